From an optimization exercise on the open Yosys and OpenROAD flow, aimed at small area and a short achievable clock period; shortcuts taken in it are not production practice.
RTL that was checked went through simulation tests only; none was proved equivalent to the original.
Order is by start time. A run may have started before the one above it ended, and the first run may already hold edits.
Not every run is shown, and edits may drop behaviour that the tests do not exercise.
The RTL of runs 2, 3, 5, 6, 13 to 16, 18 and 19 was laid out without a check of its function.
No activity file was given, so power comes from the tool's default toggle rates.

`design/flow/design.v`:
```
package rv_isa_pkg;
    localparam int xlen = 32;
    typedef logic [4:0] reg_addr_t;
    typedef enum logic [6:0] {
        op_reg   = 7'b0110011,
        op_imm   = 7'b0010011,
        op_lui   = 7'b0110111,
        op_load  = 7'b0000011,
        op_store = 7'b0100011
    } opcode_t;
    localparam logic [2:0] f3_add_sub = 3'b000;
    localparam logic [2:0] f3_sll     = 3'b001;
    localparam logic [2:0] f3_slt     = 3'b010;
    localparam logic [2:0] f3_xor     = 3'b100;
    localparam logic [2:0] f3_srl_sra = 3'b101;
    localparam logic [2:0] f3_or      = 3'b110;
    localparam logic [2:0] f3_and     = 3'b111;
    localparam logic [2:0] f3_word    = 3'b010;
    localparam logic [6:0] f7_base = 7'b0000000;
    localparam logic [6:0] f7_alt  = 7'b0100000;
    typedef struct packed {
        logic [6:0] funct7;
        reg_addr_t  rs2;
        reg_addr_t  rs1;
        logic [2:0] funct3;
        reg_addr_t  rd;
        logic [6:0] opcode;
    } r_fmt_t;
    typedef struct packed {
        logic [11:0] imm;
        reg_addr_t   rs1;
        logic [2:0]  funct3;
        reg_addr_t   rd;
        logic [6:0]  opcode;
    } i_fmt_t;
    typedef struct packed {
        logic [6:0] imm_hi;
        reg_addr_t  rs2;
        reg_addr_t  rs1;
        logic [2:0] funct3;
        logic [4:0] imm_lo;
        logic [6:0] opcode;
    } s_fmt_t;
    typedef struct packed {
        logic [19:0] imm;
        reg_addr_t   rd;
        logic [6:0]  opcode;
    } u_fmt_t;
    typedef union packed {
        r_fmt_t r_fmt;
        i_fmt_t i_fmt;
        s_fmt_t s_fmt;
        u_fmt_t u_fmt;
    } instr_t;
endpackage
package core_pkg;
    typedef enum logic [3:0] {
        alu_add,
        alu_sub,
        alu_and,
        alu_or,
        alu_xor,
        alu_sll,
        alu_srl,
        alu_sra,
        alu_slt,
        alu_pass_b
    } alu_op_t;
    typedef struct packed {
        alu_op_t                      alu_op;
        logic                         use_imm;
        logic                         reg_write;
        logic                         mem_read;
        logic                         mem_write;
        logic                         legal;
        logic [4:0]                   rd;
        logic [4:0]                   rs1;
        logic [4:0]                   rs2;
        logic [31:0]                  imm;
    } ctrl_t;
    typedef struct packed {
        logic                         valid;
        logic [31:0]                  pc;
        logic [31:0]                  instr;
        logic                         we;
        logic [4:0]                   rd;
        logic [31:0]                  value;
    } retire_t;
    typedef struct packed {
        logic        valid;
        logic [15:0] addr;
        logic [31:0] word;
    } prog_load_t;
endpackage
module fetch_unit #(
    parameter int imem_depth = 32
) (
    input  logic                         clk,
    input  logic                         reset,
    input  logic                         run,
    input  core_pkg::prog_load_t         prog,
    output logic                         prog_ready,
    output logic [rv_isa_pkg::xlen-1:0]  pc,
    output rv_isa_pkg::instr_t           instr
);
    localparam int idx_w = $clog2(imem_depth);
    logic [rv_isa_pkg::xlen-1:0] imem [imem_depth];
    logic            imem_we;
    assign prog_ready = !run;
    assign imem_we = prog.valid && prog_ready && (prog.addr < imem_depth);
    always_ff @(posedge clk) begin
        if (imem_we) begin
            imem[prog.addr[idx_w-1:0]] <= prog.word;
        end
    end
    always_ff @(posedge clk) begin
        if (reset) begin
            pc <= '0;
        end else if (run) begin
            if (pc[rv_isa_pkg::xlen-1:2] == imem_depth - 1) begin
                pc <= '0;
            end else begin
                pc <= pc + 4;
            end
        end
    end
    assign instr = imem[pc[idx_w+1:2]];
endmodule
module decoder (
    input  rv_isa_pkg::instr_t instr,
    output core_pkg::ctrl_t    ctrl
);
    logic [rv_isa_pkg::xlen-1:0] imm_i;
    logic [rv_isa_pkg::xlen-1:0] imm_s;
    logic [rv_isa_pkg::xlen-1:0] imm_u;
    logic            is_reg;
    logic            alt;
    logic            funct7_ok;
    logic            funct_ok;
    core_pkg::alu_op_t         funct_alu;
    assign imm_i = {{20{instr.i_fmt.imm[11]}}, instr.i_fmt.imm};
    assign imm_s = {{20{instr.s_fmt.imm_hi[6]}}, instr.s_fmt.imm_hi, instr.s_fmt.imm_lo};
    assign imm_u = {instr.u_fmt.imm, 12'b0};
    assign is_reg    = instr.r_fmt.opcode == rv_isa_pkg::op_reg;
    assign alt       = instr.r_fmt.funct7 == rv_isa_pkg::f7_alt;
    assign funct7_ok = (instr.r_fmt.funct7 == rv_isa_pkg::f7_base) || alt;
    always_comb begin
        funct_ok = 1'b1;
        case (instr.r_fmt.funct3)
            rv_isa_pkg::f3_add_sub: funct_alu = (alt && is_reg) ? core_pkg::alu_sub : core_pkg::alu_add;
            rv_isa_pkg::f3_sll:     funct_alu = core_pkg::alu_sll;
            rv_isa_pkg::f3_slt:     funct_alu = core_pkg::alu_slt;
            rv_isa_pkg::f3_xor:     funct_alu = core_pkg::alu_xor;
            rv_isa_pkg::f3_srl_sra: funct_alu = alt ? core_pkg::alu_sra : core_pkg::alu_srl;
            rv_isa_pkg::f3_or:      funct_alu = core_pkg::alu_or;
            rv_isa_pkg::f3_and:     funct_alu = core_pkg::alu_and;
            default: begin
                funct_alu = core_pkg::alu_add;
                funct_ok  = 1'b0;
            end
        endcase
    end
    always_comb begin
        ctrl        = '0;
        ctrl.alu_op = core_pkg::alu_add;
        ctrl.rd     = instr.r_fmt.rd;
        ctrl.rs1    = instr.r_fmt.rs1;
        ctrl.rs2    = instr.r_fmt.rs2;
        case (instr.r_fmt.opcode)
            rv_isa_pkg::op_reg: begin
                ctrl.alu_op    = funct_alu;
                ctrl.legal     = funct_ok && funct7_ok;
                ctrl.reg_write = funct_ok && funct7_ok;
            end
            rv_isa_pkg::op_imm: begin
                ctrl.alu_op    = funct_alu;
                ctrl.use_imm   = 1'b1;
                ctrl.imm       = imm_i;
                ctrl.legal     = funct_ok;
                ctrl.reg_write = funct_ok;
            end
            rv_isa_pkg::op_lui: begin
                ctrl.alu_op    = core_pkg::alu_pass_b;
                ctrl.use_imm   = 1'b1;
                ctrl.imm       = imm_u;
                ctrl.legal     = 1'b1;
                ctrl.reg_write = 1'b1;
            end
            rv_isa_pkg::op_load: begin
                ctrl.use_imm = 1'b1;
                ctrl.imm     = imm_i;
                if (instr.i_fmt.funct3 == rv_isa_pkg::f3_word) begin
                    ctrl.legal     = 1'b1;
                    ctrl.reg_write = 1'b1;
                    ctrl.mem_read  = 1'b1;
                end
            end
            rv_isa_pkg::op_store: begin
                ctrl.use_imm = 1'b1;
                ctrl.imm     = imm_s;
                if (instr.s_fmt.funct3 == rv_isa_pkg::f3_word) begin
                    ctrl.legal     = 1'b1;
                    ctrl.mem_write = 1'b1;
                end
            end
            default: begin
            end
        endcase
    end
endmodule
module register_file (
    input  logic                         clk,
    input  logic                         reset,
    input  rv_isa_pkg::reg_addr_t        rs1,
    input  rv_isa_pkg::reg_addr_t        rs2,
    input  rv_isa_pkg::reg_addr_t        rd,
    input  logic                         we,
    input  logic [rv_isa_pkg::xlen-1:0]  wdata,
    output logic [rv_isa_pkg::xlen-1:0]  rs1_data,
    output logic [rv_isa_pkg::xlen-1:0]  rs2_data
);
    logic [rv_isa_pkg::xlen-1:0] regs [1:31];
    always_ff @(posedge clk) begin
        if (reset) begin
            for (int i = 1; i < 32; i++) begin
                regs[i] <= '0;
            end
        end else if (we && rd != '0) begin
            regs[rd] <= wdata;
        end
    end
    assign rs1_data = (rs1 == '0) ? '0 : regs[rs1];
    assign rs2_data = (rs2 == '0) ? '0 : regs[rs2];
endmodule
module alu (
    input  core_pkg::ctrl_t              ctrl,
    input  logic [rv_isa_pkg::xlen-1:0]  rs1_data,
    input  logic [rv_isa_pkg::xlen-1:0]  rs2_data,
    output logic [rv_isa_pkg::xlen-1:0]  result
);
    logic [rv_isa_pkg::xlen-1:0] op_b;
    logic [4:0]      shamt;
    assign op_b  = ctrl.use_imm ? ctrl.imm : rs2_data;
    assign shamt = op_b[4:0];
    always_comb begin
        case (ctrl.alu_op)
            core_pkg::alu_add:    result = rs1_data + op_b;
            core_pkg::alu_sub:    result = rs1_data - op_b;
            core_pkg::alu_and:    result = rs1_data & op_b;
            core_pkg::alu_or:     result = rs1_data | op_b;
            core_pkg::alu_xor:    result = rs1_data ^ op_b;
            core_pkg::alu_sll:    result = rs1_data << shamt;
            core_pkg::alu_srl:    result = rs1_data >> shamt;
            core_pkg::alu_sra:    result = $signed(rs1_data) >>> shamt;
            core_pkg::alu_slt:    result = {{(rv_isa_pkg::xlen-1){1'b0}}, $signed(rs1_data) < $signed(op_b)};
            core_pkg::alu_pass_b: result = op_b;
            default:    result = '0;
        endcase
    end
endmodule
module load_store_unit #(
    parameter int dmem_depth = 32
) (
    input  logic                         clk,
    input  logic                         run,
    input  logic [rv_isa_pkg::xlen-1:0]  pc,
    input  rv_isa_pkg::instr_t           instr,
    input  core_pkg::ctrl_t              ctrl,
    input  logic [rv_isa_pkg::xlen-1:0]  alu_result,
    input  logic [rv_isa_pkg::xlen-1:0]  rs2_data,
    output logic [rv_isa_pkg::xlen-1:0]  wb_data,
    output logic                         reg_we,
    output core_pkg::retire_t            retire
);
    localparam int idx_w = $clog2(dmem_depth);
    logic [rv_isa_pkg::xlen-1:0]  dmem [dmem_depth];
    logic [idx_w-1:0] word_idx;
    logic [rv_isa_pkg::xlen-1:0]  load_data;
    assign word_idx = alu_result[idx_w+1:2];
    always_ff @(posedge clk) begin
        if (run && ctrl.mem_write) begin
            dmem[word_idx] <= rs2_data;
        end
    end
    assign load_data = dmem[word_idx];
    assign wb_data   = ctrl.mem_read ? load_data : alu_result;
    assign reg_we    = run && ctrl.reg_write;
    always_comb begin
        retire.valid = run && ctrl.legal;
        retire.pc    = pc;
        retire.instr = instr;
        retire.we    = reg_we && (ctrl.rd != '0);
        retire.rd    = ctrl.rd;
        retire.value = wb_data;
    end
endmodule
module cpu_top #(
    parameter int imem_depth = 32,
    parameter int dmem_depth = 32
) (
    input  logic                 clk,
    input  logic                 reset,
    input  logic                 run,
    input  logic                 prog_valid,
    input  logic [15:0]          prog_addr,
    input  logic [31:0]          prog_word,
    output logic                 prog_ready,
    output logic                 retire_valid,
    output logic [31:0]          retire_pc,
    output logic [31:0]          retire_instr,
    output logic                 retire_we,
    output logic [4:0]           retire_rd,
    output logic [31:0]          retire_value
);
    logic [rv_isa_pkg::xlen-1:0] pc;
    rv_isa_pkg::instr_t          instr;
    core_pkg::ctrl_t           ctrl;
    logic [rv_isa_pkg::xlen-1:0] rs1_data;
    logic [rv_isa_pkg::xlen-1:0] rs2_data;
    logic [rv_isa_pkg::xlen-1:0] alu_result;
    logic [rv_isa_pkg::xlen-1:0] wb_data;
    logic            reg_we;
    core_pkg::prog_load_t      prog;
    core_pkg::retire_t         retire;
    assign prog.valid   = prog_valid;
    assign prog.addr    = prog_addr;
    assign prog.word    = prog_word;
    assign retire_valid = retire.valid;
    assign retire_pc    = retire.pc;
    assign retire_instr = retire.instr;
    assign retire_we    = retire.we;
    assign retire_rd    = retire.rd;
    assign retire_value = retire.value;
    fetch_unit #(
        .imem_depth(imem_depth)
    ) u_fetch (
        .clk(clk),
        .reset(reset),
        .run(run),
        .prog(prog),
        .prog_ready(prog_ready),
        .pc(pc),
        .instr(instr)
    );
    decoder u_decoder (
        .instr(instr),
        .ctrl(ctrl)
    );
    register_file u_regs (
        .clk(clk),
        .reset(reset),
        .rs1(ctrl.rs1),
        .rs2(ctrl.rs2),
        .rd(ctrl.rd),
        .we(reg_we),
        .wdata(wb_data),
        .rs1_data(rs1_data),
        .rs2_data(rs2_data)
    );
    alu u_alu (
        .ctrl(ctrl),
        .rs1_data(rs1_data),
        .rs2_data(rs2_data),
        .result(alu_result)
    );
    load_store_unit #(
        .dmem_depth(dmem_depth)
    ) u_lsu (
        .clk(clk),
        .run(run),
        .pc(pc),
        .instr(instr),
        .ctrl(ctrl),
        .alu_result(alu_result),
        .rs2_data(rs2_data),
        .wb_data(wb_data),
        .reg_we(reg_we),
        .retire(retire)
    );
endmodule
```
`design/flow/run.sh`:
```
#!/bin/bash
# synth_recipe.tcl (not shown) runs the flow's synth.tcl, then flattens the netlist and writes it again
# the make line also repeats each setting of config.mk as NAME=value (left out here)
make -C /OpenROAD-flow-scripts/flow DESIGN_CONFIG=/design/flow/config.mk WORK_HOME=/design/flow/orfs CLKGATE_MAP_FILE= SYNTH_SCRIPT=/design/flow/synth_recipe.tcl finish
```
`design/flow/config.mk`:
```
export PLATFORM = sky130hd
export DESIGN_NAME = cpu_top
export DESIGN_NICKNAME = cpu_top
export VERILOG_FILES = /design/flow/design.v
export SDC_FILE = /design/flow/constraint.sdc
export NUM_CORES = 8
export LEC_CHECK = 0
export CAP_MARGIN = 20
export CORE_MARGIN = 2
export CORE_UTILIZATION = 40
export SETUP_SLACK_MARGIN = 1.0
export SLEW_MARGIN = 20
```
`design/flow/constraint.sdc`:
```
create_clock -name core_clock -period 13.0 [get_ports {clk}]
set_input_delay 2.6000 -clock core_clock [delete_from_list [all_inputs] [get_ports {clk}]]
set_output_delay 2.6000 -clock core_clock [all_outputs]
set_load 0.01 [all_outputs]
```
==> results of run 1 <==
==> repair_timing <==
action,in CTS,in global routing
setup buffers,112,48
pin swaps,63,94
setup endpoints to repair,32,32
resized for setup,365,199
cloned,25,6
==> stage by stage <==
stage / cells / total power [W] / cell area [µm²]
after global placement: 16700 / 0.0247 / 159000
final: 17600 / 0.0354 / 175000
after detailed placement: 16700 / 0.0248 / 159000
after global routing: 17500 / 0.0362 / 174000
after CTS: 17500 / 0.0348 / 173000
after floorplan: 12000 / 0.0187 / 149000
==> routing by layer <==
metal  wire length, µm  GRT usage  vias to the layer above
li1                  -          -                    46400
met1            233000      0.424                    58000
met2            273000      0.477                     9037
met3             78900     0.0801                     1861
met4             47200      0.202                       30
met5               200          0                        -
==> worst max-delay path, delay by kind of cell, from the launching register on <==
kind	cells	cell delay, ns
buffers and inverters	16	2.71
flip-flops	1	0.36
adder cells (fa/ha/maj)	1	0.30
AND/OR/NAND/NOR	10	2.00
AO/OA/AOI/OAI	13	3.02
==> flip-flops by register name, indices dropped and copies added (netlist names), named ones only <==
| name | flops |
|---|---|
| u_fetch.imem | 1024 |
| u_fetch.pc | 30 |
| u_lsu.dmem | 1024 |
| u_regs.regs | 1024 |
==> power by group through the flow <==
stage,Combinational (W),Clock (W),Sequential (W)
after CTS,0.0138,0.00942,0.0115
after global routing,0.0149,0.00979,0.0116
final,0.0144,0.00938,0.0115
after floorplan,0.00697,0,0.0117
after global placement,0.0129,0,0.0118
after detailed placement,0.0130,0,0.0118
==> worst min-delay path by stage <==
| stage | start | endpoint | slack (ns) |
|---|---|---|---|
| after floorplan | u_fetch.pc[15] | u_fetch.pc[15] | 0.52 |
| after global routing | u_fetch.pc[19] | u_fetch.pc[19] | 0.56 |
| final | u_fetch.pc[15] | u_fetch.pc[15] | 0.53 |
| after detailed placement | u_fetch.pc[15] | u_fetch.pc[15] | 0.53 |
| after global placement | u_fetch.pc[28] | u_fetch.pc[28] | 0.51 |
| after CTS | u_fetch.pc[15] | u_fetch.pc[15] | 0.54 |
==> logic make-up (layout without fill, tap and decap cells) <==
group / after synthesis / in the layout / synth area share
adders and majority gates: 101 / 101 / 0.00858
xor gates and xnor gates: 35 / 35 / 0.00206
buffers and inverters: 1215 / 1804 / 0.0389
muxes: 888 / 888 / 0.0830
DFF: 3107 / 3107 / 0.624
other: 1 / 65 / 0.0000252
and+or+nand+nor: 4556 / 4557 / 0.141
AOI/OAI and AO/OA: 2023 / 2023 / 0.103
==> cell usage in the layout, fill, tap and decap left out, types with 173 or more instances in the layout <==
cell type	Yosys	routed
clkbuf_16	0	344
nand2_1	1591	1581
a21oi_1	297	266
and3_1	294	291
nor2_1	798	716
a211oi_1	215	190
nand3_1	1049	1048
o21ai_0	280	269
nor3_1	320	310
mux2i_1	509	498
edfxtp_1	3072	3072
o211ai_1	173	173
and2_1	184	176
buf_4	93	643
mux4_2	267	266
==> final cells by class <==
type                    instances  area (µm²)  area share
diodes                         31        77.6    0.000445
flip-flops and latches       3107       93000       0.533
repair buffers               1019       10600      0.0608
clock inverters               193        1780      0.0102
inverters                     178         811     0.00465
repair inverters                8         133    0.000760
well taps                    4972        6220      0.0357
multi-input cells            7638       53200       0.305
clock buffers                 406        8730      0.0501
==> notes.md, run 1 <==
unrepaired setup endpoints after global routing yes; DRT iter0 DRCs 19400; Fin Setup TNS 0 ns; Core ar. 372000 µm²; Lkg Pwr 60.4 nW; top cell type's share of synthesized area 0.619; slowest CP cell or4_4; FF-to-FF setup slack 3.71 ns; share of cells above drive strength 1 0.181; largest cells by area after synthesis edfxtp_1, mux4_2, nand2_1, nand3_1, mux2i_1; R2R cell count 37; Layout area overhead 17.1%; outcome finished clean; vias in the first global route 110000; Hold Violations, Final 0; yosys warns 5; post-synthesis sequential area ratio 0.624; Power Dens Cells 203 nW/µm²; DR vias/cell 6.57; WL/cell 36.0 µm; CP max stage delay 0.54 ns; Internal 0.0216 W; DRC viols 0; layout filler cell count 32600; # hold bufs at CTS 0; cell with the most instances after synthesis edfxtp_1; final worst path period share 0.931; clock sinks 3107; cell taking the most area after synthesis edfxtp_1; CTS clk-pin slew, worst paths 0.06 ns; dpl hpwl 376000 µm; Post-Syn Instances 11900; All-Layer GR Usage 0.322; critical path class register to primary output; Sw Pwr 0.0138 W; CTS tree done; Most used DFF post-synth edfxtp_1; initial antenna violation count 46; final setup margin 0.903 ns; first-pass GRT wire length 867000 µm; Clk Tree Root Cell clkbuf_16; Num CTS Buffers 336; Max-slew headroom 0.170; Placement Rows 224; Initial Utilization 0.401; H-tree depth 5; Port Buffers 153; Nets 12400; Tmin final 12.10 ns; Seq cells post-synth 3107; I/O pin total 156; Die Wd 614 µm; Worst-Margin Slew 1.24 ns; EDFF count, synth 3072; GRT Residual Overflow 0; Clock Skew 0.154 ns; arrival time worst endpoint 9.50 ns; Worst IR Drop VDD 0.189 mV; via count 115000; GPL Wtd Cong 0.979; worst hold-check path type register to register; Worst Hold Depth 2; Max Cap Viol 0; Final Util 0.470; 1st-pass router iterations 8; Critical Path Sink Type primary output; Flop pwr share 0.327; sw frac 0.389; Post-synth top cells edfxtp_1, nand2_1, nand3_1, nor2_1, clkbuf_1; CP Capture Point retire_value[12]; worst r2r dst u_lsu.dmem[24][18]; dpl ws -0.217 ns; Die H 614 µm; clock share of power 0.265; Syn Std Cell Area 149000 µm²; post-route ant nets 0; Combinational Power Share 0.408; worst path required time 10.40 ns; crit-path max FO 23; CP startpoint kind register; fin. max-slew vios 0; Clock Latency Late Sink 1.02 ns; ys async rst share 0; final wirelength 632000 µm; Synth cell types 124; largest net degree at the start of global routing 116; Avg Cell Area, Syn 12.5 µm²; CTS Buffer Depth 4; Final setup viols 0; FMAX 0.0827 GHz; DIE AREA 377000 µm²; worst hold slack 0.532 ns; cell mode on critical path buf_4
==> run 2: changes to the inputs <==
==> design/flow/design.v (replaced) <==
module cpu_top (
    input  logic        clk,
    input  logic        reset,
    input  logic        run,
    input  logic        prog_valid,
    input  logic [15:0] prog_addr,
    input  logic [31:0] prog_word,
    output logic        prog_ready,
    output logic        retire_valid,
    output logic [31:0] retire_pc,
    output logic [31:0] retire_instr,
    output logic        retire_we,
    output logic [4:0]  retire_rd,
    output logic [31:0] retire_value
);
    localparam logic [6:0] op_reg   = 7'b0110011;
    localparam logic [6:0] op_imm   = 7'b0010011;
    localparam logic [6:0] op_lui   = 7'b0110111;
    localparam logic [6:0] op_load  = 7'b0000011;
    localparam logic [6:0] op_store = 7'b0100011;
    logic [31:0] imem [32];
    logic [31:0] dmem [32];
    logic [31:0] regs [1:31];
    logic [4:0]  pc;
    logic [31:0] ir;
    logic [31:0] nir;
    logic [31:0] alu_q;
    logic [31:0] dsel_q;
    logic        ld_q, st_q, wr_q, legal_q;
    logic [1023:0] imem_flat, regs_flat, dmem_flat;
    always_comb begin
        for (int i = 0; i < 32; i++) begin
            imem_flat[32*i +: 32] = imem[i];
            dmem_flat[32*i +: 32] = dmem[i];
            regs_flat[32*i +: 32] = (i == 0) ? 32'b0 : regs[i];
        end
    end
    logic [4:0]  rd;
    logic        wen;
    logic [31:0] ld_data, wb;
    assign rd  = ir[11:7];
    assign wen = run && wr_q;
    rdport u_dmem_rd (.sel(dsel_q), .words(dmem_flat), .q(ld_data));
    assign wb = ld_q ? ld_data : alu_q;
    always_ff @(posedge clk) begin
        for (int i = 1; i < 32; i++) begin
            if (reset || (wen && rd == 5'(i)))
                regs[i] <= wb & {32{!reset}};
        end
    end
    always_ff @(posedge clk) begin
        for (int i = 0; i < 32; i++) begin
            if (run && st_q && dsel_q[i])
                dmem[i] <= alu_q;
        end
    end
    assign prog_ready   = !run;
    assign retire_valid = run && legal_q;
    assign retire_pc    = {25'b0, pc, 2'b00};
    assign retire_instr = ir;
    assign retire_we    = wen;
    assign retire_rd    = rd;
    assign retire_value = wb;
    logic        iw;
    logic [4:0]  pc_n;      
    logic [31:0] nx;        
    logic [31:0] nir_n;     
    logic [31:0] pc2_sel;
    logic [31:0] imem_pc2;
    assign iw   = prog_valid && !run && prog_addr[15:5] == 11'd0;
    assign pc_n = reset ? 5'd0 : run ? pc + 5'd1 : pc;
    always_comb begin
        for (int i = 0; i < 32; i++)
            pc2_sel[i] = pc + 5'd2 == 5'(i);
    end
    rdport u_imem_rd (.sel(pc2_sel), .words(imem_flat), .q(imem_pc2));
    always_comb begin
        if (run)
            nx = nir;
        else if (iw && prog_addr[4:0] == pc_n)
            nx = prog_word;
        else if (reset)
            nx = imem[0];
        else
            nx = ir;
    end
    always_comb begin
        if (run)
            nir_n = imem_pc2;
        else if (iw && prog_addr[4:0] == pc_n + 5'd1)
            nir_n = prog_word;
        else if (reset)
            nir_n = imem[1];
        else
            nir_n = nir;
    end
    always_ff @(posedge clk) begin
        if (iw)
            imem[prog_addr[4:0]] <= prog_word;
    end
    always_ff @(posedge clk) begin
        pc  <= pc_n;
        ir  <= nx;
        nir <= nir_n;
    end
    logic [6:0]  nop;
    logic [2:0]  nf3;
    logic        nalt, nalu, n_legal, n_wr, n_ld, n_st, inv, use_imm;
    logic [31:0] imm;
    assign nop     = nx[6:0];
    assign nf3     = nx[14:12];
    assign nalt    = nx[31:25] == 7'b0100000;
    assign nalu    = nop == op_reg || nop == op_imm;
    assign n_ld    = nop == op_load && nf3 == 3'b010;
    assign n_st    = nop == op_store && nf3 == 3'b010;
    assign n_legal = (nop == op_reg && (nalt || nx[31:25] == 7'b0) && nf3 != 3'b011)
                   || (nop == op_imm && nf3 != 3'b011) || nop == op_lui || n_ld || n_st;
    assign n_wr    = n_legal && !n_st && nx[11:7] != 5'd0;
    assign inv     = (nop == op_reg && nf3 == 3'b000 && nalt) || (nalu && nf3 == 3'b010);
    assign use_imm = nop != op_reg;
    always_comb begin
        if (nop == op_store)
            imm = {{20{nx[31]}}, nx[31:25], nx[11:7]};
        else if (nop == op_lui)
            imm = {nx[31:12], 12'b0};
        else
            imm = {{20{nx[31]}}, nx[31:20]};
    end
    logic [4:0]  rs1, rs2;
    logic [31:0] sel1, sel2, ra, rr;
    logic        hit1, hit2;
    logic [31:0] a, rb, b, bx;
    assign rs1 = nx[19:15];
    assign rs2 = nx[24:20];
    always_comb begin
        hit1 = 1'b0;
        hit2 = 1'b0;
        sel1 = '0;
        sel2 = '0;
        for (int i = 1; i < 32; i++) begin
            sel1[i] = rs1 == 5'(i) && !(wen && rd == 5'(i)) && !reset;
            sel2[i] = rs2 == 5'(i) && !(wen && rd == 5'(i)) && !reset;
            hit1    = hit1 | (rs1 == 5'(i) && wen && rd == 5'(i));
            hit2    = hit2 | (rs2 == 5'(i) && wen && rd == 5'(i));
        end
    end
    rdport u_rs1_rd (.sel(sel1), .words(regs_flat), .q(ra));
    rdport u_rs2_rd (.sel(sel2), .words(regs_flat), .q(rr));
    assign a  = ra | ({32{hit1}} & wb);
    assign rb = rr | ({32{hit2}} & wb);
    assign b  = use_imm ? imm : rb;
    assign bx = b ^ {32{inv}};
    logic [31:0] sum;
    logic        slt;
    logic [4:0]  shamt;
    logic        fill;
    logic [31:0] sll_r, sr_r, alu_n;
    assign sum   = a + bx + {31'b0, inv};
    assign slt   = (a[31] == bx[31]) ? a[31] : sum[31];
    assign shamt = b[4:0];
    assign fill  = nalt && a[31];
    assign sll_r = a << shamt;
    assign sr_r  = 32'({{32{fill}}, a} >> shamt);
    always_comb begin
        alu_n = '0;
        if (nalu && nf3 == 3'b000) alu_n = alu_n | sum;
        if (nalu && nf3 == 3'b001) alu_n = alu_n | sll_r;
        if (nalu && nf3 == 3'b010) alu_n = alu_n | {31'b0, slt};
        if (nalu && nf3 == 3'b100) alu_n = alu_n | (a ^ b);
        if (nalu && nf3 == 3'b101) alu_n = alu_n | sr_r;
        if (nalu && nf3 == 3'b110) alu_n = alu_n | (a | b);
        if (nalu && nf3 == 3'b111) alu_n = alu_n | (a & b);
        if (nop == op_lui)         alu_n = alu_n | imm;
        if (nop == op_store)       alu_n = alu_n | rb;
    end
    logic [6:0]  ls_sum;
    logic [31:0] dsel_n;
    assign ls_sum = a[6:0] + imm[6:0];
    always_comb begin
        for (int i = 0; i < 32; i++)
            dsel_n[i] = ls_sum[6:2] == 5'(i);
    end
    always_ff @(posedge clk) begin
        alu_q   <= alu_n;
        dsel_q  <= dsel_n;
        ld_q    <= n_ld;
        st_q    <= n_st;
        wr_q    <= n_wr;
        legal_q <= n_legal;
    end
endmodule
module rdport (
    input  logic [31:0]   sel,
    input  logic [1023:0] words,
    output logic [31:0]   q
);
    always_comb begin
        q = '0;
        for (int i = 0; i < 32; i++)
            q = q | ({32{sel[i]}} & words[32*i +: 32]);
    end
endmodule
==> design/flow/flow/run.sh (new file) <==
#!/bin/bash
# Standard ORFS layout (standard.sh), with timing repair aimed well below the clock
# period so that the achieved period, not just the 13 ns target, is optimised.
set -uo pipefail
bash standard.sh SETUP_SLACK_MARGIN=7.5 finish > make_finish.log 2>&1
==> design/flow/standard.sh (new file) <==
#!/bin/bash
# synth_recipe.tcl (not shown) runs the flow's synth.tcl, then flattens the netlist and writes it again
# the make line also repeats each setting of config.mk as NAME=value (left out here)
make -C /OpenROAD-flow-scripts/flow DESIGN_CONFIG=/design/flow/config.mk WORK_HOME=/design/flow/orfs CLKGATE_MAP_FILE= SYNTH_SCRIPT=/design/flow/synth_recipe.tcl "${@:-finish}"
--- a/design/flow/config.mk
+++ b/design/flow/config.mk
@@ -10,3 +10,4 @@
 export CORE_UTILIZATION = 40
 export SETUP_SLACK_MARGIN = 1.0
 export SLEW_MARGIN = 20
+export SYNTH_HIERARCHICAL = 1
removed: design/flow/run.sh
==> notes.md, run 2 <==
CTS Buffer Depth 4 (unchanged); RR Startpoint pc[1]; cell mode on critical path buf_6; FMAX 0.106 GHz (+28%); All-Layer GR Usage 0.302 (-0.0200); via count 94600 (-18%); dpl hpwl 305000 µm (-19%); EDFF count, synth 3072 (unchanged); worst r2r dst alu_q[24]; yosys warns 10 (+5); critical path class input pin to register; Power Dens Cells 157 nW/µm² (-23%); FF-to-FF setup slack 4.12 ns (+0.41 ns); placed cell count 13000 (-22%); met1 wire length 193000 µm (-17%); 1st-pass router iterations 8 (unchanged); post-synthesis sequential area ratio 0.720 (+0.0960); Detail Route met3 WL 65500 µm (-17%); Worst Hold Depth 2 (unchanged); area of the multi-input gates 37900 µm² (-29%); R2R cell count 36 (-2.7%); fin. max-slew vios 0 (unchanged); Clk Tree Root Cell clkbuf_16; H-tree depth 5 (unchanged); Max Cap Viol 0 (unchanged); worst hold-check path type register to register; layout filler cell count 27100 (-17%); initial antenna violation count 27 (-41%); final worst path period share 0.728 (-0.203); CTS clk-pin slew, worst paths 0.06 ns (about the same); clock sinks 3177 (+2.3%); crit-path max FO 14 (-39%); Nets 9649 (-22%); Worst-Margin Slew 1.25 ns (+0.0166 ns); largest cells by area after synthesis edfxtp_1, a22oi_1, nand4_1, dfxtp_1, mux2i_1; WL/cell 37.1 µm (+3.0%); DRT iter0 DRCs 16000 (-17%); Core ar. 327000 µm² (-12%); Post-synth top cells edfxtp_1, a22oi_1, nand4_1, clkbuf_1, nand2_1; Initial Utilization 0.401 (+0.000405); Top Layer Used met5; Clock Skew 0.0649 ns (-0.0894 ns); Port Buffers 128 (-16%); vias in the first global route 89400 (-19%); GRT Residual Overflow 0 (unchanged); Hold Violations, Final 0 (unchanged); CP startpoint kind input pin; Lkg Pwr 51.7 nW (-14%); outcome finished clean; Final setup viols 0 (unchanged); DIE AREA 332000 µm² (-12%); Seq cells post-synth 3177 (+2.3%); DRC viols 0 (unchanged); Seq. cell area 94500 µm² (+1.6%); worst path required time 13.79 ns (+3.39 ns); GPL Wtd Cong 0.976 (-0.40%); top cell type's share of synthesized area 0.704 (+0.0847); unrepaired setup endpoints after global routing yes; Layout area overhead 22.7%; DR vias/cell 6.70 (+2.0%); share of cells above drive strength 1 0.240 (+0.0589); Avg Cell Area, Syn 15.3 µm² (+22%); first-pass GRT wire length 709000 µm (-18%); post-route ant nets 0 (unchanged); Worst IR Drop VDD 0.108 mV (-43%); arrival time worst endpoint 10.25 ns (+0.75 ns); cell taking the most area after synthesis edfxtp_1; Post-Syn Instances 8568 (-28%); largest net degree at the start of global routing 47 (-59%); Hold Startpoint nir[1]; Synth cell types 108 (-13%); Most used DFF post-synth edfxtp_1; commonest cells after routing, fill and taps aside edfxtp_1, a22oi_1, buf_4; Tmin final 9.46 ns (-2.63 ns); CP max stage delay 0.62 ns (+0.08 ns); Num CTS Buffers 337 (+0.30%); Clock Latency Late Sink 0.97 ns (-0.05 ns); Placement Rows 210 (-6.3%); hold endpoint ir[1]; I/O pin total 156 (unchanged); CTS tree done; ys async rst share 0 (unchanged); final wirelength 524000 µm (-17%); Max-slew headroom 0.162 (-0.00793); metal2 WL 231000 µm (-15%); cell with the most instances after synthesis edfxtp_1; Critical Path Sink Type register; slowest CP cell or4_1; Die Wd 576 µm (-6.2%); most common cell after layout, fill and taps aside edfxtp_1; Die H 576 µm (-6.2%); Finished Layout Cells 14100 (-20%); Syn Std Cell Area 131000 µm² (-12%); Fin Setup TNS 0 ns (unchanged)
-- run 2: cell types whose count changed after synthesis, sizes merged, moves of 330 or more --
cell	delta
nand2	-1347
nand4	+486
a22oi	+1900
nor2	-595
mux2i	-330
nand3	-992
-- run 2: per-layer routing --
layer | global-route usage | up-vias
met5 | 0 | -
met1 | 0.401 | 47900
li1 | - | 37600
met4 | 0.160 | 28
met2 | 0.461 | 7514
met3 | 0.0719 | 1585
-- run 2: per-module statistics from Yosys (local to each module, per instance) --
module | flops+latches | area [µm²] | times used | cells inside
rdport | 0 | 5380 | 4 | 768
cpu_top | 3177 | 110000 | 1 | 5496
-- run 2: how the worst max path moves through the flow --
| stage | from | end | cells past startpoint |
|---|---|---|---|
| finish | prog_addr[13] | alu_q[24] | 37 |
| global route | prog_addr[13] | alu_q[24] | 41 |
| CTS | prog_addr[13] | alu_q[24] | 42 |
| detailed placement | prog_addr[13] | alu_q[24] | 36 |
| global placement | prog_addr[8] | alu_q[24] | 33 |
| floorplan | prog_addr[13] | alu_q[24] | 42 |
-- run 2: metrics by stage --
step	total power, W	instance area (µm²)	utilization	hold slack [ns]	setup WS, ns
global route	0.0257	161000	0.492	0.635	3.45
CTS	0.0248	158000	0.484	0.614	3.70
detailed placement	0.0146	140000	0.428	0.590	1.15
floorplan	0.0133	132000	-	0.459	3.11
global placement	0.0146	140000	0.428	0.592	1.13
finish	0.0252	161000	0.492	0.620	3.54
-- run 2: repair_timing --
action | 4_1_cts | 5_1_grt
pin swaps | 158 | 135
setup endpoints to repair | 148 | 103
gates cloned | 39 | 11
hold buffers | 0 | 0
setup buffers | 343 | 119
resized for setup | 949 | 324
-- run 2: kinds of logic (layout without fill, tap and decap cells) --
logic type	count (synthesis)	in the layout	synth area share
compound gates	2694	2694	0.151
fa+ha+maj	107	107	0.0103
buf+inv	714	1807	0.0268
other cells	1	110	0.0000286
flops	3177	3177	0.720
mux	272	272	0.0222
simple gates	1529	1531	0.0653
xor+xnor	74	74	0.00512
-- run 2: critical path: cells and delay by family --
kind,cells,cell delay [ns]
AO/OA/AOI/OAI,11,2.43
XOR/XNOR,2,0.41
adder cells (fa/ha/maj),1,0.41
buffers and inverters,7,1.09
AND/OR/NAND/NOR,16,3.30
-- run 2: power breakdown --
part	switching [W]	internal, W	leakage (nW)	total, W
Sequential	0.000158	0.0114	28.1	0.0115
Combinational	0.00241	0.00149	18.3	0.00390
Clock	0.00410	0.00569	5.38	0.00979
-- run 2: final cells by class --
type,count,share of cell area
flip-flops and latches,3177,0.587
multi-input cells,4779,0.236
repair buffers,1063,0.0703
clock buffers,407,0.0551
well taps,4346,0.0338
clock inverters,205,0.0140
inverters,131,0.00367
diodes,9,0.000140
repair inverters,1,0.0000311
==> run 3: changes to the inputs <==
==> design/flow/design.v (replaced) <==
module c_a22oi (input logic a1, a2, b1, b2, output logic y);
    assign y = ~((a1 & a2) | (b1 & b2));
endmodule
module c_nand4 (input logic a, b, c, d, output logic y);
    assign y = ~(a & b & c & d);
endmodule
module c_nand3 (input logic a, b, c, output logic y);
    assign y = ~(a & b & c);
endmodule
module c_nand2 (input logic a, b, output logic y);
    assign y = ~(a & b);
endmodule
module c_nor2 (input logic a, b, output logic y);
    assign y = ~(a | b);
endmodule
module c_inv (input logic a, output logic y);
    assign y = ~a;
endmodule
module c_mux2i (input logic a, b, s, output logic y);
    assign y = ~(s ? b : a);
endmodule
module c_pgpre (input logic x, y, output logic g, p);
    assign g = x & y;
    assign p = x ^ y;
endmodule
module c_pgcomb (input logic gh, ph, gl, pl, output logic g, p);
    assign g = gh | (ph & gl);
    assign p = ph & pl;
endmodule
module c_pgcomb_n (input logic gh, ph, gl, pl, output logic g, p);
    assign g = ~(gh | (ph & gl));
    assign p = ~(ph & pl);
endmodule
module c_pgcomb_p (input logic gh, ph, gl, pl, output logic g, p);
    assign g = ~(gh & (ph | gl));
    assign p = ~(ph | pl);
endmodule
module c_pginv (input logic gi, pi, output logic g, p);
    assign g = ~gi;
    assign p = ~pi;
endmodule
module rdport_half (
    input  logic [31:0]   sel,
    input  logic [1023:0] words,
    output logic [31:0]   lo_n,
    output logic [31:0]   hi_n
);
    genvar j, m;
    generate
        for (j = 0; j < 32; j++) begin : bit_
            logic [15:0] t1;
            logic [3:0]  t2;
            for (m = 0; m < 16; m++) begin : t1_
                c_a22oi u (.a1(sel[2*m]), .a2(words[32*(2*m) + j]),
                           .b1(sel[2*m+1]), .b2(words[32*(2*m+1) + j]), .y(t1[m]));
            end
            for (m = 0; m < 4; m++) begin : t2_
                c_nand4 u (.a(t1[4*m]), .b(t1[4*m+1]), .c(t1[4*m+2]), .d(t1[4*m+3]), .y(t2[m]));
            end
            c_nor2 u_lo (.a(t2[0]), .b(t2[1]), .y(lo_n[j]));
            c_nor2 u_hi (.a(t2[2]), .b(t2[3]), .y(hi_n[j]));
        end
    endgenerate
endmodule
module rdport_f (
    input  logic [31:0]   sel,
    input  logic [1023:0] words,
    output logic [31:0]   q
);
    logic [31:0] lo_n, hi_n;
    rdport_half u_h (.sel(sel), .words(words), .lo_n(lo_n), .hi_n(hi_n));
    genvar j;
    generate
        for (j = 0; j < 32; j++) begin : bit_
            c_nand2 u (.a(lo_n[j]), .b(hi_n[j]), .y(q[j]));
        end
    endgenerate
endmodule
module add32 (
    input  logic [31:0] x,
    input  logic [31:0] y,
    input  logic        cin,
    output logic [31:0] s
);
    logic [31:0] g0, p0;
    logic [31:0] g [6];
    logic [31:0] p [6];
    genvar i, k;
    generate
        for (i = 0; i < 32; i++) begin : pre
            c_pgpre u (.x(x[i]), .y(y[i]), .g(g0[i]), .p(p0[i]));
        end
        c_pgcomb u_cin (.gh(g0[0]), .ph(p0[0]), .gl(cin), .pl(1'b0), .g(g[0][0]), .p(p[0][0]));
        assign g[0][31:1] = g0[31:1];
        assign p[0][31:1] = p0[31:1];
        for (k = 0; k < 5; k++) begin : lv
            for (i = 0; i < 32; i++) begin : b
                if (i >= (1 << k)) begin : c
                    if (k % 2 == 0) begin : n
                        c_pgcomb_n u (.gh(g[k][i]), .ph(p[k][i]), .gl(g[k][i-(1<<k)]),
                                      .pl(p[k][i-(1<<k)]), .g(g[k+1][i]), .p(p[k+1][i]));
                    end else begin : t
                        c_pgcomb_p u (.gh(g[k][i]), .ph(p[k][i]), .gl(g[k][i-(1<<k)]),
                                      .pl(p[k][i-(1<<k)]), .g(g[k+1][i]), .p(p[k+1][i]));
                    end
                end else begin : w
                    c_pginv u (.gi(g[k][i]), .pi(p[k][i]), .g(g[k+1][i]), .p(p[k+1][i]));
                end
            end
        end
    endgenerate
    assign s = p0 ^ ~{g[5][30:0], ~cin};
endmodule
module shift32 (
    input  logic [31:0] a,
    input  logic [4:0]  sh,
    input  logic        left,
    input  logic        fill,
    output logic [31:0] y
);
    logic [31:0] v [7];
    genvar i, k;
    generate
        for (i = 0; i < 32; i++) begin : rv0
            c_mux2i u (.a(a[i]), .b(a[31-i]), .s(left), .y(v[0][i]));
        end
        for (k = 1; k <= 5; k++) begin : lv
            for (i = 0; i < 32; i++) begin : b
                if (i + (1 << (k-1)) < 32) begin : in_
                    c_mux2i u (.a(v[k-1][i]), .b(v[k-1][i + (1 << (k-1))]), .s(sh[k-1]),
                               .y(v[k][i]));
                end else begin : fl
                    c_mux2i u (.a(v[k-1][i]), .b((k % 2 == 1) ? ~fill : fill), .s(sh[k-1]),
                               .y(v[k][i]));
                end
            end
        end
        for (i = 0; i < 32; i++) begin : rv1
            c_mux2i u (.a(v[5][i]), .b(v[5][31-i]), .s(left), .y(v[6][i]));
            c_inv   v_ (.a(v[6][i]), .y(y[i]));
        end
    endgenerate
endmodule
module cpu_top (
    input  logic        clk,
    input  logic        reset,
    input  logic        run,
    input  logic        prog_valid,
    input  logic [15:0] prog_addr,
    input  logic [31:0] prog_word,
    output logic        prog_ready,
    output logic        retire_valid,
    output logic [31:0] retire_pc,
    output logic [31:0] retire_instr,
    output logic        retire_we,
    output logic [4:0]  retire_rd,
    output logic [31:0] retire_value
);
    localparam logic [6:0] op_reg   = 7'b0110011;
    localparam logic [6:0] op_imm   = 7'b0010011;
    localparam logic [6:0] op_lui   = 7'b0110111;
    localparam logic [6:0] op_load  = 7'b0000011;
    localparam logic [6:0] op_store = 7'b0100011;
    logic [31:0] imem [32];
    logic [31:0] dmem [32];
    logic [31:0] regs [1:31];
    logic [4:0]  pc;
    logic [31:0] ir;
    logic [31:0] sum_q, sh_q, lg_q, dsel_q;
    logic        a31_q, b31_q;
    logic        st_q, wr_q, legal_q;
    logic        s_sum_q, s_sh_q, s_lg_q, s_slt_q;
    logic [1023:0] imem_flat, regs_flat, dmem_flat;
    always_comb begin
        for (int i = 0; i < 32; i++) begin
            imem_flat[32*i +: 32] = imem[i];
            dmem_flat[32*i +: 32] = dmem[i];
            regs_flat[32*i +: 32] = (i == 0) ? 32'b0 : regs[i];
        end
    end
    logic [4:0]  rd;
    logic        wen;
    logic        slt;
    logic [31:0] wb;
    assign rd  = ir[11:7];
    assign wen = run && wr_q;
    assign slt = (a31_q == b31_q) ? a31_q : sum_q[31];
    logic [31:0] ld_lo_n, ld_hi_n, oth_n;
    rdport_half u_dmem_rd (.sel(dsel_q), .words(dmem_flat), .lo_n(ld_lo_n), .hi_n(ld_hi_n));
    assign oth_n = ~(({32{s_sum_q}} & sum_q) | ({32{s_sh_q}} & sh_q) | ({32{s_lg_q}} & lg_q)
                     | {31'b0, s_slt_q & slt});
    genvar gj;
    generate
        for (gj = 0; gj < 32; gj++) begin : wb_
            c_nand3 u (.a(ld_lo_n[gj]), .b(ld_hi_n[gj]), .c(oth_n[gj]), .y(wb[gj]));
        end
    endgenerate
    always_ff @(posedge clk) begin
        for (int i = 1; i < 32; i++) begin
            if (reset || (wen && rd == 5'(i)))
                regs[i] <= wb & {32{!reset}};
        end
    end
    always_ff @(posedge clk) begin
        for (int i = 0; i < 32; i++) begin
            if (run && st_q && dsel_q[i])
                dmem[i] <= lg_q;
        end
    end
    assign prog_ready   = !run;
    assign retire_valid = run && legal_q;
    assign retire_pc    = {25'b0, pc, 2'b00};
    assign retire_instr = ir;
    assign retire_we    = wen;
    assign retire_rd    = rd;
    assign retire_value = wb;
    logic        iw;
    logic        hit;       
    logic        upd;       
    logic [4:0]  pc_inc;
    logic [31:0] pc1_sel;
    logic [31:0] imem_pc1;
    logic [31:0] nx;        
    logic [31:0] nr;        
    assign iw     = prog_valid && !run && prog_addr[15:5] == 11'd0;
    assign hit    = iw && (reset ? prog_addr[4:0] == 5'd0 : prog_addr[4:0] == pc);
    assign upd    = run || hit || reset;
    assign pc_inc = pc + 5'd1;
    always_comb begin
        for (int i = 0; i < 32; i++)
            pc1_sel[i] = pc_inc == 5'(i);
    end
    rdport_f u_imem_rd (.sel(pc1_sel), .words(imem_flat), .q(imem_pc1));
    logic        use0;
    assign use0 = reset && !(prog_valid && prog_addr == 16'd0);
    always_comb begin
        if (run)       nx = imem_pc1;
        else if (use0) nx = imem[0];
        else           nx = prog_word;
    end
    assign nr = run ? imem_pc1 : prog_word;
    always_ff @(posedge clk) begin
        if (iw)
            imem[prog_addr[4:0]] <= prog_word;
    end
    always_ff @(posedge clk) begin
        if (reset)
            pc <= '0;
        else if (run)
            pc <= pc_inc;
    end
    logic [6:0]  nop;
    logic [2:0]  nf3;
    logic        nalt, nalu, n_legal, n_wr, n_ld, n_st;
    assign nop     = nx[6:0];
    assign nf3     = nx[14:12];
    assign nalt    = nx[31:25] == 7'b0100000;
    assign nalu    = nop == op_reg || nop == op_imm;
    assign n_ld    = nop == op_load && nf3 == 3'b010;
    assign n_st    = nop == op_store && nf3 == 3'b010;
    assign n_legal = (nop == op_reg && (nalt || nx[31:25] == 7'b0) && nf3 != 3'b011)
                   || (nop == op_imm && nf3 != 3'b011) || nop == op_lui || n_ld || n_st;
    assign n_wr    = n_legal && !n_st && nx[11:7] != 5'd0;
    function automatic logic [35:0] opctl(input logic [31:0] w);
        logic [6:0]  o;
        logic [2:0]  f;
        logic        al, alu;
        logic [31:0] im;
        o   = w[6:0];
        f   = w[14:12];
        al  = w[31:25] == 7'b0100000;
        alu = o == op_reg || o == op_imm;
        if (o == op_store)
            im = {{20{w[31]}}, w[31:25], w[11:7]};
        else if (o == op_lui)
            im = {w[31:12], 12'b0};
        else
            im = {{20{w[31]}}, w[31:20]};
        opctl = {o != op_reg,
                 (o == op_reg && f == 3'b000 && al) || (alu && f == 3'b010),
                 f == 3'b001,
                 al && f != 3'b001,
                 im};
    endfunction
    logic [35:0] ctl_run, ctl_0, ctl_pw, ctl;
    logic        use_imm, inv, left, sra;
    logic [31:0] imm;
    assign ctl_run = opctl(imem_pc1);
    assign ctl_0   = opctl(imem[0]);
    assign ctl_pw  = opctl(prog_word);
    assign ctl     = run ? ctl_run : use0 ? ctl_0 : ctl_pw;
    assign {use_imm, inv, left, sra, imm} = ctl;
    logic [4:0]  rs1, rs2;
    logic [31:0] sel1, sel2, ra, rr;
    logic        hit1, hit2;
    logic [31:0] a, rb, b, bx;
    assign rs1 = nr[19:15];
    assign rs2 = nr[24:20];
    always_comb begin
        hit1 = 1'b0;
        hit2 = 1'b0;
        sel1 = '0;
        sel2 = '0;
        for (int i = 1; i < 32; i++) begin
            sel1[i] = rs1 == 5'(i) && !(wen && rd == 5'(i)) && !reset;
            sel2[i] = rs2 == 5'(i) && !(wen && rd == 5'(i)) && !reset;
            hit1    = hit1 | (rs1 == 5'(i) && wen && rd == 5'(i));
            hit2    = hit2 | (rs2 == 5'(i) && wen && rd == 5'(i));
        end
    end
    rdport_f u_rs1_rd (.sel(sel1), .words(regs_flat), .q(ra));
    rdport_f u_rs2_rd (.sel(sel2), .words(regs_flat), .q(rr));
    assign a  = ra | ({32{hit1}} & wb);
    assign rb = rr | ({32{hit2}} & wb);
    assign b  = use_imm ? imm : rb;
    assign bx = b ^ {32{inv}};
    logic [31:0] sum_n, sh_n, lg_n;
    logic [4:0]  shamt;
    logic        fill;
    assign shamt = b[4:0];
    assign fill  = sra && a[31];
    add32   u_add (.x(a), .y(bx), .cin(inv), .s(sum_n));
    shift32 u_sh  (.a(a), .sh(shamt), .left(left), .fill(fill), .y(sh_n));
    always_comb begin
        case (nf3)
            3'b100:  lg_n = a ^ b;
            3'b110:  lg_n = a | b;
            default: lg_n = a & b;
        endcase
        if (nop == op_lui)   lg_n = imm;
        if (nop == op_store) lg_n = rb;
    end
    logic [6:0]  ls_sum;
    logic [31:0] dsel_n;
    assign ls_sum = a[6:0] + imm[6:0];
    always_comb begin
        for (int i = 0; i < 32; i++)
            dsel_n[i] = ls_sum[6:2] == 5'(i) && (n_ld || n_st);
    end
    always_ff @(posedge clk) begin
        if (upd) begin
            ir      <= nx;
            sum_q   <= sum_n;
            sh_q    <= sh_n;
            lg_q    <= lg_n;
            a31_q   <= a[31];
            b31_q   <= bx[31];
            dsel_q  <= dsel_n;
            st_q    <= n_st;
            wr_q    <= n_wr;
            legal_q <= n_legal;
            s_sum_q <= nalu && nf3 == 3'b000;
            s_sh_q  <= nalu && (nf3 == 3'b001 || nf3 == 3'b101);
            s_slt_q <= nalu && nf3 == 3'b010;
            s_lg_q  <= (nalu && (nf3 == 3'b100 || nf3 == 3'b110 || nf3 == 3'b111))
                     || nop == op_lui || nop == op_store;
        end
    end
endmodule
==> design/flow/flow/run.sh (replaced) <==
#!/bin/bash
# Own layout flow: the standard synthesis, then every combinational cell set to its
# smallest size, then the standard ORFS layout with timing repair aimed well below the clock
# period, small clock-tree buffers and plain port buffers.
set -euo pipefail
R=orfs/results/$FLOW_PLATFORM/cpu_top/base
KNOBS=(
  "SETUP_SLACK_MARGIN=7.5"
  "CTS_BUF_LIST=sky130_fd_sc_hd__clkbuf_4 sky130_fd_sc_hd__clkbuf_8"
  "BUFFER_PORTS_ARGS=-buffer_cell sky130_fd_sc_hd__buf_2"
)
bash standard.sh synth > log_synth.txt 2>&1
RESULTS=$R openroad -no_init -exit flow/downsize.tcl > log_downsize.txt 2>&1
touch $R/1_synth.sdc
bash standard.sh "${KNOBS[@]}" finish > log_layout.txt 2>&1
==> design/flow/flow/downsize.tcl (new file) <==
# Area recovery before floorplanning: every combinational cell of the synthesized netlist is
# set to the smallest cell of its own family (same logic function, e.g. a22oi_2 -> a22oi_1).
# Flip-flops and tie cells are left as synthesis made them. Timing repair later sizes up
# the cells that need it.
set results $::env(RESULTS)
read_db $results/1_synth.odb
set db [ord::get_db]
set block [ord::get_db_block]

proc family {name} {
    if {[regexp {^(sky130_fd_sc_hd__[a-z0-9]+)_([0-9]+)$} $name -> base drive]} {
        return $base
    }
    return ""
}

set skip {df edf sdf sedf dl conb tap fill decap lpflow probe clkdly dlygate}
array set best {}
array set best_area {}
foreach lib [$db getLibs] {
    foreach m [$lib getMasters] {
        set n [$m getName]
        set fam [family $n]
        if {$fam eq ""} { continue }
        set a [expr {double([$m getWidth]) * [$m getHeight]}]
        if {![info exists best($fam)] || $a < $best_area($fam)} {
            set best($fam) $m
            set best_area($fam) $a
        }
    }
}

set swapped 0
set kept 0
foreach inst [$block getInsts] {
    set m [$inst getMaster]
    set n [$m getName]
    set fam [family $n]
    if {$fam eq ""} { incr kept; continue }
    set short [string range $fam 17 end]
    set hit 0
    foreach s $skip {
        if {[string match "${s}*" $short]} { set hit 1; break }
    }
    if {$hit} { incr kept; continue }
    set a [expr {double([$m getWidth]) * [$m getHeight]}]
    if {$best_area($fam) < $a} {
        $inst swapMaster $best($fam)
        incr swapped
    }
}
puts "downsize: swapped $swapped instances, kept $kept"
write_db $results/1_synth.odb
==> notes.md, run 3 <==
outcome finished clean; DRC viols 0 (unchanged); 1st-pass router iterations 7 (-1); cell area after layout 169000 µm² (+4.9%); GPL Wtd Cong 0.943 (-3.3%); dpl hpwl 283000 µm (-7.4%); Placed Area 140000 µm² (+0.25%); Clock Skew 0.0895 ns (+0.0246 ns); WL/cell 35.0 µm (-5.6%); largest net degree at the start of global routing 152 (+220%); CTS clk-pin slew, worst paths 0.06 ns (about the same); Power Dens Cells 152 nW/µm² (-2.8%); Post-Syn Instances 8406 (-1.9%); post-route ant nets 0 (unchanged); unrepaired setup endpoints after global routing yes; Hold Violations, Final 0 (unchanged); first-pass GRT wire length 697000 µm (-1.7%); fin. max-slew vios 0 (unchanged); CP Capture Point dsel_q[27]; Worst-Margin Slew 1.35 ns (+0.0988 ns); Die H 576 µm (-0.13%); Clk Tree Root Cell clkbuf_8; Max-slew headroom 0.0991 (-0.0628); Nets 10300 (+6.3%); layout filler cell count 26200 (-3.2%); worst r2r dst dsel_q[27]; Placement Rows 209 (-0.48%); area of the multi-input gates 42300 µm² (+12%); CP startpoint kind register; Clock Latency Late Sink 1.19 ns (+0.22 ns); crit-path max FO 11 (-3); vias in the first global route 91000 (+1.9%); crit path from pc[0]; RR Startpoint pc[0]; CTS Buffer Depth 4 (unchanged); GRT Residual Overflow 0 (unchanged); cell mode on critical path buf_12; critical path class register to register; I/O pin total 156 (unchanged); worst path required time 13.96 ns (+0.17 ns); Syn Std Cell Area 131000 µm² (-0.26%); FMAX 0.147 GHz (+39%); Lkg Pwr 55.9 nW (+8.2%); clock sinks 3214 (+1.2%); DR vias/cell 6.59 (-1.7%); arrival time worst endpoint 7.78 ns (-2.47 ns); DRT iter0 DRCs 16700 (+4.8%); initial antenna violation count 36 (+33%); commonest cells after routing, fill and taps aside edfxtp_1, a22oi_1, buf_4; final wirelength 520000 µm (-0.75%); Die Wd 576 µm (-0.13%); most common cell after layout, fill and taps aside edfxtp_1; FF-to-FF setup slack 6.18 ns (+2.06 ns); worst hold-check path type register to register; H-tree depth 6 (+1); Seq. cell area 96500 µm² (+2.1%); final worst path period share 0.525 (-0.203); CP max stage delay 0.37 ns (-0.25 ns); CTS tree done; Initial Utilization 0.403 (+0.00118); Max Cap Viol 0 (unchanged); Worst IR Drop VDD 0.113 mV (+5.4%); R2R cell count 33 (-8.3%); slowest CP cell dfxtp_4; Core ar. 325000 µm² (-0.56%); Port Buffers 128 (unchanged); All-Layer GR Usage 0.295 (-0.00742); Final setup viols 0 (unchanged); DIE AREA 331000 µm² (-0.26%); Fin Setup TNS 0 ns (unchanged); Tmin final 6.82 ns (-2.64 ns); Avg Cell Area, Syn 15.6 µm² (+1.7%); Critical Path Sink Type register; Layout area overhead 29.0%; Finished Layout Cells 14800 (+5.1%); Num CTS Buffers 539 (+60%); share of cells above drive strength 1 0.317 (+0.0772); yosys warns 16 (+6); placed cell count 13100 (+1.0%); via count 97800 (+3.3%)
[run 3: critical path: cells and delay by family (launching register included)]
family | cells | cell delay [ns]
AND/OR/NAND/NOR | 14 | 2.87
buffers and inverters | 10 | 1.33
adder cells (fa/ha/maj) | 1 | 0.26
XOR/XNOR | 2 | 0.44
flip-flops | 1 | 0.37
AO/OA/AOI/OAI | 6 | 1.26
[run 3: metal layers]
metal	global-route usage	wire length (µm)	vias up
li1	-	-	38900
met1	0.396	192000	49600
met2	0.444	228000	7711
met3	0.0841	70600	1567
met4	0.134	29000	32
met5	0	218	-
[run 3: layout make-up]
class	count	area share
clock inverters	207	0.00838
flip-flops and latches	3214	0.572
repair buffers	1137	0.0784
well taps	4325	0.0321
inverters	182	0.00466
multi-input cells	5019	0.251
diodes	21	0.000312
repair inverters	7	0.000297
clock buffers	730	0.0531
[run 3: power breakdown]
part	internal (W)	total, W	switching (W)	leakage (nW)
clock	0.00475	0.00887	0.00413	5.45
combinational	0.00157	0.00443	0.00286	20.4
sequential	0.0121	0.0124	0.000326	30.1
total	0.0184	0.0257	0.00731	55.9
[run 3: worst min path at each step]
stage | from | endpoint | slack (ns) | cells after the start
floorplan | imem[0][16] | ir[16] | 0.62 | 2
global placement | pc[1] | pc[1] | 0.62 | 2
detailed placement | pc[4] | pc[4] | 0.65 | 2
CTS | pc[0] | pc[0] | 0.72 | 3
global route | pc[0] | pc[0] | 0.77 | 3
finish | pc[0] | pc[0] | 0.73 | 3
[run 3: through the flow]
step | power (W) | worst slack (ns) | utilization | hold slack [ns]
4_1_cts | 0.0250 | 6.32 | 0.502 | 0.721
2_1_floorplan | 0.0140 | 5.77 | - | 0.625
3_3_place_gp | 0.0152 | 3.62 | 0.430 | 0.619
3_5_place_dp | 0.0153 | 3.37 | 0.432 | 0.655
5_1_grt | 0.0264 | 6.18 | 0.519 | 0.771
6_report | 0.0257 | 6.18 | 0.519 | 0.727
[run 3: repair_timing]
item | CTS | global route
pin swaps | 395 | 461
endpoints found under the setup margin | 169 | 165
hold buffers | 0 | 0
gates cloned | 86 | 25
setup buffers | 435 | 217
resized for setup | 1597 | 663
==> run 4: changes to the inputs <==
--- a/design/flow/design.v
+++ b/design/flow/design.v
@@ -19,9 +19,15 @@
 module c_mux2i (input logic a, b, s, output logic y);
     assign y = ~(s ? b : a);
 endmodule
+module c_and2 (input logic a, b, output logic y);
+    assign y = a & b;
+endmodule
+module c_xor2 (input logic a, b, output logic y);
+    assign y = a ^ b;
+endmodule
 module c_pgpre (input logic x, y, output logic g, p);
-    assign g = x & y;
-    assign p = x ^ y;
+    c_and2 u_g (.a(x), .b(y), .y(g));
+    c_xor2 u_p (.a(x), .b(y), .y(p));
 endmodule
 module c_pgcomb (input logic gh, ph, gl, pl, output logic g, p);
     assign g = gh | (ph & gl);
@@ -76,25 +82,28 @@
         end
     endgenerate
 endmodule
-module add32 (
-    input  logic [31:0] x,
-    input  logic [31:0] y,
-    input  logic        cin,
-    output logic [31:0] s
+module addn #(
+    parameter int w      = 32,
+    parameter int levels = 5
+) (
+    input  logic [w-1:0] x,
+    input  logic [w-1:0] y,
+    input  logic         cin,
+    output logic [w-1:0] s
 );
-    logic [31:0] g0, p0;
-    logic [31:0] g [6];
-    logic [31:0] p [6];
+    logic [w-1:0] g0, p0;
+    logic [w-1:0] g [levels+1];
+    logic [w-1:0] p [levels+1];
     genvar i, k;
     generate
-        for (i = 0; i < 32; i++) begin : pre
+        for (i = 0; i < w; i++) begin : pre
             c_pgpre u (.x(x[i]), .y(y[i]), .g(g0[i]), .p(p0[i]));
         end
         c_pgcomb u_cin (.gh(g0[0]), .ph(p0[0]), .gl(cin), .pl(1'b0), .g(g[0][0]), .p(p[0][0]));
-        assign g[0][31:1] = g0[31:1];
-        assign p[0][31:1] = p0[31:1];
-        for (k = 0; k < 5; k++) begin : lv
-            for (i = 0; i < 32; i++) begin : b
+        assign g[0][w-1:1] = g0[w-1:1];
+        assign p[0][w-1:1] = p0[w-1:1];
+        for (k = 0; k < levels; k++) begin : lv
+            for (i = 0; i < w; i++) begin : b
                 if (i >= (1 << k)) begin : c
                     if (k % 2 == 0) begin : n
                         c_pgcomb_n u (.gh(g[k][i]), .ph(p[k][i]), .gl(g[k][i-(1<<k)]),
@@ -103,13 +112,13 @@
                         c_pgcomb_p u (.gh(g[k][i]), .ph(p[k][i]), .gl(g[k][i-(1<<k)]),
                                       .pl(p[k][i-(1<<k)]), .g(g[k+1][i]), .p(p[k+1][i]));
                     end
-                end else begin : w
+                end else begin : wire_
                     c_pginv u (.gi(g[k][i]), .pi(p[k][i]), .g(g[k+1][i]), .p(p[k+1][i]));
                 end
             end
         end
     endgenerate
-    assign s = p0 ^ ~{g[5][30:0], ~cin};
+    assign s = p0 ^ ~{g[levels][w-2:0], ~cin};
 endmodule
 module shift32 (
     input  logic [31:0] a,
@@ -166,10 +175,10 @@
     logic [31:0] regs [1:31];
     logic [4:0]  pc;
     logic [31:0] ir;
-    logic [31:0] sum_q, sh_q, lg_q, dsel_q;
+    logic [31:0] sum_q, oth_q, dsel_q;
     logic        a31_q, b31_q;
     logic        st_q, wr_q, legal_q;
-    logic        s_sum_q, s_sh_q, s_lg_q, s_slt_q;
+    logic        s_sum_q, s_oth_q, s_slt_q;
     logic [1023:0] imem_flat, regs_flat, dmem_flat;
     always_comb begin
         for (int i = 0; i < 32; i++) begin
@@ -187,7 +196,7 @@
     assign slt = (a31_q == b31_q) ? a31_q : sum_q[31];
     logic [31:0] ld_lo_n, ld_hi_n, oth_n;
     rdport_half u_dmem_rd (.sel(dsel_q), .words(dmem_flat), .lo_n(ld_lo_n), .hi_n(ld_hi_n));
-    assign oth_n = ~(({32{s_sum_q}} & sum_q) | ({32{s_sh_q}} & sh_q) | ({32{s_lg_q}} & lg_q)
+    assign oth_n = ~(({32{s_sum_q}} & sum_q) | ({32{s_oth_q}} & oth_q)
                      | {31'b0, s_slt_q & slt});
     genvar gj;
     generate
@@ -204,7 +213,7 @@
     always_ff @(posedge clk) begin
         for (int i = 0; i < 32; i++) begin
             if (run && st_q && dsel_q[i])
-                dmem[i] <= lg_q;
+                dmem[i] <= oth_q;
         end
     end
     assign prog_ready   = !run;
@@ -218,8 +227,10 @@
     logic        hit;       
     logic        upd;       
     logic [4:0]  pc_inc;
-    logic [31:0] pc1_sel;
-    logic [31:0] imem_pc1;
+    logic [31:0] pc2_sel;
+    logic [31:0] imem_pc2;
+    logic [31:0] nir;       
+    logic [31:0] nir_n;
     logic [31:0] nx;        
     logic [31:0] nr;        
     assign iw     = prog_valid && !run && prog_addr[15:5] == 11'd0;
@@ -228,17 +239,30 @@
     assign pc_inc = pc + 5'd1;
     always_comb begin
         for (int i = 0; i < 32; i++)
-            pc1_sel[i] = pc_inc == 5'(i);
+            pc2_sel[i] = pc + 5'd2 == 5'(i);
+    end
+    rdport_f u_imem_rd (.sel(pc2_sel), .words(imem_flat), .q(imem_pc2));
+    always_comb begin
+        if (run)
+            nir_n = imem_pc2;
+        else if (iw && prog_addr[4:0] == (reset ? 5'd1 : pc_inc))
+            nir_n = prog_word;
+        else if (reset)
+            nir_n = imem[1];
+        else
+            nir_n = nir;
+    end
+    always_ff @(posedge clk) begin
+        nir <= nir_n;
     end
-    rdport_f u_imem_rd (.sel(pc1_sel), .words(imem_flat), .q(imem_pc1));
     logic        use0;
     assign use0 = reset && !(prog_valid && prog_addr == 16'd0);
     always_comb begin
-        if (run)       nx = imem_pc1;
+        if (run)       nx = nir;
         else if (use0) nx = imem[0];
         else           nx = prog_word;
     end
-    assign nr = run ? imem_pc1 : prog_word;
+    assign nr = run ? nir : prog_word;
     always_ff @(posedge clk) begin
         if (iw)
             imem[prog_addr[4:0]] <= prog_word;
@@ -285,7 +309,7 @@
     logic [35:0] ctl_run, ctl_0, ctl_pw, ctl;
     logic        use_imm, inv, left, sra;
     logic [31:0] imm;
-    assign ctl_run = opctl(imem_pc1);
+    assign ctl_run = opctl(nir);
     assign ctl_0   = opctl(imem[0]);
     assign ctl_pw  = opctl(prog_word);
     assign ctl     = run ? ctl_run : use0 ? ctl_0 : ctl_pw;
@@ -297,30 +321,34 @@
     assign rs1 = nr[19:15];
     assign rs2 = nr[24:20];
     always_comb begin
-        hit1 = 1'b0;
-        hit2 = 1'b0;
         sel1 = '0;
         sel2 = '0;
         for (int i = 1; i < 32; i++) begin
-            sel1[i] = rs1 == 5'(i) && !(wen && rd == 5'(i)) && !reset;
-            sel2[i] = rs2 == 5'(i) && !(wen && rd == 5'(i)) && !reset;
-            hit1    = hit1 | (rs1 == 5'(i) && wen && rd == 5'(i));
-            hit2    = hit2 | (rs2 == 5'(i) && wen && rd == 5'(i));
+            sel1[i] = rs1 == 5'(i);
+            sel2[i] = rs2 == 5'(i);
         end
     end
     rdport_f u_rs1_rd (.sel(sel1), .words(regs_flat), .q(ra));
     rdport_f u_rs2_rd (.sel(sel2), .words(regs_flat), .q(rr));
-    assign a  = ra | ({32{hit1}} & wb);
-    assign rb = rr | ({32{hit2}} & wb);
-    assign b  = use_imm ? imm : rb;
-    assign bx = b ^ {32{inv}};
-    logic [31:0] sum_n, sh_n, lg_n;
+    logic        ka, rsel;
+    logic [31:0] ob;
+    assign hit1 = wen && rd == rs1;
+    assign hit2 = wen && rd == rs2;
+    assign ka   = !hit1 && !reset;
+    assign a    = ({32{hit1}} & wb) | ({32{ka}} & ra);
+    assign rsel = !use_imm && !hit2 && !reset;
+    assign ob   = ({32{use_imm}} & imm) | ({32{!use_imm && hit2}} & wb);
+    assign b    = ({32{rsel}} & rr) | ob;
+    assign rb   = ({32{hit2}} & wb) | ({32{!hit2 && !reset}} & rr);
+    assign bx   = ({32{rsel}} & (rr ^ {32{inv}})) | ({32{!rsel}} & (ob ^ {32{inv}}));
+    logic [31:0] sum_n, sh_n, lg_n, oth_d;
     logic [4:0]  shamt;
     logic        fill;
     assign shamt = b[4:0];
     assign fill  = sra && a[31];
-    add32   u_add (.x(a), .y(bx), .cin(inv), .s(sum_n));
+    addn    u_add (.x(a), .y(bx), .cin(inv), .s(sum_n));
     shift32 u_sh  (.a(a), .sh(shamt), .left(left), .fill(fill), .y(sh_n));
+    assign oth_d = (nalu && nf3[1:0] == 2'b01) ? sh_n : lg_n;
     always_comb begin
         case (nf3)
             3'b100:  lg_n = a ^ b;
@@ -331,18 +359,23 @@
         if (nop == op_store) lg_n = rb;
     end
     logic [6:0]  ls_sum;
+    logic [3:0]  dlo;
+    logic [7:0]  dhi;
     logic [31:0] dsel_n;
-    assign ls_sum = a[6:0] + imm[6:0];
+    addn #(.w(7), .levels(3)) u_ls (.x(a[6:0]), .y(imm[6:0]), .cin(1'b0), .s(ls_sum));
     always_comb begin
+        for (int i = 0; i < 4; i++)
+            dlo[i] = ls_sum[3:2] == 2'(i);
+        for (int i = 0; i < 8; i++)
+            dhi[i] = ls_sum[6:4] == 3'(i) && (n_ld || n_st);
         for (int i = 0; i < 32; i++)
-            dsel_n[i] = ls_sum[6:2] == 5'(i) && (n_ld || n_st);
+            dsel_n[i] = dlo[i % 4] && dhi[i / 4];
     end
     always_ff @(posedge clk) begin
         if (upd) begin
             ir      <= nx;
             sum_q   <= sum_n;
-            sh_q    <= sh_n;
-            lg_q    <= lg_n;
+            oth_q   <= oth_d;
             a31_q   <= a[31];
             b31_q   <= bx[31];
             dsel_q  <= dsel_n;
@@ -350,10 +383,9 @@
             wr_q    <= n_wr;
             legal_q <= n_legal;
             s_sum_q <= nalu && nf3 == 3'b000;
-            s_sh_q  <= nalu && (nf3 == 3'b001 || nf3 == 3'b101);
             s_slt_q <= nalu && nf3 == 3'b010;
-            s_lg_q  <= (nalu && (nf3 == 3'b100 || nf3 == 3'b110 || nf3 == 3'b111))
-                     || nop == op_lui || nop == op_store;
+            s_oth_q <= (nalu && nf3 != 3'b000 && nf3 != 3'b010) || nop == op_lui
+                     || nop == op_store;
         end
     end
 endmodule
--- a/design/flow/flow/run.sh
+++ b/design/flow/flow/run.sh
@@ -5,7 +5,7 @@
 set -euo pipefail
 R=orfs/results/$FLOW_PLATFORM/cpu_top/base
 KNOBS=(
-  "SETUP_SLACK_MARGIN=7.5"
+  "SETUP_SLACK_MARGIN=6.5"
   "CTS_BUF_LIST=sky130_fd_sc_hd__clkbuf_4 sky130_fd_sc_hd__clkbuf_8"
   "BUFFER_PORTS_ARGS=-buffer_cell sky130_fd_sc_hd__buf_2"
 )
==> notes.md, run 4 <==
outcome finished clean; FMAX 0.152 GHz (+3.8%); GPL Wtd Cong 0.933 (-1.1%); Nets 9700 (-5.4%); largest net degree at the start of global routing 73 (-52%); Die H 576 µm (+0.12%); CP startpoint kind input pin; critical path class input pin to register; fin. max-slew vios 0 (unchanged); I/O pin total 156 (unchanged); vias in the first global route 87200 (-4.2%); Fin Setup TNS 0 ns (unchanged); Placed Area 141000 µm² (+0.65%); DIE AREA 332000 µm² (+0.24%); Max-slew headroom 0.214 (+0.114); All-Layer GR Usage 0.271 (-0.0240); post-route ant nets 0 (unchanged); Critical Path Sink Type register; Clock Latency Late Sink 1.20 ns (about the same); Placement Rows 210 (+0.48%); clock sinks 3213 (-0.031%); worst hold slack 0.615 ns (-0.113 ns); first-pass GRT wire length 646000 µm (-7.3%); Final setup viols 0 (unchanged); Final Util 0.472 (-0.0469); Tmin final 6.57 ns (-0.252 ns); WL/cell 32.7 µm (-6.7%); CTS tree done; final wirelength 468000 µm (-9.9%); Port Buffers 128 (unchanged); unrepaired setup endpoints after global routing yes; GRT Residual Overflow 0 (unchanged); Worst IR Drop VDD 0.119 mV (+5.3%); arrival time worst endpoint 7.41 ns (-0.37 ns); H-tree depth 6 (unchanged); 1st-pass router iterations 9 (+2); CTS Buffer Depth 4 (unchanged); Initial Utilization 0.401 (-0.00126); dpl hpwl 275000 µm (-2.6%); DR vias/cell 6.34 (-3.7%); Layout area overhead 17.7%; Core ar. 327000 µm² (+0.56%); Post-Syn Instances 8498 (+1.1%); Hold Violations, Final 0 (unchanged); worst path required time 13.84 ns (-0.12 ns); worst hold-check path type register to register; placed cell count 13300 (+1.2%); Avg Cell Area, Syn 15.4 µm² (-0.84%); DRC viols 0 (unchanged); via count 90900 (-7.0%); share of cells above drive strength 1 0.184 (-0.133); Finished Layout Cells 14300 (-3.4%); crit-path max FO 37 (+26); Syn Std Cell Area 131000 µm² (+0.24%); most common cell after layout, fill and taps aside edfxtp_1; yosys warns 21 (+5); Num CTS Buffers 530 (-1.7%); Lkg Pwr 50.7 nW (-9.5%); DRT iter0 DRCs 13600 (-19%); Power Dens Cells 153 nW/µm² (+0.39%); commonest cells after routing, fill and taps aside edfxtp_1, a22oi_1, clkbuf_8; initial antenna violation count 35 (-2.8%); final worst path period share 0.505 (-0.0194); Clk Tree Root Cell clkbuf_8; Worst-Margin Slew 1.18 ns (-0.174 ns); cell area after layout 154000 µm² (-8.5%); Max Cap Viol 0 (unchanged); CTS clk-pin slew, worst paths 0.06 ns (about the same); Die Wd 576 µm (+0.12%); Clock Skew 0.111 ns (+0.0211 ns)
[run 4: cell type report]
type,count,area [µm²]
well taps,4346,5440
inverters,201,785
clock inverters,228,1490
repair inverters,4,30.0
multi-input cells,5072,36800
repair buffers,557,4750
fillers,28000,172000
clock buffers,690,8530
flip-flops and latches,3213,96400
diodes,20,50.0
[run 4: what timing repair did]
item | 4_1_cts | 5_1_grt
pin swaps | 26 | 38
hold buffers | 0 | 0
setup endpoints to repair | 102 | 93
setup buffers | 69 | 38
cloned | 8 | 5
gates resized for setup | 250 | 188
[run 4: worst max-delay path, stage by stage]
cell and delay, ns:
buf_2 0.10, buf_12 0.20, clkinvlp_4 0.24, o32ai_4 0.36, nand2_4 0.16, nor2_4 0.17
buf_12 0.26, a22oi_1 0.16, nand4_1 0.16, nor2_1 0.09, nand2_1 0.20, nor3b_2 0.26
a21oi_2 0.10, mux2_4 0.38, clkinvlp_4 0.10, buf_12 0.18, mux2i_1 0.32, mux2i_1 0.17
mux2i_1 0.27, mux2i_1 0.19, mux2i_1 0.18, inv_1 0.05, a221o_1 0.31
[run 4: per-layer routing]
metal,wire [µm],global-route usage
met1,179000,0.359
met5,92,0
met2,210000,0.414
met4,24000,0.126
met3,55400,0.0730
[run 4: worst paths after layout]
check	from	slack [ns]	to	cells after the start
hold reg to reg	imem[1][29]	0.61	nir[29]	2
setup reg to reg	nir[21]	7.59	oth_q[30]	23
setup / recovery	prog_word[24]	6.43	oth_q[30]	23
hold / removal	imem[1][29]	0.61	nir[29]	2
[run 4: per-stage QoR]
step / worst slack, ns / total power [W]
5_1_grt: 6.41 / 0.0243
4_1_cts: 6.50 / 0.0235
3_5_place_dp: 3.45 / 0.0149
2_1_floorplan: 5.65 / 0.0137
3_3_place_gp: 3.48 / 0.0149
6_report: 6.43 / 0.0236
[run 4: power by group]
part           internal [W]  total, W  switching, W
Combinational      0.000783   0.00286       0.00208
Sequential           0.0120    0.0122      0.000202
Clock               0.00447   0.00856       0.00409
==> run 5: changes to the inputs <==
--- a/design/flow/design.v
+++ b/design/flow/design.v
@@ -19,6 +19,21 @@
 module c_mux2i (input logic a, b, s, output logic y);
     assign y = ~(s ? b : a);
 endmodule
+module c_inv_o (input logic a, output logic y);
+    assign y = ~a;
+endmodule
+module c_and2_o (input logic a, b, output logic y);
+    assign y = a & b;
+endmodule
+module c_nand3_o (input logic a, b, c, output logic y);
+    assign y = ~(a & b & c);
+endmodule
+module c_a22o (input logic a1, a2, b1, b2, output logic y);
+    assign y = (a1 & a2) | (b1 & b2);
+endmodule
+module c_a21o (input logic a1, a2, b1, output logic y);
+    assign y = (a1 & a2) | b1;
+endmodule
 module c_and2 (input logic a, b, output logic y);
     assign y = a & b;
 endmodule
@@ -127,7 +142,7 @@
     input  logic        fill,
     output logic [31:0] y
 );
-    logic [31:0] v [7];
+    logic [31:0] v [6];
     genvar i, k;
     generate
         for (i = 0; i < 32; i++) begin : rv0
@@ -144,10 +159,7 @@
                 end
             end
         end
-        for (i = 0; i < 32; i++) begin : rv1
-            c_mux2i u (.a(v[5][i]), .b(v[5][31-i]), .s(left), .y(v[6][i]));
-            c_inv   v_ (.a(v[6][i]), .y(y[i]));
-        end
+        assign y = v[5];
     endgenerate
 endmodule
 module cpu_top (
@@ -178,7 +190,7 @@
     logic [31:0] sum_q, oth_q, dsel_q;
     logic        a31_q, b31_q;
     logic        st_q, wr_q, legal_q;
-    logic        s_sum_q, s_oth_q, s_slt_q;
+    logic        s_sum_q, s_oth_q, s_rev_q, s_slt_q;
     logic [1023:0] imem_flat, regs_flat, dmem_flat;
     always_comb begin
         for (int i = 0; i < 32; i++) begin
@@ -194,14 +206,19 @@
     assign rd  = ir[11:7];
     assign wen = run && wr_q;
     assign slt = (a31_q == b31_q) ? a31_q : sum_q[31];
-    logic [31:0] ld_lo_n, ld_hi_n, oth_n;
+    logic [31:0] ld_lo_n, ld_hi_n, oth_n, oth_rev;
     rdport_half u_dmem_rd (.sel(dsel_q), .words(dmem_flat), .lo_n(ld_lo_n), .hi_n(ld_hi_n));
+    always_comb begin
+        for (int i = 0; i < 32; i++)
+            oth_rev[i] = oth_q[31-i];
+    end
     assign oth_n = ~(({32{s_sum_q}} & sum_q) | ({32{s_oth_q}} & oth_q)
-                     | {31'b0, s_slt_q & slt});
+                     | ({32{s_rev_q}} & oth_rev) | {31'b0, s_slt_q & slt});
     genvar gj;
     generate
         for (gj = 0; gj < 32; gj++) begin : wb_
-            c_nand3 u (.a(ld_lo_n[gj]), .b(ld_hi_n[gj]), .c(oth_n[gj]), .y(wb[gj]));
+            c_nand3   u (.a(ld_lo_n[gj]), .b(ld_hi_n[gj]), .c(oth_n[gj]), .y(wb[gj]));
+            c_nand3_o o (.a(ld_lo_n[gj]), .b(ld_hi_n[gj]), .c(oth_n[gj]), .y(retire_value[gj]));
         end
     endgenerate
     always_ff @(posedge clk) begin
@@ -216,13 +233,12 @@
                 dmem[i] <= oth_q;
         end
     end
-    assign prog_ready   = !run;
-    assign retire_valid = run && legal_q;
+    c_inv_o  u_ready (.a(run), .y(prog_ready));
+    c_and2_o u_valid (.a(run), .b(legal_q), .y(retire_valid));
+    c_and2_o u_we    (.a(run), .b(wr_q), .y(retire_we));
     assign retire_pc    = {25'b0, pc, 2'b00};
     assign retire_instr = ir;
-    assign retire_we    = wen;
     assign retire_rd    = rd;
-    assign retire_value = wb;
     logic        iw;
     logic        hit;       
     logic        upd;       
@@ -318,29 +334,51 @@
     logic [31:0] sel1, sel2, ra, rr;
     logic        hit1, hit2;
     logic [31:0] a, rb, b, bx;
+    logic        nrun;
+    assign nrun = !run;
     assign rs1 = nr[19:15];
     assign rs2 = nr[24:20];
+    logic [31:0] dn1, dn2, dp1, dp2;
     always_comb begin
-        sel1 = '0;
-        sel2 = '0;
+        dn1 = '0;
+        dn2 = '0;
+        dp1 = '0;
+        dp2 = '0;
         for (int i = 1; i < 32; i++) begin
-            sel1[i] = rs1 == 5'(i);
-            sel2[i] = rs2 == 5'(i);
+            dn1[i] = nir[19:15] == 5'(i);
+            dn2[i] = nir[24:20] == 5'(i);
+            dp1[i] = prog_word[19:15] == 5'(i);
+            dp2[i] = prog_word[24:20] == 5'(i);
         end
     end
+    genvar gs;
+    generate
+        for (gs = 0; gs < 32; gs++) begin : sel_
+            c_a22o u1 (.a1(run), .a2(dn1[gs]), .b1(nrun), .b2(dp1[gs]), .y(sel1[gs]));
+            c_a22o u2 (.a1(run), .a2(dn2[gs]), .b1(nrun), .b2(dp2[gs]), .y(sel2[gs]));
+        end
+    endgenerate
     rdport_f u_rs1_rd (.sel(sel1), .words(regs_flat), .q(ra));
     rdport_f u_rs2_rd (.sel(sel2), .words(regs_flat), .q(rr));
     logic        ka, rsel;
     logic [31:0] ob;
     assign hit1 = wen && rd == rs1;
     assign hit2 = wen && rd == rs2;
+    logic [31:0] obx, rrx;
     assign ka   = !hit1 && !reset;
-    assign a    = ({32{hit1}} & wb) | ({32{ka}} & ra);
     assign rsel = !use_imm && !hit2 && !reset;
     assign ob   = ({32{use_imm}} & imm) | ({32{!use_imm && hit2}} & wb);
-    assign b    = ({32{rsel}} & rr) | ob;
+    assign obx  = {32{!rsel}} & (ob ^ {32{inv}});
     assign rb   = ({32{hit2}} & wb) | ({32{!hit2 && !reset}} & rr);
-    assign bx   = ({32{rsel}} & (rr ^ {32{inv}})) | ({32{!rsel}} & (ob ^ {32{inv}}));
+    genvar go;
+    generate
+        for (go = 0; go < 32; go++) begin : op_
+            c_a22o ua (.a1(hit1), .a2(wb[go]), .b1(ka), .b2(ra[go]), .y(a[go]));
+            c_a21o ub (.a1(rsel), .a2(rr[go]), .b1(ob[go]), .y(b[go]));
+            c_xor2 ux (.a(rr[go]), .b(inv), .y(rrx[go]));
+            c_a21o uc (.a1(rsel), .a2(rrx[go]), .b1(obx[go]), .y(bx[go]));
+        end
+    endgenerate
     logic [31:0] sum_n, sh_n, lg_n, oth_d;
     logic [4:0]  shamt;
     logic        fill;
@@ -384,7 +422,8 @@
             legal_q <= n_legal;
             s_sum_q <= nalu && nf3 == 3'b000;
             s_slt_q <= nalu && nf3 == 3'b010;
-            s_oth_q <= (nalu && nf3 != 3'b000 && nf3 != 3'b010) || nop == op_lui
+            s_rev_q <= nalu && nf3 == 3'b001;
+            s_oth_q <= (nalu && nf3 != 3'b000 && nf3 != 3'b010 && nf3 != 3'b001) || nop == op_lui
                      || nop == op_store;
         end
     end
--- a/design/flow/flow/run.sh
+++ b/design/flow/flow/run.sh
@@ -5,8 +5,11 @@
 set -euo pipefail
 R=orfs/results/$FLOW_PLATFORM/cpu_top/base
 KNOBS=(
-  "SETUP_SLACK_MARGIN=6.5"
-  "CTS_BUF_LIST=sky130_fd_sc_hd__clkbuf_4 sky130_fd_sc_hd__clkbuf_8"
+  "SETUP_SLACK_MARGIN=7.5"
+  "TNS_END_PERCENT=10"
+  "CTS_BUF_LIST=sky130_fd_sc_hd__clkbuf_16"
+  "CTS_CLUSTER_SIZE=28"
+  "CTS_CLUSTER_DIAMETER=90"
   "BUFFER_PORTS_ARGS=-buffer_cell sky130_fd_sc_hd__buf_2"
 )
 bash standard.sh synth > log_synth.txt 2>&1
==> notes.md, run 5 <==
outcome complete, but fails checks; SO Viols slew limit; worst path required time 13.61 ns (-0.23 ns); Hold Violations, Final 0 (unchanged); Clock Latency Late Sink 0.94 ns (-0.26 ns); Power Dens Cells 138 nW/µm² (-9.6%); Final setup viols 0 (unchanged); share of cells above drive strength 1 0.151 (-0.0329); Max Cap Viol 0 (unchanged); Critical Path Sink Type register; All-Layer GR Usage 0.278 (+0.00773); Flop pwr share 0.580 (+0.064); Max-slew headroom -0.375 (-0.589); Clock Skew 0.120 ns (+0.00894 ns); Die H 581 µm (+0.71%); sw frac 0.278 (+0.00820); via count 93500 (+2.9%); yosys warns 21 (unchanged); 1st-pass router iterations 10 (+1); post-route ant nets 0 (unchanged); first-pass GRT wire length 673000 µm (+4.1%); DIE AREA 337000 µm² (+1.4%); worst hold-check path type register to register; Internal 0.0152 W (-12%); Placement Rows 211 (+0.48%); unrepaired setup endpoints after global routing yes; arrival time worst endpoint 6.87 ns (-0.54 ns); Port Buffers 128 (unchanged); DRT iter0 DRCs 15600 (+15%); critical path class input pin to register; vias in the first global route 86800 (-0.46%); Combinational Power Share 0.150 (+0.029); FMAX 0.160 GHz (+4.9%); layout filler cell count 28700 (+2.4%); CTS clk-pin slew, worst paths 0.11 ns (+0.05 ns); Sw Pwr 0.00585 W (-8.1%); CTS Buffer Depth 4 (unchanged); FF-to-FF setup slack 7.65 ns (+0.06 ns); Finished Layout Cells 13900 (-2.9%); DRC viols 0 (unchanged); Worst-Margin Slew 2.06 ns (+0.886 ns); clock sinks 3214 (+0.031%); final wirelength 490000 µm (+4.6%); largest net degree at the start of global routing 81 (+11%); Nets 9592 (-1.1%); Lkg Pwr 48.4 nW (-4.4%); I/O pin total 156 (unchanged); GRT Residual Overflow 0 (unchanged); Die Wd 581 µm (+0.71%); CTS tree done; commonest cells after routing, fill and taps aside edfxtp_1, a22oi_1, nand4_1; # hold bufs at CTS 0 (unchanged); Syn Std Cell Area 133000 µm² (+1.4%); Seq. cell area 96500 µm² (about the same); Avg Cell Area, Syn 15.1 µm² (-2.1%); H-tree depth 4 (-2); Tmin final 6.27 ns (-0.304 ns); placed cell count 13500 (+1.8%); DR vias/cell 6.72 (+6.0%); CP startpoint kind input pin; Layout area overhead 14.4%; Num CTS Buffers 152 (-71%); Fin Setup TNS 0 ns (unchanged); Clk Tree Root Cell clkbuf_16; most common cell after layout, fill and taps aside edfxtp_1; WL/cell 35.2 µm (+7.8%); Worst IR Drop VDD 0.110 mV (-7.8%); Design Power 0.0210 W (-11%); final worst path period share 0.482 (-0.0234); Initial Utilization 0.402 (+0.000932); initial antenna violation count 48 (+37%); crit-path max FO 32 (-14%); Core ar. 331000 µm² (+1.2%); dpl hpwl 294000 µm (+6.9%); fin. max-slew vios 66 (+66); GPL Wtd Cong 0.967 (+3.7%); Post-Syn Instances 8804 (+3.6%); clock share of power 0.271 (-0.092); area of the multi-input gates 39100 µm² (+6.3%)
run 5: what timing repair did:
action                                  CTS  global route
setup buffers                            83            48
gates cloned                             31             3
endpoints found under the setup margin  252           133
pin swaps                                53            53
gates resized for setup                 590           225
run 5: layout make-up:
cell class	instances	share of cell area
Antenna cell	22	0.000362
Clock buffer	153	0.0252
Clock inverter	55	0.00558
Inverter	128	0.00328
Multi-Input combinational cell	5356	0.257
Sequential cell	3214	0.634
Tap cell	4366	0.0359
Timing Repair Buffer	618	0.0386
Timing Repair inverter	1	0.0000329
run 5: critical path, cell delays in order:
cell and delay [ns]:
buf_6 0.19, buf_16 0.21, nand3b_1 0.16, nor3_1 0.06, a22o_1 0.19, clkbuf_8 0.25, a22oi_1 0.27, nand4_1 0.30
nor2_1 0.44, nand2_1 0.10, a22o_2 0.37, mux2i_1 0.31, mux2i_2 0.18, mux2i_1 0.23, mux2i_1 0.13, mux2i_1 0.22
mux2i_1 0.14, a221o_1 0.43
run 5: worst paths after layout:
| kind | startpoint | to | depth (start not counted) |
|---|---|---|---|
| max | prog_word[17] | oth_q[12] | 18 |
| min | imem[1][8] | nir[8] | 2 |
| max reg2reg | dsel_q[20] | oth_q[12] | 13 |
| min reg2reg | imem[1][8] | nir[8] | 2 |
run 5: power by group through the flow:
stage / Clock [W] / Combinational [W] / Sequential (W)
after floorplan: 0 / 0.00123 / 0.0124
after global placement: 0 / 0.00259 / 0.0124
after detailed placement: 0 / 0.00263 / 0.0124
after CTS: 0.00576 / 0.00288 / 0.0122
after global routing: 0.00608 / 0.00323 / 0.0122
final: 0.00570 / 0.00315 / 0.0122
run 5: routing by layer:
metal  share of wire  up-vias  GRT usage
li1                -    37800          -
met1            0.38    47600      0.382
met2            0.44     6871      0.421
met3            0.12     1225     0.0637
met4           0.056       14      0.128
met5         0.00021        -          0
run 5: through the flow:
| step | hold slack [ns] | setup WS, ns | util | cell area (µm²) |
|---|---|---|---|---|
| 4_1_cts | 0.633 | 7.02 | 0.455 | 151000 |
| 3_5_place_dp | 0.623 | 3.80 | 0.430 | 142000 |
| 2_1_floorplan | 0.546 | 5.00 | - | 133000 |
| 3_3_place_gp | 0.613 | 3.76 | 0.429 | 142000 |
| 5_1_grt | 0.676 | 6.85 | 0.460 | 152000 |
| 6_report | 0.628 | 6.73 | 0.460 | 152000 |
==> run 6: changes to the inputs <==
--- a/design/flow/flow/run.sh
+++ b/design/flow/flow/run.sh
@@ -7,9 +7,7 @@
 KNOBS=(
   "SETUP_SLACK_MARGIN=7.5"
   "TNS_END_PERCENT=10"
-  "CTS_BUF_LIST=sky130_fd_sc_hd__clkbuf_16"
-  "CTS_CLUSTER_SIZE=28"
-  "CTS_CLUSTER_DIAMETER=90"
+  "CTS_BUF_LIST=sky130_fd_sc_hd__clkbuf_4 sky130_fd_sc_hd__clkbuf_8"
   "BUFFER_PORTS_ARGS=-buffer_cell sky130_fd_sc_hd__buf_2"
 )
 bash standard.sh synth > log_synth.txt 2>&1
==> notes.md, run 6 <==
Max Cap Viol 0 (unchanged); initial antenna violation count 44 (-8.3%); Initial Utilization 0.402 (unchanged); FMAX 0.166 GHz (+3.9%); Clk Tree Root Cell clkbuf_8; crit path from run; Combinational Power Share 0.132 (-0.018); share of cells above drive strength 1 0.203 (+0.0519); cell area after layout 158000 µm² (+4.0%); Final setup viols 0 (unchanged); Placement Rows 211 (unchanged); Critical Path Sink Type register; Worst Hold Depth 2 (unchanged); worst hold slack 0.642 ns (+0.0137 ns); final wirelength 501000 µm (+2.2%); SO Viols slew limit; Max-slew headroom -0.347 (+0.0283); R2R cell count 16 (+3); post-route ant nets 0 (unchanged); worst r2r dst oth_q[12]; dpl hpwl 294000 µm (unchanged); outcome complete, but fails checks; hold endpoint nir[8]; Post-Syn Instances 8804 (unchanged); critical path class input pin to register; Hold Startpoint imem[1][8]; Clock Latency Late Sink 1.24 ns (+0.30 ns); Design Power 0.0242 W (+15%); first-pass GRT wire length 682000 µm (+1.4%); GPL Wtd Cong 0.967 (unchanged); Core ar. 331000 µm² (unchanged); CTS Buffer Depth 4 (unchanged); commonest cells after routing, fill and taps aside edfxtp_1, a22oi_1, clkbuf_8; final worst path period share 0.464 (-0.0179); Nets 9992 (+4.2%); 1st-pass router iterations 11 (+1); crit-path max FO 32 (unchanged); worst hold-check path type register to register; largest net degree at the start of global routing 81 (unchanged); Clock Skew 0.169 ns (+0.0490 ns); Worst IR Drop VDD 0.141 mV (+28%); CTS clk-pin slew, worst paths 0.07 ns (-0.04 ns); DRT iter0 DRCs 15600 (-0.21%); Internal 0.0175 W (+15%); Die H 581 µm (unchanged); RR Startpoint nir[19]; clock share of power 0.364 (+0.093); layout filler cell count 28300 (-1.3%); Finished Layout Cells 14700 (+5.3%); arrival time worst endpoint 6.92 ns (+0.05 ns); Placed Area 142000 µm² (unchanged); Worst-Margin Slew 2.02 ns (-0.0425 ns); Port Buffers 128 (unchanged); yosys warns 21 (unchanged); All-Layer GR Usage 0.282 (+0.00307); most common cell after layout, fill and taps aside edfxtp_1; FF-to-FF setup slack 7.65 ns (about the same); Num CTS Buffers 541 (+260%); Seq. cell area 96500 µm² (unchanged); Lkg Pwr 51.7 nW (+6.8%); clock sinks 3214 (unchanged); CTS tree done; DRC viols 0 (unchanged); DR vias/cell 6.58 (-2.2%); Tmin final 6.03 ns (-0.233 ns); worst path required time 13.89 ns (+0.28 ns); GRT Residual Overflow 0 (unchanged); CP startpoint kind input pin; Avg Cell Area, Syn 15.1 µm² (unchanged); unrepaired setup endpoints after global routing yes; placed cell count 13500 (unchanged); fin. max-slew vios 66 (unchanged); Flop pwr share 0.504 (-0.076); Die Wd 581 µm (unchanged); Hold Violations, Final 0 (unchanged); Power Dens Cells 153 nW/µm² (+11%); area of the multi-input gates 39300 µm² (+0.58%); vias in the first global route 90900 (+4.7%); Syn Std Cell Area 133000 µm² (unchanged); Sw Pwr 0.00672 W (+15%); sw frac 0.277 (-0.000782); via count 96400 (+3.0%); H-tree depth 6 (+2); I/O pin total 156 (unchanged); Layout area overhead 19.0%; WL/cell 34.2 µm (-3.0%); Fin Setup TNS 0 ns (unchanged); DIE AREA 337000 µm² (unchanged)
==> run 6: metrics by stage <==
step / utilization / setup WS [ns]
after global routing: 0.479 / 7.04
after global placement: 0.429 / 3.76
after CTS: 0.472 / 7.10
after floorplan: - / 5.00
final: 0.479 / 6.97
after detailed placement: 0.430 / 3.80
==> run 6: power groups by stage <==
stage / Clock (W) / Sequential (W) / Combinational, W
6_report: 0.00881 / 0.0122 / 0.00320
4_1_cts: 0.00891 / 0.0122 / 0.00285
5_1_grt: 0.00934 / 0.0122 / 0.00327
2_1_floorplan: 0 / 0.0124 / 0.00123
3_3_place_gp: 0 / 0.0124 / 0.00259
3_5_place_dp: 0 / 0.0124 / 0.00263
==> run 6: what timing repair did <==
item / in CTS / in global routing
gates resized for setup: 536 / 356
endpoints found under the setup margin: 137 / 131
setup buffers: 78 / 56
pin swaps: 47 / 72
gates cloned: 22 / 20
hold buffers: 0 / 0
==> run 6: how the worst max path moves through the flow <==
stage	end	slack (ns)	depth (start not counted)
5_1_grt	ir[6]	7.04	31
3_5_place_dp	oth_q[12]	3.80	17
6_report	oth_q[12]	6.97	17
3_3_place_gp	oth_q[12]	3.76	17
4_1_cts	retire_we	7.10	4
2_1_floorplan	a31_q	5.00	3
==> run 6: critical path, cell delays in order <==
cell and delay [ns]:
buf_16 0.17, buf_4 0.15, bufbuf_16 0.29, a22o_1 0.25, buf_6 0.20, a22oi_1 0.27, nand4_1 0.35, nor2_1 0.35
nand2_1 0.10, a22o_2 0.41, mux2i_1 0.33, mux2i_2 0.15, mux2i_1 0.22, mux2i_1 0.15, mux2i_1 0.23, mux2i_1 0.14
a221o_1 0.44
==> run 6: cell type report <==
type / instances / share of cell area
inverter: 128 / 0.00323
clock inverter: 243 / 0.0108
timing repair buffer: 629 / 0.0382
tap: 4366 / 0.0345
antenna: 19 / 0.000300
timing repair inverter: 1 / 0.0000316
clock buffer: 697 / 0.0549
multi-input combinational: 5356 / 0.249
sequential: 3214 / 0.609
==> run 6: routing by layer <==
| layer | global-route usage | up-vias | part of all wire |
|---|---|---|---|
| met2 | 0.424 | 7247 | 0.44 |
| li1 | - | 39000 | - |
| met1 | 0.378 | 48700 | 0.38 |
| met5 | 0 | - | 0.00015 |
| met3 | 0.0728 | 1414 | 0.12 |
| met4 | 0.140 | 12 | 0.057 |
==> run 7: changes to the inputs <==
==> design/flow/design.v: back to that of run 4 <==
==> notes.md, run 7 <==
Nets 9985 (-0.070%); CP startpoint kind input pin; Clock Skew 0.119 ns (-0.0495 ns); final worst path period share 0.481 (+0.0174); outcome finished clean; first-pass GRT wire length 663000 µm (-2.8%); worst path required time 13.83 ns (-0.06 ns); DRT iter0 DRCs 14900 (-4.6%); most common cell after layout, fill and taps aside edfxtp_1; DIE AREA 332000 µm² (-1.4%); Top delay family on crit path multiplexers; Tmin final 6.26 ns (+0.226 ns); Critical Path Sink Type register; dpl hpwl 275000 µm (-6.4%); H-tree depth 6 (unchanged); GPL Wtd Cong 0.933 (-3.6%); share of cells above drive strength 1 0.235 (+0.0320); Port Buffers 128 (unchanged); Max-slew headroom 0.174 (+0.522); Worst IR Drop VDD 0.106 mV (-25%); CP Cell Sequence clkbuf_16, buf_16, nand2_1, o32a_4, nor2_4, buf_4, a22oi_1, nand4_1, nor2_4, nand2_1, nor3b_2, a21oi_2, mux2_4, clkinvlp_4, clkbuf_16, mux2i_1, mux2i_2, mux2i_1, mux2i_1, mux2i_1, mux2i_1, inv_1, o221a_1; FMAX 0.160 GHz (-3.6%); Buf+Inv Stages, Crit Path 6 (+2); cell mode on critical path mux2i_1; Post-Syn Instances 8498 (-3.5%); CTS tree done; crit-path max FO 8 (-75%); initial antenna violation count 38 (-14%); post-route ant nets 0 (unchanged); Die Wd 576 µm (-0.71%); Clk Tree Root Cell clkbuf_8; fin. max-slew vios 0 (-100%); worst hold-check path type register to register; Placement Rows 210 (-0.47%); yosys warns 21 (unchanged); slowest CP cell o32a_4; Core ar. 327000 µm² (-1.2%); Num CTS Buffers 530 (-2.0%); Clock Latency Late Sink 1.20 ns (-0.04 ns); Max Cap Viol 0 (unchanged); Die H 576 µm (-0.71%); DR vias/cell 6.40 (-2.6%); Hold Violations, Final 0 (unchanged); Design Power 0.0241 W (-0.61%); 1st-pass router iterations 10 (-1); vias in the first global route 88800 (-2.2%); All-Layer GR Usage 0.278 (-0.00326); GRT Residual Overflow 0 (unchanged); Layout area overhead 22.4%; DRC viols 0 (unchanged); Avg Cell Area, Syn 15.4 µm² (+2.1%); Worst-Margin Slew 1.23 ns (-0.792 ns); clock sinks 3213 (-0.031%); Lkg Pwr 53.0 nW (+2.4%); Power Dens Cells 150 nW/µm² (-1.9%); commonest cells after routing, fill and taps aside edfxtp_1, a22oi_1, clkbuf_8; largest net degree at the start of global routing 73 (-9.9%); Fin Setup TNS 0 ns (unchanged); CTS clk-pin slew, worst paths 0.05 ns (-0.02 ns); final wirelength 489000 µm (-2.4%); critical path class input pin to register; Final setup viols 0 (unchanged); CTS Buffer Depth 4 (unchanged); WL/cell 33.4 µm (-2.2%); Initial Utilization 0.401 (-0.000932); arrival time worst endpoint 7.09 ns (+0.17 ns); CP max stage delay 0.33 ns (-0.11 ns); unrepaired setup endpoints after global routing yes; Syn Std Cell Area 131000 µm² (-1.4%); via count 93600 (-2.9%); I/O pin total 156 (unchanged)
-- run 7: worst min-delay path, stage by stage, from the launching register on --
cell and delay, ns:
edfxtp_1 0.33, mux2i_1 0.06, o21ai_1 0.10
-- run 7: timing repair --
item / CTS / global route
gates resized for setup: 830 / 174
pin swaps: 128 / 64
endpoints found under the setup margin: 209 / 203
setup buffers: 263 / 90
cloned: 32 / 20
hold buffers: 0 / 0
-- run 7: metal layers --
metal | track usage | vias up | share of wire
li1 | - | 38100 | -
met1 | 0.366 | 47300 | 0.37
met2 | 0.421 | 6885 | 0.44
met3 | 0.0758 | 1342 | 0.13
met4 | 0.145 | 17 | 0.060
met5 | 0.00258 | - | 0.00059
-- run 7: path summary, 6_finish.rpt --
path                            slack (ns)         to   startpoint  cells past startpoint
worst max-delay path                  6.74  oth_q[23]          run                     23
worst min-delay path                  0.62    nir[29]  imem[1][29]                      2
worst max register to register        7.78  oth_q[23]      nir[16]                     20
worst min register to register        0.62    nir[29]  imem[1][29]                      2
-- run 7: report_power, final --
| part | total (W) | leakage [nW] | switching, W | internal [W] |
|---|---|---|---|---|
| clock | 0.00859 | 5.25 | 0.00411 | 0.00447 |
| combinational | 0.00330 | 17.6 | 0.00227 | 0.00103 |
| sequential | 0.0122 | 30.1 | 0.000207 | 0.0120 |
| total | 0.0241 | 53.0 | 0.00659 | 0.0175 |
-- run 7: final cells by class --
class,instances,area [µm²]
Sequential cell,3213,96400
Timing Repair Buffer,842,8800
Inverter,201,798
Fill cell,27300,166000
Clock inverter,228,1490
Timing Repair inverter,4,30.0
Multi-Input combinational cell,5072,38800
Clock buffer,690,8530
Tap cell,4346,5440
Antenna cell,18,45.0
-- run 7: per-stage QoR --
step / setup WS (ns) / instances / hold WS [ns] / utilization / cell area [µm²]
finish: 6.74 / 14600 / 0.615 / 0.491 / 160000
floorplan: 5.65 / 8653 / 0.589 / - / 133000
global route: 6.83 / 14600 / 0.664 / 0.491 / 160000
global placement: 3.48 / 13300 / 0.605 / 0.432 / 141000
CTS: 7.02 / 14500 / 0.621 / 0.484 / 158000
detailed placement: 3.45 / 13300 / 0.612 / 0.432 / 141000
==> run 8: changes to the inputs <==
--- a/design/flow/design.v
+++ b/design/flow/design.v
@@ -19,6 +19,27 @@
 module c_mux2i (input logic a, b, s, output logic y);
     assign y = ~(s ? b : a);
 endmodule
+module c_inv_o (input logic a, output logic y);
+    assign y = ~a;
+endmodule
+module c_and2_o (input logic a, b, output logic y);
+    assign y = a & b;
+endmodule
+module c_nand3_o (input logic a, b, c, output logic y);
+    assign y = ~(a & b & c);
+endmodule
+module c_a22o (input logic a1, a2, b1, b2, output logic y);
+    assign y = (a1 & a2) | (b1 & b2);
+endmodule
+module c_a21o (input logic a1, a2, b1, output logic y);
+    assign y = (a1 & a2) | b1;
+endmodule
+module c_a222oi (input logic a1, a2, b1, b2, c1, c2, output logic y);
+    assign y = ~((a1 & a2) | (b1 & b2) | (c1 & c2));
+endmodule
+module c_or3 (input logic a, b, c, output logic y);
+    assign y = a | b | c;
+endmodule
 module c_and2 (input logic a, b, output logic y);
     assign y = a & b;
 endmodule
@@ -82,6 +103,55 @@
         end
     endgenerate
 endmodule
+module rdport_s (
+    input  logic [31:0]   sel,
+    input  logic [1023:0] words,
+    output logic [31:0]   q
+);
+    genvar j, m;
+    generate
+        for (j = 0; j < 32; j++) begin : bit_
+            logic [10:0] t1;
+            logic [2:0]  t2;
+            for (m = 0; m < 10; m++) begin : t1_
+                c_a222oi u (.a1(sel[3*m]), .a2(words[32*(3*m) + j]),
+                            .b1(sel[3*m+1]), .b2(words[32*(3*m+1) + j]),
+                            .c1(sel[3*m+2]), .c2(words[32*(3*m+2) + j]), .y(t1[m]));
+            end
+            c_a22oi u_last (.a1(sel[30]), .a2(words[32*30 + j]),
+                            .b1(sel[31]), .b2(words[32*31 + j]), .y(t1[10]));
+            c_nand4 u_n0 (.a(t1[0]), .b(t1[1]), .c(t1[2]), .d(t1[3]), .y(t2[0]));
+            c_nand4 u_n1 (.a(t1[4]), .b(t1[5]), .c(t1[6]), .d(t1[7]), .y(t2[1]));
+            c_nand3 u_n2 (.a(t1[8]), .b(t1[9]), .c(t1[10]), .y(t2[2]));
+            c_or3   u_o  (.a(t2[0]), .b(t2[1]), .c(t2[2]), .y(q[j]));
+        end
+    endgenerate
+endmodule
+module rdport_r (
+    input  logic [31:0]   sel,
+    input  logic [1023:0] words,
+    output logic [31:0]   q
+);
+    genvar j, m;
+    generate
+        for (j = 0; j < 32; j++) begin : bit_
+            logic [15:0] t1;
+            logic [3:0]  t2;
+            logic        lo_n, hi_n;
+            c_nand2 u_first (.a(sel[1]), .b(words[32 + j]), .y(t1[0]));
+            for (m = 1; m < 16; m++) begin : t1_
+                c_a22oi u (.a1(sel[2*m]), .a2(words[32*(2*m) + j]),
+                           .b1(sel[2*m+1]), .b2(words[32*(2*m+1) + j]), .y(t1[m]));
+            end
+            for (m = 0; m < 4; m++) begin : t2_
+                c_nand4 u (.a(t1[4*m]), .b(t1[4*m+1]), .c(t1[4*m+2]), .d(t1[4*m+3]), .y(t2[m]));
+            end
+            c_nor2  u_lo (.a(t2[0]), .b(t2[1]), .y(lo_n));
+            c_nor2  u_hi (.a(t2[2]), .b(t2[3]), .y(hi_n));
+            c_nand2 u_q  (.a(lo_n), .b(hi_n), .y(q[j]));
+        end
+    endgenerate
+endmodule
 module addn #(
     parameter int w      = 32,
     parameter int levels = 5
@@ -127,7 +197,7 @@
     input  logic        fill,
     output logic [31:0] y
 );
-    logic [31:0] v [7];
+    logic [31:0] v [6];
     genvar i, k;
     generate
         for (i = 0; i < 32; i++) begin : rv0
@@ -144,10 +214,7 @@
                 end
             end
         end
-        for (i = 0; i < 32; i++) begin : rv1
-            c_mux2i u (.a(v[5][i]), .b(v[5][31-i]), .s(left), .y(v[6][i]));
-            c_inv   v_ (.a(v[6][i]), .y(y[i]));
-        end
+        assign y = v[5];
     endgenerate
 endmodule
 module cpu_top (
@@ -178,7 +245,7 @@
     logic [31:0] sum_q, oth_q, dsel_q;
     logic        a31_q, b31_q;
     logic        st_q, wr_q, legal_q;
-    logic        s_sum_q, s_oth_q, s_slt_q;
+    logic        s_sum_q, s_oth_q, s_rev_q, s_slt_q;
     logic [1023:0] imem_flat, regs_flat, dmem_flat;
     always_comb begin
         for (int i = 0; i < 32; i++) begin
@@ -194,14 +261,19 @@
     assign rd  = ir[11:7];
     assign wen = run && wr_q;
     assign slt = (a31_q == b31_q) ? a31_q : sum_q[31];
-    logic [31:0] ld_lo_n, ld_hi_n, oth_n;
+    logic [31:0] ld_lo_n, ld_hi_n, oth_n, oth_rev;
     rdport_half u_dmem_rd (.sel(dsel_q), .words(dmem_flat), .lo_n(ld_lo_n), .hi_n(ld_hi_n));
+    always_comb begin
+        for (int i = 0; i < 32; i++)
+            oth_rev[i] = oth_q[31-i];
+    end
     assign oth_n = ~(({32{s_sum_q}} & sum_q) | ({32{s_oth_q}} & oth_q)
-                     | {31'b0, s_slt_q & slt});
+                     | ({32{s_rev_q}} & oth_rev) | {31'b0, s_slt_q & slt});
     genvar gj;
     generate
         for (gj = 0; gj < 32; gj++) begin : wb_
-            c_nand3 u (.a(ld_lo_n[gj]), .b(ld_hi_n[gj]), .c(oth_n[gj]), .y(wb[gj]));
+            c_nand3   u (.a(ld_lo_n[gj]), .b(ld_hi_n[gj]), .c(oth_n[gj]), .y(wb[gj]));
+            c_nand3_o o (.a(ld_lo_n[gj]), .b(ld_hi_n[gj]), .c(oth_n[gj]), .y(retire_value[gj]));
         end
     endgenerate
     always_ff @(posedge clk) begin
@@ -216,13 +288,12 @@
                 dmem[i] <= oth_q;
         end
     end
-    assign prog_ready   = !run;
-    assign retire_valid = run && legal_q;
+    c_inv_o  u_ready (.a(run), .y(prog_ready));
+    c_and2_o u_valid (.a(run), .b(legal_q), .y(retire_valid));
+    c_and2_o u_we    (.a(run), .b(wr_q), .y(retire_we));
     assign retire_pc    = {25'b0, pc, 2'b00};
     assign retire_instr = ir;
-    assign retire_we    = wen;
     assign retire_rd    = rd;
-    assign retire_value = wb;
     logic        iw;
     logic        hit;       
     logic        upd;       
@@ -241,7 +312,7 @@
         for (int i = 0; i < 32; i++)
             pc2_sel[i] = pc + 5'd2 == 5'(i);
     end
-    rdport_f u_imem_rd (.sel(pc2_sel), .words(imem_flat), .q(imem_pc2));
+    rdport_s u_imem_rd (.sel(pc2_sel), .words(imem_flat), .q(imem_pc2));
     always_comb begin
         if (run)
             nir_n = imem_pc2;
@@ -318,29 +389,53 @@
     logic [31:0] sel1, sel2, ra, rr;
     logic        hit1, hit2;
     logic [31:0] a, rb, b, bx;
+    logic        nrun;
+    assign nrun = !run;
     assign rs1 = nr[19:15];
     assign rs2 = nr[24:20];
+    logic [31:0] dn1, dn2, dp1, dp2;
     always_comb begin
-        sel1 = '0;
-        sel2 = '0;
+        dn1 = '0;
+        dn2 = '0;
+        dp1 = '0;
+        dp2 = '0;
         for (int i = 1; i < 32; i++) begin
-            sel1[i] = rs1 == 5'(i);
-            sel2[i] = rs2 == 5'(i);
+            dn1[i] = nir[19:15] == 5'(i);
+            dn2[i] = nir[24:20] == 5'(i);
+            dp1[i] = prog_word[19:15] == 5'(i);
+            dp2[i] = prog_word[24:20] == 5'(i);
         end
     end
-    rdport_f u_rs1_rd (.sel(sel1), .words(regs_flat), .q(ra));
-    rdport_f u_rs2_rd (.sel(sel2), .words(regs_flat), .q(rr));
+    genvar gs;
+    generate
+        assign sel1[0] = 1'b0;
+        assign sel2[0] = 1'b0;
+        for (gs = 1; gs < 32; gs++) begin : sel_
+            c_a22o u1 (.a1(run), .a2(dn1[gs]), .b1(nrun), .b2(dp1[gs]), .y(sel1[gs]));
+            c_a22o u2 (.a1(run), .a2(dn2[gs]), .b1(nrun), .b2(dp2[gs]), .y(sel2[gs]));
+        end
+    endgenerate
+    rdport_r u_rs1_rd (.sel(sel1), .words(regs_flat), .q(ra));
+    rdport_r u_rs2_rd (.sel(sel2), .words(regs_flat), .q(rr));
     logic        ka, rsel;
     logic [31:0] ob;
     assign hit1 = wen && rd == rs1;
     assign hit2 = wen && rd == rs2;
+    logic [31:0] obx, rrx;
     assign ka   = !hit1 && !reset;
-    assign a    = ({32{hit1}} & wb) | ({32{ka}} & ra);
     assign rsel = !use_imm && !hit2 && !reset;
     assign ob   = ({32{use_imm}} & imm) | ({32{!use_imm && hit2}} & wb);
-    assign b    = ({32{rsel}} & rr) | ob;
+    assign obx  = {32{!rsel}} & (ob ^ {32{inv}});
     assign rb   = ({32{hit2}} & wb) | ({32{!hit2 && !reset}} & rr);
-    assign bx   = ({32{rsel}} & (rr ^ {32{inv}})) | ({32{!rsel}} & (ob ^ {32{inv}}));
+    genvar go;
+    generate
+        for (go = 0; go < 32; go++) begin : op_
+            c_a22o ua (.a1(hit1), .a2(wb[go]), .b1(ka), .b2(ra[go]), .y(a[go]));
+            c_a21o ub (.a1(rsel), .a2(rr[go]), .b1(ob[go]), .y(b[go]));
+            c_xor2 ux (.a(rr[go]), .b(inv), .y(rrx[go]));
+            c_a21o uc (.a1(rsel), .a2(rrx[go]), .b1(obx[go]), .y(bx[go]));
+        end
+    endgenerate
     logic [31:0] sum_n, sh_n, lg_n, oth_d;
     logic [4:0]  shamt;
     logic        fill;
@@ -384,7 +479,8 @@
             legal_q <= n_legal;
             s_sum_q <= nalu && nf3 == 3'b000;
             s_slt_q <= nalu && nf3 == 3'b010;
-            s_oth_q <= (nalu && nf3 != 3'b000 && nf3 != 3'b010) || nop == op_lui
+            s_rev_q <= nalu && nf3 == 3'b001;
+            s_oth_q <= (nalu && nf3 != 3'b000 && nf3 != 3'b010 && nf3 != 3'b001) || nop == op_lui
                      || nop == op_store;
         end
     end
--- a/design/flow/flow/run.sh
+++ b/design/flow/flow/run.sh
@@ -7,7 +7,10 @@
 KNOBS=(
   "SETUP_SLACK_MARGIN=7.5"
   "TNS_END_PERCENT=10"
-  "CTS_BUF_LIST=sky130_fd_sc_hd__clkbuf_4 sky130_fd_sc_hd__clkbuf_8"
+  "CTS_BUF_LIST=sky130_fd_sc_hd__clkbuf_16"
+  "CTS_CLUSTER_SIZE=24"
+  "CTS_CLUSTER_DIAMETER=80"
+  "CORE_UTILIZATION=55"
   "BUFFER_PORTS_ARGS=-buffer_cell sky130_fd_sc_hd__buf_2"
 )
 bash standard.sh synth > log_synth.txt 2>&1
==> notes.md, run 8 <==
WL/cell 39.4 µm (+18%); Core ar. 238000 µm² (-27%); share of cells above drive strength 1 0.195 (-0.0398); Die H 494 µm (-14%); Syn Std Cell Area 132000 µm² (+0.63%); Placement Rows 179 (-15%); CP startpoint kind input pin; Clock Skew 0.0633 ns (-0.0558 ns); hold endpoint ir[7]; vias in the first global route 85400 (-3.9%); Max-slew headroom 0.194 (+0.0192); worst path required time 13.55 ns (-0.28 ns); DR vias/cell 7.49 (+17%); outcome finished clean; Fin Setup TNS 0 ns (unchanged); CTS clk-pin slew, worst paths 0.10 ns (+0.05 ns); via count 94100 (+0.56%); initial antenna violation count 32 (-16%); post-route ant nets 0 (unchanged); Worst Hold Depth 2 (unchanged); unrepaired setup endpoints after global routing yes; Hold Violations, Final 0 (unchanged); critical path class input pin to register; CTS tree done; FMAX 0.168 GHz (+5.4%); Num CTS Buffers 164 (-69%); All-Layer GR Usage 0.394 (+0.115); Nets 9447 (-5.4%); Layout area overhead 16.6%; FF-to-FF setup slack 7.89 ns (+0.11 ns); Worst-Margin Slew 1.20 ns (-0.0247 ns); GRT Residual Overflow 0 (unchanged); Hold Startpoint nir[7]; commonest cells after routing, fill and taps aside edfxtp_1, a22oi_1, nand4_1; RR Startpoint dsel_q[28]; arrival time worst endpoint 6.48 ns (-0.61 ns); placed cell count 12000 (-9.7%); Clk Tree Root Cell clkbuf_16; Final setup viols 0 (unchanged); Initial Utilization 0.554 (+0.153); GPL Wtd Cong 1.01 (+8.6%); Placed Area 139000 µm² (-1.3%); Critical Path Sink Type register; Port Buffers 128 (unchanged); I/O pin total 156 (unchanged); 1st-pass router iterations 10 (unchanged); Power Dens Cells 140 nW/µm² (-6.7%); H-tree depth 4 (-2); CTS Buffer Depth 3 (-1); worst r2r dst oth_q[24]; cell area after layout 154000 µm² (-4.1%); crit-path max FO 32 (+24); fin. max-slew vios 0 (unchanged); Final Util 0.646 (+0.155); DRT iter0 DRCs 16900 (+14%); Tmin final 5.94 ns (-0.320 ns); largest net degree at the start of global routing 88 (+21%); DRC viols 0 (unchanged); DIE AREA 244000 µm² (-27%); Post-Syn Instances 8546 (+0.56%); yosys warns 21 (unchanged); Design Power 0.0215 W (-11%); R2R cell count 13 (-35%); dpl hpwl 290000 µm (+5.4%); Clock Latency Late Sink 0.88 ns (-0.32 ns); Max Cap Viol 0 (unchanged); final worst path period share 0.457 (-0.0246); most common cell after layout, fill and taps aside edfxtp_1; clock sinks 3214 (+0.031%); final wirelength 495000 µm (+1.4%); Avg Cell Area, Syn 15.4 µm² (about the same); worst hold-check path type register to register; Die Wd 494 µm (-14%); Finished Layout Cells 12600 (-14%); Worst IR Drop VDD 0.143 mV (+35%); first-pass GRT wire length 673000 µm (+1.6%); Lkg Pwr 50.1 nW (-5.5%)
-- run 8: repair_timing --
item / in CTS / in global routing
pin swaps: 162 / 230
gates cloned: 59 / 7
resized for setup: 899 / 384
endpoints found under the setup margin: 163 / 191
hold endpoints to repair: 0 / 0
setup buffers: 172 / 100
hold buffers: 0 / 0
-- run 8: power breakdown --
part | internal (W) | switching (W)
Combinational | 0.00108 | 0.00246
Sequential | 0.0120 | 0.000284
Clock | 0.00242 | 0.00333
-- run 8: metrics by stage --
step	setup WS (ns)	hold slack, ns
final	7.06	0.644
after global routing	7.07	0.668
after CTS	7.15	0.627
after detailed placement	3.96	0.601
after global placement	4.01	0.597
after floorplan	5.00	0.546
-- run 8: how the worst max path moves through the flow --
stage | start | to | slack (ns) | cells past startpoint
after floorplan | prog_addr[13] | a31_q | 5.00 | 3
after global placement | prog_addr[13] | sum_q[30] | 4.01 | 17
after detailed placement | prog_addr[5] | sum_q[30] | 3.96 | 17
after CTS | run | retire_valid | 7.15 | 4
after global routing | prog_addr[14] | sum_q[20] | 7.07 | 23
final | run | oth_q[22] | 7.06 | 18
-- run 8: worst max-delay path: stages --
cell	delay (ns)
clkbuf_16	0.17
inv_16	0.09
bufbuf_16	0.33
a22o_1	0.24
buf_12	0.18
a22oi_1	0.21
nand4_1	0.37
nor2_2	0.27
nand2_2	0.13
a22o_4	0.32
buf_4	0.17
inv_1	0.07
ha_1	0.23
a21oi_1	0.12
a21oi_1	0.06
mux2i_1	0.32
o21a_1	0.29
o221ai_1	0.20
-- run 8: layer usage --
metal | GRT usage | vias to the layer above | wire length (µm)
met5 | 0 | - | 103
met4 | 0.199 | 14 | 30900
met3 | 0.109 | 1311 | 67700
met2 | 0.574 | 7496 | 215000
met1 | 0.546 | 47700 | 181000
li1 | - | 37500 | -
-- run 8: area by class of cell --
cell class              instances  area, µm²
well taps                    3167       3960
inverters                     128        500
flip-flops and latches       3214      96500
diodes                         22       55.1
clock buffers                 169       4230
repair inverters                1       5.00
multi-input cells            5031      39400
fillers                     17000      84300
clock inverters                44        614
repair buffers                786       8480
==> run 9: changes to the inputs <==
--- a/design/flow/flow/run.sh
+++ b/design/flow/flow/run.sh
@@ -8,9 +8,8 @@
   "SETUP_SLACK_MARGIN=7.5"
   "TNS_END_PERCENT=10"
   "CTS_BUF_LIST=sky130_fd_sc_hd__clkbuf_16"
-  "CTS_CLUSTER_SIZE=24"
-  "CTS_CLUSTER_DIAMETER=80"
-  "CORE_UTILIZATION=55"
+  "CTS_CLUSTER_SIZE=28"
+  "CTS_CLUSTER_DIAMETER=90"
   "BUFFER_PORTS_ARGS=-buffer_cell sky130_fd_sc_hd__buf_2"
 )
 bash standard.sh synth > log_synth.txt 2>&1
==> notes.md, run 9 <==
outcome finished clean; Power Dens Cells 139 nW/µm² (-0.90%); worst hold-check path type register to register; CTS clk-pin slew, worst paths 0.11 ns (about the same); Clock Skew 0.0841 ns (+0.0208 ns); critical path class register to primary output; Final setup viols 0 (unchanged); share of cells above drive strength 1 0.176 (-0.0198); Num CTS Buffers 152 (-7.3%); largest net degree at the start of global routing 77 (-13%); most common cell after layout, fill and taps aside edfxtp_1; Nets 9344 (-1.1%); Avg Cell Area, Syn 15.4 µm² (unchanged); dpl hpwl 286000 µm (-1.4%); DIE AREA 334000 µm² (+37%); post-route ant nets 0 (unchanged); worst hold slack 0.642 ns (-0.00195 ns); WL/cell 35.8 µm (-9.3%); Critical Path Sink Type primary output; fin. max-slew vios 0 (unchanged); GRT Residual Overflow 0 (unchanged); CP startpoint kind register; Max Cap Viol 0 (unchanged); 1st-pass router iterations 11 (+1); crit-path max FO 33 (+3.1%); arrival time worst endpoint 3.45 ns (-3.03 ns); H-tree depth 4 (unchanged); DR vias/cell 6.74 (-10%); Initial Utilization 0.403 (-0.151); Lkg Pwr 48.9 nW (-2.2%); CP Cell Sequence buf_4, a22oi_1, nand4_1, nor2_1, nand3_1, buf_2; via count 91900 (-2.3%); Hold Violations, Final 0 (unchanged); clock sinks 3214 (unchanged); initial antenna violation count 21 (-34%); DRC viols 0 (unchanged); I/O pin total 156 (unchanged); Tmin final 6.05 ns (+0.115 ns); DRT iter0 DRCs 16000 (-5.7%); final worst path period share 0.466 (+0.00888); CTS tree done; All-Layer GR Usage 0.281 (-0.113); Port Buffers 128 (unchanged); Syn Std Cell Area 132000 µm² (unchanged); R2R cell count 17 (+4); final wirelength 488000 µm (-1.6%); FMAX 0.165 GHz (-1.9%); unrepaired setup endpoints after global routing yes; slowest CP cell nor2_1; vias in the first global route 85700 (+0.42%); first-pass GRT wire length 669000 µm (-0.70%); yosys warns 21 (unchanged); Worst Hold Depth 2 (unchanged); worst path required time 10.40 ns (-3.15 ns); Worst-Margin Slew 1.11 ns (-0.0965 ns); Fin Setup TNS 0 ns (unchanged); Layout area overhead 16.1%; Worst IR Drop VDD 0.103 mV (-28%); Die H 578 µm (+17%); Core ar. 328000 µm² (+38%); Max-slew headroom 0.262 (+0.0680); Placement Rows 210 (+17%); Clk Tree Root Cell clkbuf_16; Post-Syn Instances 8546 (unchanged); CTS Buffer Depth 4 (+1); Clock Latency Late Sink 0.92 ns (+0.04 ns); Die Wd 578 µm (+17%); CP max stage delay 0.66 ns (+0.29 ns); GPL Wtd Cong 0.989 (-2.4%); commonest cells after routing, fill and taps aside edfxtp_1, a22oi_1, nand4_1
run 9: metrics by stage:
stage / total power [W] / std cells / cell area (µm²) / utilization / setup slack (ns)
finish: 0.0213 / 13600 / 153000 / 0.467 / 6.95
global placement: 0.0150 / 13200 / 141000 / 0.429 / 3.90
global route: 0.0218 / 13600 / 153000 / 0.467 / 6.87
CTS: 0.0210 / 13600 / 152000 / 0.463 / 6.96
floorplan: 0.0137 / 8573 / 132000 / - / 5.00
detailed placement: 0.0151 / 13200 / 141000 / 0.429 / 3.89
run 9: area by class of cell:
cell class | count | area (µm²)
tap | 4346 | 5440
multi-input combinational | 5037 | 38800
timing repair inverter | 1 | 5.00
clock buffer | 154 | 3850
fill | 28000 | 175000
sequential | 3214 | 96500
antenna | 13 | 32.5
timing repair buffer | 689 | 7170
clock inverter | 53 | 821
inverter | 128 | 500
run 9: what timing repair did:
item                       4_1_cts  5_1_grt
setup buffers                  160       29
gates resized for setup        883      224
pin swaps                      130       52
gates cloned                    54        8
hold buffers                     0        0
setup endpoints to repair      689      177
run 9: critical path, delay by kind of cell (launching register included):
family	cells	cell delay [ns]
buffers and inverters	2	0.57
AOI/OAI and AO/OA	1	0.27
DFF	1	0.40
and+or+nand+nor	3	1.26
run 9: final timing paths:
path,from,to,slack [ns]
max,dsel_q[20],retire_value[23],6.95
min reg2reg,nir[7],ir[7],0.64
min,nir[7],ir[7],0.64
max reg2reg,dsel_q[28],sum_q[26],8.01
run 9: report_power, final:
part | internal [W] | switching [W] | total, W
logic | 0.000991 | 0.00240 | 0.00339
registers | 0.0120 | 0.000225 | 0.0122
clock network | 0.00232 | 0.00336 | 0.00568
run 9: per-layer routing:
layer | wire length [µm] | vias to the layer above | GRT usage
li1 | - | 37300 | -
met1 | 184000 | 47100 | 0.384
met2 | 217000 | 6497 | 0.426
met3 | 57600 | 1069 | 0.0576
met4 | 29100 | 4 | 0.142
met5 | 21 | - | 0
==> run 10: changes to the inputs <==
--- a/design/flow/flow/run.sh
+++ b/design/flow/flow/run.sh
@@ -8,8 +8,9 @@
   "SETUP_SLACK_MARGIN=7.5"
   "TNS_END_PERCENT=10"
   "CTS_BUF_LIST=sky130_fd_sc_hd__clkbuf_16"
-  "CTS_CLUSTER_SIZE=28"
-  "CTS_CLUSTER_DIAMETER=90"
+  "CTS_CLUSTER_SIZE=24"
+  "CTS_CLUSTER_DIAMETER=80"
+  "PRE_IO_PLACEMENT_TCL=$PWD/flow/io.tcl"
   "BUFFER_PORTS_ARGS=-buffer_cell sky130_fd_sc_hd__buf_2"
 )
 bash standard.sh synth > log_synth.txt 2>&1
==> design/flow/flow/io.tcl (new file) <==
# Keep run next to the outputs that follow it combinationally.
set_io_pin_constraint -group -order -pin_names {prog_ready retire_valid run retire_we}
==> notes.md, run 10 <==
Placement Rows 210 (unchanged); Post-Syn Instances 8546 (unchanged); Clock Skew 0.0857 ns (+0.00165 ns); post-route ant nets 0 (unchanged); Fin Setup TNS 0 ns (unchanged); Die Wd 578 µm (unchanged); final wirelength 495000 µm (+1.6%); Syn Std Cell Area 132000 µm² (unchanged); commonest cells after routing, fill and taps aside edfxtp_1, a22oi_1, nand4_1; 1st-pass router iterations 9 (-2); Port Buffers 128 (unchanged); worst path required time 13.65 ns (+3.25 ns); Die H 578 µm (unchanged); Avg Cell Area, Syn 15.4 µm² (unchanged); dpl hpwl 289000 µm (+1.0%); initial antenna violation count 40 (+90%); DIE AREA 334000 µm² (unchanged); DRT iter0 DRCs 15600 (-2.5%); GPL Wtd Cong 0.940 (-4.9%); yosys warns 21 (unchanged); cell area after layout 154000 µm² (+0.58%); Lkg Pwr 49.6 nW (+1.3%); vias in the first global route 87100 (+1.7%); unrepaired setup endpoints after global routing yes; fin. max-slew vios 0 (unchanged); DRC viols 0 (unchanged); Num CTS Buffers 172 (+13%); outcome finished clean; Critical Path Sink Type register; WL/cell 36.2 µm (+1.2%); H-tree depth 4 (unchanged); via count 92600 (+0.70%); worst hold-check path type register to register; Finished Layout Cells 13700 (+0.39%); # hold bufs at CTS 0 (unchanged); Hold Violations, Final 0 (unchanged); All-Layer GR Usage 0.286 (+0.00563); Core ar. 328000 µm² (unchanged); FF-to-FF setup slack 7.81 ns (-0.20 ns); clock sinks 3214 (unchanged); I/O pin total 156 (unchanged); FMAX 0.164 GHz (-0.45%); CTS Buffer Depth 4 (unchanged); critical path class input pin to register; share of cells above drive strength 1 0.185 (+0.00946); Tmin final 6.08 ns (+0.0276 ns); first-pass GRT wire length 679000 µm (+1.6%); Worst-Margin Slew 1.16 ns (+0.0532 ns); placed cell count 13200 (-0.053%); final worst path period share 0.468 (+0.00212); Max Cap Viol 0 (unchanged); Layout area overhead 16.8%; Worst IR Drop VDD 0.0927 mV (-9.8%); GRT Residual Overflow 0 (unchanged); most common cell after layout, fill and taps aside edfxtp_1; crit-path max FO 32 (-3.0%); CP startpoint kind input pin; Clock Latency Late Sink 0.93 ns (about the same); Initial Utilization 0.403 (unchanged); CTS tree done; Max-slew headroom 0.226 (-0.0354); Power Dens Cells 141 nW/µm² (+1.5%); Final setup viols 0 (unchanged); CTS clk-pin slew, worst paths 0.09 ns (-0.02 ns); largest net degree at the start of global routing 70 (-9.1%); arrival time worst endpoint 6.73 ns (+3.28 ns); Nets 9389 (+0.48%); Clk Tree Root Cell clkbuf_16; Placed Area 141000 µm² (about the same); DR vias/cell 6.76 (+0.31%); layout filler cell count 27900 (-0.37%)
run 10: stage by stage:
stage          setup WS [ns]   util  hold WS (ns)  total power, W
2_1_floorplan           5.00      -         0.546          0.0137
3_3_place_gp            3.73  0.429         0.615          0.0150
3_5_place_dp            3.66  0.429         0.620          0.0151
4_1_cts                 7.07  0.467         0.629          0.0216
5_1_grt                 6.94  0.470         0.672          0.0222
6_report                6.92  0.470         0.652          0.0217
run 10: cell type report:
cell class	count	area [µm²]	share of cell area
clock inverter	56	787	0.00511
timing repair inverter	2	23.8	0.000154
antenna	16	40.0	0.000260
multi-input combinational	5041	39200	0.255
sequential	3214	96500	0.626
clock buffer	176	4400	0.0286
tap	4346	5440	0.0353
inverter	128	513	0.00333
timing repair buffer	709	7110	0.0462
run 10: worst paths after layout:
path	from	to	cells past startpoint
worst min register to register	imem[1][10]	nir[10]	2
worst max-delay path	run	oth_q[8]	20
worst min-delay path	imem[1][10]	nir[10]	2
worst max register to register	dsel_q[20]	oth_q[2]	13
run 10: report_power, final:
group | switching, W | total [W] | leakage [nW] | internal [W]
sequential | 0.000228 | 0.0122 | 30.1 | 0.0120
clock | 0.00338 | 0.00603 | 2.56 | 0.00265
combinational | 0.00245 | 0.00349 | 16.9 | 0.00104
run 10: metal layers:
layer	part of all wire	vias up	track usage	routed length, µm
li1	-	37400	-	-
met1	0.37	47100	0.381	183000
met2	0.44	6782	0.433	219000
met3	0.13	1227	0.0724	61900
met4	0.063	18	0.151	31300
met5	0.00025	-	0	123
run 10: repair_timing:
action / CTS / global route
pin swaps: 189 / 59
gates resized for setup: 1040 / 112
setup buffers: 187 / 31
cloned: 61 / 2
setup endpoints to repair: 775 / 131
run 10: worst max-delay path, cell delays in order:
cell	delay [ns]
clkbuf_16	0.18
buf_16	0.13
buf_12	0.14
clkinv_16	0.07
bufbuf_16	0.28
a22o_1	0.23
buf_6	0.22
a22oi_1	0.26
nand4_1	0.30
nor2_1	0.24
nand2_1	0.21
a22o_4	0.38
mux2i_4	0.22
mux2i_1	0.14
mux2i_1	0.27
mux2i_1	0.17
mux2i_1	0.26
mux2i_1	0.12
nor2_1	0.16
a21oi_1	0.06
==> run 11: changes to the inputs <==
--- a/design/flow/flow/downsize.tcl
+++ b/design/flow/flow/downsize.tcl
@@ -43,6 +43,21 @@
         if {[string match "${s}*" $short]} { set hit 1; break }
     }
     if {$hit} { incr kept; continue }
+    # the last gates of the load-data path to retire_value keep drive strength 2
+    set keep 0
+    foreach it [$inst getITerms] {
+        if {[$it isOutputSignal] && [$it getNet] ne "NULL"} {
+            set nn [[$it getNet] getName]
+            foreach pat {ld_lo_n* ld_hi_n* wb* retire_value*} {
+                if {[string match $pat $nn]} { set keep 1 }
+            }
+        }
+    }
+    if {$keep} {
+        set m2 [$db findMaster "${fam}_2"]
+        if {$m2 ne "NULL"} { $inst swapMaster $m2; incr swapped }
+        continue
+    }
     set a [expr {double([$m getWidth]) * [$m getHeight]}]
     if {$best_area($fam) < $a} {
         $inst swapMaster $best($fam)
==> notes.md, run 11 <==
Finished Layout Cells 13700 (+0.20%); Num CTS Buffers 176 (+2.3%); final wirelength 500000 µm (+0.93%); All-Layer GR Usage 0.286 (about the same); Critical Path Sink Type register; DRC viols 0 (unchanged); GRT Residual Overflow 0 (unchanged); CTS tree done; unrepaired setup endpoints after global routing yes; H-tree depth 4 (unchanged); FF-to-FF setup slack 7.95 ns (+0.14 ns); first-pass GRT wire length 681000 µm (+0.23%); commonest cells after routing, fill and taps aside edfxtp_1, a22oi_1, nand4_1; largest net degree at the start of global routing 138 (+97%); Combinational Power Share 0.158 (-0.003); cell mode on critical path mux2i_1; Seq. cell area 96500 µm² (unchanged); share of cells above drive strength 1 0.194 (+0.00940); Port Buffers 128 (unchanged); most common cell after layout, fill and taps aside edfxtp_1; CTS Buffer Depth 4 (unchanged); post-route ant nets 0 (unchanged); Initial Utilization 0.401 (-0.00158); Clock Latency Late Sink 0.93 ns (about the same); yosys warns 21 (unchanged); cell area after layout 154000 µm² (+0.22%); Max-slew headroom 0.239 (+0.0128); Avg Cell Area, Syn 15.5 µm² (+0.24%); outcome finished clean; final setup margin 6.92 ns (+0.00258 ns); crit-path max FO 10 (-69%); Placed Area 141000 µm² (+0.27%); CTS clk-pin slew, worst paths 0.09 ns (about the same); Final Util 0.468 (-0.00194); GPL Wtd Cong 0.954 (+1.5%); Layout area overhead 16.7% (about the same); area of the multi-input gates 39400 µm² (+0.61%); Lkg Pwr 49.5 nW (-0.18%); FMAX 0.165 GHz (about the same); slowest CP cell a221o_1; Hold Violations, Final 0 (unchanged); Final setup viols 0 (unchanged); worst path required time 13.65 ns (about the same); 1st-pass router iterations 10 (+1); Clk Tree Root Cell clkbuf_16; Syn Std Cell Area 132000 µm² (+0.24%); Power Dens Cells 141 nW/µm² (about the same); dpl hpwl 289000 µm (-0.12%); DR vias/cell 6.76 (-0.11%); dpl ws 3.69 ns (+0.0352 ns); sw frac 0.282 (+0.00286); Tmin final 6.08 ns (-0.00258 ns); Core ar. 330000 µm² (+0.64%); Placement Rows 211 (+0.48%); via count 92700 (+0.085%); Max Cap Viol 0 (unchanged); Flop pwr share 0.560 (-0.002); WL/cell 36.4 µm (+0.73%); Clock Skew 0.0673 ns (-0.0184 ns); Internal 0.0156 W (about the same); DRT iter0 DRCs 15800 (+1.3%); CP startpoint kind input pin; Worst-Margin Slew 1.14 ns (-0.0192 ns); final worst path period share 0.468 (about the same); Sw Pwr 0.00614 W (+1.3%); placed cell count 13200 (+0.19%); worst hold-check path type register to register; Die H 579 µm (+0.12%); Fin Setup TNS 0 ns (unchanged); arrival time worst endpoint 6.73 ns (about the same); layout filler cell count 28100 (+0.42%); I/O pin total 156 (unchanged); Worst IR Drop VDD 0.108 mV (+16%); vias in the first global route 87000 (-0.14%); Post-Syn Instances 8546 (unchanged); critical path class input pin to register; clock sinks 3214 (unchanged); initial antenna violation count 29 (-28%); clock share of power 0.281 (+0.003); Nets 9378 (-0.12%); Die Wd 579 µm (+0.12%); CP max stage delay 0.33 ns (-0.05 ns); CP Cell Sequence clkbuf_16, buf_6, buf_12, clkinv_16, bufbuf_16, a22o_4, buf_12, a22oi_2, nand4_1, nor2_4, nand2_2, a22o_4, buf_4, buf_4, mux2i_4, mux2i_1, mux2i_2, mux2i_1, mux2i_1, mux2i_1, a221o_1; fin. max-slew vios 0 (unchanged); # hold bufs at CTS 0 (unchanged); DIE AREA 335000 µm² (+0.24%)
==> run 11: cell count changes in the layout (fill, tap and decap cells not counted), sizes merged, moves of 2 or more <==
cell and change:
a21o +2, and3 -6, buf -12, bufbuf -4, bufinv -2, clkbuf +9, clkinv +10, inv +11
nor2 -2
==> run 11: worst paths after layout <==
check        cells after the start        start        end
max                             21          run  oth_q[29]
min                              2  imem[1][26]    nir[26]
max reg2reg                     14    dsel_q[0]  oth_q[21]
min reg2reg                      2  imem[1][26]    nir[26]
==> run 11: power by group through the flow <==
stage                     Sequential (W)  Combinational, W  Clock [W]
after floorplan                   0.0124           0.00124          0
after global placement            0.0124           0.00261          0
after detailed placement          0.0124           0.00265          0
after CTS                         0.0122           0.00312    0.00619
after global routing              0.0122           0.00352    0.00652
final                             0.0122           0.00344    0.00613
==> run 11: cell type report <==
cell class                 count  area share
timing repair inverter         1   0.0000730
antenna                       16    0.000259
clock buffer                 178      0.0289
clock inverter                76     0.00602
tap                         4366      0.0354
timing repair buffer         700      0.0454
multi-input combinational   5036       0.256
sequential                  3214       0.625
inverter                     128     0.00331
==> run 11: repair_timing <==
action / in CTS / in global routing
setup buffers: 134 / 70
pin swaps: 116 / 138
setup endpoints to repair: 699 / 217
gates cloned: 48 / 11
resized for setup: 874 / 273
==> run 11: through the flow <==
step                hold WS, ns  total power, W
global route              0.675          0.0223
floorplan                 0.546          0.0137
global placement          0.617          0.0150
finish                    0.656          0.0218
CTS                       0.655          0.0215
detailed placement        0.636          0.0151
==> run 11: metal layers <==
| layer | up-vias | wire [µm] | global-route usage |
|---|---|---|---|
| met5 | - | 75 | 0 |
| met3 | 1285 | 60200 | 0.0720 |
| met2 | 6648 | 221000 | 0.437 |
| met1 | 47300 | 188000 | 0.382 |
| li1 | 37400 | - | - |
| met4 | 12 | 30700 | 0.141 |
==> run 11: critical path, delay by kind of cell <==
family,cells,cell delay (ns)
compound gates,4,1.05
simple gates,3,0.60
buf+inv,8,1.30
mux,6,1.14
==> run 12: changes to the inputs <==
--- a/design/flow/flow/run.sh
+++ b/design/flow/flow/run.sh
@@ -10,6 +10,7 @@
   "CTS_BUF_LIST=sky130_fd_sc_hd__clkbuf_16"
   "CTS_CLUSTER_SIZE=24"
   "CTS_CLUSTER_DIAMETER=80"
+  "CORE_UTILIZATION=55"
   "PRE_IO_PLACEMENT_TCL=$PWD/flow/io.tcl"
   "BUFFER_PORTS_ARGS=-buffer_cell sky130_fd_sc_hd__buf_2"
 )
==> notes.md, run 12 <==
worst hold-check path type register to register; Power Dens Cells 141 nW/µm² (-0.35%); slowest CP cell a221o_1; Placement Rows 179 (-15%); Critical Path Sink Type register; Syn Std Cell Area 132000 µm² (unchanged); yosys warns 21 (unchanged); outcome finished clean; cell area after layout 151000 µm² (-2.1%); CP Cell Sequence clkbuf_16, inv_16, buf_16, a22o_1, buf_4, buf_12, a22oi_1, nand4_1, nor2_4, nand2_1, a22o_2, mux2i_2, mux2i_2, mux2i_1, mux2i_1, mux2i_1, mux2i_2, a221o_1; All-Layer GR Usage 0.383 (+0.0968); GPL Wtd Cong 0.973 (+1.9%); dpl hpwl 286000 µm (-0.92%); Max Cap Viol 0 (unchanged); H-tree depth 4 (unchanged); WL/cell 39.0 µm (+7.2%); 1st-pass router iterations 10 (unchanged); CTS clk-pin slew, worst paths 0.09 ns (about the same); unrepaired setup endpoints after global routing yes; final wirelength 485000 µm (-2.9%); CTS tree done; CP max stage delay 0.40 ns (+0.07 ns); CTS Buffer Depth 3 (-1); Worst-Margin Slew 1.20 ns (+0.0582 ns); crit-path max FO 30 (+20); worst path required time 13.61 ns (-0.04 ns); critical path class input pin to register; Num CTS Buffers 163 (-7.4%); Port Buffers 128 (unchanged); CP startpoint kind input pin; layout filler cell count 17400 (-38%); Post-Syn Instances 8546 (unchanged); Max-slew headroom 0.198 (-0.0408); initial antenna violation count 20 (-31%); via count 92300 (-0.41%); vias in the first global route 84600 (-2.8%); fin. max-slew vios 0 (unchanged); Clock Latency Late Sink 0.88 ns (-0.05 ns); # hold bufs at CTS 0 (unchanged); final worst path period share 0.466 (-0.00112); GRT Residual Overflow 0 (unchanged); Die H 494 µm (-15%); Nets 9315 (-0.67%); Core ar. 239000 µm² (-28%); Final setup viols 0 (unchanged); commonest cells after routing, fill and taps aside edfxtp_1, a22oi_1, nand4_1; most common cell after layout, fill and taps aside edfxtp_1; Worst IR Drop VDD 0.184 mV (+71%); Die Wd 494 µm (-15%); worst hold slack 0.641 ns (-0.0142 ns); Layout area overhead 14.3%; clock sinks 3214 (unchanged); Tmin final 6.06 ns (-0.0145 ns); Hold Violations, Final 0 (unchanged); Clk Tree Root Cell clkbuf_16; share of cells above drive strength 1 0.175 (-0.0195); DIE AREA 244000 µm² (-27%); Fin Setup TNS 0 ns (unchanged); largest net degree at the start of global routing 119 (-14%); Avg Cell Area, Syn 15.5 µm² (unchanged); first-pass GRT wire length 656000 µm (-3.7%); Lkg Pwr 48.8 nW (-1.4%); DRT iter0 DRCs 15900 (+0.82%); Clock Skew 0.0536 ns (-0.0137 ns); DR vias/cell 7.42 (+9.9%); I/O pin total 156 (unchanged); post-route ant nets 0 (unchanged); arrival time worst endpoint 6.68 ns (-0.05 ns); DRC viols 0 (unchanged); Placed Area 140000 µm² (-0.95%); Initial Utilization 0.554 (+0.153); FMAX 0.165 GHz (+0.24%)
-- run 12: per-layer routing --
layer  vias to the layer above  global-route usage  part of all wire
met1                     47200               0.526              0.37
li1                      37300                   -                 -
met5                         -                   0          0.000041
met4                         4               0.184             0.060
met3                      1191              0.0949              0.13
met2                      6630               0.577              0.45
-- run 12: worst paths after layout --
path / startpoint / endpoint / slack (ns) / cells after the start
min reg2reg: imem[1][10] / nir[10] / 0.64 / 2
min: imem[1][10] / nir[10] / 0.64 / 2
max: run / oth_q[12] / 6.94 / 18
max reg2reg: dsel_q[19] / oth_q[12] / 7.92 / 13
-- run 12: repair_timing --
| action | in CTS | in global routing |
|---|---|---|
| endpoints found under the hold margin | 0 | 0 |
| setup endpoints to repair | 135 | 127 |
| pin swaps | 81 | 93 |
| gates resized for setup | 663 | 322 |
| setup buffers | 87 | 42 |
| gates cloned | 42 | 22 |
-- run 12: cell type report --
type	count	area, µm²	share of cell area
multi-input cells	5032	38600	0.255
flip-flops and latches	3214	96500	0.638
clock buffers	168	4200	0.0278
well taps	3167	3960	0.0262
repair buffers	654	6850	0.0453
diodes	23	57.6	0.000381
inverters	128	500	0.00331
clock inverters	44	551	0.00364
repair inverters	1	5.00	0.0000331
-- run 12: worst max-delay path: cells and delay by family --
family | cells | cell delay [ns]
compound gates | 4 | 1.21
buf+inv | 5 | 0.90
mux | 6 | 1.18
simple gates | 3 | 0.67
-- run 12: report_power, final --
part / leakage [nW] / switching (W) / internal [W]
clock: 2.34 / 0.00329 / 0.00241
sequential: 30.1 / 0.000207 / 0.0120
combinational: 16.3 / 0.00243 / 0.000957
total: 48.8 / 0.00593 / 0.0153
-- run 12: through the flow --
step | utilization | std cells | power [W] | worst slack (ns)
detailed placement | 0.585 | 12000 | 0.0151 | 3.89
global placement | 0.585 | 12000 | 0.0150 | 3.92
floorplan | - | 8573 | 0.0137 | 5.00
finish | 0.634 | 12400 | 0.0213 | 6.94
global route | 0.633 | 12400 | 0.0217 | 6.94
CTS | 0.624 | 12300 | 0.0209 | 7.06
==> run 13: changes to the inputs <==
--- a/design/flow/design.v
+++ b/design/flow/design.v
@@ -25,8 +25,8 @@
 module c_and2_o (input logic a, b, output logic y);
     assign y = a & b;
 endmodule
-module c_nand3_o (input logic a, b, c, output logic y);
-    assign y = ~(a & b & c);
+module c_nand2_o (input logic a, b, output logic y);
+    assign y = ~(a & b);
 endmodule
 module c_a22o (input logic a1, a2, b1, b2, output logic y);
     assign y = (a1 & a2) | (b1 & b2);
@@ -37,6 +37,9 @@
 module c_a222oi (input logic a1, a2, b1, b2, c1, c2, output logic y);
     assign y = ~((a1 & a2) | (b1 & b2) | (c1 & c2));
 endmodule
+module c_nor3 (input logic a, b, c, output logic y);
+    assign y = ~(a | b | c);
+endmodule
 module c_or3 (input logic a, b, c, output logic y);
     assign y = a | b | c;
 endmodule
@@ -152,6 +155,30 @@
         end
     endgenerate
 endmodule
+module rdport_d (
+    input  logic [31:0]   sel,
+    input  logic [1023:0] words,
+    output logic [31:0]   q_n
+);
+    genvar j, m;
+    generate
+        for (j = 0; j < 32; j++) begin : bit_
+            logic [10:0] t1;
+            logic [2:0]  t2;
+            for (m = 0; m < 10; m++) begin : t1_
+                c_a222oi u (.a1(sel[3*m]), .a2(words[32*(3*m) + j]),
+                            .b1(sel[3*m+1]), .b2(words[32*(3*m+1) + j]),
+                            .c1(sel[3*m+2]), .c2(words[32*(3*m+2) + j]), .y(t1[m]));
+            end
+            c_a22oi u_last (.a1(sel[30]), .a2(words[32*30 + j]),
+                            .b1(sel[31]), .b2(words[32*31 + j]), .y(t1[10]));
+            c_nand4 u_n0 (.a(t1[0]), .b(t1[1]), .c(t1[2]), .d(t1[3]), .y(t2[0]));
+            c_nand4 u_n1 (.a(t1[4]), .b(t1[5]), .c(t1[6]), .d(t1[7]), .y(t2[1]));
+            c_nand3 u_n2 (.a(t1[8]), .b(t1[9]), .c(t1[10]), .y(t2[2]));
+            c_nor3  u_o  (.a(t2[0]), .b(t2[1]), .c(t2[2]), .y(q_n[j]));
+        end
+    endgenerate
+endmodule
 module addn #(
     parameter int w      = 32,
     parameter int levels = 5
@@ -261,8 +288,8 @@
     assign rd  = ir[11:7];
     assign wen = run && wr_q;
     assign slt = (a31_q == b31_q) ? a31_q : sum_q[31];
-    logic [31:0] ld_lo_n, ld_hi_n, oth_n, oth_rev;
-    rdport_half u_dmem_rd (.sel(dsel_q), .words(dmem_flat), .lo_n(ld_lo_n), .hi_n(ld_hi_n));
+    logic [31:0] ld_n, oth_n, oth_rev;
+    rdport_d u_dmem_rd (.sel(dsel_q), .words(dmem_flat), .q_n(ld_n));
     always_comb begin
         for (int i = 0; i < 32; i++)
             oth_rev[i] = oth_q[31-i];
@@ -272,8 +299,8 @@
     genvar gj;
     generate
         for (gj = 0; gj < 32; gj++) begin : wb_
-            c_nand3   u (.a(ld_lo_n[gj]), .b(ld_hi_n[gj]), .c(oth_n[gj]), .y(wb[gj]));
-            c_nand3_o o (.a(ld_lo_n[gj]), .b(ld_hi_n[gj]), .c(oth_n[gj]), .y(retire_value[gj]));
+            c_nand2   u (.a(ld_n[gj]), .b(oth_n[gj]), .y(wb[gj]));
+            c_nand2_o o (.a(ld_n[gj]), .b(oth_n[gj]), .y(retire_value[gj]));
         end
     endgenerate
     always_ff @(posedge clk) begin
--- a/design/flow/flow/run.sh
+++ b/design/flow/flow/run.sh
@@ -10,7 +10,6 @@
   "CTS_BUF_LIST=sky130_fd_sc_hd__clkbuf_16"
   "CTS_CLUSTER_SIZE=24"
   "CTS_CLUSTER_DIAMETER=80"
-  "CORE_UTILIZATION=55"
   "PRE_IO_PLACEMENT_TCL=$PWD/flow/io.tcl"
   "BUFFER_PORTS_ARGS=-buffer_cell sky130_fd_sc_hd__buf_2"
 )
--- a/design/flow/flow/downsize.tcl
+++ b/design/flow/flow/downsize.tcl
@@ -48,7 +48,7 @@
     foreach it [$inst getITerms] {
         if {[$it isOutputSignal] && [$it getNet] ne "NULL"} {
             set nn [[$it getNet] getName]
-            foreach pat {ld_lo_n* ld_hi_n* wb* retire_value*} {
+            foreach pat {ld_n* wb* retire_value* u_rs1_rd.bit_*.lo_n u_rs1_rd.bit_*.hi_n u_rs2_rd.bit_*.lo_n u_rs2_rd.bit_*.hi_n ra* rr*} {
                 if {[string match $pat $nn]} { set keep 1 }
             }
         }
==> notes.md, run 13 <==
Tmin final 6.14 ns (+0.0797 ns); Clock Skew 0.0939 ns (+0.0403 ns); Port Buffers 128 (unchanged); cell mode on critical path buf_12; Placed Area 140000 µm² (+0.53%); Post-Syn Instances 8322 (-2.6%); worst path required time 13.73 ns (+0.12 ns); crit-path max FO 8 (-73%); 1st-pass router iterations 10 (unchanged); worst hold slack 0.642 ns (+0.0000580 ns); Lkg Pwr 49.1 nW (+0.73%); Final setup viols 0 (unchanged); Final Util 0.467 (-0.167); unrepaired setup endpoints after global routing yes; CP Cell Sequence clkbuf_16, inv_4, buf_12, buf_4, a22o_2, buf_12, buf_12, a22oi_1, nand4_1, nor2_4, nand2_1, a22o_4, xor2_1, a21oi_2, inv_2, a21oi_4, xnor2_2, nor4_4, buf_6, nand3_4, nor2_2; Nets 9123 (-2.1%); CTS Buffer Depth 4 (+1); yosys warns 21 (unchanged); Finished Layout Cells 13400 (+8.0%); Initial Utilization 0.402 (-0.152); cell area after layout 153000 µm² (+1.0%); placed cell count 12900 (+7.7%); Core ar. 327000 µm² (+37%); Worst-Margin Slew 1.28 ns (+0.0792 ns); FMAX 0.163 GHz (-1.3%); final wirelength 508000 µm (+4.7%); Worst Hold Depth 2 (unchanged); Clk Tree Root Cell clkbuf_16; worst hold-check path type register to register; Critical Path Sink Type register; outcome finished clean; All-Layer GR Usage 0.294 (-0.0892); via count 92300 (+0.033%); DR vias/cell 6.88 (-7.4%); critical path class input pin to register; Syn Std Cell Area 132000 µm² (-0.42%); fin. max-slew vios 0 (unchanged); Hold Violations, Final 0 (unchanged); final worst path period share 0.473 (+0.00613); commonest cells after routing, fill and taps aside edfxtp_1, a22oi_1, a222oi_1; CP startpoint kind input pin; first-pass GRT wire length 691000 µm (+5.3%); Clock Latency Late Sink 0.94 ns (+0.06 ns); Layout area overhead 16.0%; GRT Residual Overflow 0 (unchanged); CTS tree done; arrival time worst endpoint 6.87 ns (+0.19 ns); Max-slew headroom 0.146 (-0.0517); Avg Cell Area, Syn 15.8 µm² (+2.3%); worst r2r dst dsel_q[15]; CP Capture Point dsel_q[15]; H-tree depth 4 (unchanged); DRC viols 0 (unchanged); largest net degree at the start of global routing 134 (+13%); Num CTS Buffers 174 (+6.7%); R2R cell count 13 (unchanged); Die Wd 578 µm (+17%); Power Dens Cells 141 nW/µm² (+0.61%); Buf+Inv Stages, Crit Path 8 (+3); most common cell after layout, fill and taps aside edfxtp_1; GPL Wtd Cong 1.02 (+5.0%); initial antenna violation count 41 (+110%); clock sinks 3214 (unchanged); share of cells above drive strength 1 0.183 (+0.00786); I/O pin total 156 (unchanged); DIE AREA 334000 µm² (+37%); FF-to-FF setup slack 7.68 ns (-0.24 ns); vias in the first global route 86100 (+1.8%); Worst path depth 21 (+3); CTS clk-pin slew, worst paths 0.09 ns (about the same); Die H 578 µm (+17%); WL/cell 37.9 µm (-3.1%); slowest CP cell nor4_4; dpl hpwl 301000 µm (+5.1%); RR Startpoint oth_q[29]; DRT iter0 DRCs 16700 (+4.9%); Fin Setup TNS 0 ns (unchanged); Max Cap Viol 0 (unchanged); CP max stage delay 0.55 ns (+0.15 ns); Worst IR Drop VDD 0.132 mV (-28%); Top delay family on crit path simple AND/OR/NAND/NOR gates; crit path from run; Placement Rows 210 (+17%); post-route ant nets 0 (unchanged)
## run 13: what timing repair did
action / in CTS / in global routing
setup buffers: 163 / 24
hold buffers: 0 / 0
endpoints found under the setup margin: 137 / 134
hold endpoints to repair: 0 / 0
gates resized for setup: 734 / 141
gates cloned: 54 / 6
pin swaps: 178 / 41
## run 13: worst min-delay path by stage
stage | start | end | slack [ns]
after floorplan | nir[7] | ir[7] | 0.55
after global placement | nir[7] | ir[7] | 0.60
after detailed placement | nir[7] | ir[7] | 0.61
after CTS | imem[1][16] | nir[16] | 0.61
after global routing | imem[1][11] | nir[11] | 0.67
final | nir[7] | ir[7] | 0.64
## run 13: through the flow
stage,worst slack (ns),power [W]
6_report,6.86,0.0216
5_1_grt,6.90,0.0221
4_1_cts,7.18,0.0214
3_5_place_dp,3.82,0.0151
3_3_place_gp,3.95,0.0151
2_1_floorplan,5.00,0.0137
## run 13: area by class of cell
class,instances,area [µm²]
Fill cell,28200,175000
Timing Repair inverter,1,5.00
Antenna cell,23,57.6
Clock buffer,176,4400
Clock inverter,55,761
Sequential cell,3214,96500
Tap cell,4346,5440
Inverter,128,489
Multi-Input combinational cell,4807,37900
Timing Repair Buffer,676,7200
## run 13: layer usage
| metal | routed length (µm) | up-vias | GRT usage |
|---|---|---|---|
| met5 | 168 | - | 0.00397 |
| li1 | - | 36900 | - |
| met2 | 226000 | 6995 | 0.450 |
| met1 | 184000 | 47100 | 0.382 |
| met3 | 63800 | 1284 | 0.0769 |
| met4 | 34400 | 26 | 0.160 |
## run 13: report_power, final
part | leakage, nW | switching, W | total [W] | internal [W]
logic | 16.5 | 0.00247 | 0.00343 | 0.000961
registers | 30.1 | 0.000209 | 0.0122 | 0.0120
clock network | 2.51 | 0.00344 | 0.00600 | 0.00256
## run 13: worst register-to-register path, delay by kind of cell, from the launching register on
kind,cells,cell delay (ns)
simple gates,6,2.00
flops,1,0.41
compound gates,3,1.82
buf+inv,2,0.50
xor+xnor,2,0.43
==> run 14: changes to the inputs <==
--- a/design/flow/flow/run.sh
+++ b/design/flow/flow/run.sh
@@ -10,6 +10,7 @@
   "CTS_BUF_LIST=sky130_fd_sc_hd__clkbuf_16"
   "CTS_CLUSTER_SIZE=24"
   "CTS_CLUSTER_DIAMETER=80"
+  "CORE_UTILIZATION=55"
   "PRE_IO_PLACEMENT_TCL=$PWD/flow/io.tcl"
   "BUFFER_PORTS_ARGS=-buffer_cell sky130_fd_sc_hd__buf_2"
 )
==> notes.md, run 14 <==
first-pass GRT wire length 671000 µm (-2.8%); Internal 0.0154 W (-0.69%); RR Startpoint nir[19]; most common cell after layout, fill and taps aside edfxtp_1; worst r2r dst oth_q[20]; 1st-pass router iterations 13 (+3); Power Dens Cells 141 nW/µm² (-0.36%); Die H 493 µm (-15%); Finished Layout Cells 12300 (-8.7%); unrepaired setup endpoints after global routing yes; DIE AREA 243000 µm² (-27%); I/O pin total 156 (unchanged); Design Power 0.0213 W (-1.2%); Initial Utilization 0.553 (+0.151); FF-to-FF setup slack 7.59 ns (-0.09 ns); worst path required time 13.58 ns (-0.15 ns); CTS clk-pin slew, worst paths 0.09 ns (about the same); Max-slew headroom 0.168 (+0.0212); arrival time worst endpoint 6.86 ns (about the same); Clock Skew 0.0537 ns (-0.0402 ns); WL/cell 40.5 µm (+7.1%); Placement Rows 179 (-15%); yosys warns 21 (unchanged); layout filler cell count 17300 (-39%); Post-Syn Instances 8322 (unchanged); Final setup viols 0 (unchanged); Worst IR Drop VDD 0.151 mV (+14%); Syn Std Cell Area 132000 µm² (unchanged); CP Cell Sequence clkbuf_16, buf_12, clkinv_16, buf_16, buf_12, a22o_4, clkbuf_16, buf_6, a22oi_1, nand4_1, nor2_2, nand2_1, a22o_4, mux2i_4, mux2i_2, mux2i_1, buf_4, mux2i_1, mux2i_1, mux2i_1, nand2_1, o221ai_1; DRT iter0 DRCs 18000 (+8.0%); via count 92900 (+0.66%); slowest CP cell nand4_1; Max Cap Viol 0 (unchanged); CP startpoint kind input pin; cell mode on critical path mux2i_1; H-tree depth 4 (unchanged); Clock Latency Late Sink 0.91 ns (-0.03 ns); final setup margin 6.72 ns (-0.135 ns); FMAX 0.159 GHz (-2.1%); Tmin final 6.28 ns (+0.135 ns); Port Buffers 128 (unchanged); CTS Buffer Depth 3 (-1); worst hold-check path type register to register; dpl ws 4.13 ns (+0.307 ns); GPL Wtd Cong 0.981 (-4.0%); All-Layer GR Usage 0.394 (+0.0997); Combinational Power Share 0.158 (about the same); Fin Setup TNS 0 ns (unchanged); Clk Tree Root Cell clkbuf_16; post-route ant nets 0 (unchanged); crit path from run; sw frac 0.279 (-0.00404); initial antenna violation count 38 (-7.3%); Top delay family on crit path buffers and inverters; Nets 9142 (+0.21%); Flop pwr share 0.571 (+0.008); commonest cells after routing, fill and taps aside edfxtp_1, a22oi_1, a222oi_1; outcome finished clean; Seq. cell area 96500 µm² (unchanged); DR vias/cell 7.58 (+10%); crit-path max FO 8 (unchanged); cell area after layout 151000 µm² (-0.89%); GRT Residual Overflow 0 (unchanged); dpl hpwl 291000 µm (-3.3%); Hold Startpoint imem[1][9]; vias in the first global route 84800 (-1.6%); placed cell count 11800 (-8.9%); CP max stage delay 0.42 ns (-0.13 ns); final worst path period share 0.483 (+0.0104); Placed Area 139000 µm² (-0.92%); CP Capture Point oth_q[20]; Num CTS Buffers 163 (-6.3%); Worst path depth 22 (+4.8%); share of cells above drive strength 1 0.185 (+0.00190); Die Wd 493 µm (-15%); fin. max-slew vios 0 (unchanged); Worst-Margin Slew 1.25 ns (-0.0306 ns); Buf+Inv Stages, Crit Path 8 (unchanged); largest net degree at the start of global routing 138 (+3.0%); area of the multi-input gates 37900 µm² (about the same); Hold Violations, Final 0 (unchanged); final wirelength 497000 µm (-2.2%); critical path class input pin to register; Layout area overhead 15.0%; Avg Cell Area, Syn 15.8 µm² (unchanged); Sw Pwr 0.00596 W (-2.7%); clock share of power 0.270 (-0.008); Lkg Pwr 49.1 nW (about the same); clock sinks 3214 (unchanged); R2R cell count 19 (+6); # hold bufs at CTS 0 (unchanged); CTS tree done; Core ar. 238000 µm² (-27%); Critical Path Sink Type register; DRC viols 0 (unchanged)
-- run 14: worst min-delay path by stage --
stage                         end  cells past startpoint  slack, ns
final                      nir[9]                      2       0.63
after global routing      nir[10]                      2       0.67
after CTS                  nir[9]                      2       0.63
after detailed placement   nir[9]                      2       0.61
after global placement     ir[10]                      2       0.61
after floorplan             ir[7]                      2       0.55
-- run 14: worst min-delay path: cells and delay by family, from the launching register on --
family / cells / cell delay (ns)
muxes: 1 / 0.07
AOI/OAI and AO/OA: 1 / 0.10
DFF: 1 / 0.36
-- run 14: layer usage --
layer / wire length (µm) / GRT usage
met2: 219000 / 0.582
met3: 69600 / 0.114
met1: 180000 / 0.542
met5: 109 / 0
met4: 28700 / 0.182
-- run 14: power by group through the flow --
stage | combinational (W) | sequential [W] | clock [W]
finish | 0.00338 | 0.0122 | 0.00577
detailed placement | 0.00268 | 0.0124 | 0
CTS | 0.00307 | 0.0122 | 0.00578
global route | 0.00343 | 0.0122 | 0.00613
floorplan | 0.00126 | 0.0124 | 0
global placement | 0.00264 | 0.0124 | 0
-- run 14: stage by stage --
stage / hold WS [ns] / util
6_report: 0.632 / 0.636
5_1_grt: 0.674 / 0.636
4_1_cts: 0.632 / 0.629
3_5_place_dp: 0.614 / 0.585
3_3_place_gp: 0.607 / 0.584
2_1_floorplan: 0.546 / -
-- run 14: area by class of cell --
class                      instances  share of cell area
antenna                           20            0.000331
clock buffer                     164              0.0271
clock inverter                    52             0.00479
inverter                         128             0.00335
multi-input combinational       4804               0.250
sequential                      3214               0.637
tap                             3167              0.0262
timing repair buffer             709              0.0506
timing repair inverter             1           0.0000744
-- run 14: repair_timing --
action / CTS / global route
setup endpoints to repair: 155 / 189
setup buffers: 138 / 40
cloned: 50 / 18
gates resized for setup: 705 / 191
pin swaps: 148 / 63
==> run 15: changes to the inputs <==
--- a/design/flow/flow/run.sh
+++ b/design/flow/flow/run.sh
@@ -6,11 +6,10 @@
 R=orfs/results/$FLOW_PLATFORM/cpu_top/base
 KNOBS=(
   "SETUP_SLACK_MARGIN=7.5"
-  "TNS_END_PERCENT=10"
+  "TNS_END_PERCENT=30"
   "CTS_BUF_LIST=sky130_fd_sc_hd__clkbuf_16"
   "CTS_CLUSTER_SIZE=24"
   "CTS_CLUSTER_DIAMETER=80"
-  "CORE_UTILIZATION=55"
   "PRE_IO_PLACEMENT_TCL=$PWD/flow/io.tcl"
   "BUFFER_PORTS_ARGS=-buffer_cell sky130_fd_sc_hd__buf_2"
 )
==> notes.md, run 15 <==
worst hold-check path type register to register; dpl hpwl 292000 µm (+0.50%); Hold Startpoint imem[1][9]; post-route ant nets 0 (unchanged); yosys warns 21 (unchanged); FMAX 0.166 GHz (+4.2%); initial antenna violation count 19 (-50%); DIE AREA 334000 µm² (+37%); commonest cells after routing, fill and taps aside edfxtp_1, a22oi_1, a222oi_1; Worst-Margin Slew 1.16 ns (-0.0849 ns); R2R cell count 16 (-3); GRT Residual Overflow 0 (unchanged); Layout area overhead 17.4%; CTS Buffer Depth 4 (+1); worst path required time 10.40 ns (-3.18 ns); Port Buffers 128 (unchanged); final worst path period share 0.464 (-0.0193); most common cell after layout, fill and taps aside edfxtp_1; Placement Rows 210 (+17%); DRT iter0 DRCs 16200 (-10%); Tmin final 6.03 ns (-0.251 ns); RR Startpoint dsel_q[12]; Clock Latency Late Sink 0.95 ns (+0.04 ns); CTS tree done; Worst IR Drop VDD 0.134 mV (-11%); Post-Syn Instances 8322 (unchanged); Hold Violations, Final 0 (unchanged); Die H 578 µm (+17%); 1st-pass router iterations 8 (-5); CP Cell Sequence clkbuf_16, buf_4, buf_16, and2_4, buf_6; outcome finished clean; worst hold slack 0.647 ns (+0.0150 ns); Avg Cell Area, Syn 15.8 µm² (unchanged); unrepaired setup endpoints after global routing yes; Power Dens Cells 141 nW/µm² (-0.20%); critical path class input pin to primary output; Die Wd 578 µm (+17%); vias in the first global route 87000 (+2.6%); Critical Path Sink Type primary output; Worst Hold Depth 2 (unchanged); CP startpoint kind input pin; worst r2r dst sum_q[6]; I/O pin total 156 (unchanged); Nets 9200 (+0.63%); FF-to-FF setup slack 7.92 ns (+0.33 ns); Core ar. 327000 µm² (+38%); DRC viols 0 (unchanged); final wirelength 495000 µm (-0.38%); Clock Skew 0.108 ns (+0.0540 ns); Max-slew headroom 0.218 (+0.0506); # hold bufs at CTS 0 (unchanged); GPL Wtd Cong 0.976 (-0.48%); DR vias/cell 6.84 (-9.8%); crit-path max FO 8 (unchanged); All-Layer GR Usage 0.285 (-0.109); share of cells above drive strength 1 0.208 (+0.0235); Fin Setup TNS 0 ns (unchanged); Buf+Inv Stages, Crit Path 4 (-4); fin. max-slew vios 0 (unchanged); H-tree depth 4 (unchanged); WL/cell 36.7 µm (-9.5%); hold endpoint nir[9]; largest net degree at the start of global routing 138 (unchanged); Syn Std Cell Area 132000 µm² (unchanged); CTS clk-pin slew, worst paths 0.09 ns (about the same); Final setup viols 0 (unchanged); slowest CP cell and2_4; Initial Utilization 0.402 (-0.151); arrival time worst endpoint 3.43 ns (-3.43 ns); Clk Tree Root Cell clkbuf_16; clock sinks 3214 (unchanged); via count 92200 (-0.76%); Top delay family on crit path buffers and inverters; CP max stage delay 0.19 ns (-0.23 ns); Num CTS Buffers 170 (+4.3%); Lkg Pwr 49.8 nW (+1.4%); Max Cap Viol 0 (unchanged); first-pass GRT wire length 677000 µm (+0.86%)
## run 15: layer usage
layer  global-route usage  share of wire  vias up
li1                     -              -    37000
met1                0.381           0.37    47300
met2                0.446           0.46     6650
met3               0.0615           0.12     1207
met4                0.128          0.053       12
met5                    0        0.00014        -
## run 15: final cells by class
class	instances	area, µm²
tap	4346	5440
sequential	3214	96500
inverter	128	510
clock buffer	170	4250
timing repair inverter	2	13.8
fill	28000	173000
multi-input combinational	4804	39200
timing repair buffer	759	7810
antenna	10	25.0
clock inverter	58	893
## run 15: per-stage QoR
step                      setup slack [ns]  power [W]  std cells   util  area [µm²]
final                                 6.97     0.0217      13500  0.472      155000
after floorplan                       5.00     0.0137       8349      -      132000
after CTS                             7.13     0.0215      13400  0.466      153000
after global routing                  6.95     0.0223      13500  0.472      155000
after detailed placement              4.18     0.0151      12900  0.429      141000
after global placement                4.24     0.0150      12900  0.429      140000
## run 15: power by group
part           total, W  switching [W]  internal (W)
combinational   0.00352        0.00243       0.00109
sequential       0.0122       0.000232        0.0120
clock           0.00603        0.00340       0.00263
total            0.0217        0.00606        0.0157
## run 15: worst max path at each step
| stage | startpoint | endpoint | depth (start not counted) |
|---|---|---|---|
| final | run | retire_we | 5 |
| after global routing | run | sum_q[30] | 20 |
| after CTS | run | retire_we | 4 |
| after detailed placement | run | oth_q[19] | 18 |
| after global placement | run | oth_q[19] | 18 |
| after floorplan | prog_addr[13] | a31_q | 3 |
## run 15: timing repair
item / 4_1_cts / 5_1_grt
pin swaps: 217 / 93
gates resized for setup: 926 / 214
setup buffers: 188 / 58
endpoints found under the hold margin: 0 / 0
gates cloned: 46 / 10
endpoints found under the setup margin: 136 / 134
## run 15: worst register-to-register path: stages (launching register included)
cell,delay (ns)
edfxtp_1,0.37
buf_4,0.31
a222oi_1,0.59
nand4_1,0.34
nor3_4,0.52
nand2_1,0.56
o21ai_0,0.42
a21oi_1,0.10
a2bb2oi_2,0.20
a21o_1,0.23
xor2_2,0.28
nand2_2,0.17
nor2_4,0.14
a21oi_2,0.08
inv_1,0.09
inv_1,0.09
xnor2_1,0.34
==> run 16: changes to the inputs <==
--- a/design/flow/flow/run.sh
+++ b/design/flow/flow/run.sh
@@ -5,8 +5,8 @@
 set -euo pipefail
 R=orfs/results/$FLOW_PLATFORM/cpu_top/base
 KNOBS=(
-  "SETUP_SLACK_MARGIN=7.5"
-  "TNS_END_PERCENT=30"
+  "SETUP_SLACK_MARGIN=7.2"
+  "TNS_END_PERCENT=100"
   "CTS_BUF_LIST=sky130_fd_sc_hd__clkbuf_16"
   "CTS_CLUSTER_SIZE=24"
   "CTS_CLUSTER_DIAMETER=80"
==> notes.md, run 16 <==
outcome finished clean; I/O pin total 156 (unchanged); Flop pwr share 0.566 (+0.005); Placement Rows 210 (unchanged); Die Wd 578 µm (unchanged); largest net degree at the start of global routing 138 (unchanged); 1st-pass router iterations 10 (+2); Post-Syn Instances 8322 (unchanged); Critical Path Sink Type register; H-tree depth 4 (unchanged); commonest cells after routing, fill and taps aside edfxtp_1, a22oi_1, a222oi_1; FMAX 0.165 GHz (-0.78%); placed cell count 12900 (unchanged); Internal 0.0156 W (-0.68%); via count 91700 (-0.51%); Design Power 0.0216 W (-0.90%); fin. max-slew vios 0 (unchanged); Finished Layout Cells 13400 (-0.54%); final wirelength 493000 µm (-0.51%); crit-path max FO 32 (+24); Final Util 0.467 (-0.00539); arrival time worst endpoint 6.71 ns (+3.28 ns); share of cells above drive strength 1 0.194 (-0.0145); layout filler cell count 28100 (+0.49%); Combinational Power Share 0.154 (-0.008); Power Dens Cells 141 nW/µm² (+0.24%); M2 GR Usage 0.442 (-0.00373); Core ar. 327000 µm² (unchanged); grt met3 use 0.0575 (-0.00400); most common cell after layout, fill and taps aside edfxtp_1; CTS clk-pin slew, worst paths 0.09 ns (about the same); sw frac 0.277 (-0.00158); Lkg Pwr 49.1 nW (-1.3%); GRT Residual Overflow 0 (unchanged); Tmin final 6.08 ns (+0.0476 ns); final worst path period share 0.467 (+0.00366); GPL Wtd Cong 0.976 (unchanged); first-pass GRT wire length 668000 µm (-1.3%); # hold bufs at CTS 0 (unchanged); DRC viols 0 (unchanged); Seq. cell area 96500 µm² (unchanged); clock share of power 0.280 (+0.003); Clock Latency Late Sink 0.95 ns (about the same); Port Buffers 128 (unchanged); All-Layer GR Usage 0.281 (-0.00368); dpl hpwl 292000 µm (unchanged); clock sinks 3214 (unchanged); final setup margin 6.92 ns (-0.0476 ns); GR peak layer met2; Die H 578 µm (unchanged); Worst IR Drop VDD 0.135 mV (+0.43%); DIE AREA 334000 µm² (unchanged); CTS tree done; CP startpoint kind input pin; Fin Setup TNS 0 ns (unchanged); Hold Violations, Final 0 (unchanged); unrepaired setup endpoints after global routing yes; Num CTS Buffers 170 (unchanged); worst path required time 13.64 ns (+3.24 ns); Clock Skew 0.106 ns (-0.00163 ns); vias in the first global route 85900 (-1.3%); Max Cap Viol 0 (unchanged); Final setup viols 0 (unchanged); Avg Cell Area, Syn 15.8 µm² (unchanged); Syn Std Cell Area 132000 µm² (unchanged); M1 GR Usage 0.378 (-0.00274); DR vias/cell 6.84 (about the same); critical path class input pin to register; yosys warns 21 (unchanged); area of the multi-input gates 38300 µm² (-2.2%); dpl ws 4.18 ns (unchanged); post-route ant nets 0 (unchanged); Nets 9126 (-0.80%); initial antenna violation count 24 (+5); Initial Utilization 0.402 (unchanged); Clk Tree Root Cell clkbuf_16; Sw Pwr 0.00597 W (-1.5%); Worst-Margin Slew 1.33 ns (+0.168 ns); Layout area overhead 16.1%; DRT iter0 DRCs 16400 (+1.0%); CTS Buffer Depth 4 (unchanged); WL/cell 36.7 µm (about the same); worst hold-check path type register to register; Max-slew headroom 0.110 (-0.108)
run 16: stage by stage:
step	hold WS, ns	cell area, µm²
final	0.650	153000
after global routing	0.683	153000
after CTS	0.652	150000
after detailed placement	0.623	141000
after global placement	0.621	140000
after floorplan	0.546	132000
run 16: critical path, cell delays in order:
cell       delay (ns)
clkbuf_16        0.17
buf_16           0.15
inv_16           0.07
bufbuf_16        0.30
a22o_1           0.23
buf_8            0.19
a22oi_1          0.29
nand4_1          0.14
nor2_2           0.29
nand2_1          0.21
a22o_2           0.39
mux2i_4          0.32
mux2i_2          0.14
mux2i_1          0.22
mux2i_1          0.14
mux2i_1          0.24
mux2i_1          0.13
a221o_1          0.34
run 16: repair_timing:
action,CTS,global route
pin swaps,92,125
setup buffers,108,70
setup endpoints to repair,125,117
resized for setup,591,360
gates cloned,29,19
run 16: final cells by class:
cell class / instances / area share
clock buffers: 170 / 0.0278
multi-input cells: 4804 / 0.251
repair buffers: 686 / 0.0452
diodes: 11 / 0.000180
well taps: 4346 / 0.0356
inverters: 128 / 0.00328
flip-flops and latches: 3214 / 0.631
repair inverters: 1 / 0.0000328
clock inverters: 58 / 0.00585
run 16: power groups by stage:
stage / Clock, W / Combinational (W) / Sequential (W)
floorplan: 0 / 0.00127 / 0.0124
global placement: 0 / 0.00257 / 0.0124
detailed placement: 0 / 0.00260 / 0.0125
CTS: 0.00609 / 0.00292 / 0.0122
global route: 0.00642 / 0.00341 / 0.0122
finish: 0.00603 / 0.00332 / 0.0122
run 16: worst paths after layout:
check / start / to / slack, ns / cells past startpoint
min: imem[1][9] / nir[9] / 0.65 / 2
max: run / oth_q[19] / 6.92 / 18
max reg2reg: nir[19] / oth_q[19] / 8.00 / 16
min reg2reg: imem[1][9] / nir[9] / 0.65 / 2
run 16: metal layers:
layer	vias up	share of wire
li1	36800	-
met1	47100	0.37
met2	6723	0.46
met3	1097	0.12
met4	14	0.052
met5	-	0.00017
==> run 17: changes to the inputs <==
--- a/design/flow/design.v
+++ b/design/flow/design.v
@@ -179,6 +179,32 @@
         end
     endgenerate
 endmodule
+module rdport_rx (
+    input  logic [31:0]   sel,
+    input  logic [1023:0] words,
+    input  logic [31:0]   x_n,
+    output logic [31:0]   q
+);
+    genvar j, m;
+    generate
+        for (j = 0; j < 32; j++) begin : bit_
+            logic [15:0] t1;
+            logic [3:0]  t2;
+            logic        lo_n, hi_n;
+            c_nand2 u_first (.a(sel[1]), .b(words[32 + j]), .y(t1[0]));
+            for (m = 1; m < 16; m++) begin : t1_
+                c_a22oi u (.a1(sel[2*m]), .a2(words[32*(2*m) + j]),
+                           .b1(sel[2*m+1]), .b2(words[32*(2*m+1) + j]), .y(t1[m]));
+            end
+            for (m = 0; m < 4; m++) begin : t2_
+                c_nand4 u (.a(t1[4*m]), .b(t1[4*m+1]), .c(t1[4*m+2]), .d(t1[4*m+3]), .y(t2[m]));
+            end
+            c_nor2  u_lo (.a(t2[0]), .b(t2[1]), .y(lo_n));
+            c_nor2  u_hi (.a(t2[2]), .b(t2[3]), .y(hi_n));
+            c_nand3 u_q  (.a(lo_n), .b(hi_n), .c(x_n[j]), .y(q[j]));
+        end
+    endgenerate
+endmodule
 module addn #(
     parameter int w      = 32,
     parameter int levels = 5
@@ -330,7 +356,6 @@
     logic [31:0] nir;       
     logic [31:0] nir_n;
     logic [31:0] nx;        
-    logic [31:0] nr;        
     assign iw     = prog_valid && !run && prog_addr[15:5] == 11'd0;
     assign hit    = iw && (reset ? prog_addr[4:0] == 5'd0 : prog_addr[4:0] == pc);
     assign upd    = run || hit || reset;
@@ -360,7 +385,6 @@
         else if (use0) nx = imem[0];
         else           nx = prog_word;
     end
-    assign nr = run ? nir : prog_word;
     always_ff @(posedge clk) begin
         if (iw)
             imem[prog_addr[4:0]] <= prog_word;
@@ -398,8 +422,8 @@
             im = {w[31:12], 12'b0};
         else
             im = {{20{w[31]}}, w[31:20]};
-        opctl = {o != op_reg,
-                 (o == op_reg && f == 3'b000 && al) || (alu && f == 3'b010),
+        opctl = {!w[5] || w[2],
+                 (w[5] && f == 3'b000 && al) || f == 3'b010,
                  f == 3'b001,
                  al && f != 3'b001,
                  im};
@@ -412,25 +436,28 @@
     assign ctl_pw  = opctl(prog_word);
     assign ctl     = run ? ctl_run : use0 ? ctl_0 : ctl_pw;
     assign {use_imm, inv, left, sra, imm} = ctl;
-    logic [4:0]  rs1, rs2;
-    logic [31:0] sel1, sel2, ra, rr;
-    logic        hit1, hit2;
-    logic [31:0] a, rb, b, bx;
-    logic        nrun;
-    assign nrun = !run;
-    assign rs1 = nr[19:15];
-    assign rs2 = nr[24:20];
-    logic [31:0] dn1, dn2, dp1, dp2;
+    logic [31:0] sel1, sel2;
+    logic [31:0] a, b, bx;
+    logic        nrr;
+    logic        uimm_run, uimm_pw;
+    logic        f1, f2;
+    logic [31:0] x1_n, x2_n;
+    assign nrr      = !run && !reset;
+    assign uimm_run = ctl_run[35];
+    assign uimm_pw  = ctl_pw[35];
+    logic [31:0] dn1, dn2, dp1, dp2, kill;
     always_comb begin
-        dn1 = '0;
-        dn2 = '0;
-        dp1 = '0;
-        dp2 = '0;
+        dn1  = '0;
+        dn2  = '0;
+        dp1  = '0;
+        dp2  = '0;
+        kill = '0;
         for (int i = 1; i < 32; i++) begin
-            dn1[i] = nir[19:15] == 5'(i);
-            dn2[i] = nir[24:20] == 5'(i);
-            dp1[i] = prog_word[19:15] == 5'(i);
-            dp2[i] = prog_word[24:20] == 5'(i);
+            kill[i] = wr_q && rd == 5'(i);
+            dn1[i]  = nir[19:15] == 5'(i) && !kill[i];
+            dn2[i]  = nir[24:20] == 5'(i) && !kill[i] && !uimm_run;
+            dp1[i]  = prog_word[19:15] == 5'(i);
+            dp2[i]  = prog_word[24:20] == 5'(i) && !uimm_pw;
         end
     end
     genvar gs;
@@ -438,29 +465,20 @@
         assign sel1[0] = 1'b0;
         assign sel2[0] = 1'b0;
         for (gs = 1; gs < 32; gs++) begin : sel_
-            c_a22o u1 (.a1(run), .a2(dn1[gs]), .b1(nrun), .b2(dp1[gs]), .y(sel1[gs]));
-            c_a22o u2 (.a1(run), .a2(dn2[gs]), .b1(nrun), .b2(dp2[gs]), .y(sel2[gs]));
+            c_a22o u1 (.a1(run), .a2(dn1[gs]), .b1(nrr), .b2(dp1[gs]), .y(sel1[gs]));
+            c_a22o u2 (.a1(run), .a2(dn2[gs]), .b1(nrr), .b2(dp2[gs]), .y(sel2[gs]));
         end
     endgenerate
-    rdport_r u_rs1_rd (.sel(sel1), .words(regs_flat), .q(ra));
-    rdport_r u_rs2_rd (.sel(sel2), .words(regs_flat), .q(rr));
-    logic        ka, rsel;
-    logic [31:0] ob;
-    assign hit1 = wen && rd == rs1;
-    assign hit2 = wen && rd == rs2;
-    logic [31:0] obx, rrx;
-    assign ka   = !hit1 && !reset;
-    assign rsel = !use_imm && !hit2 && !reset;
-    assign ob   = ({32{use_imm}} & imm) | ({32{!use_imm && hit2}} & wb);
-    assign obx  = {32{!rsel}} & (ob ^ {32{inv}});
-    assign rb   = ({32{hit2}} & wb) | ({32{!hit2 && !reset}} & rr);
+    assign f1   = run && wr_q && rd == nir[19:15];
+    assign f2   = run && wr_q && rd == nir[24:20] && !uimm_run;
+    assign x1_n = ~({32{f1}} & wb);
+    assign x2_n = ~(({32{f2}} & wb) | ({32{use_imm}} & imm));
+    rdport_rx u_rs1_rd (.sel(sel1), .words(regs_flat), .x_n(x1_n), .q(a));
+    rdport_rx u_rs2_rd (.sel(sel2), .words(regs_flat), .x_n(x2_n), .q(b));
     genvar go;
     generate
         for (go = 0; go < 32; go++) begin : op_
-            c_a22o ua (.a1(hit1), .a2(wb[go]), .b1(ka), .b2(ra[go]), .y(a[go]));
-            c_a21o ub (.a1(rsel), .a2(rr[go]), .b1(ob[go]), .y(b[go]));
-            c_xor2 ux (.a(rr[go]), .b(inv), .y(rrx[go]));
-            c_a21o uc (.a1(rsel), .a2(rrx[go]), .b1(obx[go]), .y(bx[go]));
+            c_xor2 ux (.a(b[go]), .b(inv), .y(bx[go]));
         end
     endgenerate
     logic [31:0] sum_n, sh_n, lg_n, oth_d;
@@ -478,7 +496,7 @@
             default: lg_n = a & b;
         endcase
         if (nop == op_lui)   lg_n = imm;
-        if (nop == op_store) lg_n = rb;
+        if (nop == op_store) lg_n = b;
     end
     logic [6:0]  ls_sum;
     logic [3:0]  dlo;
--- a/design/flow/flow/downsize.tcl
+++ b/design/flow/flow/downsize.tcl
@@ -48,7 +48,7 @@
     foreach it [$inst getITerms] {
         if {[$it isOutputSignal] && [$it getNet] ne "NULL"} {
             set nn [[$it getNet] getName]
-            foreach pat {ld_n* wb* retire_value* u_rs1_rd.bit_*.lo_n u_rs1_rd.bit_*.hi_n u_rs2_rd.bit_*.lo_n u_rs2_rd.bit_*.hi_n ra* rr*} {
+            foreach pat {ld_n* wb* retire_value* u_rs?_rd.bit_*.lo_n u_rs?_rd.bit_*.hi_n a\[* b\[*} {
                 if {[string match $pat $nn]} { set keep 1 }
             }
         }
==> notes.md, run 17 <==
unrepaired setup endpoints after global routing yes; Final Util 0.470 (+0.00311); DRT iter0 DRCs 16700 (+1.7%); Clk Tree Root Cell clkbuf_16; GRT Residual Overflow 0 (unchanged); via count 89500 (-2.4%); Syn Std Cell Area 130000 µm² (-1.5%); dpl hpwl 285000 µm (-2.5%); crit-path max FO 32 (unchanged); critical path class input pin to register; WL/cell 35.8 µm (-2.4%); Max Cap Viol 0 (unchanged); CP startpoint kind input pin; Post-Syn Instances 8017 (-3.7%); CTS clk-pin slew, worst paths 0.09 ns (about the same); Critical Path Sink Type register; Max-slew headroom 0.207 (+0.0970); crit path from prog_word[5]; area of the multi-input gates 37600 µm² (-1.8%); Lkg Pwr 48.2 nW (-2.0%); CTS tree done; initial antenna violation count 26 (+8.3%); Clock Skew 0.0718 ns (-0.0342 ns); Tmin final 6.00 ns (-0.0776 ns); All-Layer GR Usage 0.269 (-0.0118); I/O pin total 156 (unchanged); arrival time worst endpoint 6.76 ns (+0.05 ns); DIE AREA 329000 µm² (-1.5%); FF-to-FF setup slack 7.07 ns (-0.93 ns); cell area after layout 152000 µm² (-0.54%); Initial Utilization 0.401 (-0.00114); DRC viols 0 (unchanged); RR Startpoint ir[10]; Worst IR Drop VDD 0.108 mV (-20%); Num CTS Buffers 168 (-1.2%); fin. max-slew vios 0 (unchanged); Seq. cell area 96500 µm² (unchanged); Worst Hold Depth 2 (unchanged); Hold Violations, Final 0 (unchanged); 1st-pass router iterations 19 (+9); Die Wd 573 µm (-0.73%); hold endpoint nir[21]; Placed Area 139000 µm² (-1.5%); R2R cell count 18 (+2); clock sinks 3214 (unchanged); layout filler cell count 27500 (-2.1%); Hold Startpoint imem[1][21]; worst hold slack 0.658 ns (+0.00820 ns); first-pass GRT wire length 639000 µm (-4.4%); worst path required time 13.76 ns (+0.12 ns); H-tree depth 4 (unchanged); Nets 8890 (-2.6%); Clock Latency Late Sink 0.94 ns (about the same); most common cell after layout, fill and taps aside edfxtp_1; share of cells above drive strength 1 0.209 (+0.0151); Die H 573 µm (-0.73%); GPL Wtd Cong 0.983 (+0.75%); Placement Rows 209 (-0.48%); vias in the first global route 82200 (-4.4%); final wirelength 471000 µm (-4.3%); commonest cells after routing, fill and taps aside edfxtp_1, a22oi_1, a222oi_1; post-route ant nets 0 (unchanged); final worst path period share 0.461 (-0.00597); Port Buffers 128 (unchanged); worst r2r dst oth_q[8]; Layout area overhead 17.2%; CTS Buffer Depth 4 (unchanged); largest net degree at the start of global routing 77 (-44%); Core ar. 323000 µm² (-1.2%); Power Dens Cells 145 nW/µm² (+2.6%); worst hold-check path type register to register; Final setup viols 0 (unchanged); Avg Cell Area, Syn 16.2 µm² (+2.3%); Worst-Margin Slew 1.18 ns (-0.148 ns); outcome finished clean; yosys warns 21 (unchanged); FMAX 0.167 GHz (+1.3%); DR vias/cell 6.80 (-0.53%)
[run 17: worst max-delay path by stage]
stage                           end  cells after the start
final                     oth_q[14]                     21
after global routing       oth_q[8]                     22
after floorplan               a31_q                      3
after detailed placement  sum_q[31]                     17
after CTS                 sum_q[31]                     19
after global placement    sum_q[31]                     17
[run 17: critical path, stage by stage]
cell and delay, ns:
buf_6 0.12, buf_12 0.15, nor3b_4 0.16, buf_12 0.15, nand3_4 0.14, nor2_1 0.06, a22o_1 0.23, buf_12 0.19
a22oi_2 0.18, nand4_1 0.36, nor2_4 0.40, nand3_4 0.23, buf_12 0.23, mux2i_4 0.18, mux2i_1 0.10, buf_4 0.16
mux2i_1 0.31, mux2i_1 0.14, mux2i_1 0.31, o22ai_1 0.14, nor2_2 0.18
[run 17: cell type report]
cell class / count / share of cell area
Clock buffer: 169 / 0.0278
Sequential cell: 3214 / 0.635
Timing Repair inverter: 1 / 0.0000329
Antenna cell: 15 / 0.000247
Multi-Input combinational cell: 4538 / 0.248
Inverter: 134 / 0.00338
Clock inverter: 53 / 0.00460
Tap cell: 4325 / 0.0356
Timing Repair Buffer: 712 / 0.0460
[run 17: stage by stage]
| step | total power (W) | worst slack [ns] | instances | TNS [ns] |
|---|---|---|---|---|
| after floorplan | 0.0139 | -4.92 | 8044 | -673.95 |
| after global placement | 0.0152 | 3.55 | 12600 | 0 |
| after detailed placement | 0.0153 | 3.68 | 12600 | 0 |
| after CTS | 0.0214 | 7.16 | 13000 | 0 |
| after global routing | 0.0225 | 7.09 | 13100 | 0 |
| final | 0.0220 | 7.00 | 13200 | 0 |
[run 17: power breakdown]
group	total, W	internal (W)	leakage (nW)	switching (W)
clock	0.00588	0.00255	2.41	0.00333
combinational	0.00374	0.00126	15.6	0.00248
sequential	0.0124	0.0120	30.1	0.000350
total	0.0220	0.0158	48.2	0.00616
[run 17: layer usage]
layer / GRT usage / vias to the layer above / wire length [µm]
met3: 0.0565 / 1069 / 56900
li1: - / 35800 / -
met1: 0.368 / 45900 / 177000
met4: 0.123 / 10 / 27000
met2: 0.414 / 6696 / 210000
met5: 0 / - / 57
[run 17: repair_timing]
action | in CTS | in global routing
cloned | 17 | 25
pin swaps | 166 | 183
hold buffers | 0 | 0
setup endpoints to repair | 284 | 110
setup buffers | 117 | 129
resized for setup | 648 | 525
==> run 18: changes to the inputs <==
--- a/design/flow/design.v
+++ b/design/flow/design.v
@@ -46,6 +46,9 @@
 module c_and2 (input logic a, b, output logic y);
     assign y = a & b;
 endmodule
+module c_or2 (input logic a, b, output logic y);
+    assign y = a | b;
+endmodule
 module c_xor2 (input logic a, b, output logic y);
     assign y = a ^ b;
 endmodule
@@ -481,23 +484,34 @@
             c_xor2 ux (.a(b[go]), .b(inv), .y(bx[go]));
         end
     endgenerate
-    logic [31:0] sum_n, sh_n, lg_n, oth_d;
+    logic [31:0] sum_n, sh_n, oth_d;
     logic [4:0]  shamt;
     logic        fill;
     assign shamt = b[4:0];
     assign fill  = sra && a[31];
     addn    u_add (.x(a), .y(bx), .cin(inv), .s(sum_n));
     shift32 u_sh  (.a(a), .sh(shamt), .left(left), .fill(fill), .y(sh_n));
-    assign oth_d = (nalu && nf3[1:0] == 2'b01) ? sh_n : lg_n;
-    always_comb begin
-        case (nf3)
-            3'b100:  lg_n = a ^ b;
-            3'b110:  lg_n = a | b;
-            default: lg_n = a & b;
-        endcase
-        if (nop == op_lui)   lg_n = imm;
-        if (nop == op_store) lg_n = b;
-    end
+    logic s_x, s_o, s_a, s_sh, s_lu, s_st;
+    logic [31:0] xo, oo, ao;
+    assign s_x  = nalu && nf3 == 3'b100;
+    assign s_o  = nalu && nf3 == 3'b110;
+    assign s_a  = nalu && nf3 == 3'b111;
+    assign s_sh = nalu && nf3[1:0] == 2'b01;
+    assign s_lu = nop == op_lui;
+    assign s_st = nop == op_store;
+    genvar gl;
+    generate
+        for (gl = 0; gl < 32; gl++) begin : lg_
+            logic t1, t2;
+            c_xor2   ux (.a(a[gl]), .b(b[gl]), .y(xo[gl]));
+            c_or2    uo (.a(a[gl]), .b(b[gl]), .y(oo[gl]));
+            c_and2   ua (.a(a[gl]), .b(b[gl]), .y(ao[gl]));
+            c_a222oi u1 (.a1(s_x), .a2(xo[gl]), .b1(s_o), .b2(oo[gl]), .c1(s_a), .c2(ao[gl]), .y(t1));
+            c_a222oi u2 (.a1(s_sh), .a2(sh_n[gl]), .b1(s_lu), .b2(imm[gl]), .c1(s_st), .c2(b[gl]),
+                         .y(t2));
+            c_nand2  un (.a(t1), .b(t2), .y(oth_d[gl]));
+        end
+    endgenerate
     logic [6:0]  ls_sum;
     logic [3:0]  dlo;
     logic [7:0]  dhi;
--- a/design/flow/flow/run.sh
+++ b/design/flow/flow/run.sh
@@ -5,8 +5,8 @@
 set -euo pipefail
 R=orfs/results/$FLOW_PLATFORM/cpu_top/base
 KNOBS=(
-  "SETUP_SLACK_MARGIN=7.2"
-  "TNS_END_PERCENT=100"
+  "SETUP_SLACK_MARGIN=7.5"
+  "TNS_END_PERCENT=10"
   "CTS_BUF_LIST=sky130_fd_sc_hd__clkbuf_16"
   "CTS_CLUSTER_SIZE=24"
   "CTS_CLUSTER_DIAMETER=80"
--- a/design/flow/flow/downsize.tcl
+++ b/design/flow/flow/downsize.tcl
@@ -48,7 +48,7 @@
     foreach it [$inst getITerms] {
         if {[$it isOutputSignal] && [$it getNet] ne "NULL"} {
             set nn [[$it getNet] getName]
-            foreach pat {ld_n* wb* retire_value* u_rs?_rd.bit_*.lo_n u_rs?_rd.bit_*.hi_n a\[* b\[*} {
+            foreach pat {ld_n* wb* retire_value* u_rs?_rd.bit_*.t2* u_rs?_rd.bit_*.lo_n u_rs?_rd.bit_*.hi_n a\[* b\[*} {
                 if {[string match $pat $nn]} { set keep 1 }
             }
         }
==> notes.md, run 18 <==
Port Buffers 128 (unchanged); final worst path period share 0.467 (+0.00591); Power Dens Cells 141 nW/µm² (-2.5%); largest net degree at the start of global routing 138 (+79%); share of cells above drive strength 1 0.261 (+0.0523); Initial Utilization 0.402 (+0.00141); final wirelength 495000 µm (+4.9%); Clock Skew 0.0899 ns (+0.0181 ns); slowest CP cell a222oi_1; Layout area overhead 18.4%; GRT Residual Overflow 0 (unchanged); commonest cells after routing, fill and taps aside edfxtp_1, a22oi_1, a222oi_1; Fin Setup TNS 0 ns (unchanged); crit-path max FO 32 (unchanged); I/O pin total 156 (unchanged); unrepaired setup endpoints after global routing yes; clock sinks 3214 (unchanged); FMAX 0.165 GHz (-1.3%); grt met3 use 0.0737 (+0.0172); CP Cell Sequence buf_2, buf_12, nand3b_1, nor2_1, a22o_2, buf_6, a22oi_1, nand4_2, nor2_2, nand3_4, mux2i_2, mux2i_1, mux2i_2, mux2i_1, mux2i_1, mux2i_2, a222oi_1, nand2_1; Placement Rows 209 (unchanged); worst path required time 13.64 ns (-0.12 ns); Critical Path Sink Type register; CP startpoint kind input pin; GPL Wtd Cong 0.955 (-2.8%); Finished Layout Cells 13200 (+0.046%); Clk Tree Root Cell clkbuf_16; Post-Syn Instances 7853 (-2.0%); Die Wd 575 µm (+0.34%); GR peak layer met2; Worst IR Drop VDD 0.108 mV (+0.17%); WL/cell 37.6 µm (+4.9%); M2 GR Usage 0.438 (+0.0246); first-pass GRT wire length 675000 µm (+5.6%); Max Cap Viol 0 (unchanged); DRC viols 0 (unchanged); FF-to-FF setup slack 7.01 ns (-0.06 ns); Die H 575 µm (+0.34%); via count 90100 (+0.62%); arrival time worst endpoint 6.72 ns (-0.04 ns); Design Power 0.0218 W (-0.85%); post-route ant nets 0 (unchanged); Buf+Inv Stages, Crit Path 3 (-3); CP max stage delay 0.39 ns (about the same); outcome finished clean; DRT iter0 DRCs 16400 (-1.8%); Max-slew headroom 0.140 (-0.0672); CTS tree done; Core ar. 325000 µm² (+0.32%); 1st-pass router iterations 12 (-7); H-tree depth 4 (unchanged); vias in the first global route 84500 (+2.8%); worst hold-check path type register to register; fin. max-slew vios 0 (unchanged); most common cell after layout, fill and taps aside edfxtp_1; Num CTS Buffers 174 (+3.6%); CTS clk-pin slew, worst paths 0.09 ns (about the same); Final setup viols 0 (unchanged); CTS Buffer Depth 4 (unchanged); yosys warns 21 (unchanged); Lkg Pwr 49.0 nW (+1.8%); dpl hpwl 286000 µm (+0.16%); M1 GR Usage 0.384 (+0.0168); Top delay family on crit path multiplexers; Tmin final 6.07 ns (+0.0768 ns); DR vias/cell 6.84 (+0.57%); DIE AREA 331000 µm² (+0.67%); initial antenna violation count 36 (+38%); Avg Cell Area, Syn 16.6 µm² (+2.8%); Clock Latency Late Sink 0.95 ns (about the same); critical path class input pin to register; All-Layer GR Usage 0.288 (+0.0185); Syn Std Cell Area 131000 µm² (+0.68%); Nets 8813 (-0.87%); Hold Violations, Final 0 (unchanged); placed cell count 12500 (-1.3%); Worst-Margin Slew 1.28 ns (+0.0963 ns)
-- run 18: final cells by class --
type | instances | area, µm²
diodes | 19 | 47.5
clock buffers | 178 | 4450
clock inverters | 65 | 850
fillers | 27300 | 170000
inverters | 57 | 231
multi-input cells | 4478 | 39400
flip-flops and latches | 3214 | 96500
well taps | 4325 | 5410
repair buffers | 830 | 7770
repair inverters | 1 | 5.00
-- run 18: through the flow --
step | hold WS (ns) | utilization | setup WS (ns) | instance area, µm²
finish | 0.638 | 0.476 | 6.93 | 155000
global route | 0.682 | 0.476 | 6.96 | 155000
CTS | 0.626 | 0.474 | 7.02 | 154000
detailed placement | 0.637 | 0.431 | 4.07 | 140000
global placement | 0.633 | 0.431 | 4.08 | 140000
floorplan | 0.560 | - | -4.98 | 131000
-- run 18: worst paths after layout --
path                                     from         to  depth (start not counted)
worst max-delay path            prog_word[16]   oth_q[8]                         18
worst min-delay path              imem[1][23]    nir[23]                          2
worst max register to register          ir[7]  oth_q[15]                         21
worst min register to register    imem[1][23]    nir[23]                          2
-- run 18: tightest hold or removal path, cell delays in order (launching register included) --
cell	delay (ns)
edfxtp_1	0.35
mux2i_1	0.06
o21ai_0	0.14
-- run 18: what timing repair did --
action / in CTS / in global routing
endpoints found under the setup margin: 341 / 185
pin swaps: 261 / 43
setup buffers: 351 / 27
hold buffers: 0 / 0
cloned: 56 / 2
gates resized for setup: 953 / 84
-- run 18: power by group --
group | switching [W] | leakage [nW] | internal, W
sequential | 0.000208 | 30.3 | 0.0118
combinational | 0.00243 | 16.1 | 0.00127
clock | 0.00345 | 2.61 | 0.00265
-- run 18: metal layers --
layer / routed length [µm] / share of wire
met5: 352 / 0.00071
met4: 27700 / 0.056
met3: 63000 / 0.13
met2: 220000 / 0.44
met1: 184000 / 0.37
==> run 19: changes to the inputs <==
--- a/design/flow/flow/run.sh
+++ b/design/flow/flow/run.sh
@@ -10,6 +10,7 @@
   "CTS_BUF_LIST=sky130_fd_sc_hd__clkbuf_16"
   "CTS_CLUSTER_SIZE=24"
   "CTS_CLUSTER_DIAMETER=80"
+  "PLACE_DENSITY=0.72"
   "PRE_IO_PLACEMENT_TCL=$PWD/flow/io.tcl"
   "BUFFER_PORTS_ARGS=-buffer_cell sky130_fd_sc_hd__buf_2"
 )
==> notes.md, run 19 <==
outcome complete, but fails checks; SO Viols capacitance limit, slew limit; CTS Buffer Depth 4 (unchanged); post-route ant nets 0 (unchanged); FF-to-FF setup slack 6.87 ns (-0.14 ns); critical path class register to register; Clk Tree Root Cell clkbuf_16; H-tree depth 4 (unchanged); Worst Hold Depth 2 (unchanged); crit-path max FO 8 (-75%); commonest cells after routing, fill and taps aside edfxtp_1, a22oi_1, a222oi_1; DR vias/cell 7.05 (+3.1%); Critical Path Sink Type register; Combinational Power Share 0.171 (about the same); sw frac 0.278 (-0.00118); Top delay family on crit path simple AND/OR/NAND/NOR gates; Final setup viols 0 (unchanged); Lkg Pwr 49.8 nW (+1.6%); Post-Syn Instances 7853 (unchanged); Port Buffers 128 (unchanged); yosys warns 21 (unchanged); Final Util 0.482 (+0.00539); Syn Std Cell Area 131000 µm² (unchanged); Worst-Margin Slew 2.06 ns (+0.778 ns); Tmin final 6.13 ns (+0.0553 ns); fin. max-slew vios 9 (+9); most common cell after layout, fill and taps aside edfxtp_1; CTS clk-pin slew, worst paths 0.10 ns (about the same); FMAX 0.163 GHz (-0.90%); CTS tree done; clock sinks 3214 (unchanged); Placement Rows 209 (unchanged); dpl hpwl 269000 µm (-5.6%); GRT Residual Overflow 0 (unchanged); final setup margin 6.87 ns (-0.0553 ns); Worst IR Drop VDD 0.107 mV (-0.66%); worst hold-check path type register to register; vias in the first global route 85300 (+0.94%); clock share of power 0.273 (-0.007); All-Layer GR Usage 0.277 (-0.0109); worst r2r dst sum_q[30]; Hold Violations, Final 0 (unchanged); 1st-pass router iterations 17 (+5); Design Power 0.0216 W (-1.0%); Clock Latency Late Sink 0.96 ns (about the same); Fin Setup TNS 0 ns (unchanged); first-pass GRT wire length 656000 µm (-2.8%); Core ar. 325000 µm² (unchanged); worst path required time 13.61 ns (-0.03 ns); DRC viols 0 (unchanged); Power Dens Cells 138 nW/µm² (-2.1%); Hold Startpoint imem[1][8]; worst hold slack 0.654 ns (+0.0161 ns); GPL Wtd Cong 0.972 (+1.8%); DIE AREA 331000 µm² (unchanged); share of cells above drive strength 1 0.270 (+0.00861); Buf+Inv Stages, Crit Path 1 (-2); CP Cell Sequence nand2b_1, nor2_1, nand3_1, nor3_1, a22o_2, a22oi_1, nand4_4, nor2_4, nand3_4, xor2_2, xor2_2, buf_4, nand2_2, nor2_4, nand2_2, o21ai_2, a21oi_2, xnor2_1; hold endpoint nir[8]; RR Startpoint nir[5]; R2R cell count 18 (-14%); unrepaired setup endpoints after global routing yes; CP max stage delay 1.23 ns (+0.84 ns); Layout area overhead 19.7%; final worst path period share 0.472 (+0.00425); Internal 0.0156 W (-0.87%); Nets 8872 (+0.67%); Die H 575 µm (unchanged); I/O pin total 156 (unchanged); Num CTS Buffers 170 (-2.3%); Max Cap Viol 2 (+2); dpl ws 4.38 ns (+0.308 ns); Clock Skew 0.111 ns (+0.0206 ns); largest net degree at the start of global routing 107 (-22%); slowest CP cell nor3_1; arrival time worst endpoint 6.74 ns (+0.02 ns); Max-slew headroom -0.383 (-0.523); via count 93100 (+3.4%); Flop pwr share 0.556 (+0.006); CP startpoint kind register; Die Wd 575 µm (unchanged); initial antenna violation count 28 (-22%); WL/cell 37.2 µm (-0.97%); Initial Utilization 0.402 (unchanged); Sw Pwr 0.00601 W (-1.5%); Avg Cell Area, Syn 16.6 µm² (unchanged); final wirelength 491000 µm (-0.66%); DRT iter0 DRCs 19700 (+20%)
## run 19: layout make-up
cell class,instances,area [µm²]
Multi-Input combinational cell,4519,40700
Timing Repair inverter,1,5.00
Timing Repair Buffer,852,8470
Clock buffer,174,4350
Clock inverter,58,649
Inverter,57,226
Antenna cell,8,20.0
Sequential cell,3214,96500
Tap cell,4325,5410
Fill cell,26400,168000
## run 19: worst register-to-register path, stage by stage (launching register included)
cell and delay, ns:
edfxtp_1 0.56, nand2b_1 0.27, nor2_1 0.74, nand3_1 0.29, nor3_1 1.23, a22o_2 0.61, a22oi_1 0.18, nand4_4 0.25
nor2_4 0.12, nand3_4 0.14, xor2_2 0.21, xor2_2 0.28, buf_4 0.18, nand2_2 0.10, nor2_4 0.17, nand2_2 0.09
o21ai_2 0.19, a21oi_2 0.09, xnor2_1 0.12
## run 19: worst max path at each step
stage / start / to / slack (ns) / cells after the start
after floorplan: prog_addr[13] / a31_q / -4.98 / 4
after global placement: prog_word[0] / sum_q[30] / 3.99 / 17
after detailed placement: prog_word[18] / oth_q[21] / 4.38 / 18
after CTS: dsel_q[9] / retire_value[17] / 7.17 / 8
after global routing: reset / oth_q[16] / 7.04 / 18
final: nir[5] / sum_q[30] / 6.87 / 18
## run 19: metal layers
metal  vias to the layer above  share of wire  GRT usage  wire length [µm]
met5                         -        0.00036          0               178
met4                        26          0.078      0.155             38200
met3                      1914           0.16     0.0962             78800
met2                      8716           0.43      0.421            214000
met1                     46300           0.33      0.345            161000
li1                      36200              -          -                 -
## run 19: what timing repair did
item                                    in CTS  in global routing
gates cloned                                82                 35
hold buffers                                 0                  0
endpoints found under the setup margin     139                130
pin swaps                                  275                194
gates resized for setup                    827                382
setup buffers                              247                177
hold endpoints to repair                     0                  0
## run 19: power groups by stage
| stage | Clock (W) | Sequential (W) | Combinational [W] |
|---|---|---|---|
| 2_1_floorplan | 0 | 0.0122 | 0.00142 |
| 3_3_place_gp | 0 | 0.0122 | 0.00251 |
| 3_5_place_dp | 0 | 0.0122 | 0.00253 |
| 4_1_cts | 0.00588 | 0.0120 | 0.00314 |
| 5_1_grt | 0.00622 | 0.0120 | 0.00376 |
| 6_report | 0.00589 | 0.0120 | 0.00369 |
## run 19: metrics by stage
| stage | cell area, µm² | instances |
|---|---|---|
| 2_1_floorplan | 131000 | 7880 |
| 3_3_place_gp | 139000 | 12400 |
| 3_5_place_dp | 140000 | 12400 |
| 4_1_cts | 152000 | 13000 |
| 5_1_grt | 156000 | 13200 |
| 6_report | 156000 | 13200 |
==> run 20: changes to the inputs <==
--- a/design/flow/design.v
+++ b/design/flow/design.v
@@ -46,9 +46,6 @@
 module c_and2 (input logic a, b, output logic y);
     assign y = a & b;
 endmodule
-module c_or2 (input logic a, b, output logic y);
-    assign y = a | b;
-endmodule
 module c_xor2 (input logic a, b, output logic y);
     assign y = a ^ b;
 endmodule
@@ -484,34 +481,23 @@
             c_xor2 ux (.a(b[go]), .b(inv), .y(bx[go]));
         end
     endgenerate
-    logic [31:0] sum_n, sh_n, oth_d;
+    logic [31:0] sum_n, sh_n, lg_n, oth_d;
     logic [4:0]  shamt;
     logic        fill;
     assign shamt = b[4:0];
     assign fill  = sra && a[31];
     addn    u_add (.x(a), .y(bx), .cin(inv), .s(sum_n));
     shift32 u_sh  (.a(a), .sh(shamt), .left(left), .fill(fill), .y(sh_n));
-    logic s_x, s_o, s_a, s_sh, s_lu, s_st;
-    logic [31:0] xo, oo, ao;
-    assign s_x  = nalu && nf3 == 3'b100;
-    assign s_o  = nalu && nf3 == 3'b110;
-    assign s_a  = nalu && nf3 == 3'b111;
-    assign s_sh = nalu && nf3[1:0] == 2'b01;
-    assign s_lu = nop == op_lui;
-    assign s_st = nop == op_store;
-    genvar gl;
-    generate
-        for (gl = 0; gl < 32; gl++) begin : lg_
-            logic t1, t2;
-            c_xor2   ux (.a(a[gl]), .b(b[gl]), .y(xo[gl]));
-            c_or2    uo (.a(a[gl]), .b(b[gl]), .y(oo[gl]));
-            c_and2   ua (.a(a[gl]), .b(b[gl]), .y(ao[gl]));
-            c_a222oi u1 (.a1(s_x), .a2(xo[gl]), .b1(s_o), .b2(oo[gl]), .c1(s_a), .c2(ao[gl]), .y(t1));
-            c_a222oi u2 (.a1(s_sh), .a2(sh_n[gl]), .b1(s_lu), .b2(imm[gl]), .c1(s_st), .c2(b[gl]),
-                         .y(t2));
-            c_nand2  un (.a(t1), .b(t2), .y(oth_d[gl]));
-        end
-    endgenerate
+    assign oth_d = (nalu && nf3[1:0] == 2'b01) ? sh_n : lg_n;
+    always_comb begin
+        case (nf3)
+            3'b100:  lg_n = a ^ b;
+            3'b110:  lg_n = a | b;
+            default: lg_n = a & b;
+        endcase
+        if (nop == op_lui)   lg_n = imm;
+        if (nop == op_store) lg_n = b;
+    end
     logic [6:0]  ls_sum;
     logic [3:0]  dlo;
     logic [7:0]  dhi;
--- a/design/flow/flow/run.sh
+++ b/design/flow/flow/run.sh
@@ -10,7 +10,6 @@
   "CTS_BUF_LIST=sky130_fd_sc_hd__clkbuf_16"
   "CTS_CLUSTER_SIZE=24"
   "CTS_CLUSTER_DIAMETER=80"
-  "PLACE_DENSITY=0.72"
   "PRE_IO_PLACEMENT_TCL=$PWD/flow/io.tcl"
   "BUFFER_PORTS_ARGS=-buffer_cell sky130_fd_sc_hd__buf_2"
 )
--- a/design/flow/flow/downsize.tcl
+++ b/design/flow/flow/downsize.tcl
@@ -48,7 +48,7 @@
     foreach it [$inst getITerms] {
         if {[$it isOutputSignal] && [$it getNet] ne "NULL"} {
             set nn [[$it getNet] getName]
-            foreach pat {ld_n* wb* retire_value* u_rs?_rd.bit_*.t2* u_rs?_rd.bit_*.lo_n u_rs?_rd.bit_*.hi_n a\[* b\[*} {
+            foreach pat {ld_n* wb* retire_value* u_rs?_rd.bit_*.lo_n u_rs?_rd.bit_*.hi_n a\[* b\[*} {
                 if {[string match $pat $nn]} { set keep 1 }
             }
         }
==> notes.md, run 20 <==
outcome finished clean; Max-slew headroom 0.220 (+0.603); Worst IR Drop VDD 0.108 mV (+0.33%); largest net degree at the start of global routing 77 (-28%); Flop pwr share 0.566 (+0.010); Worst-Margin Slew 1.17 ns (-0.889 ns); Lkg Pwr 48.1 nW (-3.4%); share of cells above drive strength 1 0.200 (-0.0695); worst hold-check path type register to register; initial antenna violation count 25 (-11%); DRT iter0 DRCs 16500 (-16%); arrival time worst endpoint 6.64 ns (-0.10 ns); cell area after layout 151000 µm² (-3.1%); sw frac 0.278 (about the same); All-Layer GR Usage 0.274 (-0.00320); dpl hpwl 285000 µm (+5.8%); Num CTS Buffers 168 (-1.2%); Nets 8871 (-0.011%); Placement Rows 209 (unchanged); clock share of power 0.269 (-0.004); CP startpoint kind input pin; Placed Area 139000 µm² (-0.81%); Clock Latency Late Sink 0.94 ns (-0.02 ns); Initial Utilization 0.401 (-0.00141); Die Wd 573 µm (-0.33%); DIE AREA 329000 µm² (-0.67%); post-route ant nets 0 (unchanged); crit-path max FO 8 (unchanged); Port Buffers 128 (unchanged); worst path required time 13.63 ns (+0.02 ns); Combinational Power Share 0.166 (-0.005); Internal 0.0158 W (+1.3%); Clk Tree Root Cell clkbuf_16; DRC viols 0 (unchanged); Avg Cell Area, Syn 16.2 µm² (-2.7%); critical path class input pin to register; Clock Skew 0.0765 ns (-0.0340 ns); FMAX 0.166 GHz (+2.0%); Critical Path Sink Type register; fin. max-slew vios 0 (-9); final worst path period share 0.462 (-0.00918); Hold Violations, Final 0 (unchanged); H-tree depth 4 (unchanged); Layout area overhead 16.8%; Syn Std Cell Area 130000 µm² (-0.67%); # hold bufs at CTS 0 (unchanged); yosys warns 21 (unchanged); Sw Pwr 0.00609 W (+1.3%); DR vias/cell 6.78 (-3.9%); CTS clk-pin slew, worst paths 0.09 ns (about the same); Die H 573 µm (-0.33%); first-pass GRT wire length 648000 µm (-1.2%); CTS tree done; WL/cell 35.8 µm (-3.7%); GPL Wtd Cong 0.983 (+1.1%); worst hold slack 0.644 ns (-0.00939 ns); Power Dens Cells 144 nW/µm² (+4.6%); CTS Buffer Depth 4 (unchanged); final wirelength 471000 µm (-4.2%); Max Cap Viol 0 (-2); layout filler cell count 27500 (+4.0%); Post-Syn Instances 8017 (+2.1%); 1st-pass router iterations 10 (-7); FF-to-FF setup slack 7.12 ns (+0.25 ns); clock sinks 3214 (unchanged); Final setup viols 0 (unchanged); via count 89100 (-4.3%); Tmin final 6.01 ns (-0.119 ns); unrepaired setup endpoints after global routing yes; Core ar. 323000 µm² (-0.32%); most common cell after layout, fill and taps aside edfxtp_1; commonest cells after routing, fill and taps aside edfxtp_1, a22oi_1, a222oi_1; I/O pin total 156 (unchanged); GRT Residual Overflow 0 (unchanged); vias in the first global route 82900 (-2.8%)
-- run 20: stage by stage --
stage	power, W	worst slack [ns]	TNS (ns)	instances	utilization
floorplan	0.0139	-4.92	-673.95	8044	-
global placement	0.0152	3.55	0	12600	0.428
detailed placement	0.0153	3.68	0	12600	0.428
CTS	0.0216	7.19	0	13100	0.464
global route	0.0224	7.08	0	13100	0.468
finish	0.0219	6.99	0	13100	0.468
-- run 20: path summary, 6_finish.rpt --
kind / from / endpoint / depth (start not counted)
worst max-delay path: prog_word[5] / oth_q[24] / 19
worst max register to register: ir[10] / oth_q[18] / 17
worst min-delay path: imem[1][21] / nir[21] / 2
worst min register to register: imem[1][21] / nir[21] / 2
-- run 20: layer usage --
| layer | up-vias | GRT usage | wire [µm] |
|---|---|---|---|
| met5 | - | 0 | 69 |
| met4 | 12 | 0.131 | 28600 |
| met3 | 1072 | 0.0595 | 57200 |
| met2 | 6571 | 0.417 | 209000 |
| met1 | 45700 | 0.373 | 176000 |
| li1 | 35800 | - | - |
-- run 20: cell type report --
class	count	area, µm²	area share
Sequential cell	3214	96500	0.637
Multi-Input combinational cell	4538	37000	0.244
Timing Repair Buffer	693	7100	0.0468
Tap cell	4325	5410	0.0357
Clock buffer	169	4230	0.0279
Clock inverter	53	699	0.00462
Inverter	134	517	0.00341
Antenna cell	14	35.0	0.000231
Timing Repair inverter	1	5.00	0.0000330
-- run 20: worst max-delay path: stages --
cell	delay, ns
buf_12	0.10
buf_12	0.13
nor3b_4	0.16
buf_12	0.14
nand3_4	0.14
buf_12	0.13
nor2_4	0.03
a22o_4	0.30
buf_16	0.18
a22oi_1	0.22
nand4_1	0.31
nor2_2	0.38
nand3_2	0.24
inv_1	0.11
ha_1	0.23
mux2i_1	0.14
o21ai_0	0.10
a2111oi_0	0.75
nor2_1	0.22
-- run 20: timing repair --
action | in CTS | in global routing
pin swaps | 227 | 74
cloned | 37 | 8
setup endpoints to repair | 451 | 137
setup buffers | 173 | 50
resized for setup | 921 | 131
-- run 20: power groups by stage --
stage                     Clock [W]  Combinational [W]  Sequential [W]
after global routing        0.00625            0.00376          0.0124
after detailed placement          0            0.00262          0.0127
final                       0.00588            0.00363          0.0124
after global placement            0            0.00258          0.0127
after CTS                   0.00592            0.00327          0.0124
after floorplan                   0            0.00141          0.0125
==> run 21: changes to the inputs <==
--- a/design/flow/flow/downsize.tcl
+++ b/design/flow/flow/downsize.tcl
@@ -48,7 +48,7 @@
     foreach it [$inst getITerms] {
         if {[$it isOutputSignal] && [$it getNet] ne "NULL"} {
             set nn [[$it getNet] getName]
-            foreach pat {ld_n* wb* retire_value* u_rs?_rd.bit_*.lo_n u_rs?_rd.bit_*.hi_n a\[* b\[*} {
+            foreach pat {ld_n* wb* retire_value* u_rs?_rd.bit_*.t2* u_rs?_rd.bit_*.lo_n u_rs?_rd.bit_*.hi_n a\[* b\[*} {
                 if {[string match $pat $nn]} { set keep 1 }
             }
         }
==> notes.md, run 21 <==
outcome finished clean; Top delay family on crit path buffers and inverters; Clk Tree Root Cell clkbuf_16; 1st-pass router iterations 10 (unchanged); Hold Violations, Final 0 (unchanged); dpl hpwl 290000 µm (+1.7%); Design Power 0.0222 W (+1.5%); Buf+Inv Stages, Crit Path 5 (-1); Critical Path Sink Type register; DRC viols 0 (unchanged); GRT Residual Overflow 0 (unchanged); via count 89600 (+0.60%); Worst Hold Depth 2 (unchanged); Syn Std Cell Area 131000 µm² (+1.2%); commonest cells after routing, fill and taps aside edfxtp_1, a22oi_1, a222oi_1; unrepaired setup endpoints after global routing yes; crit path from run; DR vias/cell 6.77 (-0.13%); CP Capture Point oth_q[24]; share of cells above drive strength 1 0.240 (+0.0398); CP Cell Sequence buf_16, buf_8, nor2_4, buf_6, a22o_1, buf_6, a22oi_1, nand4_2, nor2_4, nand3_4, buf_6, mux2i_2, mux2i_1, mux2i_1, mux2i_1, mux2i_1, o22ai_1, nor2_1; final worst path period share 0.461 (-0.00153); CTS clk-pin slew, worst paths 0.09 ns (about the same); largest net degree at the start of global routing 99 (+29%); Flop pwr share 0.552 (-0.014); Max-slew headroom 0.232 (+0.0118); I/O pin total 156 (unchanged); most common cell after layout, fill and taps aside edfxtp_1; critical path class input pin to register; post-route ant nets 0 (unchanged); Clock Skew 0.116 ns (+0.0399 ns); DIE AREA 333000 µm² (+1.2%); Die H 577 µm (+0.61%); Nets 8935 (+0.72%); cell mode on critical path mux2i_1; Final setup viols 0 (unchanged); Core ar. 327000 µm² (+1.0%); Layout area overhead 17.4%; DRT iter0 DRCs 16300 (-1.3%); # hold bufs at CTS 0 (unchanged); worst path required time 13.69 ns (+0.06 ns); Num CTS Buffers 172 (+2.4%); WL/cell 36.8 µm (+2.7%); Initial Utilization 0.402 (+0.000745); Placed Area 140000 µm² (+1.2%); worst r2r dst oth_q[24]; Tmin final 5.99 ns (-0.0199 ns); Sw Pwr 0.00631 W (+3.6%); sw frac 0.284 (+0.00584); clock sinks 3214 (unchanged); worst hold-check path type register to register; worst hold slack 0.646 ns (+0.00190 ns); FF-to-FF setup slack 7.37 ns (+0.25 ns); initial antenna violation count 29 (+16%); Lkg Pwr 48.5 nW (+0.71%); arrival time worst endpoint 6.68 ns (+0.04 ns); Max Cap Viol 0 (unchanged); Combinational Power Share 0.178 (+0.012); Final Util 0.471 (+0.00318); Placement Rows 210 (+0.48%); Worst path depth 18 (-1); GPL Wtd Cong 0.965 (-1.9%); clock share of power 0.270 (about the same); CTS Buffer Depth 4 (unchanged); CP max stage delay 0.48 ns (-0.27 ns); Power Dens Cells 144 nW/µm² (-0.23%); final wirelength 487000 µm (+3.5%); All-Layer GR Usage 0.280 (+0.00617); Avg Cell Area, Syn 16.4 µm² (+1.2%); first-pass GRT wire length 659000 µm (+1.7%); Worst IR Drop VDD 0.101 mV (-5.9%); Port Buffers 128 (unchanged); slowest CP cell buf_6; cell area after layout 154000 µm² (+1.7%); fin. max-slew vios 0 (unchanged); yosys warns 21 (unchanged); crit-path max FO 35 (+27); Clock Latency Late Sink 0.96 ns (+0.02 ns); CTS tree done; FMAX 0.167 GHz (+0.33%); CP startpoint kind input pin; Post-Syn Instances 8017 (unchanged); Die Wd 577 µm (+0.61%); H-tree depth 4 (unchanged); Internal 0.0159 W (+0.68%); vias in the first global route 83500 (+0.69%); RR Startpoint ir[11]; R2R cell count 19 (+2); Worst-Margin Slew 1.15 ns (-0.0177 ns)
## run 21: stage by stage
| step | setup slack (ns) | setup TNS (ns) | instances |
|---|---|---|---|
| 6_report | 7.01 | 0 | 13200 |
| 5_1_grt | 6.98 | 0 | 13200 |
| 4_1_cts | 7.10 | 0 | 13100 |
| 3_5_place_dp | 4.24 | 0 | 12700 |
| 3_3_place_gp | 4.18 | 0 | 12700 |
| 2_1_floorplan | -4.92 | -673.95 | 8044 |
## run 21: worst register-to-register path: stages, from the launching register on
cell,delay (ns)
edfxtp_1,0.84
nand2_1,0.50
or3_1,0.52
nor2_1,0.20
nor4_2,0.09
clkbuf_4,0.20
a22o_4,0.27
buf_6,0.17
a22oi_1,0.25
nand4_2,0.26
nor2_4,0.23
nand3_4,0.18
buf_6,0.22
mux2i_2,0.29
mux2i_1,0.17
mux2i_1,0.23
mux2i_1,0.13
mux2i_1,0.27
o22ai_1,0.12
nor2_1,0.28
## run 21: repair_timing
action / in CTS / in global routing
setup buffers: 206 / 70
endpoints found under the setup margin: 192 / 139
gates resized for setup: 866 / 269
gates cloned: 27 / 16
pin swaps: 223 / 66
## run 21: metal layers
layer  part of all wire  track usage  vias to the layer above
met3               0.12       0.0643                     1038
met4              0.059        0.132                        2
li1                   -            -                    36000
met2               0.44        0.428                     6364
met1               0.38        0.379                    46300
met5           0.000025            0                        -
## run 21: worst min-delay path by stage
stage	startpoint	to	slack, ns
after floorplan	nir[8]	ir[8]	0.56
after global placement	imem[1][31]	nir[31]	0.62
after detailed placement	imem[1][2]	nir[2]	0.63
after CTS	imem[1][2]	nir[2]	0.65
after global routing	imem[1][25]	nir[25]	0.71
final	imem[1][2]	nir[2]	0.65
## run 21: power groups by stage
| stage | sequential (W) | clock (W) | combinational [W] |
|---|---|---|---|
| 2_1_floorplan | 0.0125 | 0 | 0.00143 |
| 3_3_place_gp | 0.0125 | 0 | 0.00289 |
| 3_5_place_dp | 0.0125 | 0 | 0.00292 |
| 4_1_cts | 0.0122 | 0.00604 | 0.00354 |
| 5_1_grt | 0.0123 | 0.00638 | 0.00407 |
| 6_report | 0.0123 | 0.00599 | 0.00395 |
## run 21: layout make-up
class	count	area (µm²)
repair buffers	749	7220
diodes	11	27.5
repair inverters	1	5.00
multi-input cells	4542	39300
flip-flops and latches	3214	96500
clock inverters	63	714
clock buffers	178	4450
fillers	27700	173000
well taps	4346	5440
inverters	134	514
==> run 22: changes to the inputs <==
--- a/design/flow/flow/run.sh
+++ b/design/flow/flow/run.sh
@@ -8,8 +8,8 @@
   "SETUP_SLACK_MARGIN=7.5"
   "TNS_END_PERCENT=10"
   "CTS_BUF_LIST=sky130_fd_sc_hd__clkbuf_16"
-  "CTS_CLUSTER_SIZE=24"
-  "CTS_CLUSTER_DIAMETER=80"
+  "CTS_CLUSTER_SIZE=28"
+  "CTS_CLUSTER_DIAMETER=90"
   "PRE_IO_PLACEMENT_TCL=$PWD/flow/io.tcl"
   "BUFFER_PORTS_ARGS=-buffer_cell sky130_fd_sc_hd__buf_2"
 )
==> notes.md, run 22 <==
Placed Area 140000 µm² (unchanged); Final setup viols 0 (unchanged); layout filler cell count 27700 (+0.30%); Avg Cell Area, Syn 16.4 µm² (unchanged); Max-slew headroom 0.197 (-0.0350); Max Cap Viol 0 (unchanged); DRC viols 0 (unchanged); worst path required time 13.67 ns (-0.02 ns); Layout area overhead 16.7%; Tmin final 5.93 ns (-0.0565 ns); All-Layer GR Usage 0.278 (-0.00127); Die H 577 µm (unchanged); via count 89100 (-0.63%); Critical Path Sink Type register; Worst-Margin Slew 1.20 ns (+0.0434 ns); Clk Tree Root Cell clkbuf_16; Post-Syn Instances 8017 (unchanged); crit-path max FO 36 (+2.9%); final worst path period share 0.456 (-0.00434); Nets 8897 (-0.43%); critical path class input pin to register; initial antenna violation count 36 (+24%); vias in the first global route 83100 (-0.48%); arrival time worst endpoint 6.60 ns (-0.08 ns); Worst IR Drop VDD 0.101 mV (about the same); Lkg Pwr 48.0 nW (-0.90%); I/O pin total 156 (unchanged); DRT iter0 DRCs 16200 (-0.72%); Clock Latency Late Sink 0.94 ns (-0.02 ns); largest net degree at the start of global routing 99 (unchanged); first-pass GRT wire length 656000 µm (-0.44%); R2R cell count 18 (-1); commonest cells after routing, fill and taps aside edfxtp_1, a22oi_1, a222oi_1; unrepaired setup endpoints after global routing yes; CTS Buffer Depth 4 (unchanged); FMAX 0.169 GHz (+0.95%); clock sinks 3214 (unchanged); Syn Std Cell Area 131000 µm² (unchanged); fin. max-slew vios 0 (unchanged); Worst Hold Depth 2 (unchanged); area of the multi-input gates 39100 µm² (-0.32%); yosys warns 21 (unchanged); Initial Utilization 0.402 (unchanged); Die Wd 577 µm (unchanged); DR vias/cell 6.76 (-0.24%); DIE AREA 333000 µm² (unchanged); # hold bufs at CTS 0 (unchanged); post-route ant nets 0 (unchanged); dpl hpwl 290000 µm (unchanged); Core ar. 327000 µm² (unchanged); Num CTS Buffers 153 (-11%); CTS clk-pin slew, worst paths 0.10 ns (about the same); H-tree depth 4 (unchanged); 1st-pass router iterations 8 (-2); Clock Skew 0.0983 ns (-0.0181 ns); Power Dens Cells 143 nW/µm² (-0.95%); Hold Violations, Final 0 (unchanged); cell area after layout 153000 µm² (-0.60%); Seq. cell area 96500 µm² (unchanged); Port Buffers 128 (unchanged); worst hold-check path type register to register; outcome finished clean; share of cells above drive strength 1 0.234 (-0.00550); GPL Wtd Cong 0.965 (unchanged); Placement Rows 210 (unchanged); final wirelength 484000 µm (-0.63%); CP startpoint kind input pin; CTS tree done; worst hold slack 0.647 ns (+0.000913 ns); GRT Residual Overflow 0 (unchanged); most common cell after layout, fill and taps aside edfxtp_1; WL/cell 36.7 µm (-0.24%)
[run 22: changes by cell type in the layout (fill, tap and decap cells not counted), sizes merged]
cell and change:
clkbuf -24, clkinvlp -2, inv -8, bufbuf +1
buf -17, clkinv -2
[run 22: worst paths after layout]
check                                 start       end  slack [ns]
worst max register to register       ir[11]  oth_q[8]        7.31
worst min register to register  imem[1][10]   nir[10]        0.65
worst max-delay path                    run  oth_q[8]        7.07
worst min-delay path            imem[1][10]   nir[10]        0.65
[run 22: where the power goes]
| part | switching, W | internal, W | leakage (nW) |
|---|---|---|---|
| registers | 0.000230 | 0.0120 | 30.1 |
| logic | 0.00267 | 0.00126 | 15.6 |
| clock network | 0.00334 | 0.00233 | 2.28 |
[run 22: stage by stage]
stage / cells / total power, W / setup slack, ns / setup TNS [ns] / util
final: 13200 / 0.0219 / 7.07 / 0 / 0.469
after CTS: 13100 / 0.0215 / 7.12 / 0 / 0.462
after floorplan: 8044 / 0.0140 / -4.92 / -673.95 / -
after detailed placement: 12700 / 0.0154 / 4.24 / 0 / 0.429
after global routing: 13200 / 0.0224 / 7.07 / 0 / 0.469
after global placement: 12700 / 0.0154 / 4.18 / 0 / 0.429
[run 22: layout make-up]
cell class / count / area share
Timing Repair Buffer: 730 / 0.0453
Sequential cell: 3214 / 0.630
Timing Repair inverter: 1 / 0.0000327
Antenna cell: 11 / 0.000180
Tap cell: 4346 / 0.0355
Multi-Input combinational cell: 4542 / 0.256
Clock buffer: 157 / 0.0257
Inverter: 134 / 0.00336
Clock inverter: 51 / 0.00471
[run 22: timing repair]
| item | in CTS | in global routing |
|---|---|---|
| pin swaps | 197 | 90 |
| setup buffers | 182 | 80 |
| gates cloned | 26 | 12 |
| resized for setup | 817 | 279 |
| setup endpoints to repair | 198 | 129 |
[run 22: worst max-delay path, stage by stage]
cell       delay, ns
buf_16          0.15
buf_4           0.20
nor2_4          0.09
clkbuf_16       0.21
a22o_1          0.24
buf_4           0.20
buf_8           0.22
a22oi_1         0.25
nand4_2         0.10
nor2_2          0.40
nand3_4         0.28
mux2i_1         0.31
mux2i_1         0.16
mux2i_2         0.32
mux2i_1         0.16
mux2i_1         0.21
mux2i_2         0.18
nor2_1          0.16
a21oi_1         0.06
[run 22: metal layers]
metal / global-route usage / share of wire
met5: 0 / 0.000081
met1: 0.379 / 0.38
met3: 0.0575 / 0.12
met4: 0.132 / 0.058
met2: 0.428 / 0.45

## port drivers added, routing unchanged
No port has a modelled driver above. Below, the same layouts with a new extraction and two added sets of constraints. Step 1: set_driving_cell puts a clkbuf_16 on clk and a buf_2 on each other input, an assumption about the parent block. Step 2 moves the port delays by t, midway between the first and last clock arrival at a register: inputs arrive t later, outputs are due t later. That takes back most of the time a late clock gives input paths. a / b / c = ideal ports / drivers / drivers and shift; a / b = the first two.
run	t, ns	setup slack, ns	worst setup path after step 2	latest minus earliest clock arrival (ns)	worst slew at a driven data input, ns
run 1	1.073	0.903 / 0.777 / 1.849	register to output	0.155 / 0.155	0.26
run 2	1.045	3.537 / 3.432 / 2.387	input to register	0.070 / 0.070	0.27
run 3	1.249	6.178 / 6.051 / 4.802	input to register	0.090 / 0.090	0.37
run 4	1.245	6.431 / 6.326 / 5.080	input to register	0.111 / 0.111	0.24
run 5	1.006	6.735 / 6.331 / 5.325	input to register	0.129 / 0.129	0.75
run 6	1.254	6.967 / 6.537 / 5.306	input to register	0.168 / 0.169	0.68
run 7	1.245	6.741 / 6.564 / 5.318	input to register	0.119 / 0.119	0.35
run 8	0.944	7.062 / 6.795 / 5.879	input to register	0.066 / 0.066	0.34
run 9	0.975	6.946 / 6.544 / 5.631	input to register	0.085 / 0.084	0.45
run 10	1.003	6.919 / 6.667 / 5.664	input to register	0.107 / 0.106	0.37
run 11	1.018	6.921 / 6.468 / 5.505	input to register	0.100 / 0.100	0.54
run 12	0.965	6.936 / 6.489 / 5.530	input to register	0.053 / 0.054	0.58
run 13	1.013	6.856 / 6.693 / 5.680	input to register	0.115 / 0.114	0.30
run 14	0.978	6.721 / 6.337 / 5.359	input to register	0.055 / 0.054	0.50
run 15	1.002	6.972 / 6.603 / 5.695	input to register	0.118 / 0.119	0.40
run 16	1.002	6.924 / 6.605 / 5.606	input to register	0.124 / 0.124	0.44
run 17	1.002	7.002 / 6.897 / 5.896	input to register	0.079 / 0.079	0.36
run 18	1.021	6.925 / 6.854 / 5.833	input to register	0.094 / 0.094	0.29
run 19	1.015	6.870 / 6.844 / 5.829	input to register	0.114 / 0.114	0.32
run 20	1.000	6.989 / 6.875 / 5.874	input to register	0.083 / 0.083	0.37
run 21	1.004	7.009 / 6.726 / 5.865	input to register	0.117 / 0.117	0.42
run 22	0.998	7.066 / 6.751 / 5.813	input to register	0.101 / 0.100	0.41
The setup slack of run 6, which loses most, moves by -0.430 ns with the drivers and by -1.661 ns with both steps.
